This design comes from an exercise in tuning for small area and few clock cycles per item on the open sky130 flow, not from production work. The RTL was checked by simulation tests, not by an equivalence proof against the original design. Order is by start time. A run may have started before the one above it ended, and the first run may already hold edits. Some runs may be left out. An edit can pass the tests and still lose a function that they never use. Power figures rest on the tool's default switching activity, not on a simulated workload.

$ cat flow/run.sh
#!/bin/bash
# synth_recipe.tcl (not shown) runs the flow's synth.tcl, then flattens the netlist and writes it again
# the make line also repeats each setting of config.mk as NAME=value (left out here)
make -C /OpenROAD-flow-scripts/flow DESIGN_CONFIG=/design/flow/config.mk WORK_HOME=/design/flow/orfs CLKGATE_MAP_FILE= SYNTH_SCRIPT=/design/flow/synth_recipe.tcl finish
$ cat flow/config.mk
export PLATFORM = sky130hd
export DESIGN_NAME = ex_stage
export DESIGN_NICKNAME = ex_stage
export VERILOG_FILES = /design/flow/design.v
export SDC_FILE = /design/flow/constraint.sdc
export NUM_CORES = 4
export LEC_CHECK = 0
export CAP_MARGIN = 20
export CORE_MARGIN = 2
export CORE_UTILIZATION = 40
export SLEW_MARGIN = 20
$ cat flow/constraint.sdc
create_clock -name core_clock -period 7.5 [get_ports {iw_clk}]
set_input_delay 1.5000 -clock core_clock [delete_from_list [all_inputs] [get_ports {iw_clk}]]
set_output_delay 1.5000 -clock core_clock [all_outputs]
set_load 0.01 [all_outputs]
$ cat flow/design.v
package ex_pkg;
    localparam int DATA_W  = 32;
    localparam int IMM_W   = 12;
    localparam int SHAMT_W = 5;   
    localparam logic [5:0] OPC_MOVU  = 6'h00;
    localparam logic [5:0] OPC_ADDU  = 6'h01;
    localparam logic [5:0] OPC_SUBU  = 6'h02;
    localparam logic [5:0] OPC_ANDU  = 6'h03;
    localparam logic [5:0] OPC_ORU   = 6'h04;
    localparam logic [5:0] OPC_XORU  = 6'h05;
    localparam logic [5:0] OPC_SHLU  = 6'h06;
    localparam logic [5:0] OPC_SHRU  = 6'h07;
    localparam logic [5:0] OPC_CMPU  = 6'h09;
    localparam logic [5:0] OPC_ADDS  = 6'h0A;
    localparam logic [5:0] OPC_SUBS  = 6'h0B;
    localparam logic [5:0] OPC_SHRS  = 6'h0C;
    localparam logic [5:0] OPC_CMPS  = 6'h0D;
    localparam logic [5:0] OPC_JCCU  = 6'h0E;
    localparam logic [5:0] OPC_MOVIU = 6'h10;
    localparam logic [5:0] OPC_ADDIU = 6'h11;
    localparam logic [5:0] OPC_ADDIS = 6'h12;
    localparam logic [5:0] OPC_BCCIS = 6'h13;
    localparam logic [3:0] CC_RA = 4'h0;
    localparam logic [3:0] CC_EQ = 4'h1;
    localparam logic [3:0] CC_NE = 4'h2;
    localparam logic [3:0] CC_LT = 4'h3;
    localparam logic [3:0] CC_GT = 4'h4;
    localparam logic [3:0] CC_GE = 4'h5;
    localparam logic [3:0] CC_LE = 4'h6;
    localparam logic [3:0] CC_BT = 4'h7;
    localparam logic [3:0] CC_AT = 4'h8;
    localparam logic [3:0] CC_BE = 4'h9;
    localparam logic [3:0] CC_AE = 4'hA;
    localparam int FL_Z = 3;
    localparam int FL_N = 2;
    localparam int FL_C = 1;
    localparam int FL_V = 0;
    localparam logic [3:0] FN_MOV     = 4'd0;
    localparam logic [3:0] FN_ADD     = 4'd1;
    localparam logic [3:0] FN_SUB     = 4'd2;
    localparam logic [3:0] FN_AND     = 4'd3;
    localparam logic [3:0] FN_OR      = 4'd4;
    localparam logic [3:0] FN_XOR     = 4'd5;
    localparam logic [3:0] FN_SHL     = 4'd6;
    localparam logic [3:0] FN_SHR     = 4'd7;
    localparam logic [3:0] FN_SAR     = 4'd8;
    localparam logic [3:0] FN_CMP     = 4'd9;
    localparam logic [3:0] FN_BRANCH  = 4'd10;
    localparam logic [3:0] FN_ILLEGAL = 4'd11;
    localparam int OP_W = 4 + 1 + 4 + 3 * DATA_W;
endpackage
import ex_pkg::*;
module ex_issue (
    input  logic                  iw_clk,
    input  logic                  iw_rst,
    input  logic                  in_req,
    output logic                  in_ack,
    input  logic [5:0]            in_opc,
    input  logic [3:0]            in_cc,
    input  logic [31:0]           in_pc,
    input  logic [31:0]           in_src,
    input  logic [31:0]           in_tgt,
    input  logic [11:0]           in_imm,
    output logic [ex_pkg::OP_W-1:0] q_op,
    output logic                  q_valid,
    input  logic                  q_ready
);
    logic [3:0]        dec_fn;
    logic              dec_sgn;
    logic [DATA_W-1:0] dec_a;
    logic [DATA_W-1:0] imm_zx;
    logic [DATA_W-1:0] imm_sx;
    assign imm_zx = {{(DATA_W-IMM_W){1'b0}}, in_imm};
    assign imm_sx = {{(DATA_W-IMM_W){in_imm[IMM_W-1]}}, in_imm};
    always_comb begin
        dec_fn  = FN_ILLEGAL;
        dec_sgn = 1'b0;
        dec_a   = in_src;
        case (in_opc)
            OPC_MOVU:  dec_fn = FN_MOV;
            OPC_ADDU:  dec_fn = FN_ADD;
            OPC_SUBU:  dec_fn = FN_SUB;
            OPC_ANDU:  dec_fn = FN_AND;
            OPC_ORU:   dec_fn = FN_OR;
            OPC_XORU:  dec_fn = FN_XOR;
            OPC_SHLU:  dec_fn = FN_SHL;
            OPC_SHRU:  dec_fn = FN_SHR;
            OPC_CMPU:  dec_fn = FN_CMP;
            OPC_JCCU:  dec_fn = FN_BRANCH;
            OPC_ADDS:  begin dec_fn = FN_ADD; dec_sgn = 1'b1; end
            OPC_SUBS:  begin dec_fn = FN_SUB; dec_sgn = 1'b1; end
            OPC_SHRS:  begin dec_fn = FN_SAR; dec_sgn = 1'b1; end
            OPC_CMPS:  begin dec_fn = FN_CMP; dec_sgn = 1'b1; end
            OPC_MOVIU: begin dec_fn = FN_MOV; dec_a = imm_zx; end
            OPC_ADDIU: begin dec_fn = FN_ADD; dec_a = imm_zx; end
            OPC_ADDIS: begin dec_fn = FN_ADD; dec_sgn = 1'b1; dec_a = imm_sx; end
            OPC_BCCIS: begin dec_fn = FN_BRANCH; dec_a = imm_sx; end
            default:   dec_fn = FN_ILLEGAL;
        endcase
    end
    always_ff @(posedge iw_clk or posedge iw_rst) begin
        if (iw_rst) begin
            q_valid <= 1'b0;
            in_ack  <= 1'b0;
        end else if (!q_valid && !in_ack && in_req) begin
            q_valid <= 1'b1;   
        end else if (q_valid && q_ready) begin
            q_valid <= 1'b0;
            in_ack  <= 1'b1;   
        end else if (in_ack && !in_req) begin
            in_ack  <= 1'b0;
        end
    end
    always_ff @(posedge iw_clk) begin
        if (!q_valid && !in_ack && in_req) begin
            q_op <= {dec_fn, dec_sgn, in_cc, in_pc, dec_a, in_tgt};
        end
    end
endmodule
import ex_pkg::*;
module ex_op_queue #(
    parameter int FIFO_DEPTH = 4
) (
    input  logic                    iw_clk,
    input  logic                    iw_rst,
    input  logic [ex_pkg::OP_W-1:0] wr_op,
    input  logic                    wr_valid,
    output logic                    wr_ready,
    output logic [ex_pkg::OP_W-1:0] rd_op,
    output logic                    rd_valid,
    input  logic                    rd_ready
);
    localparam int PTR_W = $clog2(FIFO_DEPTH);
    logic [OP_W-1:0]  mem [FIFO_DEPTH];
    logic [PTR_W-1:0] wr_ptr;
    logic [PTR_W-1:0] rd_ptr;
    logic [PTR_W:0]   count;
    logic             push;
    logic             pop;
    assign wr_ready = (count != FIFO_DEPTH[PTR_W:0]);
    assign rd_valid = (count != '0);
    assign rd_op    = mem[rd_ptr];
    assign push = wr_valid && wr_ready;
    assign pop  = rd_valid && rd_ready;
    always_ff @(posedge iw_clk or posedge iw_rst) begin
        if (iw_rst) begin
            wr_ptr <= '0;
            rd_ptr <= '0;
            count  <= '0;
        end else begin
            if (push) begin
                wr_ptr <= wr_ptr + 1'b1;   
            end
            if (pop) begin
                rd_ptr <= rd_ptr + 1'b1;
            end
            case ({push, pop})
                2'b10:   count <= count + 1'b1;
                2'b01:   count <= count - 1'b1;
                default: count <= count;
            endcase
        end
    end
    always_ff @(posedge iw_clk) begin
        if (push) begin
            mem[wr_ptr] <= wr_op;
        end
    end
endmodule
import ex_pkg::*;
module ex_alu (
    input  logic                    iw_clk,
    input  logic                    iw_rst,
    input  logic [ex_pkg::OP_W-1:0] q_op,
    input  logic                    q_valid,
    output logic                    q_ready,
    output logic                    out_req,
    input  logic                    out_ack,
    output logic [31:0]             out_result,
    output logic [3:0]              out_flags,
    output logic                    out_branch_taken,
    output logic [31:0]             out_branch_pc
);
    logic [3:0]        op_fn;
    logic              op_sgn;
    logic [3:0]        op_cc;
    logic [DATA_W-1:0] op_pc;
    logic [DATA_W-1:0] a;
    logic [DATA_W-1:0] b;
    logic [DATA_W-1:0] sum;
    logic [DATA_W-1:0] diff;
    logic [DATA_W-1:0] res;
    logic [3:0]        fl_nxt;
    logic              add_ovf;
    logic              sub_ovf;
    logic              sh_big;
    logic              is_shift;
    logic              writes_z;
    logic              cc_true;
    logic              taken;
    logic              pop;
    assign {op_fn, op_sgn, op_cc, op_pc, a, b} = q_op;
    assign sum  = a + b;
    assign diff = b - a;   
    assign add_ovf = (a[DATA_W-1] == b[DATA_W-1]) && (sum[DATA_W-1] != a[DATA_W-1]);
    assign sub_ovf = (a[DATA_W-1] != b[DATA_W-1]) && (diff[DATA_W-1] != b[DATA_W-1]);
    assign sh_big  = |a[DATA_W-1:SHAMT_W];
    assign is_shift = (op_fn == FN_SHL) || (op_fn == FN_SHR) || (op_fn == FN_SAR);
    assign writes_z = (op_fn == FN_MOV) || (op_fn == FN_ADD) || (op_fn == FN_SUB) ||
                      (op_fn == FN_AND) || (op_fn == FN_OR) || (op_fn == FN_XOR) || is_shift;
    always_comb begin
        res    = '0;
        fl_nxt = out_flags;   
        case (op_fn)
            FN_MOV: res = a;
            FN_ADD: begin
                res = sum;
                if (op_sgn) begin
                    fl_nxt[FL_N] = sum[DATA_W-1];
                    fl_nxt[FL_V] = add_ovf;
                end else begin
                    fl_nxt[FL_C] = (sum < a);
                end
            end
            FN_SUB: begin
                res = diff;
                if (op_sgn) begin
                    fl_nxt[FL_N] = diff[DATA_W-1];
                    fl_nxt[FL_V] = sub_ovf;
                end else begin
                    fl_nxt[FL_C] = (b < a);
                end
            end
            FN_AND: res = a & b;
            FN_OR:  res = a | b;
            FN_XOR: res = a ^ b;
            FN_SHL: res = sh_big ? '0 : b << a[SHAMT_W-1:0];
            FN_SHR: res = sh_big ? '0 : b >> a[SHAMT_W-1:0];
            FN_SAR: res = sh_big ? '0 : DATA_W'($signed(b) >>> a[SHAMT_W-1:0]);
            FN_CMP: begin
                fl_nxt[FL_Z] = (a == b);
                if (op_sgn) begin
                    fl_nxt[FL_N] = diff[DATA_W-1];
                    fl_nxt[FL_V] = sub_ovf;
                end else begin
                    fl_nxt[FL_C] = (b < a);
                end
            end
            FN_BRANCH: res = '0;
            default: fl_nxt = '0;   
        endcase
        if (writes_z) begin
            fl_nxt[FL_Z] = (res == '0);
        end
        if (is_shift) begin
            fl_nxt[FL_V] = sh_big;
        end
        if (op_fn == FN_SAR) begin
            fl_nxt[FL_N] = res[DATA_W-1];
        end
    end
    always_comb begin
        case (op_cc)
            CC_RA:   cc_true = 1'b1;
            CC_EQ:   cc_true = out_flags[FL_Z];
            CC_NE:   cc_true = !out_flags[FL_Z];
            CC_LT:   cc_true = out_flags[FL_N] ^ out_flags[FL_V];
            CC_GT:   cc_true = !out_flags[FL_Z] && !(out_flags[FL_N] ^ out_flags[FL_V]);
            CC_GE:   cc_true = !(out_flags[FL_N] ^ out_flags[FL_V]);
            CC_LE:   cc_true = out_flags[FL_Z] || (out_flags[FL_N] ^ out_flags[FL_V]);
            CC_BT:   cc_true = out_flags[FL_C];
            CC_AT:   cc_true = !out_flags[FL_C] && !out_flags[FL_Z];
            CC_BE:   cc_true = out_flags[FL_C] || out_flags[FL_Z];
            CC_AE:   cc_true = !out_flags[FL_C];
            default: cc_true = 1'b0;
        endcase
    end
    assign taken = (op_fn == FN_BRANCH) && cc_true;
    assign q_ready = !out_req && !out_ack;   
    assign pop     = q_valid && q_ready;
    always_ff @(posedge iw_clk or posedge iw_rst) begin
        if (iw_rst) begin
            out_req   <= 1'b0;
            out_flags <= '0;
        end else if (pop) begin
            out_req   <= 1'b1;
            out_flags <= fl_nxt;
        end else if (out_req && out_ack) begin
            out_req   <= 1'b0;
        end
    end
    always_ff @(posedge iw_clk) begin
        if (pop) begin
            out_result       <= res;
            out_branch_taken <= taken;
            out_branch_pc    <= taken ? op_pc + a : '0;
        end
    end
endmodule
module ex_stage #(
    parameter int FIFO_DEPTH = 4
) (
    input  logic        iw_clk,
    input  logic        iw_rst,
    input  logic        in_req,
    output logic        in_ack,
    input  logic [5:0]  in_opc,
    input  logic [3:0]  in_cc,
    input  logic [31:0] in_pc,
    input  logic [31:0] in_src,
    input  logic [31:0] in_tgt,
    input  logic [11:0] in_imm,
    output logic        out_req,
    input  logic        out_ack,
    output logic [31:0] out_result,
    output logic [3:0]  out_flags,
    output logic        out_branch_taken,
    output logic [31:0] out_branch_pc
);
    logic [ex_pkg::OP_W-1:0] in_op;    
    logic                    in_valid;
    logic                    in_ready;
    logic [ex_pkg::OP_W-1:0] alu_op;   
    logic                    alu_valid;
    logic                    alu_ready;
    ex_issue u_issue (
        .iw_clk  (iw_clk),
        .iw_rst  (iw_rst),
        .in_req  (in_req),
        .in_ack  (in_ack),
        .in_opc  (in_opc),
        .in_cc   (in_cc),
        .in_pc   (in_pc),
        .in_src  (in_src),
        .in_tgt  (in_tgt),
        .in_imm  (in_imm),
        .q_op    (in_op),
        .q_valid (in_valid),
        .q_ready (in_ready)
    );
    ex_op_queue #(
        .FIFO_DEPTH (FIFO_DEPTH)
    ) u_queue (
        .iw_clk   (iw_clk),
        .iw_rst   (iw_rst),
        .wr_op    (in_op),
        .wr_valid (in_valid),
        .wr_ready (in_ready),
        .rd_op    (alu_op),
        .rd_valid (alu_valid),
        .rd_ready (alu_ready)
    );
    ex_alu u_alu (
        .iw_clk           (iw_clk),
        .iw_rst           (iw_rst),
        .q_op             (alu_op),
        .q_valid          (alu_valid),
        .q_ready          (alu_ready),
        .out_req          (out_req),
        .out_ack          (out_ack),
        .out_result       (out_result),
        .out_flags        (out_flags),
        .out_branch_taken (out_branch_taken),
        .out_branch_pc    (out_branch_pc)
    );
endmodule
==> flow_summary.yaml, run 1 <==
cells_and_area:
  mostFrequentLayoutCells: "sky130_fd_sc_hd__edfxtp_1, sky130_fd_sc_hd__nor2_1, sky130_fd_sc_hd__clkdlybuf4s50_1"
  post_route_cells_drive_above_1_share_pct: 13.4
  final_common_cell: "sky130_fd_sc_hd__edfxtp_1"
  antenna_cells: 0
  numnets_final: 3158
  flow.area_growth_from_synthesis_pct: 15.6
route:
  via_per_inst: 6.10
  route.final.wire_length_um: 116000
  antenna_left: 0
  drt_first_pass_iters: 7
  drc: 0
  route.vias.total: 24301
  first_iter_violations: 2771
  wire_per_inst_um: 29.2
synth:
  yosys-top-cells-area: "sky130_fd_sc_hd__edfxtp_1, sky130_fd_sc_hd__mux4_2, sky130_fd_sc_hd__ha_1"
  avgSynthCellArea_um2: 12.6
  synth_edf_count: 590
  net_count_after_synthesis: 2977
  ys_seq_area_share_pct: 53.6
  async_reset_ff_share_pct: 2.32
  post-synth-top-area-cell: "sky130_fd_sc_hd__edfxtp_1"
  post_syn_instances: 2674
  yosysWarnings: 3
  synth_area_mm2: 0.0337
  dominantRegCellSynth: "sky130_fd_sc_hd__edfxtp_1"
  synth-seq-cells: 604
  synth.distinct_cells: 95
  synth.top_cell.area_share_pct: 52.5
clock_network:
  post_cts_resized: 0
  clkTransAtPathRegs_ns: 0.06
  post-cts-setup-buffers: 0
  tritoncts: "done"
  tritoncts_num_sinks: 604
  ctsHtreeMaxLevel: 3
  clk_root_buffer_cell: "sky130_fd_sc_hd__clkbuf_16"
  cts_hold_buffers: 0
  worst_skew_pair.late_latency_ns: 0.63
  cts_buffer_depth: 3
  inserted_clock_buffers: 66
sta:
  timing.clock.skew_ns: 0.0449
  rsz0062_at_grt: "no"
  max_freq_ghz: 0.147
  final.setup.tns_ns: 0
  report.final.setup_viol: 0
  tightestPinTransition_ns: 1.16
  timing.final.max_slew_violations: 0
  worst_slew_margin_rel_pct: 21.0
  hold_viol: 0
  layout_worst_path_cycle_share_pct: 91.0
  fin_crit_ns: 6.82
place:
  dp_hpwl_um: 85900
  gp_congestion: 0.979
  place.port_buffers: 192
die:
  num_rows: 106
  core_area_mm2: 0.0836
  num_io_pins: 193
  floorplan_die_area_mm2: 0.0867
  die_h_um: 294
  dieWidth_um: 294
  initial_utilization_pct: 40.4
global_route:
  grt_pass1_vias: 23825
  wire_length_of_the_first_global_routing_pass_um: 168000
  largest_net_degree_at_the_start_of_global_routing: 106
  number_of_antenna_violations_at_the_first_check_in_global_routing: 2
  gr-usage-all-layers_pct: 26.7
  gr-total-overflow: 0
worst_setup_path:
  cp.required_ns: 8.03
  critical_path.endpoint_type: "flop"
  timing.critical_path.slowest_stage_cell: "sky130_fd_sc_hd__mux4_1"
  worstSetupStartpointType: "flop"
  critical-path-top-cell-by-count: "sky130_fd_sc_hd__a21oi_1"
  delay_of_the_slowest_cell_on_the_worst_path_ns: 0.82
  worst-path-max-fanout: 25
  worstSetupPathType: "flop to flop"
  worst_ep_arrival_time_ns: 7.35
hold_path:
  hp-class: "flop to flop"
status:
  status: "timing/DRC/antenna clean"
job:
  maxCapViolations: 0
-- critical path: cells and delay by family (launching register included) --
family,cells,cell delay (ns)
buffers and inverters,2,0.50
flip-flops,1,0.72
multiplexers,1,0.82
AO/OA/AOI/OAI,15,3.40
adder cells (fa/ha/maj),2,0.45
XOR/XNOR,1,0.10
AND/OR/NAND/NOR,7,0.69
-- per-layer routing --
layer / part of all wire, % / track usage (%) / up-vias
met3: 6.6 / 4.06 / 215
met4: 4.0 / 10.0 / 0
li1: - / - / 10742
met2: 46 / 41.8 / 1104
met5: 0 / 0 / -
met1: 44 / 37.6 / 12240
-- synth_stat cells, types with 17 or more instances --
cell	number
sky130_fd_sc_hd__nand2b_1	38
sky130_fd_sc_hd__or3_1	17
sky130_fd_sc_hd__edfxtp_1	590
sky130_fd_sc_hd__xnor2_1	48
sky130_fd_sc_hd__xor2_1	21
sky130_fd_sc_hd__a211oi_1	28
sky130_fd_sc_hd__o211ai_1	26
sky130_fd_sc_hd__ha_1	177
sky130_fd_sc_hd__o221ai_1	18
sky130_fd_sc_hd__a22oi_1	27
sky130_fd_sc_hd__a31oi_1	23
sky130_fd_sc_hd__nor2b_1	32
sky130_fd_sc_hd__nor3_1	46
sky130_fd_sc_hd__o22ai_1	33
sky130_fd_sc_hd__inv_1	113
sky130_fd_sc_hd__mux2_2	62
sky130_fd_sc_hd__a21o_1	57
sky130_fd_sc_hd__mux4_2	105
sky130_fd_sc_hd__mux2i_1	86
sky130_fd_sc_hd__nor2_1	194
sky130_fd_sc_hd__a21oi_1	145
sky130_fd_sc_hd__buf_2	21
sky130_fd_sc_hd__o21bai_1	17
sky130_fd_sc_hd__nand2_1	149
sky130_fd_sc_hd__nand3_1	37
sky130_fd_sc_hd__buf_1	18
sky130_fd_sc_hd__nand4_1	17
sky130_fd_sc_hd__o21ai_0	125
sky130_fd_sc_hd__clkbuf_1	90
-- area by class of cell --
cell class                 count  area (um^2)
inverter                     118          452
timing repair buffer         266         2530
sequential                   604        18100
fill                        7492        44600
tap                         1080         1350
clock buffer                  83         1740
clock inverter                35          357
multi-input combinational   1799        14500
-- kinds of logic after synthesis --
kind of cell | count (synthesis) | share of synthesized area, %
AOI/OAI and AO/OA | 664 | 13.3
DFF | 604 | 53.6
muxes | 258 | 11.9
xor gates and xnor gates | 69 | 1.79
buffers and inverters | 271 | 3.62
and+or+nand+nor | 627 | 9.00
adders and majority gates | 181 | 6.80
-- path summary, 6_finish.rpt --
check | start | slack (ns) | to | cells past startpoint
worst max-delay path | u_queue.rd_ptr[0] | 0.68 | u_alu.out_flags[1] | 28
worst min-delay path | u_issue.q_op[3] | 0.48 | u_queue.mem[2][3] | 0
worst max register to register | u_queue.rd_ptr[0] | 0.68 | u_alu.out_flags[1] | 28
worst min register to register | u_issue.q_op[3] | 0.48 | u_queue.mem[2][3] | 0
max in group asynchronous | iw_rst | 5.34 | u_queue.rd_ptr[0] | 2
min in group asynchronous | iw_rst | 1.41 | u_issue.in_ack | 2
-- state kept, by name, summed over array words and instances, names as in the netlist --
signal	count
u_alu.out_branch_pc	32
u_alu.out_branch_taken	1
u_alu.out_flags	4
u_alu.out_req	1
u_alu.out_result	32
u_issue.in_ack	1
u_issue.q_op	105
u_issue.q_valid	1
u_queue.count	3
u_queue.mem	420
u_queue.rd_ptr	2
u_queue.wr_ptr	2
-- stage by stage --
step	setup WS, ns	cell area [um^2]	utilization [%]	instances	hold WS, ns
floorplan	0.680	33700	-	2674	0.459
global placement	0.811	36900	44.2	3867	0.469
detailed placement	0.825	36900	44.2	3867	0.482
CTS	0.797	39000	46.7	3985	0.472
global route	0.258	39000	46.7	3985	0.496
finish	0.678	39000	46.7	3985	0.482
Testbench counts, summed over its fixed seeds: cycles 7,210, items 2,400.
Power of run 1 is left out: the tool's default activity adds up to more than one toggle a clock period on the data nets, which glitch-free logic cannot reach.
==> run 2: changes to the inputs <==
==> flow/design.v (replaced) <==
package ex_pkg;
    localparam int DATA_W  = 32;
    localparam int IMM_W   = 12;
    localparam int SHAMT_W = 5;   
    localparam logic [5:0] OPC_MOVU  = 6'h00;
    localparam logic [5:0] OPC_ADDU  = 6'h01;
    localparam logic [5:0] OPC_SUBU  = 6'h02;
    localparam logic [5:0] OPC_ANDU  = 6'h03;
    localparam logic [5:0] OPC_ORU   = 6'h04;
    localparam logic [5:0] OPC_XORU  = 6'h05;
    localparam logic [5:0] OPC_SHLU  = 6'h06;
    localparam logic [5:0] OPC_SHRU  = 6'h07;
    localparam logic [5:0] OPC_CMPU  = 6'h09;
    localparam logic [5:0] OPC_ADDS  = 6'h0A;
    localparam logic [5:0] OPC_SUBS  = 6'h0B;
    localparam logic [5:0] OPC_SHRS  = 6'h0C;
    localparam logic [5:0] OPC_CMPS  = 6'h0D;
    localparam logic [5:0] OPC_JCCU  = 6'h0E;
    localparam logic [5:0] OPC_MOVIU = 6'h10;
    localparam logic [5:0] OPC_ADDIU = 6'h11;
    localparam logic [5:0] OPC_ADDIS = 6'h12;
    localparam logic [5:0] OPC_BCCIS = 6'h13;
    localparam logic [3:0] CC_RA = 4'h0;
    localparam logic [3:0] CC_EQ = 4'h1;
    localparam logic [3:0] CC_NE = 4'h2;
    localparam logic [3:0] CC_LT = 4'h3;
    localparam logic [3:0] CC_GT = 4'h4;
    localparam logic [3:0] CC_GE = 4'h5;
    localparam logic [3:0] CC_LE = 4'h6;
    localparam logic [3:0] CC_BT = 4'h7;
    localparam logic [3:0] CC_AT = 4'h8;
    localparam logic [3:0] CC_BE = 4'h9;
    localparam logic [3:0] CC_AE = 4'hA;
    localparam int FL_Z = 3;
    localparam int FL_N = 2;
    localparam int FL_C = 1;
    localparam int FL_V = 0;
    localparam int RES_W = 1 + 4 + DATA_W;
    localparam int CAPACITY = 5;
endpackage
import ex_pkg::*;
module ex_issue (
    input  logic              iw_clk,
    input  logic              iw_rst,
    input  logic              in_req,
    output logic              in_ack,
    input  logic [5:0]        in_opc,
    input  logic [3:0]        in_cc,
    input  logic [31:0]       in_pc,
    input  logic [31:0]       in_src,
    input  logic [31:0]       in_tgt,
    input  logic [11:0]       in_imm,
    input  logic              q_full,
    output logic              q_wr,
    output logic [RES_W-1:0]  q_data
);
    logic [3:0] flags;
    logic [3:0] flags_nxt;
    ex_alu u_alu (
        .in_opc    (in_opc),
        .in_cc     (in_cc),
        .in_pc     (in_pc),
        .in_src    (in_src),
        .in_tgt    (in_tgt),
        .in_imm    (in_imm),
        .flags     (flags),
        .res_out   (q_data),
        .flags_nxt (flags_nxt)
    );
    assign q_wr = in_req && !in_ack && !q_full;
    always_ff @(posedge iw_clk or posedge iw_rst) begin
        if (iw_rst) begin
            in_ack <= 1'b0;
            flags  <= '0;
        end else if (q_wr) begin
            in_ack <= 1'b1;
            flags  <= flags_nxt;
        end else if (in_ack && !in_req) begin
            in_ack <= 1'b0;
        end
    end
endmodule
import ex_pkg::*;
module ex_op_queue (
    input  logic              iw_clk,
    input  logic              iw_rst,
    input  logic [RES_W-1:0]  wr_data,
    input  logic              wr_en,
    input  logic              rd_en,
    output logic [RES_W-1:0]  rd_data,
    output logic              empty,
    output logic              full
);
    logic [RES_W-1:0] mem [CAPACITY];
    logic [CAPACITY-1:0] wr_ptr;   
    logic [CAPACITY-1:0] rd_ptr;   
    logic [2:0]          count;
    assign empty = (count == 3'd0);
    assign full  = (count == 3'(CAPACITY));
    always_ff @(posedge iw_clk or posedge iw_rst) begin
        if (iw_rst) begin
            wr_ptr <= CAPACITY'(1);
            rd_ptr <= CAPACITY'(1);
            count  <= '0;
        end else begin
            if (wr_en) begin
                wr_ptr <= {wr_ptr[CAPACITY-2:0], wr_ptr[CAPACITY-1]};
            end
            if (rd_en) begin
                rd_ptr <= {rd_ptr[CAPACITY-2:0], rd_ptr[CAPACITY-1]};
            end
            case ({wr_en, rd_en})
                2'b10:   count <= count + 1'b1;
                2'b01:   count <= count - 1'b1;
                default: count <= count;
            endcase
        end
    end
    always_ff @(posedge iw_clk) begin
        for (int i = 0; i < CAPACITY; i++) begin
            if (wr_en && wr_ptr[i]) begin
                mem[i] <= wr_data;
            end
        end
    end
    always_comb begin
        rd_data = '0;
        for (int i = 0; i < CAPACITY; i++) begin
            rd_data = rd_data | ({RES_W{rd_ptr[i]}} & mem[i]);
        end
    end
endmodule
import ex_pkg::*;
module ex_alu (
    input  logic [5:0]        in_opc,
    input  logic [3:0]        in_cc,
    input  logic [31:0]       in_pc,
    input  logic [31:0]       in_src,
    input  logic [31:0]       in_tgt,
    input  logic [11:0]       in_imm,
    input  logic [3:0]        flags,
    output logic [RES_W-1:0]  res_out,
    output logic [3:0]        flags_nxt
);
    logic op_mov, op_addu, op_adds, op_subu, op_subs, op_cmpu, op_cmps;
    logic op_and, op_or, op_xor, op_shl, op_shr, op_sar, op_br, legal;
    logic is_add, is_sub, is_cmp, is_shift, is_signed, is_unsigned;
    always_comb begin
        op_mov  = (in_opc == OPC_MOVU) || (in_opc == OPC_MOVIU);
        op_addu = (in_opc == OPC_ADDU) || (in_opc == OPC_ADDIU);
        op_adds = (in_opc == OPC_ADDS) || (in_opc == OPC_ADDIS);
        op_subu = (in_opc == OPC_SUBU);
        op_subs = (in_opc == OPC_SUBS);
        op_cmpu = (in_opc == OPC_CMPU);
        op_cmps = (in_opc == OPC_CMPS);
        op_and  = (in_opc == OPC_ANDU);
        op_or   = (in_opc == OPC_ORU);
        op_xor  = (in_opc == OPC_XORU);
        op_shl  = (in_opc == OPC_SHLU);
        op_shr  = (in_opc == OPC_SHRU);
        op_sar  = (in_opc == OPC_SHRS);
        op_br   = (in_opc == OPC_JCCU) || (in_opc == OPC_BCCIS);
    end
    assign is_add      = op_addu || op_adds;
    assign is_sub      = op_subu || op_subs || op_cmpu || op_cmps;   
    assign is_cmp      = op_cmpu || op_cmps;
    assign is_shift    = op_shl || op_shr || op_sar;
    assign is_signed   = op_adds || op_subs || op_cmps;
    assign is_unsigned = op_addu || op_subu || op_cmpu;
    assign legal       = op_mov || is_add || is_sub || op_and || op_or || op_xor || is_shift || op_br;
    logic [DATA_W-1:0] a;
    logic [DATA_W-1:0] b;
    assign a = in_opc[4] ? {{(DATA_W-IMM_W){in_opc[1] & in_imm[IMM_W-1]}}, in_imm} : in_src;
    assign b = in_tgt;
    logic [DATA_W-1:0] add_x;
    logic [DATA_W-1:0] add_y;
    logic [DATA_W+1:0] add_full;
    logic [DATA_W-1:0] sum;
    logic              cout;
    logic              ovf;
    assign add_x    = op_br ? in_pc : b;
    assign add_y    = a ^ {DATA_W{is_sub}};
    assign add_full = {1'b0, add_x, 1'b1} + {1'b0, add_y, is_sub};   
    assign sum      = add_full[DATA_W:1];
    assign cout     = add_full[DATA_W+1];
    assign ovf      = (add_x[DATA_W-1] == add_y[DATA_W-1]) && (sum[DATA_W-1] != add_x[DATA_W-1]);
    logic [DATA_W-1:0] sh_in;
    logic [DATA_W-1:0] sh_out;
    logic [DATA_W-1:0] sh_res;
    logic              sh_fill;
    logic              sh_big;
    always_comb begin
        for (int i = 0; i < DATA_W; i++) begin
            sh_in[i] = op_shl ? b[DATA_W-1-i] : b[i];
        end
    end
    assign sh_fill = op_sar && b[DATA_W-1];
    assign sh_out  = DATA_W'($signed({sh_fill, sh_in}) >>> a[SHAMT_W-1:0]);
    assign sh_big  = |a[DATA_W-1:SHAMT_W];
    always_comb begin
        for (int i = 0; i < DATA_W; i++) begin
            sh_res[i] = op_shl ? sh_out[DATA_W-1-i] : sh_out[i];
        end
    end
    logic [DATA_W-1:0] res_oth;   
    logic [DATA_W-1:0] val;
    logic              z_sum;
    logic              z_oth;
    logic              cc_true;
    logic              taken;
    assign res_oth = ({DATA_W{op_mov}} & a) |
                     ({DATA_W{op_and}} & (a & b)) |
                     ({DATA_W{op_or}}  & (a | b)) |
                     ({DATA_W{op_xor}} & (a ^ b)) |
                     ({DATA_W{is_shift && !sh_big}} & sh_res);
    assign z_sum = (sum == '0);       
    assign z_oth = (res_oth == '0);
    always_comb begin
        case (in_cc)
            CC_RA:   cc_true = 1'b1;
            CC_EQ:   cc_true = flags[FL_Z];
            CC_NE:   cc_true = !flags[FL_Z];
            CC_LT:   cc_true = flags[FL_N] ^ flags[FL_V];
            CC_GT:   cc_true = !flags[FL_Z] && !(flags[FL_N] ^ flags[FL_V]);
            CC_GE:   cc_true = !(flags[FL_N] ^ flags[FL_V]);
            CC_LE:   cc_true = flags[FL_Z] || (flags[FL_N] ^ flags[FL_V]);
            CC_BT:   cc_true = flags[FL_C];
            CC_AT:   cc_true = !flags[FL_C] && !flags[FL_Z];
            CC_BE:   cc_true = flags[FL_C] || flags[FL_Z];
            CC_AE:   cc_true = !flags[FL_C];
            default: cc_true = 1'b0;
        endcase
    end
    assign taken = op_br && cc_true;
    assign val   = res_oth | ({DATA_W{is_add || op_subu || op_subs || taken}} & sum);
    always_comb begin
        flags_nxt = flags;   
        if (!op_br) begin
            flags_nxt[FL_Z] = (is_add || is_sub) ? z_sum : z_oth;
        end
        if (is_unsigned) begin
            flags_nxt[FL_C] = cout ^ is_sub;   
        end
        if (is_signed) begin
            flags_nxt[FL_N] = sum[DATA_W-1];
            flags_nxt[FL_V] = ovf;
        end
        if (is_shift) begin
            flags_nxt[FL_V] = sh_big;
        end
        if (op_sar) begin
            flags_nxt[FL_N] = !sh_big && b[DATA_W-1];
        end
        if (!legal) begin
            flags_nxt = '0;   
        end
    end
    assign res_out = {taken, flags_nxt, val};
endmodule
import ex_pkg::*;
module ex_stage (
    input  logic        iw_clk,
    input  logic        iw_rst,
    input  logic        in_req,
    output logic        in_ack,
    input  logic [5:0]  in_opc,
    input  logic [3:0]  in_cc,
    input  logic [31:0] in_pc,
    input  logic [31:0] in_src,
    input  logic [31:0] in_tgt,
    input  logic [11:0] in_imm,
    output logic        out_req,
    input  logic        out_ack,
    output logic [31:0] out_result,
    output logic [3:0]  out_flags,
    output logic        out_branch_taken,
    output logic [31:0] out_branch_pc
);
    logic [RES_W-1:0] wr_data;
    logic [RES_W-1:0] rd_data;
    logic             wr_en;
    logic             rd_en;
    logic             q_empty;
    logic             q_full;
    ex_issue u_issue (
        .iw_clk  (iw_clk),
        .iw_rst  (iw_rst),
        .in_req  (in_req),
        .in_ack  (in_ack),
        .in_opc  (in_opc),
        .in_cc   (in_cc),
        .in_pc   (in_pc),
        .in_src  (in_src),
        .in_tgt  (in_tgt),
        .in_imm  (in_imm),
        .q_full  (q_full),
        .q_wr    (wr_en),
        .q_data  (wr_data)
    );
    ex_op_queue u_queue (
        .iw_clk  (iw_clk),
        .iw_rst  (iw_rst),
        .wr_data (wr_data),
        .wr_en   (wr_en),
        .rd_en   (rd_en),
        .rd_data (rd_data),
        .empty   (q_empty),
        .full    (q_full)
    );
    assign rd_en = out_req && out_ack;
    always_ff @(posedge iw_clk or posedge iw_rst) begin
        if (iw_rst) begin
            out_req <= 1'b0;
        end else if (rd_en) begin
            out_req <= 1'b0;
        end else if (!out_req && !out_ack && (!q_empty || wr_en)) begin
            out_req <= 1'b1;   
        end
    end
    assign out_branch_taken = rd_data[RES_W-1];
    assign out_flags        = rd_data[DATA_W+3:DATA_W];
    assign out_result       = out_branch_taken ? '0 : rd_data[DATA_W-1:0];
    assign out_branch_pc    = out_branch_taken ? rd_data[DATA_W-1:0] : '0;
endmodule
==> run 2 against run 1 <==
Net effect:
- synthesized cell count fell by 36%
- hold slack got worse by 0.011 ns
- final area is 50% lower
- routed wire length shrank 43%
- setup slack got worse by 0.26 ns
- maximum frequency down 3.7%
- sequential share of layout area fell by 15 points
- clock skew fell by 0.029 ns
- utilization increased by 1.3 points
- critical path type is now input port to flop
==> flow_summary.yaml, run 2 <==
cells_and_area:
  numnets_final: 2095
  largest_registers: "u_queue.mem: 185 flops, u_queue.rd_ptr: 5 flops, u_queue.wr_ptr: 5 flops"
  top_register_by_number_of_flip_flops: "u_queue.mem"
  mostFrequentLayoutCells: "sky130_fd_sc_hd__clkdlybuf4s50_1, sky130_fd_sc_hd__edfxtp_1, sky130_fd_sc_hd__nor2_1"
  layout.filler_cells: 3860
  largest_register_ffs: 185
  post_route_cells_drive_above_1_share_pct: 9.82
  flow.area_growth_from_synthesis_pct: 19.1
  antenna_cells: 0
  layout.cells.non_filler: 2415
  final_common_cell: "sky130_fd_sc_hd__clkdlybuf4s50_1"
clock_network:
  worst_skew_pair.late_latency_ns: 0.47
  clkTransAtPathRegs_ns: 0.07
  post-cts-setup-buffers: 0
  tritoncts: "done"
  post_cts_resized: 0
  tritoncts_num_sinks: 204
  clk_root_buffer_cell: "sky130_fd_sc_hd__clkbuf_16"
  cts_buffer_depth: 3
  cts_hold_buffers: 0
  inserted_clock_buffers: 17
  ctsHtreeMaxLevel: 1
synth:
  synth_edf_count: 185
  synth-seq-cells: 204
  avgSynthCellArea_um2: 9.51
  synth_simple_gate_area_share_pct: 13.8
  synth_area_mm2: 0.0164
  yosys-top-cells-area: "sky130_fd_sc_hd__edfxtp_1, sky130_fd_sc_hd__ha_1, sky130_fd_sc_hd__mux4_2"
  post_syn_instances: 1721
  compound_cell_area_share_of_the_yosys_netlist_pct: 23.8
  net_count_after_synthesis: 1941
  async_reset_ff_share_pct: 9.31
  synth_most_common_cell: "sky130_fd_sc_hd__edfxtp_1"
  synth.distinct_cells: 87
  ys_seq_area_share_pct: 36.8
  yosys.area_share.adder_pct: 7.53
  post-synth-top-area-cell: "sky130_fd_sc_hd__edfxtp_1"
  mux_share_of_post_synthesis_cell_area_pct: 9.22
  yosysWarnings: 5
  synth.top_cell.area_share_pct: 33.9
  largest_family_of_logic_cells_by_synthesized_area: "compound AO/OA/AOI/OAI gates"
  synthTopCellsByCount: "sky130_fd_sc_hd__edfxtp_1, sky130_fd_sc_hd__nor2_1, sky130_fd_sc_hd__nand2_1"
  dominantRegCellSynth: "sky130_fd_sc_hd__edfxtp_1"
  synth_xor_xnor_area_share_pct: 3.26
worst_setup_path:
  critical_path.endpoint_type: "flop"
  worstSetupStartpointType: "input port"
  setup.worst_path.end: "u_queue.mem[0][35]"
  cp.required_ns: 7.80
  r2r_end: "u_queue.mem[0][0]"
  reg2reg_from: "u_issue.flags[0]"
  worst-r2r-cell-count: 11
  worst-path-max-fanout: 26
  worst_ep_arrival_time_ns: 7.39
  regToRegSetupSlack_ns: 4.03
  worstSetupPathType: "input port to flop"
  timing.critical_path.from: "in_opc[3]"
die:
  num_rows: 74
  floorplan_die_area_mm2: 0.0426
  initial_utilization_pct: 40.3
  die_h_um: 206
  core_area_mm2: 0.0406
  dieWidth_um: 206
  num_io_pins: 193
route:
  wire_per_inst_um: 27.3
  via_per_inst: 6.42
  drt_first_pass_iters: 7
  route.vias.total: 15495
  drc: 0
  first_iter_violations: 1605
  route.final.wire_length_um: 66000
  antenna_left: 0
sta:
  rsz0062_at_grt: "no"
  timing.final.max_slew_violations: 0
  layout_worst_path_cycle_share_pct: 94.5
  worst_slew_margin_rel_pct: 27.9
  report.final.setup_viol: 0
  max_freq_ghz: 0.141
  final.setup.tns_ns: 0
  fin_crit_ns: 7.08
  hold_viol: 0
  timing.clock.skew_ns: 0.0156
  tightestPinTransition_ns: 1.08
pwr:
  proportion_of_total_power_due_to_net_switching_pct: 33.8
  power.ir.vdd_worst_v: 0.000117
  power.net_switching_uw: 1060
  logic_gate_share_of_total_power_pct: 33.9
  internal-power_uw: 2090
  p_seq_share_pct: 40.2
  power_density_mw_per_mm2: 162
  leakage_uw: 0.00798
  clock_power_share_pct: 25.9
global_route:
  grt_pass1_vias: 14735
  largest_net_degree_at_the_start_of_global_routing: 40
  number_of_antenna_violations_at_the_first_check_in_global_routing: 0
  wire_length_of_the_first_global_routing_pass_um: 96300
  gr-usage-all-layers_pct: 30.7
  gr-total-overflow: 0
place:
  dp_cells: 2388
  dp_hpwl_um: 51300
  gp_congestion: 1.03
  place.port_buffers: 192
hold_path:
  hp-class: "flop to flop"
  hp-start: "u_queue.wr_ptr[3]"
status:
  status: "timing/DRC/antenna clean"
job:
  maxCapViolations: 0
==> run 2: logic make-up (layout without fill, tap and decap cells) <==
| logic type | Yosys count | count (layout) |
|---|---|---|
| adders and majority gates | 98 | 98 |
| AOI/OAI and AO/OA | 538 | 538 |
| buffers and inverters | 237 | 399 |
| DFF | 204 | 204 |
| muxes | 108 | 108 |
| xor gates and xnor gates | 61 | 61 |
| and+or+nand+nor | 475 | 475 |
==> run 2: layout make-up <==
cell class | count | area (um^2) | share of cell area (%)
multi-input combinational | 1280 | 9490 | 48.7
timing repair buffer | 251 | 2360 | 12.1
sequential | 204 | 6030 | 30.9
clock inverter | 2 | 12.5 | 0.0641
tap | 532 | 666 | 3.41
inverter | 121 | 457 | 2.34
clock buffer | 25 | 487 | 2.50
==> run 2: power groups by stage <==
| stage | sequential (uW) | combinational, uW | clock (uW) |
|---|---|---|---|
| global route | 1270 | 1140 | 862 |
| finish | 1270 | 1070 | 816 |
| floorplan | 1290 | 627 | 0 |
| CTS | 1270 | 1040 | 829 |
| detailed placement | 1290 | 1040 | 0 |
| global placement | 1290 | 1030 | 0 |
==> run 2: worst min-delay path by stage <==
stage                                   end  cells after the start
after CTS                 u_queue.wr_ptr[3]                      1
after global routing      u_queue.wr_ptr[3]                      1
after detailed placement  u_queue.wr_ptr[3]                      1
after global placement    u_queue.wr_ptr[2]                      1
final                     u_queue.wr_ptr[3]                      1
after floorplan           u_queue.wr_ptr[1]                      1
==> run 2: critical path, stage by stage <==
cell,delay [ns]
sky130_fd_sc_hd__clkdlybuf4s50_1,0.54
sky130_fd_sc_hd__nor4b_1,0.46
sky130_fd_sc_hd__o31a_2,0.77
sky130_fd_sc_hd__buf_4,0.40
sky130_fd_sc_hd__xnor2_1,0.12
sky130_fd_sc_hd__ha_1,0.46
sky130_fd_sc_hd__nand4_1,0.23
sky130_fd_sc_hd__nor4_1,0.61
sky130_fd_sc_hd__or4b_1,0.50
sky130_fd_sc_hd__o221a_2,0.27
sky130_fd_sc_hd__a211o_1,0.29
sky130_fd_sc_hd__nor4_1,0.24
sky130_fd_sc_hd__nand4_1,0.19
sky130_fd_sc_hd__nor4_1,0.41
sky130_fd_sc_hd__buf_4,0.20
sky130_fd_sc_hd__a211o_1,0.15
==> run 2: layer usage <==
metal	part of all wire (%)	global-route usage (%)	vias to the layer above
li1	-	-	6967
met1	40	39.2	7588
met2	46	50.5	773
met3	7.2	4.10	167
met4	6.2	16.4	0
met5	0	0	-
==> run 2: metrics by stage <==
| step | instance area [um^2] | hold slack (ns) | worst slack (ns) | utilization [%] | power, uW |
|---|---|---|---|---|---|
| 2_1_floorplan | 16400 | 0.441 | 1.02 | - | 1920 |
| 3_3_place_gp | 19000 | 0.451 | 0.359 | 46.8 | 2330 |
| 3_5_place_dp | 19000 | 0.458 | 0.210 | 46.8 | 2330 |
| 4_1_cts | 19500 | 0.473 | 0.655 | 48.0 | 3140 |
| 5_1_grt | 19500 | 0.493 | 0.257 | 48.0 | 3270 |
| 6_report | 19500 | 0.470 | 0.416 | 48.0 | 3150 |
Testbench counts for the RTL of run 2, summed over its fixed seeds: cycles 5,568, items 2,400.
==> run 3: changes to the inputs <==
--- a/flow/design.v
+++ b/flow/design.v
@@ -174,19 +174,37 @@
     assign b = in_tgt;
     logic [DATA_W-1:0] add_x;
     logic [DATA_W-1:0] add_y;
-    logic [DATA_W+1:0] add_full;
+    logic [DATA_W-1:0] gen;
+    logic [DATA_W-1:0] prop;
+    logic [DATA_W:0]   pg [0:6];
+    logic [DATA_W:0]   pp [0:6];
     logic [DATA_W-1:0] sum;
     logic              cout;
     logic              ovf;
-    assign add_x    = op_br ? in_pc : b;
-    assign add_y    = a ^ {DATA_W{is_sub}};
-    assign add_full = {1'b0, add_x, 1'b1} + {1'b0, add_y, is_sub};   
-    assign sum      = add_full[DATA_W:1];
-    assign cout     = add_full[DATA_W+1];
-    assign ovf      = (add_x[DATA_W-1] == add_y[DATA_W-1]) && (sum[DATA_W-1] != add_x[DATA_W-1]);
+    assign add_x = op_br ? in_pc : (op_mov ? '0 : b);
+    assign add_y = a ^ {DATA_W{is_sub}};
+    assign gen   = add_x & add_y;
+    assign prop  = add_x ^ add_y;
+    always_comb begin
+        pg[0] = {gen, is_sub};
+        pp[0] = {prop, 1'b0};
+        for (int l = 0; l < 6; l++) begin
+            pg[l+1] = pg[l];
+            pp[l+1] = pp[l];
+            for (int i = 0; i <= DATA_W; i++) begin
+                if (((i >> l) & 1) == 1) begin
+                    pg[l+1][i] = pg[l][i] | (pp[l][i] & pg[l][((i >> l) << l) - 1]);
+                    pp[l+1][i] = pp[l][i] & pp[l][((i >> l) << l) - 1];
+                end
+            end
+        end
+    end
+    assign sum  = prop ^ pg[6][DATA_W-1:0];   
+    assign cout = pg[6][DATA_W];
+    assign ovf  = (add_x[DATA_W-1] == add_y[DATA_W-1]) && (sum[DATA_W-1] != add_x[DATA_W-1]);
     logic [DATA_W-1:0] sh_in;
     logic [DATA_W-1:0] sh_out;
-    logic [DATA_W-1:0] sh_res;
+    logic [DATA_W-1:0] sh_rev;
     logic              sh_fill;
     logic              sh_big;
     always_comb begin
@@ -199,7 +217,7 @@
     assign sh_big  = |a[DATA_W-1:SHAMT_W];
     always_comb begin
         for (int i = 0; i < DATA_W; i++) begin
-            sh_res[i] = op_shl ? sh_out[DATA_W-1-i] : sh_out[i];
+            sh_rev[i] = sh_out[DATA_W-1-i];
         end
     end
     logic [DATA_W-1:0] res_oth;   
@@ -208,11 +226,10 @@
     logic              z_oth;
     logic              cc_true;
     logic              taken;
-    assign res_oth = ({DATA_W{op_mov}} & a) |
-                     ({DATA_W{op_and}} & (a & b)) |
-                     ({DATA_W{op_or}}  & (a | b)) |
-                     ({DATA_W{op_xor}} & (a ^ b)) |
-                     ({DATA_W{is_shift && !sh_big}} & sh_res);
+    assign res_oth = ({DATA_W{op_and || op_or}}  & gen) |
+                     ({DATA_W{op_xor || op_or}}  & prop) |
+                     ({DATA_W{(op_shr || op_sar) && !sh_big}} & sh_out) |
+                     ({DATA_W{op_shl && !sh_big}} & sh_rev);
     assign z_sum = (sum == '0);       
     assign z_oth = (res_oth == '0);
     always_comb begin
@@ -232,11 +249,11 @@
         endcase
     end
     assign taken = op_br && cc_true;
-    assign val   = res_oth | ({DATA_W{is_add || op_subu || op_subs || taken}} & sum);
+    assign val   = res_oth | ({DATA_W{op_mov || is_add || op_subu || op_subs || taken}} & sum);
     always_comb begin
         flags_nxt = flags;   
         if (!op_br) begin
-            flags_nxt[FL_Z] = (is_add || is_sub) ? z_sum : z_oth;
+            flags_nxt[FL_Z] = (op_mov || is_add || is_sub) ? z_sum : z_oth;
         end
         if (is_unsigned) begin
             flags_nxt[FL_C] = cout ^ is_sub;   
==> run 3 against run 2 <==
Net effect:
- die area down 11%
- critical endpoint is now u_queue.mem[4][35]
- count of clock-buffer cells in the layout is 5 higher
- area after synthesis decreased by 11%
- clock skew grew 0.013 ns
- sequential power hardly changed
==> flow_summary.yaml, run 3 <==
status:
  status: "timing/DRC/antenna clean"
die:
  core_area_mm2: 0.0357
  dieWidth_um: 195
  initial_utilization_pct: 40.8
  floorplan_die_area_mm2: 0.0380
  die_h_um: 195
  num_io_pins: 193
  num_rows: 69
clock_network:
  tritoncts_num_sinks: 204
  tritoncts: "done"
  ctsHtreeMaxLevel: 1
  cts_buffer_depth: 3
  worst_skew_pair.late_latency_ns: 0.51
  inserted_clock_buffers: 22
  clkTransAtPathRegs_ns: 0.06
  clk_root_buffer_cell: "sky130_fd_sc_hd__clkbuf_16"
synth:
  synthTopCellsByCount: "sky130_fd_sc_hd__edfxtp_1, sky130_fd_sc_hd__nand2_1, sky130_fd_sc_hd__nor2_1"
  async_reset_ff_share_pct: 9.31
  net_count_after_synthesis: 1664
  avgSynthCellArea_um2: 9.71
  synth_area_mm2: 0.0146
  dominantRegCellSynth: "sky130_fd_sc_hd__edfxtp_1"
  synth-seq-cells: 204
  synth_edf_count: 185
  synth.top_cell.area_share_pct: 38.1
  synth_most_common_cell: "sky130_fd_sc_hd__edfxtp_1"
  yosysWarnings: 7
  yosys-top-cells-area: "sky130_fd_sc_hd__edfxtp_1, sky130_fd_sc_hd__mux2i_1, sky130_fd_sc_hd__nand2_1"
  post-synth-top-area-cell: "sky130_fd_sc_hd__edfxtp_1"
  synth.distinct_cells: 91
  ys_seq_area_share_pct: 41.3
  post_syn_instances: 1503
global_route:
  number_of_antenna_violations_at_the_first_check_in_global_routing: 0
  wire_length_of_the_first_global_routing_pass_um: 87100
  gr-total-overflow: 0
  largest_net_degree_at_the_start_of_global_routing: 40
  gr-usage-all-layers_pct: 30.4
  grt_pass1_vias: 13551
sta:
  hold_viol: 0
  timing.final.max_slew_violations: 0
  report.final.setup_viol: 0
  timing.clock.skew_ns: 0.0288
  layout_worst_path_cycle_share_pct: 94.7
  max_freq_ghz: 0.141
  fin_crit_ns: 7.10
  worst_slew_margin_rel_pct: 15.0
  tightestPinTransition_ns: 1.24
  timing.hold.ws_ns: 0.467
route:
  drt_first_pass_iters: 9
  antenna_left: 0
  first_iter_violations: 1823
  drc: 0
  route.vias.total: 14035
  wire_per_inst_um: 26.6
  route.final.wire_length_um: 58700
  via_per_inst: 6.37
pwr:
  p_seq_share_pct: 38.8
  power.ir.vdd_worst_v: 0.000133
  power.net_switching_uw: 1040
  internal-power_uw: 2250
  power_density_mw_per_mm2: 179
  proportion_of_total_power_due_to_net_switching_pct: 31.7
  leakage_uw: 0.00682
  p_total_uw: 3290
  logic_gate_share_of_total_power_pct: 30.3
  clock_power_share_pct: 30.8
cells_and_area:
  largest_registers: "u_queue.mem: 185 flops, u_queue.rd_ptr: 5 flops, u_queue.wr_ptr: 5 flops"
  numnets_final: 1888
  largest_register_ffs: 185
  layout.filler_cells: 3395
  final_common_cell: "sky130_fd_sc_hd__clkdlybuf4s50_1"
  top_register_by_number_of_flip_flops: "u_queue.mem"
  mostFrequentLayoutCells: "sky130_fd_sc_hd__clkdlybuf4s50_1, sky130_fd_sc_hd__edfxtp_1, sky130_fd_sc_hd__nand2_1"
  post_route_cells_drive_above_1_share_pct: 12.0
  flow.area_growth_from_synthesis_pct: 25.5
  layout.cells.non_filler: 2204
  antenna_cells: 0
place:
  gp_congestion: 1.05
  place.port_buffers: 192
  dp_cells: 2163
  dp_hpwl_um: 45900
worst_setup_path:
  critical-path-top-cell-by-count: "sky130_fd_sc_hd__a31oi_1"
  critical_path.endpoint_type: "flop"
  timing.critical_path.slowest_stage_cell: "sky130_fd_sc_hd__clkdlybuf4s50_1"
  worstSetupStartpointType: "input port"
  delay_of_the_slowest_cell_on_the_worst_path_ns: 0.57
  worst-r2r-cell-count: 7
  worstSetupPathType: "input port to flop"
  worst-path-max-fanout: 19
  worst_ep_arrival_time_ns: 7.40
  cp.required_ns: 7.80
hold_path:
  hp-class: "flop to flop"
  worstHoldPathCells: 1
job:
  maxCapViolations: 0
==> run 3: cell count changes after synthesis, moves of 20 or more <==
cell                      previous run  this run
sky130_fd_sc_hd__a21oi_1            97        61
sky130_fd_sc_hd__inv_1             117        63
sky130_fd_sc_hd__ha_1               97        33
sky130_fd_sc_hd__mux2_2             39        10
sky130_fd_sc_hd__nor2_1            160       138
sky130_fd_sc_hd__o21ai_0            75        47
sky130_fd_sc_hd__mux4_2             28         8
sky130_fd_sc_hd__a22oi_1            32        72
sky130_fd_sc_hd__nand3_1            25        55
sky130_fd_sc_hd__mux2i_1            39        74
==> run 3: worst max-delay path, delay by kind of cell <==
kind / cells / cell delay [ns]
adders and majority gates: 2 / 0.51
and+or+nand+nor: 9 / 1.75
buffers and inverters: 3 / 0.98
AOI/OAI and AO/OA: 12 / 2.49
xor gates and xnor gates: 1 / 0.16
==> run 3: final timing paths <==
kind,startpoint,to,slack [ns]
max,in_opc[1],u_queue.mem[4][35],0.40
min in group asynchronous,iw_rst,u_issue.flags[0],1.41
max reg2reg,u_issue.flags[0],u_queue.mem[4][2],4.01
min,u_queue.wr_ptr[3],u_queue.wr_ptr[3],0.47
min reg2reg,u_queue.wr_ptr[3],u_queue.wr_ptr[3],0.47
max in group asynchronous,iw_rst,u_queue.rd_ptr[2],5.57
==> run 3: cells by family (layout without fill, tap and decap cells) <==
group | Yosys count | after routing | synth area share (%)
DFF | 204 | 204 | 41.3
adders and majority gates | 39 | 39 | 3.65
buffers and inverters | 175 | 415 | 5.09
xor gates and xnor gates | 61 | 61 | 3.66
muxes | 94 | 94 | 7.25
AOI/OAI and AO/OA | 470 | 470 | 24.3
and+or+nand+nor | 460 | 460 | 14.7
==> run 3: area by class of cell <==
| type | count | area, um^2 | share of cell area (%) |
|---|---|---|---|
| Clock inverter | 10 | 88.8 | 0.485 |
| Multi-Input combinational cell | 1124 | 7890 | 43.1 |
| Clock buffer | 30 | 601 | 3.28 |
| Sequential cell | 204 | 6030 | 32.9 |
| Inverter | 64 | 240 | 1.31 |
| Tap cell | 461 | 577 | 3.15 |
| Timing Repair Buffer | 311 | 2890 | 15.8 |
==> run 3: timing repair <==
| item | 4_1_cts | 5_1_grt |
|---|---|---|
| setup buffers | 0 | 0 |
| setup endpoints to repair | 0 | 5 |
| resized for setup | 0 | 4 |
| hold endpoints to repair | 0 | 0 |
| hold buffers | 0 | 0 |
==> run 3: per-layer routing <==
layer / vias up / GRT usage [%] / wire length (um)
met3: 113 / 4.70 / 5460
met4: 0 / 10.3 / 2240
li1: 6318 / - / -
met5: - / 0 / 0
met1: 6775 / 43.2 / 25200
met2: 829 / 47.4 / 25900
==> run 3: per-stage QoR <==
| step | worst slack (ns) | utilization (%) | setup TNS (ns) | area [um^2] |
|---|---|---|---|---|
| after detailed placement | -0.207 | 49.2 | -1.04 | 17600 |
| after CTS | 0.276 | 51.1 | 0 | 18300 |
| final | 0.401 | 51.3 | 0 | 18300 |
| after floorplan | 0.0835 | - | 0 | 14600 |
| after global placement | 0.0756 | 49.2 | 0 | 17600 |
| after global routing | -0.00160 | 51.3 | -0.00458 | 18300 |
==> run 3: power groups by stage <==
| stage | Combinational (uW) | Clock [uW] | Sequential, uW |
|---|---|---|---|
| floorplan | 535 | 0 | 1300 |
| global placement | 954 | 0 | 1300 |
| detailed placement | 954 | 0 | 1300 |
| CTS | 958 | 1040 | 1280 |
| global route | 1050 | 1090 | 1280 |
| finish | 996 | 1010 | 1280 |
Testbench counts for the RTL of run 3, summed over its fixed seeds: cycles 5,568, items 2,400.
==> run 4: changes to the inputs <==
--- a/flow/design.v
+++ b/flow/design.v
@@ -50,7 +50,7 @@
     input  logic [31:0]       in_src,
     input  logic [31:0]       in_tgt,
     input  logic [11:0]       in_imm,
-    input  logic              q_full,
+    input  logic              q_ok,      
     output logic              q_wr,
     output logic [RES_W-1:0]  q_data
 );
@@ -67,7 +67,7 @@
         .res_out   (q_data),
         .flags_nxt (flags_nxt)
     );
-    assign q_wr = in_req && !in_ack && !q_full;
+    assign q_wr = in_req && !in_ack && q_ok;
     always_ff @(posedge iw_clk or posedge iw_rst) begin
         if (iw_rst) begin
             in_ack <= 1'b0;
@@ -85,29 +85,37 @@
     input  logic              iw_clk,
     input  logic              iw_rst,
     input  logic [RES_W-1:0]  wr_data,
-    input  logic              wr_en,
-    input  logic              rd_en,
-    output logic [RES_W-1:0]  rd_data,
-    output logic              empty,
-    output logic              full
+    input  logic              wr_en,     
+    output logic              wr_ok,     
+    input  logic              rd_en,     
+    output logic [RES_W-1:0]  rd_data,   
+    output logic              empty
 );
-    logic [RES_W-1:0] mem [CAPACITY];
-    logic [CAPACITY-1:0] wr_ptr;   
-    logic [CAPACITY-1:0] rd_ptr;   
+    logic [RES_W-1:0]    ring [CAPACITY];
+    logic [CAPACITY-1:0] rd_pos;   
+    logic [CAPACITY-1:0] wr_pos;   
     logic [2:0]          count;
+    logic                none_left;
     assign empty = (count == 3'd0);
-    assign full  = (count == 3'(CAPACITY));
+    assign none_left = empty || ((count == 3'd1) && rd_en);
+    assign wr_ok     = none_left || ((count != 3'(CAPACITY)) && wr_pos[1]);
     always_ff @(posedge iw_clk or posedge iw_rst) begin
         if (iw_rst) begin
-            wr_ptr <= CAPACITY'(1);
-            rd_ptr <= CAPACITY'(1);
+            rd_pos <= CAPACITY'(1);
+            wr_pos <= CAPACITY'(1);
             count  <= '0;
         end else begin
             if (wr_en) begin
-                wr_ptr <= {wr_ptr[CAPACITY-2:0], wr_ptr[CAPACITY-1]};
+                wr_pos <= CAPACITY'(1);
+            end else begin
+                wr_pos <= {wr_pos[CAPACITY-2:0], wr_pos[CAPACITY-1]};
             end
-            if (rd_en) begin
-                rd_ptr <= {rd_ptr[CAPACITY-2:0], rd_ptr[CAPACITY-1]};
+            if (wr_en && none_left) begin
+                rd_pos <= CAPACITY'(1);
+            end else if (rd_en) begin
+                rd_pos <= {rd_pos[0], rd_pos[CAPACITY-1:1]};
+            end else begin
+                rd_pos <= {rd_pos[CAPACITY-2:0], rd_pos[CAPACITY-1]};
             end
             case ({wr_en, rd_en})
                 2'b10:   count <= count + 1'b1;
@@ -117,16 +125,15 @@
         end
     end
     always_ff @(posedge iw_clk) begin
-        for (int i = 0; i < CAPACITY; i++) begin
-            if (wr_en && wr_ptr[i]) begin
-                mem[i] <= wr_data;
-            end
+        ring[0] <= wr_en ? wr_data : ring[CAPACITY-1];
+        for (int i = 1; i < CAPACITY; i++) begin
+            ring[i] <= ring[i-1];
         end
     end
     always_comb begin
         rd_data = '0;
         for (int i = 0; i < CAPACITY; i++) begin
-            rd_data = rd_data | ({RES_W{rd_ptr[i]}} & mem[i]);
+            rd_data = rd_data | ({RES_W{rd_pos[i]}} & ring[i]);
         end
     end
 endmodule
@@ -188,13 +195,23 @@
     always_comb begin
         pg[0] = {gen, is_sub};
         pp[0] = {prop, 1'b0};
-        for (int l = 0; l < 6; l++) begin
+        for (int l = 0; l < 5; l++) begin
             pg[l+1] = pg[l];
             pp[l+1] = pp[l];
             for (int i = 0; i <= DATA_W; i++) begin
-                if (((i >> l) & 1) == 1) begin
-                    pg[l+1][i] = pg[l][i] | (pp[l][i] & pg[l][((i >> l) << l) - 1]);
-                    pp[l+1][i] = pp[l][i] & pp[l][((i >> l) << l) - 1];
+                if (((i + 1) % (1 << (l + 1))) == 0) begin
+                    pg[l+1][i] = pg[l][i] | (pp[l][i] & pg[l][i - (1 << l)]);
+                    pp[l+1][i] = pp[l][i] & pp[l][i - (1 << l)];
+                end
+            end
+        end
+        pg[6] = pg[5];
+        pp[6] = pp[5];
+        for (int l = 4; l >= 0; l--) begin
+            for (int i = 0; i <= DATA_W; i++) begin
+                if ((((i + 1) % (1 << (l + 1))) == (1 << l)) && (i >= (1 << (l + 1)))) begin
+                    pg[6][i] = pg[6][i] | (pp[6][i] & pg[6][i - (1 << l)]);
+                    pp[6][i] = pp[6][i] & pp[6][i - (1 << l)];
                 end
             end
         end
@@ -298,7 +315,7 @@
     logic             wr_en;
     logic             rd_en;
     logic             q_empty;
-    logic             q_full;
+    logic             q_ok;
     ex_issue u_issue (
         .iw_clk  (iw_clk),
         .iw_rst  (iw_rst),
@@ -310,7 +327,7 @@
         .in_src  (in_src),
         .in_tgt  (in_tgt),
         .in_imm  (in_imm),
-        .q_full  (q_full),
+        .q_ok    (q_ok),
         .q_wr    (wr_en),
         .q_data  (wr_data)
     );
@@ -319,10 +336,10 @@
         .iw_rst  (iw_rst),
         .wr_data (wr_data),
         .wr_en   (wr_en),
+        .wr_ok   (q_ok),
         .rd_en   (rd_en),
         .rd_data (rd_data),
-        .empty   (q_empty),
-        .full    (q_full)
+        .empty   (q_empty)
     );
     assign rd_en = out_req && out_ack;
     always_ff @(posedge iw_clk or posedge iw_rst) begin
==> flow/flow/run.sh (new file) <==
#!/bin/bash
# The standard layout (standard.sh), with three changes:
#  - port buffers use the smallest buffer cell, sky130_fd_sc_hd__buf_1;
#  - clock tree: clkbuf_8/clkbuf_16 buffers, sink clusters of up to 20, no dummy loads;
#  - power recovery after global routing downsizes gates off the critical paths.
# The tools' output goes to standard.log in this folder.
export BUFFER_PORTS_ARGS="-buffer_cell sky130_fd_sc_hd__buf_1"
export CTS_ARGS="-sink_clustering_enable -repair_clock_nets -dont_use_dummy_load -buf_list {sky130_fd_sc_hd__clkbuf_8 sky130_fd_sc_hd__clkbuf_16} -sink_clustering_size 20 -sink_clustering_max_diameter 60"
export RECOVER_POWER=100
bash standard.sh > standard.log 2>&1
==> flow/standard.sh (new file) <==
#!/bin/bash
# synth_recipe.tcl (not shown) runs the flow's synth.tcl, then flattens the netlist and writes it again
# the make line also repeats each setting of config.mk as NAME=value (left out here)
make -C /OpenROAD-flow-scripts/flow DESIGN_CONFIG=/design/flow/config.mk WORK_HOME=/design/flow/orfs CLKGATE_MAP_FILE= SYNTH_SCRIPT=/design/flow/synth_recipe.tcl "${@:-finish}"
--- a/flow/config.mk
+++ b/flow/config.mk
@@ -5,7 +5,9 @@
 export SDC_FILE = /design/flow/constraint.sdc
 export NUM_CORES = 4
 export LEC_CHECK = 0
+export ABC_AREA = 1
 export CAP_MARGIN = 20
 export CORE_MARGIN = 2
 export CORE_UTILIZATION = 40
+export SETUP_SLACK_MARGIN = 0.1
 export SLEW_MARGIN = 20
removed: flow/run.sh
==> run 4 against run 3 <==
Net effect:
- the layout now fails its checks (max-capacitance violations, max-slew violations)
- cell count grew 9.1%
- via count shrank 2.5%
- utilization decreased by 6.8 points
- global-route usage is 1.8 points lower
- sequential share of layout area shrank 3.2 points
- combinational power grew 64%
- critical path type unchanged
- first-iteration DRC count is 23% lower
==> flow_summary.yaml, run 4 <==
die:
  floorplan_die_area_mm2: 0.0336
  core_area_mm2: 0.0316
  num_io_pins: 193
  dieWidth_um: 183
  num_rows: 65
  initial_utilization_pct: 40.7
  die_h_um: 183
global_route:
  wire_length_of_the_first_global_routing_pass_um: 74000
  grt_pass1_vias: 12509
  gr-total-overflow: 0
  gr-usage-all-layers_pct: 28.6
  number_of_antenna_violations_at_the_first_check_in_global_routing: 0
  largest_net_degree_at_the_start_of_global_routing: 59
cells_and_area:
  largest_register_ffs: 185
  post_route_cells_drive_above_1_share_pct: 3.10
  layout.filler_cells: 3370
  finish.instance_area_mm2: 0.0141
  mostFrequentLayoutCells: "sky130_fd_sc_hd__nand2_1, sky130_fd_sc_hd__nand3_1, sky130_fd_sc_hd__buf_1"
  antenna_cells: 0
  flow.area_growth_from_synthesis_pct: 9.38
  layout.cells.non_filler: 2404
  final_common_cell: "sky130_fd_sc_hd__nand2_1"
  top_register_by_number_of_flip_flops: "u_queue.ring"
  finish.utilization_pct: 44.5
  largest_registers: "u_queue.ring: 185 flops, u_queue.rd_pos: 5 flops, u_queue.wr_pos: 5 flops"
  numnets_final: 2179
worst_setup_path:
  worst_ep_arrival_time_ns: 6.92
  worstSetupPathType: "input port to flop"
  worst-r2r-cell-count: 12
  worst-path-max-fanout: 35
  worstSetupStartpointType: "input port"
  critical_path.endpoint_type: "flop"
  cp.required_ns: 7.90
route:
  via_per_inst: 5.69
  drt_first_pass_iters: 8
  antenna_left: 0
  first_iter_violations: 1397
  wire_per_inst_um: 20.2
  route.final.wire_length_um: 48700
  route.vias.total: 13683
  drc: 0
clock_network:
  post-cts-setup-buffers: 0
  post_cts_resized: 0
  inserted_clock_buffers: 15
  ctsHtreeMaxLevel: 1
  worst_skew_pair.late_latency_ns: 0.46
  clk_root_buffer_cell: "sky130_fd_sc_hd__clkbuf_16"
  tritoncts_num_sinks: 204
  cts_buffer_depth: 3
  clkTransAtPathRegs_ns: 0.08
  tritoncts: "done"
  cts_hold_buffers: 0
hold_path:
  hp-class: "flop to flop"
  worstHoldPathCells: 0
synth:
  post-synth-top-area-cell: "sky130_fd_sc_hd__dfxtp_1"
  mux_share_of_post_synthesis_cell_area_pct: 0.107
  async_reset_ff_share_pct: 9.31
  synth_xor_xnor_area_share_pct: 3.67
  yosysWarnings: 7
  net_count_after_synthesis: 2067
  yosys.area_share.adder_pct: 6.08
  compound_cell_area_share_of_the_yosys_netlist_pct: 13.1
  synth_most_common_cell: "sky130_fd_sc_hd__nand2_1"
  synth_edf_count: 0
  synth_area_mm2: 0.0129
  synth.top_cell.area_share_pct: 28.8
  avgSynthCellArea_um2: 6.81
  synth.distinct_cells: 53
  post_syn_instances: 1892
  synth-seq-cells: 204
  largest_family_of_logic_cells_by_synthesized_area: "simple AND/OR/NAND/NOR gates"
  synthTopCellsByCount: "sky130_fd_sc_hd__nand2_1, sky130_fd_sc_hd__nand3_1, sky130_fd_sc_hd__dfxtp_1"
  synth_simple_gate_area_share_pct: 35.7
  ys_seq_area_share_pct: 32.5
  yosys-top-cells-area: "sky130_fd_sc_hd__dfxtp_1, sky130_fd_sc_hd__nand3_1, sky130_fd_sc_hd__nand2_1"
  dominantRegCellSynth: "sky130_fd_sc_hd__dfxtp_1"
place:
  worst_slack_after_detailed_placement_ns: 0.846
  dp_hpwl_um: 38400
  dp_cells: 2389
  gp_congestion: 0.998
  place.port_buffers: 192
  placed_cell_area_mm2: 0.0137
sta:
  timing.final.max_slew_violations: 98
  tightestPinTransition_ns: 2.47
  fin_crit_ns: 6.52
  report.final.setup_viol: 0
  timing.clock.skew_ns: 0.0451
  setup_ws_ns: 0.983
  rsz0062_at_grt: "no"
  final.setup.tns_ns: 0
  max_freq_ghz: 0.153
  worst_slew_margin_rel_pct: -64.8
  hold_viol: 0
  layout_worst_path_cycle_share_pct: 86.9
job:
  maxCapViolations: 2
pwr:
  power.ir.vdd_worst_v: 0.000169
  leakage_uw: 0.00643
  power_density_mw_per_mm2: 304
status:
  violatedChecks: "max-capacitance violations, max-slew violations"
  status: "complete, but fails checks"
-- run 4: metrics by stage --
| stage | power (uW) | hold WS, ns |
|---|---|---|
| 2_1_floorplan | 2980 | 0.331 |
| 3_3_place_gp | 3560 | 0.332 |
| 3_5_place_dp | 3590 | 0.336 |
| 4_1_cts | 4280 | 0.330 |
| 5_1_grt | 4600 | 0.327 |
| 6_report | 4280 | 0.331 |
-- run 4: logic make-up after synthesis --
group                    count (synthesis)
multiplexers                             1
flip-flops                             204
AND/OR/NAND/NOR                       1043
AO/OA/AOI/OAI                          256
buffers and inverters                  281
adder cells (fa/ha/maj)                 53
XOR/XNOR                                54
-- run 4: critical path: stages --
cell and delay [ns]:
sky130_fd_sc_hd__clkbuf_1 0.19, sky130_fd_sc_hd__inv_1 0.36, sky130_fd_sc_hd__nor2_8 0.54, sky130_fd_sc_hd__nand3_1 0.24
sky130_fd_sc_hd__o211ai_1 0.17, sky130_fd_sc_hd__buf_4 0.38, sky130_fd_sc_hd__buf_4 0.31, sky130_fd_sc_hd__xor2_1 0.40
sky130_fd_sc_hd__ha_1 0.23, sky130_fd_sc_hd__inv_1 0.06, sky130_fd_sc_hd__nor4_1 0.32, sky130_fd_sc_hd__a221oi_1 0.14
sky130_fd_sc_hd__nand2_1 0.15, sky130_fd_sc_hd__nand2_1 0.07, sky130_fd_sc_hd__nand2_1 0.08, sky130_fd_sc_hd__inv_1 0.08
sky130_fd_sc_hd__o21ai_0 0.25, sky130_fd_sc_hd__fa_1 0.51, sky130_fd_sc_hd__nor2_1 0.13, sky130_fd_sc_hd__nand3_1 0.09
sky130_fd_sc_hd__nor4_1 0.31, sky130_fd_sc_hd__nand4_1 0.13, sky130_fd_sc_hd__nand2_1 0.09, sky130_fd_sc_hd__nand3_1 0.09
sky130_fd_sc_hd__nand2_1 0.08
-- run 4: cell type report --
cell class / instances / area (um^2) / share of cell area, %
well taps: 402 / 503 / 3.57
inverters: 168 / 631 / 4.48
multi-input cells: 1407 / 7560 / 53.7
repair buffers: 208 / 833 / 5.92
flip-flops and latches: 204 / 4180 / 29.7
clock buffers: 15 / 375 / 2.67
-- run 4: worst paths after layout --
kind / slack [ns] / startpoint / to
setup / recovery: 0.98 / in_opc[1] / u_issue.flags[3]
hold / removal: 0.33 / u_queue.ring[0][33] / u_queue.ring[1][33]
setup reg to reg: 2.17 / out_req / u_queue.count[2]
hold reg to reg: 0.33 / u_queue.ring[0][33] / u_queue.ring[1][33]
max in group asynchronous: 5.82 / iw_rst / u_queue.rd_pos[2]
min in group asynchronous: 1.14 / iw_rst / u_queue.wr_pos[2]
-- run 4: power by group --
group | leakage (uW) | internal [uW] | switching, uW
logic | 0.00446 | 577 | 1050
clock network | 0.000185 | 355 | 337
registers | 0.00178 | 1610 | 348
-- run 4: routing by layer --
metal  wire [um]  GRT usage, %
met5           0             0
met4        2370          12.7
met3        3400          1.78
met2       21900          46.6
met1       21000          39.1
Testbench counts for the RTL of run 4, summed over its fixed seeds: cycles 5,568, items 2,400.
==> run 5: changes to the inputs <==
--- a/flow/design.v
+++ b/flow/design.v
@@ -93,30 +93,25 @@
 );
     logic [RES_W-1:0]    ring [CAPACITY];
     logic [CAPACITY-1:0] rd_pos;   
-    logic [CAPACITY-1:0] wr_pos;   
     logic [2:0]          count;
     logic                none_left;
+    logic                in_step;   
     assign empty = (count == 3'd0);
     assign none_left = empty || ((count == 3'd1) && rd_en);
-    assign wr_ok     = none_left || ((count != 3'(CAPACITY)) && wr_pos[1]);
+    always_comb begin
+        case (count)
+            3'd1:    in_step = rd_pos[1];
+            3'd2:    in_step = rd_pos[3];
+            3'd3:    in_step = rd_pos[0];
+            3'd4:    in_step = rd_pos[2];
+            default: in_step = 1'b0;
+        endcase
+    end
+    assign wr_ok     = none_left || in_step;
     always_ff @(posedge iw_clk or posedge iw_rst) begin
         if (iw_rst) begin
-            rd_pos <= CAPACITY'(1);
-            wr_pos <= CAPACITY'(1);
             count  <= '0;
         end else begin
-            if (wr_en) begin
-                wr_pos <= CAPACITY'(1);
-            end else begin
-                wr_pos <= {wr_pos[CAPACITY-2:0], wr_pos[CAPACITY-1]};
-            end
-            if (wr_en && none_left) begin
-                rd_pos <= CAPACITY'(1);
-            end else if (rd_en) begin
-                rd_pos <= {rd_pos[0], rd_pos[CAPACITY-1:1]};
-            end else begin
-                rd_pos <= {rd_pos[CAPACITY-2:0], rd_pos[CAPACITY-1]};
-            end
             case ({wr_en, rd_en})
                 2'b10:   count <= count + 1'b1;
                 2'b01:   count <= count - 1'b1;
@@ -125,6 +120,15 @@
         end
     end
     always_ff @(posedge iw_clk) begin
+        if (wr_en && none_left) begin
+            rd_pos <= CAPACITY'(1);
+        end else if (rd_en) begin
+            rd_pos <= {rd_pos[0], rd_pos[CAPACITY-1:1]};
+        end else begin
+            rd_pos <= {rd_pos[CAPACITY-2:0], rd_pos[CAPACITY-1]};
+        end
+    end
+    always_ff @(posedge iw_clk) begin
         ring[0] <= wr_en ? wr_data : ring[CAPACITY-1];
         for (int i = 1; i < CAPACITY; i++) begin
             ring[i] <= ring[i-1];
@@ -230,8 +234,8 @@
         end
     end
     assign sh_fill = op_sar && b[DATA_W-1];
-    assign sh_out  = DATA_W'($signed({sh_fill, sh_in}) >>> a[SHAMT_W-1:0]);
-    assign sh_big  = |a[DATA_W-1:SHAMT_W];
+    assign sh_out  = DATA_W'($signed({sh_fill, sh_in}) >>> in_src[SHAMT_W-1:0]);
+    assign sh_big  = |in_src[DATA_W-1:SHAMT_W];
     always_comb begin
         for (int i = 0; i < DATA_W; i++) begin
             sh_rev[i] = sh_out[DATA_W-1-i];
==> flow/flow/run.sh (replaced) <==
#!/bin/bash
# The standard layout (standard.sh), with two changes:
#  - port buffers use the smallest buffer cell, sky130_fd_sc_hd__buf_1;
#  - clock tree: clkbuf_8 buffers, sink clusters of up to 20 within 60 um, no dummy loads.
# The tools' output goes to standard.log in this folder.
export BUFFER_PORTS_ARGS="-buffer_cell sky130_fd_sc_hd__buf_1"
export CTS_ARGS="-sink_clustering_enable -repair_clock_nets -dont_use_dummy_load -buf_list {sky130_fd_sc_hd__clkbuf_8} -sink_clustering_size 20 -sink_clustering_max_diameter 60"
bash standard.sh > standard.log 2>&1
--- a/flow/config.mk
+++ b/flow/config.mk
@@ -9,5 +9,4 @@
 export CAP_MARGIN = 20
 export CORE_MARGIN = 2
 export CORE_UTILIZATION = 40
-export SETUP_SLACK_MARGIN = 0.1
 export SLEW_MARGIN = 20
==> run 5 against run 4 <==
Net effect:
- hold slack got worse by 0.018 ns
- flip-flop and latch count fell by 5
- cell count fell by 2.2%
- register-to-register slack improved by 2.5 ns
- critical path depth rose by 3
- utilization rose by 0.14 points
- sequential power fell by 7%
- global-route usage rose by 0.39 points
- critical path type unchanged
- setup slack improved by 0.27 ns
- now clean on timing, DRC and antenna
- clock skew fell by 0.0018 ns
==> flow_summary.yaml, run 5 <==
synth:
  post_syn_instances: 1826
  net_count_after_synthesis: 2003
  synth_edf_count: 0
  synth.distinct_cells: 53
  dominantRegCellSynth: "sky130_fd_sc_hd__dfxtp_1"
  yosys-top-cells-area: "sky130_fd_sc_hd__dfxtp_1, sky130_fd_sc_hd__nand3_1, sky130_fd_sc_hd__nand2_1"
  synthTopCellsByCount: "sky130_fd_sc_hd__nand2_1, sky130_fd_sc_hd__nand3_1, sky130_fd_sc_hd__dfxtp_1"
  post-synth-top-area-cell: "sky130_fd_sc_hd__dfxtp_1"
  ys_seq_area_share_pct: 32.1
  synth_area_mm2: 0.0126
  async_reset_ff_share_pct: 4.52
  synth.top_cell.area_share_pct: 30.3
  avgSynthCellArea_um2: 6.87
  synth-seq-cells: 199
  yosysWarnings: 7
  synth_most_common_cell: "sky130_fd_sc_hd__nand2_1"
cells_and_area:
  post_route_cells_drive_above_1_share_pct: 4.81
  layout.filler_cells: 3283
  finish.utilization_pct: 44.7
  numnets_final: 2135
  final_common_cell: "sky130_fd_sc_hd__nand2_1"
  largest_registers: "u_queue.ring: 185 flops, u_queue.rd_pos: 5 flops, u_issue.flags: 4 flops"
  mostFrequentLayoutCells: "sky130_fd_sc_hd__nand2_1, sky130_fd_sc_hd__nand3_1, sky130_fd_sc_hd__buf_1"
  top_register_by_number_of_flip_flops: "u_queue.ring"
  largest_register_ffs: 185
  antenna_cells: 0
  finish.instance_area_mm2: 0.0137
  layout.cells.non_filler: 2352
  flow.area_growth_from_synthesis_pct: 9.40
place:
  dp_hpwl_um: 37900
  placed_cell_area_mm2: 0.0135
  gp_congestion: 1.11
  place.port_buffers: 192
  dp_cells: 2335
route:
  first_iter_violations: 1407
  wire_per_inst_um: 20.5
  route.vias.total: 13263
  drc: 0
  route.final.wire_length_um: 48100
  via_per_inst: 5.64
  drt_first_pass_iters: 6
  antenna_left: 0
job:
  maxCapViolations: 0
die:
  dieWidth_um: 181
  core_area_mm2: 0.0307
  floorplan_die_area_mm2: 0.0328
  num_rows: 64
  die_h_um: 181
  initial_utilization_pct: 40.8
  num_io_pins: 193
global_route:
  largest_net_degree_at_the_start_of_global_routing: 42
  number_of_antenna_violations_at_the_first_check_in_global_routing: 0
  gr-total-overflow: 0
  gr-usage-all-layers_pct: 29.0
  grt_pass1_vias: 12389
  wire_length_of_the_first_global_routing_pass_um: 73200
sta:
  final.setup.tns_ns: 0
  fin_crit_ns: 6.25
  worst_slew_margin_rel_pct: 33.4
  tightestPinTransition_ns: 0.998
  hold_viol: 0
  timing.hold.ws_ns: 0.313
  max_freq_ghz: 0.160
  report.final.setup_viol: 0
  timing.final.max_slew_violations: 0
  layout_worst_path_cycle_share_pct: 83.3
  rsz0062_at_grt: "no"
  timing.clock.skew_ns: 0.0433
clock_network:
  post-cts-setup-buffers: 0
  post_cts_resized: 0
  ctsHtreeMaxLevel: 4
  tritoncts: "done"
  clkTransAtPathRegs_ns: 0.12
  worst_skew_pair.late_latency_ns: 0.46
  cts_buffer_depth: 2
  tritoncts_num_sinks: 199
  inserted_clock_buffers: 17
  cts_hold_buffers: 0
  clk_root_buffer_cell: "sky130_fd_sc_hd__clkbuf_8"
worst_setup_path:
  worst-path-max-fanout: 33
  worstSetupStartpointType: "input port"
  critical_path.endpoint_type: "flop"
  regToRegSetupSlack_ns: 4.63
  worstSetupPathType: "input port to flop"
  worst_ep_arrival_time_ns: 6.64
  cp.required_ns: 7.89
pwr:
  leakage_uw: 0.00613
  clock_power_share_pct: 12.5
  power.net_switching_uw: 1670
  internal-power_uw: 2340
  p_seq_share_pct: 45.4
  power_density_mw_per_mm2: 292
  logic_gate_share_of_total_power_pct: 42.1
  power.ir.vdd_worst_v: 0.000134
  proportion_of_total_power_due_to_net_switching_pct: 41.6
status:
  status: "timing/DRC/antenna clean"
hold_path:
  hp-class: "flop to flop"
run 5: cell count changes in the layout (fill, tap and decap cells not counted), sizes merged, moves of 6 or more:
cell / change
a32oi: -15
a22oi: +30
nand3: -49
xor2: -14
clkinv: +7
inv: -40
dfrtp: -8
xnor2: +10
nor2: +23
mux2i: +6
o22ai: -13
buf: +16
o31ai: -11
nand2: -6
run 5: worst paths after layout:
| check | from | to | cells after the start |
|---|---|---|---|
| setup / recovery | in_opc[1] | u_issue.flags[3] | 28 |
| hold / removal | u_queue.ring[1][22] | u_queue.ring[2][22] | 0 |
| setup reg to reg | u_issue.flags[0] | u_queue.ring[0][11] | 12 |
| hold reg to reg | u_queue.ring[1][22] | u_queue.ring[2][22] | 0 |
| max in group asynchronous | iw_rst | u_queue.count[2] | 2 |
| min in group asynchronous | iw_rst | u_issue.flags[1] | 2 |
run 5: cell families after synthesis:
family                     Yosys count  synth area share (%)
and+or+nand+nor                   1017                  36.2
buffers and inverters              243                  8.01
xor gates and xnor gates            50                  3.49
DFF                                199                  32.1
AOI/OAI and AO/OA                  255                  13.2
muxes                                7                 0.558
adders and majority gates           55                  6.44
run 5: layout make-up:
| cell class | count | area (um^2) | area share [%] |
|---|---|---|---|
| Inverter | 135 | 510 | 3.72 |
| Tap cell | 396 | 495 | 3.61 |
| Sequential cell | 199 | 4030 | 29.3 |
| Multi-Input combinational cell | 1384 | 7530 | 54.8 |
| Clock buffer | 17 | 234 | 1.70 |
| Timing Repair Buffer | 221 | 938 | 6.83 |
run 5: through the flow:
step	power, uW	setup WS (ns)
4_1_cts	4020	1.43
6_report	4010	1.25
3_5_place_dp	3510	0.961
3_3_place_gp	3480	0.973
2_1_floorplan	2890	1.79
5_1_grt	4310	0.807
run 5: per-layer routing:
metal	part of all wire, %	GRT usage [%]	vias to the layer above
met5	0	0	-
met4	6.5	17.0	0
met1	42	38.0	6067
li1	-	-	6428
met3	6.4	3.41	130
met2	45	45.9	638
run 5: power groups by stage:
| stage | registers [uW] | logic [uW] | clock network, uW |
|---|---|---|---|
| 2_1_floorplan | 1760 | 1120 | 0 |
| 3_3_place_gp | 1820 | 1660 | 0 |
| 3_5_place_dp | 1840 | 1670 | 0 |
| 4_1_cts | 1820 | 1680 | 521 |
| 5_1_grt | 1880 | 1880 | 556 |
| 6_report | 1820 | 1690 | 502 |
run 5: worst max-delay path, cell delays in order:
cell	delay (ns)
sky130_fd_sc_hd__buf_1	0.20
sky130_fd_sc_hd__inv_2	0.08
sky130_fd_sc_hd__nor2_4	0.11
sky130_fd_sc_hd__buf_4	0.27
sky130_fd_sc_hd__nand3_1	0.11
sky130_fd_sc_hd__and2_1	0.25
sky130_fd_sc_hd__clkinv_2	0.33
sky130_fd_sc_hd__buf_4	0.39
sky130_fd_sc_hd__nor3_1	0.08
sky130_fd_sc_hd__a21oi_1	0.20
sky130_fd_sc_hd__inv_1	0.07
sky130_fd_sc_hd__ha_1	0.30
sky130_fd_sc_hd__nand3_1	0.09
sky130_fd_sc_hd__nand2_2	0.11
sky130_fd_sc_hd__nand4_1	0.10
sky130_fd_sc_hd__nand2_2	0.12
sky130_fd_sc_hd__a31oi_1	0.16
sky130_fd_sc_hd__o21ai_0	0.27
sky130_fd_sc_hd__inv_1	0.10
sky130_fd_sc_hd__fa_1	0.46
sky130_fd_sc_hd__xnor2_1	0.20
sky130_fd_sc_hd__nor4_1	0.31
sky130_fd_sc_hd__nand4_1	0.12
sky130_fd_sc_hd__nor4_1	0.27
sky130_fd_sc_hd__a41oi_1	0.18
sky130_fd_sc_hd__nand2_1	0.11
sky130_fd_sc_hd__nand2_1	0.07
sky130_fd_sc_hd__nand2_1	0.06
Testbench counts for the RTL of run 5, summed over its fixed seeds: cycles 5,568, items 2,400.
==> run 6: changes to the inputs <==
==> flow/design.v: back to that of run 4 <==
==> flow/flow/run.sh (replaced) <==
#!/bin/bash
# The standard layout (standard.sh), with two changes:
#  - port buffers use the smallest buffer cell, sky130_fd_sc_hd__buf_1;
#  - clock tree: clkbuf_8/clkbuf_16 buffers, sink clusters of up to 20, no dummy loads;
# The tools' output goes to standard.log in this folder.
export BUFFER_PORTS_ARGS="-buffer_cell sky130_fd_sc_hd__buf_1"
export CTS_ARGS="-sink_clustering_enable -repair_clock_nets -dont_use_dummy_load -buf_list {sky130_fd_sc_hd__clkbuf_8 sky130_fd_sc_hd__clkbuf_16} -sink_clustering_size 20 -sink_clustering_max_diameter 60"
bash standard.sh > standard.log 2>&1
==> run 6 against run 5 <==
Net effect:
- combinational power decreased by 4%
- critical path type unchanged
- cell count rose by 2.2%
- critical path depth is 3 lower
- non-clock buffer count fell by 13
- critical endpoint unchanged
- still clean on timing, DRC and antenna
==> flow_summary.yaml, run 6 <==
synth:
  ys_seq_area_share_pct: 32.5
  synth_most_common_cell: "sky130_fd_sc_hd__nand2_1"
  yosys-top-cells-area: "sky130_fd_sc_hd__dfxtp_1, sky130_fd_sc_hd__nand3_1, sky130_fd_sc_hd__nand2_1"
  synth_edf_count: 0
  dominantRegCellSynth: "sky130_fd_sc_hd__dfxtp_1"
  synth.distinct_cells: 53
  synthTopCellsByCount: "sky130_fd_sc_hd__nand2_1, sky130_fd_sc_hd__nand3_1, sky130_fd_sc_hd__dfxtp_1"
  post-synth-top-area-cell: "sky130_fd_sc_hd__dfxtp_1"
  net_count_after_synthesis: 2067
  synth-seq-cells: 204
  async_reset_ff_share_pct: 9.31
  avgSynthCellArea_um2: 6.81
  synth.top_cell.area_share_pct: 28.8
  post_syn_instances: 1892
  yosysWarnings: 7
  synth_area_mm2: 0.0129
cells_and_area:
  mostFrequentLayoutCells: "sky130_fd_sc_hd__nand2_1, sky130_fd_sc_hd__nand3_1, sky130_fd_sc_hd__buf_1"
  finish.instance_area_mm2: 0.0141
  numnets_final: 2179
  final_common_cell: "sky130_fd_sc_hd__nand2_1"
  post_route_cells_drive_above_1_share_pct: 3.50
  top_register_by_number_of_flip_flops: "u_queue.ring"
  antenna_cells: 0
  largest_registers: "u_queue.ring: 185 flops, u_queue.rd_pos: 5 flops, u_queue.wr_pos: 5 flops"
  largest_register_ffs: 185
  flow.area_growth_from_synthesis_pct: 9.49
sta:
  timing.clock.skew_ns: 0.0451
  fin_crit_ns: 6.27
  worst_slew_margin_rel_pct: 32.2
  layout_worst_path_cycle_share_pct: 83.6
  max_freq_ghz: 0.159
  rsz0062_at_grt: "no"
  timing.hold.ws_ns: 0.331
  report.final.setup_viol: 0
  final.setup.tns_ns: 0
  hold_viol: 0
  tightestPinTransition_ns: 1.02
  timing.final.max_slew_violations: 0
  setup_ws_ns: 1.23
pwr:
  power.ir.vdd_worst_v: 0.000169
  p_total_uw: 4280
  power_density_mw_per_mm2: 303
  leakage_uw: 0.00643
worst_setup_path:
  critical_path.endpoint_type: "flop"
  worstSetupPathType: "input port to flop"
  timing.critical_path.slowest_stage_cell: "sky130_fd_sc_hd__fa_1"
  cp.required_ns: 7.90
  critical-path-top-cell-by-count: "sky130_fd_sc_hd__nand2_1"
  worst_ep_arrival_time_ns: 6.67
  worst-path-max-fanout: 35
  worstSetupStartpointType: "input port"
  delay_of_the_slowest_cell_on_the_worst_path_ns: 0.56
die:
  dieWidth_um: 183
  die_h_um: 183
  num_io_pins: 193
  core_area_mm2: 0.0316
  num_rows: 65
  floorplan_die_area_mm2: 0.0336
  initial_utilization_pct: 40.7
clock_network:
  clk_root_buffer_cell: "sky130_fd_sc_hd__clkbuf_16"
  ctsHtreeMaxLevel: 1
  inserted_clock_buffers: 15
  tritoncts: "done"
  cts_hold_buffers: 0
  clkTransAtPathRegs_ns: 0.08
  post_cts_resized: 0
  cts_buffer_depth: 3
  post-cts-setup-buffers: 0
  worst_skew_pair.late_latency_ns: 0.46
  tritoncts_num_sinks: 204
route:
  via_per_inst: 5.72
  antenna_left: 0
  route.final.wire_length_um: 48700
  drc: 0
  route.vias.total: 13742
  first_iter_violations: 1439
  drt_first_pass_iters: 8
  wire_per_inst_um: 20.2
global_route:
  grt_pass1_vias: 12509
  gr-total-overflow: 0
  largest_net_degree_at_the_start_of_global_routing: 59
  gr-usage-all-layers_pct: 28.6
  number_of_antenna_violations_at_the_first_check_in_global_routing: 0
  wire_length_of_the_first_global_routing_pass_um: 74000
place:
  placed_cell_area_mm2: 0.0137
  place.port_buffers: 192
  worst_slack_after_detailed_placement_ns: 0.846
  gp_congestion: 0.998
  dp_hpwl_um: 38400
job:
  maxCapViolations: 0
hold_path:
  hp-class: "flop to flop"
status:
  status: "timing/DRC/antenna clean"
==> run 6: changes by cell type after synthesis, moves of 16 or more <==
cell / previous run / this run
sky130_fd_sc_hd__nand3_1: 365 / 429
sky130_fd_sc_hd__inv_1: 124 / 160
sky130_fd_sc_hd__a22oi_1: 30 / 0
sky130_fd_sc_hd__nor2_1: 151 / 130
sky130_fd_sc_hd__nand3_2: 16 / 0
==> run 6: final cells by class <==
cell class,count,area (um^2)
Sequential cell,204,4180
Tap cell,402,503
Timing Repair Buffer,208,841
Fill cell,3364,17500
Clock buffer,15,375
Multi-Input combinational cell,1407,7570
Inverter,168,631
==> run 6: final timing paths <==
check | start | end | slack [ns] | depth (start not counted)
max | in_opc[1] | u_issue.flags[3] | 1.23 | 25
min | u_queue.ring[0][33] | u_queue.ring[1][33] | 0.33 | 0
max reg2reg | out_req | u_queue.count[2] | 4.15 | 12
min reg2reg | u_queue.ring[0][33] | u_queue.ring[1][33] | 0.33 | 0
max in group asynchronous | iw_rst | u_queue.rd_pos[2] | 5.81 | 2
min in group asynchronous | iw_rst | u_queue.wr_pos[2] | 1.14 | 2
==> run 6: kinds of logic after synthesis <==
kind of cell,after synthesis,share of synthesized area (%)
DFF,204,32.5
muxes,1,0.107
adders and majority gates,53,6.08
xor gates and xnor gates,54,3.67
AOI/OAI and AO/OA,256,13.1
buffers and inverters,281,8.90
and+or+nand+nor,1043,35.7
==> run 6: layer usage <==
layer,global-route usage (%),wire length [um],vias up
li1,-,-,6591
met1,39.1,21300,6374
met2,46.6,22000,675
met3,1.78,3100,102
met4,12.7,2320,0
met5,0,0,-
==> run 6: power breakdown <==
part	switching (uW)	total, uW	internal (uW)
combinational	1050	1620	573
sequential	348	1960	1610
clock	339	694	355
total	1740	4280	2540
==> run 6: stage by stage <==
step	util, %	std cells
final	44.6	2404
after floorplan	-	1892
after detailed placement	43.4	2389
after global routing	44.6	2404
after global placement	43.4	2389
after CTS	44.6	2404
==> run 6: worst max-delay path, delay by kind of cell <==
kind | cells | cell delay, ns
buffers and inverters | 6 | 1.30
and+or+nand+nor | 13 | 2.02
adders and majority gates | 2 | 0.88
xor gates and xnor gates | 1 | 0.40
AOI/OAI and AO/OA | 3 | 0.55
Testbench counts for the RTL of run 6, summed over its fixed seeds: cycles 5,568, items 2,400.
==> run 7: changes to the inputs <==
==> flow/design.v: back to that of run 5 <==
==> flow/flow/run.sh (replaced) <==
#!/bin/bash
# The standard layout (standard.sh), with three changes:
#  - synthesis maps the logic with an area-oriented ABC script (flow/abc_area.script,
#    through flow/synth_abc.tcl); the rest of synthesis is the standard flow's own;
#  - port buffers use the smallest buffer cell, sky130_fd_sc_hd__buf_1;
#  - clock tree: clkbuf_8 buffers, sink clusters of up to 16 within 50 um, no dummy loads.
# The tools' output goes to standard.log in this folder.
export FLOW_ABC_SCRIPT="$PWD/flow/abc_area.script"
export FLOW_STD_SYNTH="$PWD/synth_recipe.tcl"
export BUFFER_PORTS_ARGS="-buffer_cell sky130_fd_sc_hd__buf_1"
export CTS_ARGS="-sink_clustering_enable -repair_clock_nets -dont_use_dummy_load -buf_list {sky130_fd_sc_hd__clkbuf_8} -sink_clustering_size 16 -sink_clustering_max_diameter 50"
bash standard.sh SYNTH_SCRIPT="$PWD/flow/synth_abc.tcl" finish > standard.log 2>&1
==> flow/flow/abc_area.script (new file) <==
strash
&get -n
&st
&synch2
&dch -f
&nf -R 1000
&put
topo
stime -c
buffer -c
upsize -c
dnsize -c
==> flow/flow/synth_abc.tcl (new file) <==
# The standard synthesis (synth_recipe.tcl in the work folder), with one change:
# Yosys's abc call maps the logic with the script in $FLOW_ABC_SCRIPT instead of
# ORFS's abc_speed/abc_area scripts. Registers are untouched (abc runs without -dff).
proc abc {args} {
  set i [lsearch -exact $args -script]
  lset args [expr {$i + 1}] $::env(FLOW_ABC_SCRIPT)
  yosys abc {*}$args
}
source $::env(FLOW_STD_SYNTH)
--- a/flow/config.mk
+++ b/flow/config.mk
@@ -5,7 +5,6 @@
 export SDC_FILE = /design/flow/constraint.sdc
 export NUM_CORES = 4
 export LEC_CHECK = 0
-export ABC_AREA = 1
 export CAP_MARGIN = 20
 export CORE_MARGIN = 2
 export CORE_UTILIZATION = 40
==> run 7 against run 6 <==
Net effect:
- setup slack got worse by 0.61 ns
- global-route usage fell by 2.2 points
- largest power group is now combinational cells
- largest cell class unchanged
- register-to-register slack improved by 0.33 ns
==> flow_summary.yaml, run 7 <==
synth:
  synth.top_cell.area_share_pct: 32.9
  synth.distinct_cells: 72
  synth-seq-cells: 199
  async_reset_ff_share_pct: 4.52
  synth_most_common_cell: "sky130_fd_sc_hd__nand2_1"
  post_syn_instances: 1419
  dominantRegCellSynth: "sky130_fd_sc_hd__dfxtp_1"
  avgSynthCellArea_um2: 8.16
  synth_area_mm2: 0.0116
  yosysWarnings: 7
  synthTopCellsByCount: "sky130_fd_sc_hd__nand2_1, sky130_fd_sc_hd__dfxtp_1, sky130_fd_sc_hd__nor2_1"
  post-synth-top-area-cell: "sky130_fd_sc_hd__dfxtp_1"
  synth_edf_count: 0
  net_count_after_synthesis: 1596
  ys_seq_area_share_pct: 34.8
  yosys-top-cells-area: "sky130_fd_sc_hd__dfxtp_1, sky130_fd_sc_hd__nand2_1, sky130_fd_sc_hd__a222oi_1"
place:
  gp_congestion: 1.02
  placed_cell_area_mm2: 0.0127
  place.port_buffers: 192
  dp_hpwl_um: 32200
  worst_slack_after_detailed_placement_ns: 0.277
  dp_cells: 1936
die:
  num_io_pins: 193
  floorplan_die_area_mm2: 0.0303
  die_h_um: 174
  initial_utilization_pct: 40.4
  core_area_mm2: 0.0286
  num_rows: 62
  dieWidth_um: 174
clock_network:
  post-cts-setup-buffers: 0
  worst_skew_pair.late_latency_ns: 0.46
  clkTransAtPathRegs_ns: 0.11
  post_cts_resized: 0
  tritoncts: "done"
  inserted_clock_buffers: 17
  clk_root_buffer_cell: "sky130_fd_sc_hd__clkbuf_8"
  cts_buffer_depth: 2
  cts_hold_buffers: 0
  tritoncts_num_sinks: 199
  ctsHtreeMaxLevel: 4
job:
  maxCapViolations: 0
global_route:
  wire_length_of_the_first_global_routing_pass_um: 62600
  gr-usage-all-layers_pct: 26.4
  gr-total-overflow: 0
  grt_pass1_vias: 10677
  largest_net_degree_at_the_start_of_global_routing: 50
  number_of_antenna_violations_at_the_first_check_in_global_routing: 0
worst_setup_path:
  worstSetupStartpointType: "input port"
  setup.worst_path.end: "u_queue.ring[0][35]"
  reg2reg_from: "u_queue.count[0]"
  r2r_end: "u_queue.count[2]"
  worst_ep_arrival_time_ns: 7.26
  worstSetupPathType: "input port to flop"
  cp.required_ns: 7.88
  regToRegSetupSlack_ns: 4.48
  worst-r2r-cell-count: 14
  critical_path.endpoint_type: "flop"
  worst-path-max-fanout: 29
  timing.critical_path.from: "in_opc[1]"
pwr:
  proportion_of_total_power_due_to_net_switching_pct: 42.6
  p_seq_share_pct: 41.8
  logic_gate_share_of_total_power_pct: 46.1
  power.ir.vdd_worst_v: 0.000137
  power.net_switching_uw: 1770
  internal-power_uw: 2390
  leakage_uw: 0.00510
  clock_power_share_pct: 12.1
  power_density_mw_per_mm2: 321
cells_and_area:
  largest_register_ffs: 185
  numnets_final: 1749
  mostFrequentLayoutCells: "sky130_fd_sc_hd__nand2_1, sky130_fd_sc_hd__buf_1, sky130_fd_sc_hd__dfxtp_1"
  top_register_by_number_of_flip_flops: "u_queue.ring"
  layout.cells.non_filler: 1954
  flow.area_growth_from_synthesis_pct: 12.1
  finish.instance_area_mm2: 0.0130
  final_common_cell: "sky130_fd_sc_hd__nand2_1"
  antenna_cells: 0
  layout.filler_cells: 2902
  largest_registers: "u_queue.ring: 185 flops, u_queue.rd_pos: 5 flops, u_issue.flags: 4 flops"
  post_route_cells_drive_above_1_share_pct: 6.18
sta:
  layout_worst_path_cycle_share_pct: 91.7
  worst_slew_margin_rel_pct: 44.4
  hold_viol: 0
  setup_ws_ns: 0.623
  timing.final.max_slew_violations: 0
  tightestPinTransition_ns: 0.826
  fin_crit_ns: 6.88
  report.final.setup_viol: 0
  max_freq_ghz: 0.145
  rsz0062_at_grt: "no"
  final.setup.tns_ns: 0
  timing.clock.skew_ns: 0.0451
  timing.hold.ws_ns: 0.327
hold_path:
  hp-class: "flop to flop"
route:
  wire_per_inst_um: 20.9
  route.final.wire_length_um: 40800
  via_per_inst: 5.88
  antenna_left: 0
  route.vias.total: 11496
  drt_first_pass_iters: 8
  first_iter_violations: 1177
  drc: 0
status:
  status: "timing/DRC/antenna clean"
## run 7: cell types whose count changed in the layout (fill, tap and decap cells not counted), sizes merged, moves of 28 or more
cell and delta:
a222oi +64, a21oi +55, inv -130, nand2 -211
mux2i +29, nand3 -425, o21ai +28, and3 +34
## run 7: cell families (layout without fill, tap and decap cells)
group / count (synthesis) / in the layout / synth area share (%)
flops: 199 / 199 / 34.8
compound gates: 412 / 412 / 24.2
mux: 48 / 48 / 5.94
fa+ha+maj: 55 / 55 / 6.98
xor+xnor: 54 / 54 / 4.09
buf+inv: 137 / 288 / 4.59
simple gates: 514 / 514 / 19.4
## run 7: final cells by class
type	instances	area (um^2)	area share [%]
Timing Repair Buffer	232	1060	8.14
Tap cell	384	480	3.70
Sequential cell	199	4030	31.0
Clock buffer	17	234	1.80
Multi-Input combinational cell	1083	7030	54.2
Inverter	39	146	1.13
## run 7: through the flow
step                util [%]  power (uW)
floorplan                  -        2970
global placement        44.5        3630
detailed placement      44.5        3670
CTS                     45.3        4180
global route            45.3        4480
finish                  45.3        4170
## run 7: power by group through the flow
stage | sequential, uW | combinational (uW) | clock [uW]
6_report | 1740 | 1920 | 503
5_1_grt | 1800 | 2130 | 562
4_1_cts | 1740 | 1910 | 524
3_5_place_dp | 1760 | 1910 | 0
3_3_place_gp | 1740 | 1890 | 0
2_1_floorplan | 1700 | 1280 | 0
## run 7: how the worst min path moves through the flow
stage,from,end,slack (ns),depth (start not counted)
2_1_floorplan,u_queue.ring[2][34],u_queue.ring[3][34],0.33,0
3_3_place_gp,u_queue.ring[2][12],u_queue.ring[3][12],0.33,0
3_5_place_dp,u_queue.ring[1][19],u_queue.ring[2][19],0.33,0
4_1_cts,u_queue.ring[3][21],u_queue.ring[4][21],0.33,0
5_1_grt,u_queue.ring[0][36],u_queue.ring[1][36],0.33,0
6_report,u_queue.ring[0][28],u_queue.ring[1][28],0.33,0
## run 7: critical path, cell delays in order
cell                       delay [ns]
sky130_fd_sc_hd__buf_1           0.40
sky130_fd_sc_hd__inv_1           0.23
sky130_fd_sc_hd__nand2_1         0.14
sky130_fd_sc_hd__nor3_1          0.08
sky130_fd_sc_hd__a311o_2         0.37
sky130_fd_sc_hd__buf_12          0.20
sky130_fd_sc_hd__xnor2_1         0.16
sky130_fd_sc_hd__ha_1            0.39
sky130_fd_sc_hd__nand2_1         0.07
sky130_fd_sc_hd__o21ai_0         0.18
sky130_fd_sc_hd__a41o_1          0.30
sky130_fd_sc_hd__a41oi_2         0.23
sky130_fd_sc_hd__o31ai_1         0.44
sky130_fd_sc_hd__and3_1          0.27
sky130_fd_sc_hd__a211o_1         0.22
sky130_fd_sc_hd__and3_4          0.23
sky130_fd_sc_hd__o21ai_4         0.08
sky130_fd_sc_hd__inv_2           0.05
sky130_fd_sc_hd__a31oi_1         0.10
sky130_fd_sc_hd__fa_1            0.45
sky130_fd_sc_hd__xnor2_1         0.15
sky130_fd_sc_hd__nor4_1          0.20
sky130_fd_sc_hd__nand3_1         0.13
sky130_fd_sc_hd__nor4_1          0.18
sky130_fd_sc_hd__nand3_1         0.11
sky130_fd_sc_hd__o21ai_0         0.17
sky130_fd_sc_hd__o221ai_1        0.14
sky130_fd_sc_hd__nand2_1         0.09
## run 7: layer usage
| layer | vias up | part of all wire, % | track usage (%) |
|---|---|---|---|
| li1 | 5443 | - | - |
| met1 | 5389 | 46 | 37.7 |
| met2 | 611 | 44 | 41.0 |
| met3 | 53 | 7.5 | 4.18 |
| met4 | 0 | 2.5 | 7.81 |
| met5 | - | 0 | 0 |
Testbench counts for the RTL of run 7, summed over its fixed seeds: cycles 5,568, items 2,400.
==> run 8: changes to the inputs <==
==> flow/flow/abc_area.script (replaced) <==
strash
&get -n
&st
&synch2
&dch -f
&nf -R 1000
&put
==> run 8 against run 7 <==
Net effect:
- die area is 3.9% lower
- clock skew is 0.0032 ns lower
- critical path depth is 3 lower
- total power is 1.2% lower
- combinational power is 5% lower
- via count is 1.4% lower
- routed wire length is 3.7% lower
- final area is 1.0% lower
- sequential share of layout area is 0.33 points higher
- hold slack worse by 0.0038 ns
- area after synthesis is 4.0% lower
- largest power group unchanged
==> flow_summary.yaml, run 8 <==
pwr:
  leakage_uw: 0.00491
  power.ir.vdd_worst_v: 0.000169
  power_density_mw_per_mm2: 320
route:
  route.vias.total: 11336
  drc: 0
  wire_per_inst_um: 20.2
  route.final.wire_length_um: 39300
  drt_first_pass_iters: 9
  antenna_left: 0
  via_per_inst: 5.84
  first_iter_violations: 1437
synth:
  net_count_after_synthesis: 1498
  avgSynthCellArea_um2: 8.41
  synth_edf_count: 0
  ys_seq_area_share_pct: 36.3
  synth-seq-cells: 199
  synth_most_common_cell: "sky130_fd_sc_hd__nand2_1"
  yosysWarnings: 7
  synthTopCellsByCount: "sky130_fd_sc_hd__nand2_1, sky130_fd_sc_hd__dfxtp_1, sky130_fd_sc_hd__nor2_1"
  post-synth-top-area-cell: "sky130_fd_sc_hd__dfxtp_1"
  post_syn_instances: 1321
  dominantRegCellSynth: "sky130_fd_sc_hd__dfxtp_1"
  synth.distinct_cells: 53
  yosys-top-cells-area: "sky130_fd_sc_hd__dfxtp_1, sky130_fd_sc_hd__nand2_1, sky130_fd_sc_hd__a222oi_1"
  async_reset_ff_share_pct: 4.52
  synth_area_mm2: 0.0111
  synth.top_cell.area_share_pct: 34.2
worst_setup_path:
  critical_path.endpoint_type: "flop"
  delay_of_the_slowest_cell_on_the_worst_path_ns: 0.66
  r2r_end: "u_issue.flags[1]"
  worst-r2r-cell-count: 11
  cp.buffers_inverters: 4
  timing.critical_path.slowest_stage_cell: "sky130_fd_sc_hd__fa_1"
  setup.worst_path.end: "u_issue.flags[0]"
  worst-path-stages: 25
  cp.required_ns: 7.82
  worst-path-max-fanout: 41
  worstSetupStartpointType: "input port"
  worst_ep_arrival_time_ns: 7.13
  critical_path.top_delay_family: "compound AO/OA/AOI/OAI gates"
  timing.critical_path.from: "in_opc[0]"
  reg2reg_from: "u_queue.rd_pos[3]"
  worstSetupPathType: "input port to flop"
  regToRegSetupSlack_ns: 3.84
sta:
  layout_worst_path_cycle_share_pct: 90.7
  tightestPinTransition_ns: 1.03
  final.setup.tns_ns: 0
  worst_slew_margin_rel_pct: 30.8
  timing.hold.ws_ns: 0.323
  fin_crit_ns: 6.81
  timing.final.max_slew_violations: 0
  max_freq_ghz: 0.147
  report.final.setup_viol: 0
  timing.clock.skew_ns: 0.0419
  hold_viol: 0
  rsz0062_at_grt: "no"
cells_and_area:
  largest_register_ffs: 185
  mostFrequentLayoutCells: "sky130_fd_sc_hd__nand2_1, sky130_fd_sc_hd__buf_1, sky130_fd_sc_hd__dfxtp_1"
  post_route_cells_drive_above_1_share_pct: 4.73
  top_register_by_number_of_flip_flops: "u_queue.ring"
  flow.area_growth_from_synthesis_pct: 15.7
  layout.filler_cells: 2833
  finish.instance_area_mm2: 0.0128
  finish.utilization_pct: 46.6
  final_common_cell: "sky130_fd_sc_hd__nand2_1"
  numnets_final: 1742
  largest_registers: "u_queue.ring: 185 flops, u_queue.rd_pos: 5 flops, u_issue.flags: 4 flops"
job:
  maxCapViolations: 0
clock_network:
  cts_hold_buffers: 0
  tritoncts_num_sinks: 199
  tritoncts: "done"
  clkTransAtPathRegs_ns: 0.11
  worst_skew_pair.late_latency_ns: 0.45
  cts_buffer_depth: 2
  clk_root_buffer_cell: "sky130_fd_sc_hd__clkbuf_8"
  inserted_clock_buffers: 17
  post-cts-setup-buffers: 0
  post_cts_resized: 0
  ctsHtreeMaxLevel: 4
die:
  floorplan_die_area_mm2: 0.0291
  num_rows: 61
  num_io_pins: 193
  dieWidth_um: 171
  die_h_um: 171
  core_area_mm2: 0.0276
  initial_utilization_pct: 40.3
place:
  placed_cell_area_mm2: 0.0126
  gp_congestion: 1.02
  dp_hpwl_um: 30300
  place.port_buffers: 192
global_route:
  grt_util_met2_pct: 43.7
  number_of_antenna_violations_at_the_first_check_in_global_routing: 1
  grt_most_used_layer: "met2"
  gr-total-overflow: 0
  gr-usage-all-layers_pct: 26.9
  largest_net_degree_at_the_start_of_global_routing: 44
  globalRouteMet1Util_pct: 37.1
  met3_usage_pct: 3.01
  grt_pass1_vias: 10313
  wire_length_of_the_first_global_routing_pass_um: 60200
hold_path:
  hp-start: "u_queue.ring[3][21]"
  hp-class: "flop to flop"
status:
  status: "timing/DRC/antenna clean"
## run 8: cell count changes in the layout (fill, tap and decap cells not counted), sizes merged
cell / before / now
clkinv: 1 / 39
inv: 38 / 0
buf: 230 / 223
diode: 0 / 1
## run 8: metrics by stage
stage | setup WS, ns | std cells | power (uW)
after CTS | 0.704 | 1941 | 4150
after global placement | 0.327 | 1924 | 3610
final | 0.695 | 1942 | 4120
after detailed placement | 0.232 | 1924 | 3640
after global routing | 0.119 | 1942 | 4450
after floorplan | 0.0537 | 1321 | 2890
## run 8: power by group
part / internal (uW) / switching [uW]
Combinational: 649 / 1190
Sequential: 1520 / 263
Clock: 201 / 302
## run 8: worst min-delay path by stage
stage          cells past startpoint             endpoint
2_1_floorplan                      0  u_queue.ring[3][34]
3_3_place_gp                       0  u_queue.ring[3][34]
3_5_place_dp                       0   u_queue.ring[2][3]
4_1_cts                            0  u_queue.ring[4][21]
5_1_grt                            0  u_queue.ring[4][21]
6_report                           0  u_queue.ring[4][21]
## run 8: layer usage
metal / up-vias / share of wire, % / wire, um
met5: - / 0 / 0
met3: 72 / 6.3 / 2470
met1: 5299 / 45 / 17600
li1: 5443 / - / -
met4: 0 / 3.3 / 1290
met2: 522 / 46 / 17900
## run 8: cells by family after synthesis
family	after synthesis	synth area share, %
buffers and inverters	39	1.32
and+or+nand+nor	514	19.9
muxes	48	6.05
AOI/OAI and AO/OA	412	25.0
DFF	199	36.3
adders and majority gates	55	7.28
xor gates and xnor gates	54	4.26
## run 8: area by class of cell
cell class	count	area [um^2]	area share, %
inverters	39	146	1.14
clock buffers	17	234	1.82
repair buffers	225	996	7.75
multi-input cells	1083	6970	54.2
diodes	1	2.50	0.0195
well taps	378	473	3.68
flip-flops and latches	199	4030	31.4
==> run 9: changes to the inputs <==
--- a/flow/config.mk
+++ b/flow/config.mk
@@ -7,5 +7,6 @@
 export LEC_CHECK = 0
 export CAP_MARGIN = 20
 export CORE_MARGIN = 2
-export CORE_UTILIZATION = 40
+export CORE_UTILIZATION = 55
+export GPL_TIMING_DRIVEN = 0
 export SLEW_MARGIN = 20
==> run 9 against run 8 <==
Net effect:
- highest routed layer unchanged
- count of clock-buffer cells in the layout unchanged
- setup slack worse by 0.35 ns
- hold slack better by 0.0055 ns
- utilization grew 19 points
- area after synthesis is the same
- total power is 1.0% higher
- non-clock buffer count decreased by 8
- routed wire length shrank 6.2%
- combinational power is essentially flat
==> flow_summary.yaml, run 9 <==
status:
  status: "timing/DRC/antenna clean"
cells_and_area:
  numnets_final: 1736
  regArea_mm2: 0.00404
  finish.utilization_pct: 65.6
  top_register_by_number_of_flip_flops: "u_queue.ring"
  largest_registers: "u_queue.ring: 185 flops, u_queue.rd_pos: 5 flops, u_issue.flags: 4 flops"
  layout.filler_cells: 1745
  antenna_cells: 0
  flow.area_growth_from_synthesis_pct: 16.1
  largest_register_ffs: 185
  multiInputGateArea_mm2: 0.00707
  final_common_cell: "sky130_fd_sc_hd__nand2_1"
  mostFrequentLayoutCells: "sky130_fd_sc_hd__nand2_1, sky130_fd_sc_hd__buf_1, sky130_fd_sc_hd__dfxtp_1"
  post_route_cells_drive_above_1_share_pct: 5.97
sta:
  timing.final.max_slew_violations: 0
  fin_crit_ns: 7.16
  timing.hold.ws_ns: 0.329
  max_freq_ghz: 0.140
  setup_ws_ns: 0.345
  layout_worst_path_cycle_share_pct: 95.4
  final.setup.tns_ns: 0
  rsz0062_at_grt: "no"
  timing.clock.skew_ns: 0.0397
  worst_slew_margin_rel_pct: 25.3
  report.final.setup_viol: 0
  hold_viol: 0
  tightestPinTransition_ns: 1.12
synth:
  synth_edf_count: 0
  async_reset_ff_share_pct: 4.52
  avgSynthCellArea_um2: 8.41
  synth_most_common_cell: "sky130_fd_sc_hd__nand2_1"
  yosys-top-cells-area: "sky130_fd_sc_hd__dfxtp_1, sky130_fd_sc_hd__nand2_1, sky130_fd_sc_hd__a222oi_1"
  ys_seq_area_share_pct: 36.3
  yosysWarnings: 7
  synthTopCellsByCount: "sky130_fd_sc_hd__nand2_1, sky130_fd_sc_hd__dfxtp_1, sky130_fd_sc_hd__nor2_1"
  synth-seq-cells: 199
  post_syn_instances: 1321
  post-synth-top-area-cell: "sky130_fd_sc_hd__dfxtp_1"
  synth_area_mm2: 0.0111
  synth.top_cell.area_share_pct: 34.2
  synth.distinct_cells: 53
  dominantRegCellSynth: "sky130_fd_sc_hd__dfxtp_1"
  net_count_after_synthesis: 1498
job:
  maxCapViolations: 0
hold_path:
  hp-class: "flop to flop"
place:
  place.port_buffers: 192
  gp_congestion: 0.976
  dp_hpwl_um: 28100
  worst_slack_after_detailed_placement_ns: -1.09
die:
  core_area_mm2: 0.0197
  initial_utilization_pct: 56.5
  dieWidth_um: 146
  floorplan_die_area_mm2: 0.0214
  num_rows: 51
  die_h_um: 146
  num_io_pins: 193
global_route:
  number_of_antenna_violations_at_the_first_check_in_global_routing: 0
  wire_length_of_the_first_global_routing_pass_um: 55700
  gr-usage-all-layers_pct: 32.7
  largest_net_degree_at_the_start_of_global_routing: 51
  gr-total-overflow: 0
  grt_pass1_vias: 10325
worst_setup_path:
  cp.required_ns: 7.87
  critical_path.endpoint_type: "flop"
  worst-path-max-fanout: 23
  worstSetupPathType: "input port to flop"
  worst_ep_arrival_time_ns: 7.52
  worstSetupStartpointType: "input port"
clock_network:
  ctsHtreeMaxLevel: 4
  cts_buffer_depth: 2
  worst_skew_pair.late_latency_ns: 0.46
  tritoncts: "done"
  cts_hold_buffers: 0
  clk_root_buffer_cell: "sky130_fd_sc_hd__clkbuf_8"
  clkTransAtPathRegs_ns: 0.08
  inserted_clock_buffers: 17
  tritoncts_num_sinks: 199
route:
  drt_first_pass_iters: 8
  route.final.wire_length_um: 36800
  first_iter_violations: 1278
  drc: 0
  antenna_left: 0
  via_per_inst: 6.34
  route.vias.total: 11548
  wire_per_inst_um: 20.2
pwr:
  leakage_uw: 0.00496
  power.ir.vdd_worst_v: 0.000199
  power_density_mw_per_mm2: 322
  p_total_uw: 4160
==> run 9: cell counts after synthesis <==
Identical to the previous run, type by type.
==> run 9: routing by layer <==
metal  global-route usage (%)  up-vias  wire length (um)
li1                         -     5433                 -
met1                     45.9     5413             15800
met2                     51.4      626             16600
met3                     5.84       76              3320
met4                     10.4        0              1100
met5                        0        -                 0
==> run 9: worst max-delay path, stage by stage <==
cell and delay (ns):
sky130_fd_sc_hd__clkbuf_2 0.20, sky130_fd_sc_hd__nand2b_1 0.26, sky130_fd_sc_hd__o22ai_1 0.28, sky130_fd_sc_hd__nand3b_1 0.12, sky130_fd_sc_hd__buf_4 0.18, sky130_fd_sc_hd__buf_6 0.17, sky130_fd_sc_hd__o21ai_1 0.41, sky130_fd_sc_hd__clkinv_1 0.14
sky130_fd_sc_hd__ha_1 0.38, sky130_fd_sc_hd__nand2_1 0.08, sky130_fd_sc_hd__o21ai_0 0.32, sky130_fd_sc_hd__a41oi_4 0.10, sky130_fd_sc_hd__o31ai_2 0.36, sky130_fd_sc_hd__and3_1 0.26, sky130_fd_sc_hd__a211o_1 0.22, sky130_fd_sc_hd__and3_1 0.27
sky130_fd_sc_hd__o21ai_2 0.12, sky130_fd_sc_hd__clkinv_1 0.05, sky130_fd_sc_hd__a31oi_1 0.10, sky130_fd_sc_hd__fa_1 0.45, sky130_fd_sc_hd__xnor2_1 0.17, sky130_fd_sc_hd__nor4_1 0.24, sky130_fd_sc_hd__nand3_1 0.12, sky130_fd_sc_hd__nor4_1 0.26
sky130_fd_sc_hd__nand3_1 0.23, sky130_fd_sc_hd__o21ai_1 0.19, sky130_fd_sc_hd__o221ai_1 0.21, sky130_fd_sc_hd__nand2_1 0.12
==> run 9: final timing paths <==
path | from | to | slack [ns] | depth (start not counted)
min in group asynchronous | iw_rst | u_issue.flags[2] | 0.94 | 2
max in group asynchronous | iw_rst | u_queue.count[2] | 6.30 | 2
worst max-delay path | in_opc[0] | u_queue.ring[0][35] | 0.34 | 28
worst min register to register | u_queue.ring[2][1] | u_queue.ring[3][1] | 0.33 | 0
worst min-delay path | u_queue.ring[2][1] | u_queue.ring[3][1] | 0.33 | 0
worst max register to register | u_queue.rd_pos[3] | u_queue.ring[0][35] | 3.53 | 10
==> run 9: cell families (layout without fill, tap and decap cells) <==
| kind of cell | count (synthesis) | in the layout | synth area share [%] |
|---|---|---|---|
| simple gates | 514 | 516 | 19.9 |
| compound gates | 412 | 412 | 25.0 |
| flops | 199 | 199 | 36.3 |
| fa+ha+maj | 55 | 55 | 7.28 |
| xor+xnor | 54 | 54 | 4.26 |
| mux | 48 | 48 | 6.05 |
| buf+inv | 39 | 273 | 1.32 |
==> run 9: area by class of cell <==
type	count	share of cell area, %
multi-input combinational	1085	54.8
sequential	199	31.3
timing repair buffer	217	8.41
tap	265	2.57
clock buffer	17	1.81
inverter	39	1.14
==> run 9: power breakdown <==
group	switching [uW]	total, uW	internal [uW]
clock	300	501	201
combinational	1140	1830	688
sequential	307	1830	1520
==> run 9: timing repair <==
action                                 CTS  global route
setup endpoints to repair                4             4
resized for setup                        8            17
setup buffers                            0             7
endpoints found under the hold margin    0             0
gates cloned                             1             1
pin swaps                                1             3
==> run 9: stage by stage <==
stage,instances,instance area [um^2]
2_1_floorplan,1321,11100
3_3_place_gp,1778,12200
3_5_place_dp,1796,12500
4_1_cts,1814,12800
5_1_grt,1822,12900
6_report,1822,12900
==> run 10: changes to the inputs <==
--- a/flow/config.mk
+++ b/flow/config.mk
@@ -7,6 +7,5 @@
 export LEC_CHECK = 0
 export CAP_MARGIN = 20
 export CORE_MARGIN = 2
-export CORE_UTILIZATION = 55
-export GPL_TIMING_DRIVEN = 0
+export CORE_UTILIZATION = 60
 export SLEW_MARGIN = 20
==> run 10 against run 9 <==
Net effect:
- setup slack worse by 0.0098 ns
- die area shrank 8.1%
- total power decreased by 0.73%
- synthesized cell count did not move
- final area shrank 2.3%
- clock skew is 0.0020 ns lower
- combinational power up 2%
- area after synthesis is the same
- critical path depth rose by 1
- via count grew 3.1%
- critical path type unchanged
- largest cell class unchanged
==> flow_summary.yaml, run 10 <==
clock_network:
  worst_skew_pair.late_latency_ns: 0.45
  post-cts-setup-buffers: 0
  ctsHtreeMaxLevel: 4
  tritoncts: "done"
  tritoncts_num_sinks: 199
  inserted_clock_buffers: 17
  clkTransAtPathRegs_ns: 0.10
  cts_hold_buffers: 0
  cts_buffer_depth: 2
  post_cts_resized: 0
  clk_root_buffer_cell: "sky130_fd_sc_hd__clkbuf_8"
sta:
  layout_worst_path_cycle_share_pct: 95.5
  fin_crit_ns: 7.16
  rsz0062_at_grt: "no"
  max_freq_ghz: 0.140
  worst_slew_margin_rel_pct: 34.9
  setup_ws_ns: 0.335
  tightestPinTransition_ns: 0.975
  hold_viol: 0
  final.setup.tns_ns: 0
  report.final.setup_viol: 0
  timing.clock.skew_ns: 0.0377
  timing.final.max_slew_violations: 0
die:
  core_area_mm2: 0.0181
  die_h_um: 140
  num_rows: 49
  floorplan_die_area_mm2: 0.0196
  dieWidth_um: 140
  num_io_pins: 193
  initial_utilization_pct: 61.4
place:
  placed_cell_area_mm2: 0.0124
  dp_hpwl_um: 28800
  place.port_buffers: 192
  worst_slack_after_detailed_placement_ns: 0.111
  gp_congestion: 1.06
synth:
  synth_area_mm2: 0.0111
  synth.distinct_cells: 53
  yosys-top-cells-area: "sky130_fd_sc_hd__dfxtp_1, sky130_fd_sc_hd__nand2_1, sky130_fd_sc_hd__a222oi_1"
  synthTopCellsByCount: "sky130_fd_sc_hd__nand2_1, sky130_fd_sc_hd__dfxtp_1, sky130_fd_sc_hd__nor2_1"
  synth-seq-cells: 199
  ys_seq_area_share_pct: 36.3
  net_count_after_synthesis: 1498
  dominantRegCellSynth: "sky130_fd_sc_hd__dfxtp_1"
  yosysWarnings: 7
  post_syn_instances: 1321
  synth_most_common_cell: "sky130_fd_sc_hd__nand2_1"
  synth.top_cell.area_share_pct: 34.2
  synth_edf_count: 0
  avgSynthCellArea_um2: 8.41
  post-synth-top-area-cell: "sky130_fd_sc_hd__dfxtp_1"
  async_reset_ff_share_pct: 4.52
route:
  detailroute.wirelength.met2_um: 16600
  route.final.wire_length_um: 37600
  drt_first_pass_iters: 27
  antenna_left: 0
  route.vias.total: 11904
  drc: 0
  first_iter_violations: 1689
  met1_routed_length_um: 15700
  wire_per_inst_um: 21.0
  via_per_inst: 6.65
  routed.top_layer: "met4"
  met3RoutedLength_um: 3870
worst_setup_path:
  cp.required_ns: 7.89
  worst_ep_arrival_time_ns: 7.55
  worst-path-max-fanout: 9
  worstSetupStartpointType: "input port"
  delay_of_the_slowest_cell_on_the_worst_path_ns: 0.63
  timing.critical_path.slowest_stage_cell: "sky130_fd_sc_hd__or4b_1"
  critical-path-top-cell-by-count: "sky130_fd_sc_hd__nor2_1"
  worst-r2r-cell-count: 14
  critical_path.endpoint_type: "flop"
  worstSetupPathType: "input port to flop"
global_route:
  wire_length_of_the_first_global_routing_pass_um: 58400
  gr-usage-all-layers_pct: 37.4
  grt_pass1_vias: 10779
  number_of_antenna_violations_at_the_first_check_in_global_routing: 0
  gr-total-overflow: 0
  largest_net_degree_at_the_start_of_global_routing: 50
cells_and_area:
  largest_registers: "u_queue.ring: 185 flops, u_queue.rd_pos: 5 flops, u_issue.flags: 4 flops"
  antenna_cells: 0
  flow.area_growth_from_synthesis_pct: 13.5
  mostFrequentLayoutCells: "sky130_fd_sc_hd__nand2_1, sky130_fd_sc_hd__buf_1, sky130_fd_sc_hd__dfxtp_1"
  final_common_cell: "sky130_fd_sc_hd__nand2_1"
  numnets_final: 1739
  top_register_by_number_of_flip_flops: "u_queue.ring"
  largest_register_ffs: 185
  post_route_cells_drive_above_1_share_pct: 4.42
  finish.instance_area_mm2: 0.0126
hold_path:
  hp-class: "flop to flop"
  worstHoldPathCells: 0
pwr:
  power_density_mw_per_mm2: 327
  p_total_uw: 4130
  power.ir.vdd_worst_v: 0.000295
  leakage_uw: 0.00488
status:
  status: "timing/DRC/antenna clean"
job:
  maxCapViolations: 0
==> run 10: where the power goes <==
| group | total, uW | switching [uW] | internal (uW) |
|---|---|---|---|
| Clock | 498 | 297 | 201 |
| Combinational | 1870 | 1220 | 650 |
| Sequential | 1760 | 239 | 1520 |
==> run 10: path summary, 6_finish.rpt <==
kind | slack [ns] | endpoint | from
max | 0.34 | u_issue.flags[3] | in_opc[5]
min | 0.31 | u_queue.ring[3][10] | u_queue.ring[2][10]
max reg2reg | 4.35 | u_queue.count[2] | u_queue.count[0]
min reg2reg | 0.31 | u_queue.ring[3][10] | u_queue.ring[2][10]
max in group asynchronous | 6.29 | u_issue.in_ack | iw_rst
min in group asynchronous | 0.95 | u_issue.flags[0] | iw_rst
==> run 10: cell type report <==
cell class	count	area, um^2
sequential	199	4030
tap	229	287
fill	1533	5480
inverter	39	146
clock buffer	17	234
multi-input combinational	1083	6960
timing repair buffer	222	948
==> run 10: worst max-delay path, delay by kind of cell <==
kind                     cells  cell delay [ns]
AND/OR/NAND/NOR             14             2.92
AO/OA/AOI/OAI                9             1.88
adder cells (fa/ha/maj)      2             0.76
buffers and inverters        3             0.31
XOR/XNOR                     1             0.16
==> run 10: stage by stage <==
step,util (%),hold slack (ns),std cells
floorplan,-,0.330,1321
global placement,68.4,0.331,1772
detailed placement,68.4,0.335,1772
CTS,69.7,0.306,1789
global route,69.7,0.313,1789
finish,69.7,0.307,1789
==> run 10: cells by family (layout without fill, tap and decap cells) <==
family,after synthesis,after routing,synth area share [%]
and+or+nand+nor,514,514,19.9
adders and majority gates,55,55,7.28
muxes,48,48,6.05
buffers and inverters,39,278,1.32
DFF,199,199,36.3
AOI/OAI and AO/OA,412,412,25.0
xor gates and xnor gates,54,54,4.26
==> run 10: metal layers <==
layer / global-route usage [%] / vias up
met3: 6.63 / 98
met2: 59.3 / 844
met4: 14.4 / 0
met1: 51.2 / 5532
li1: - / 5430
met5: 0 / -
==> run 11: changes to the inputs <==
--- a/flow/design.v
+++ b/flow/design.v
@@ -199,23 +199,13 @@
     always_comb begin
         pg[0] = {gen, is_sub};
         pp[0] = {prop, 1'b0};
-        for (int l = 0; l < 5; l++) begin
+        for (int l = 0; l < 6; l++) begin
             pg[l+1] = pg[l];
             pp[l+1] = pp[l];
             for (int i = 0; i <= DATA_W; i++) begin
-                if (((i + 1) % (1 << (l + 1))) == 0) begin
-                    pg[l+1][i] = pg[l][i] | (pp[l][i] & pg[l][i - (1 << l)]);
-                    pp[l+1][i] = pp[l][i] & pp[l][i - (1 << l)];
-                end
-            end
-        end
-        pg[6] = pg[5];
-        pp[6] = pp[5];
-        for (int l = 4; l >= 0; l--) begin
-            for (int i = 0; i <= DATA_W; i++) begin
-                if ((((i + 1) % (1 << (l + 1))) == (1 << l)) && (i >= (1 << (l + 1)))) begin
-                    pg[6][i] = pg[6][i] | (pp[6][i] & pg[6][i - (1 << l)]);
-                    pp[6][i] = pp[6][i] & pp[6][i - (1 << l)];
+                if (((i >> l) & 1) == 1) begin
+                    pg[l+1][i] = pg[l][i] | (pp[l][i] & pg[l][((i >> l) << l) - 1]);
+                    pp[l+1][i] = pp[l][i] & pp[l][((i >> l) << l) - 1];
                 end
             end
         end
--- a/flow/config.mk
+++ b/flow/config.mk
@@ -7,5 +7,5 @@
 export LEC_CHECK = 0
 export CAP_MARGIN = 20
 export CORE_MARGIN = 2
-export CORE_UTILIZATION = 60
+export CORE_UTILIZATION = 40
 export SLEW_MARGIN = 20
==> run 11 against run 10 <==
Net effect:
- via count fell by 2.1%
- clock skew is 0.0050 ns lower
- hold slack better by 0.023 ns
- flip-flop and latch count unchanged
- first-iteration DRC count decreased by 13%
- global-route usage down 8.7 points
- non-clock buffer count increased by 11
- cell count is 8.7% higher
- maximum frequency up 3.2%
- largest power group unchanged
==> flow_summary.yaml, run 11 <==
clock_network:
  cts_buffer_depth: 2
  clk_root_buffer_cell: "sky130_fd_sc_hd__clkbuf_8"
  ctsHtreeMaxLevel: 4
  post_cts_resized: 0
  cts_hold_buffers: 0
  tritoncts: "done"
  tritoncts_num_sinks: 199
  post-cts-setup-buffers: 0
  worst_skew_pair.late_latency_ns: 0.46
  clkTransAtPathRegs_ns: 0.09
  inserted_clock_buffers: 17
synth:
  synth-seq-cells: 199
  yosys-top-cells-area: "sky130_fd_sc_hd__dfxtp_1, sky130_fd_sc_hd__nand2_1, sky130_fd_sc_hd__a222oi_1"
  net_count_after_synthesis: 1519
  synth_most_common_cell: "sky130_fd_sc_hd__nand2_1"
  post-synth-top-area-cell: "sky130_fd_sc_hd__dfxtp_1"
  synthTopCellsByCount: "sky130_fd_sc_hd__nand2_1, sky130_fd_sc_hd__dfxtp_1, sky130_fd_sc_hd__nor2_1"
  ys_seq_area_share_pct: 36.5
  post_syn_instances: 1353
  synth.distinct_cells: 54
  avgSynthCellArea_um2: 8.15
  dominantRegCellSynth: "sky130_fd_sc_hd__dfxtp_1"
  async_reset_ff_share_pct: 4.52
  synth.top_cell.area_share_pct: 34.5
  synth_edf_count: 0
  yosysWarnings: 7
  synth_area_mm2: 0.0110
cells_and_area:
  mostFrequentLayoutCells: "sky130_fd_sc_hd__nand2_1, sky130_fd_sc_hd__buf_1, sky130_fd_sc_hd__dfxtp_1"
  final_common_cell: "sky130_fd_sc_hd__nand2_1"
  largest_register_ffs: 185
  antenna_cells: 0
  largest_registers: "u_queue.ring: 185 flops, u_queue.rd_pos: 5 flops, u_issue.flags: 4 flops"
  layout.filler_cells: 2740
  finish.utilization_pct: 47.3
  top_register_by_number_of_flip_flops: "u_queue.ring"
  numnets_final: 1771
  post_route_cells_drive_above_1_share_pct: 4.99
  flow.area_growth_from_synthesis_pct: 16.0
  finish.instance_area_mm2: 0.0128
worst_setup_path:
  critical_path.top_delay_family: "simple AND/OR/NAND/NOR gates"
  delay_of_the_slowest_cell_on_the_worst_path_ns: 0.53
  cp.buffers_inverters: 3
  worst_ep_arrival_time_ns: 7.32
  timing.critical_path.slowest_stage_cell: "sky130_fd_sc_hd__fa_1"
  worstSetupPathType: "input port to flop"
  worst-path-max-fanout: 34
  critical-path-top-cell-by-count: "sky130_fd_sc_hd__nand2_1"
  critical_path.endpoint_type: "flop"
  cp.required_ns: 7.87
  worstSetupStartpointType: "input port"
global_route:
  gr-usage-all-layers_pct: 28.7
  grt_pass1_vias: 10939
  wire_length_of_the_first_global_routing_pass_um: 64300
  largest_net_degree_at_the_start_of_global_routing: 43
  gr-total-overflow: 0
  number_of_antenna_violations_at_the_first_check_in_global_routing: 0
pwr:
  p_total_uw: 4090
  leakage_uw: 0.00491
  power_density_mw_per_mm2: 320
  power.ir.vdd_worst_v: 0.000147
sta:
  rsz0062_at_grt: "no"
  timing.final.max_slew_violations: 0
  fin_crit_ns: 6.95
  max_freq_ghz: 0.144
  layout_worst_path_cycle_share_pct: 92.6
  final.setup.tns_ns: 0
  worst_slew_margin_rel_pct: 29.5
  timing.clock.skew_ns: 0.0326
  hold_viol: 0
  tightestPinTransition_ns: 1.06
  report.final.setup_viol: 0
die:
  dieWidth_um: 170
  initial_utilization_pct: 40.8
  num_rows: 60
  core_area_mm2: 0.0270
  floorplan_die_area_mm2: 0.0289
  die_h_um: 170
  num_io_pins: 193
route:
  antenna_left: 0
  drt_first_pass_iters: 8
  route.final.wire_length_um: 42000
  first_iter_violations: 1473
  wire_per_inst_um: 21.6
  route.vias.total: 11653
  via_per_inst: 5.99
  drc: 0
job:
  maxCapViolations: 0
place:
  placed_cell_area_mm2: 0.0126
  gp_congestion: 1.05
  dp_hpwl_um: 32100
  place.port_buffers: 192
hold_path:
  hp-class: "flop to flop"
status:
  status: "timing/DRC/antenna clean"
## run 11: cell count changes in the layout (fill, tap and decap cells not counted), moves of 6 or more
cell                       delta
sky130_fd_sc_hd__buf_4        +8
sky130_fd_sc_hd__o22ai_1      -8
sky130_fd_sc_hd__clkinv_1    -13
sky130_fd_sc_hd__a21oi_1     +18
sky130_fd_sc_hd__a221oi_1    -16
sky130_fd_sc_hd__o22a_1       -7
sky130_fd_sc_hd__nor2_1      +13
sky130_fd_sc_hd__a222oi_1    +11
sky130_fd_sc_hd__xor2_1       +6
sky130_fd_sc_hd__o21ai_0      -9
sky130_fd_sc_hd__nand3_1     +12
sky130_fd_sc_hd__fa_1        -11
sky130_fd_sc_hd__nand2_1     +25
## run 11: cell type report
class / count / area [um^2] / area share, %
Multi-Input combinational cell: 1128 / 6930 / 54.2
Sequential cell: 199 / 4030 / 31.5
Tap cell: 341 / 427 / 3.34
Clock buffer: 17 / 234 / 1.83
Timing Repair Buffer: 233 / 1070 / 8.35
Inverter: 26 / 97.6 / 0.763
## run 11: kinds of logic after synthesis
| group | share of synthesized area, % |
|---|---|
| buffers and inverters | 0.885 |
| xor gates and xnor gates | 5.00 |
| adders and majority gates | 5.33 |
| AOI/OAI and AO/OA | 24.2 |
| muxes | 5.64 |
| and+or+nand+nor | 22.4 |
| DFF | 36.5 |
## run 11: power by group
group | switching (uW) | internal (uW) | total [uW]
logic | 1190 | 628 | 1820
clock network | 308 | 201 | 509
registers | 257 | 1500 | 1760
total | 1760 | 2330 | 4090
## run 11: per-stage QoR
| step | instances | setup slack (ns) | hold WS [ns] |
|---|---|---|---|
| after global placement | 1927 | 0.303 | 0.331 |
| after CTS | 1944 | 0.656 | 0.327 |
| final | 1944 | 0.554 | 0.330 |
| after detailed placement | 1927 | 0.163 | 0.335 |
| after global routing | 1944 | 0.110 | 0.329 |
| after floorplan | 1353 | 0.0354 | 0.330 |
## run 11: path summary, 6_finish.rpt
check | from | to | slack (ns) | cells after the start
setup / recovery | in_opc[2] | u_issue.flags[3] | 0.55 | 29
hold / removal | u_queue.ring[1][24] | u_queue.ring[2][24] | 0.33 | 0
setup reg to reg | u_queue.rd_pos[3] | u_issue.flags[1] | 4.31 | 11
hold reg to reg | u_queue.ring[1][24] | u_queue.ring[2][24] | 0.33 | 0
max in group asynchronous | iw_rst | u_queue.count[0] | 6.28 | 2
min in group asynchronous | iw_rst | u_issue.flags[1] | 0.97 | 2
## run 11: layer usage
metal	wire (um)	global-route usage (%)
met1	18800	39.7
met3	3110	4.02
met5	0	0
met2	19000	46.5
met4	1070	8.70
Testbench counts for the RTL of run 11, summed over its fixed seeds: cycles 5,568, items 2,400.
==> run 12: changes to the inputs <==
--- a/flow/design.v
+++ b/flow/design.v
@@ -199,13 +199,23 @@
     always_comb begin
         pg[0] = {gen, is_sub};
         pp[0] = {prop, 1'b0};
-        for (int l = 0; l < 6; l++) begin
+        for (int l = 0; l < 5; l++) begin
             pg[l+1] = pg[l];
             pp[l+1] = pp[l];
             for (int i = 0; i <= DATA_W; i++) begin
-                if (((i >> l) & 1) == 1) begin
-                    pg[l+1][i] = pg[l][i] | (pp[l][i] & pg[l][((i >> l) << l) - 1]);
-                    pp[l+1][i] = pp[l][i] & pp[l][((i >> l) << l) - 1];
+                if (((i + 1) % (1 << (l + 1))) == 0) begin
+                    pg[l+1][i] = pg[l][i] | (pp[l][i] & pg[l][i - (1 << l)]);
+                    pp[l+1][i] = pp[l][i] & pp[l][i - (1 << l)];
+                end
+            end
+        end
+        pg[6] = pg[5];
+        pp[6] = pp[5];
+        for (int l = 4; l >= 0; l--) begin
+            for (int i = 0; i <= DATA_W; i++) begin
+                if ((((i + 1) % (1 << (l + 1))) == (1 << l)) && (i >= (1 << (l + 1)))) begin
+                    pg[6][i] = pg[6][i] | (pp[6][i] & pg[6][i - (1 << l)]);
+                    pp[6][i] = pp[6][i] & pp[6][i - (1 << l)];
                 end
             end
         end
==> flow/flow/run.sh (replaced) <==
#!/bin/bash
# The standard layout (standard.sh), with four changes:
#  - synthesis maps the logic with an area-oriented ABC script (flow/abc_area.script,
#    through flow/synth_abc.tcl); the rest of synthesis is the standard flow's own;
#  - port buffers use the smallest buffer cell, sky130_fd_sc_hd__buf_1;
#  - clock tree: clkbuf_8 buffers, sink clusters of up to 16 within 50 um, no dummy loads;
#  - timing-driven global placement keeps none of its trial buffering (GPL_KEEP_OVERFLOW=0);
#    the later repair steps buffer what still needs it.
# The tools' output goes to standard.log in this folder.
export FLOW_ABC_SCRIPT="$PWD/flow/abc_area.script"
export FLOW_STD_SYNTH="$PWD/synth_recipe.tcl"
export BUFFER_PORTS_ARGS="-buffer_cell sky130_fd_sc_hd__buf_1"
export GPL_KEEP_OVERFLOW=0
export CTS_ARGS="-sink_clustering_enable -repair_clock_nets -dont_use_dummy_load -buf_list {sky130_fd_sc_hd__clkbuf_8} -sink_clustering_size 16 -sink_clustering_max_diameter 50"
bash standard.sh SYNTH_SCRIPT="$PWD/flow/synth_abc.tcl" finish > standard.log 2>&1
==> run 12 against run 11 <==
Net effect:
- final area up 1.4%
- sequential power up 3%
- count of clock-buffer cells in the layout unchanged
- critical path depth unchanged
- routed wire length down 4.3%
- maximum frequency down 1.2%
- critical endpoint unchanged
- largest cell class unchanged
==> flow_summary.yaml, run 12 <==
synth:
  synth.distinct_cells: 53
  synth-seq-cells: 199
  net_count_after_synthesis: 1498
  yosysWarnings: 7
  post-synth-top-area-cell: "sky130_fd_sc_hd__dfxtp_1"
  ys_seq_area_share_pct: 36.3
  yosys-top-cells-area: "sky130_fd_sc_hd__dfxtp_1, sky130_fd_sc_hd__nand2_1, sky130_fd_sc_hd__a222oi_1"
  dominantRegCellSynth: "sky130_fd_sc_hd__dfxtp_1"
  synth_most_common_cell: "sky130_fd_sc_hd__nand2_1"
  post_syn_instances: 1321
  async_reset_ff_share_pct: 4.52
  synth.top_cell.area_share_pct: 34.2
  synthTopCellsByCount: "sky130_fd_sc_hd__nand2_1, sky130_fd_sc_hd__dfxtp_1, sky130_fd_sc_hd__nor2_1"
  avgSynthCellArea_um2: 8.41
  synth_area_mm2: 0.0111
  synth_edf_count: 0
sta:
  timing.clock.skew_ns: 0.0353
  rsz0062_at_grt: "no"
  tightestPinTransition_ns: 1.13
  max_freq_ghz: 0.142
  timing.final.max_slew_violations: 0
  setup_ws_ns: 0.467
  worst_slew_margin_rel_pct: 24.8
  timing.hold.ws_ns: 0.318
  report.final.setup_viol: 0
  hold_viol: 0
  fin_crit_ns: 7.03
  layout_worst_path_cycle_share_pct: 93.8
pwr:
  power.net_switching_uw: 1770
  logic_gate_share_of_total_power_pct: 44.4
  leakage_uw: 0.00491
  proportion_of_total_power_due_to_net_switching_pct: 42.3
  internal-power_uw: 2410
  power.ir.vdd_worst_v: 0.000147
  p_seq_share_pct: 43.5
  p_total_uw: 4170
  power_density_mw_per_mm2: 322
  clock_power_share_pct: 12.1
global_route:
  largest_net_degree_at_the_start_of_global_routing: 51
  wire_length_of_the_first_global_routing_pass_um: 60400
  gr-total-overflow: 0
  grt_pass1_vias: 10542
  gr-usage-all-layers_pct: 26.9
  number_of_antenna_violations_at_the_first_check_in_global_routing: 0
place:
  placed_cell_area_mm2: 0.0127
  dp_hpwl_um: 31300
  place.port_buffers: 192
  gp_congestion: 0.956
  worst_slack_after_detailed_placement_ns: -0.522
  dp_cells: 1910
route:
  met3RoutedLength_um: 2570
  met1_routed_length_um: 17400
  routed.top_layer: "met4"
  wire_per_inst_um: 20.8
  antenna_left: 0
  drt_first_pass_iters: 10
  drc: 0
  detailroute.wirelength.met2_um: 18800
  via_per_inst: 5.93
  route.final.wire_length_um: 40200
  first_iter_violations: 1407
  route.vias.total: 11438
job:
  maxCapViolations: 0
clock_network:
  tritoncts: "done"
  tritoncts_num_sinks: 199
  worst_skew_pair.late_latency_ns: 0.44
  ctsHtreeMaxLevel: 4
  cts_hold_buffers: 0
  inserted_clock_buffers: 17
  clkTransAtPathRegs_ns: 0.11
  cts_buffer_depth: 2
  clk_root_buffer_cell: "sky130_fd_sc_hd__clkbuf_8"
die:
  initial_utilization_pct: 40.3
  num_rows: 61
  core_area_mm2: 0.0276
  num_io_pins: 193
  die_h_um: 171
  floorplan_die_area_mm2: 0.0291
  dieWidth_um: 171
worst_setup_path:
  worstSetupStartpointType: "input port"
  worst-path-max-fanout: 24
  timing.critical_path.slowest_stage_cell: "sky130_fd_sc_hd__a311o_2"
  worstSetupPathType: "input port to flop"
  reg2reg_from: "u_queue.rd_pos[1]"
  delay_of_the_slowest_cell_on_the_worst_path_ns: 0.49
  worst_ep_arrival_time_ns: 7.41
  worst-r2r-cell-count: 11
  setup.worst_path.end: "u_issue.flags[3]"
  r2r_end: "u_issue.flags[1]"
  regToRegSetupSlack_ns: 3.36
  timing.critical_path.from: "in_opc[1]"
  cp.required_ns: 7.88
  critical-path-top-cell-by-count: "sky130_fd_sc_hd__clkinv_1"
  critical_path.endpoint_type: "flop"
cells_and_area:
  numnets_final: 1730
  antenna_cells: 0
  largest_register_ffs: 185
  flow.area_growth_from_synthesis_pct: 16.7
  largest_registers: "u_queue.ring: 185 flops, u_queue.rd_pos: 5 flops, u_issue.flags: 4 flops"
  layout.cells.non_filler: 1929
  mostFrequentLayoutCells: "sky130_fd_sc_hd__nand2_1, sky130_fd_sc_hd__buf_1, sky130_fd_sc_hd__dfxtp_1"
  final_common_cell: "sky130_fd_sc_hd__nand2_1"
  top_register_by_number_of_flip_flops: "u_queue.ring"
  finish.instance_area_mm2: 0.0130
  post_route_cells_drive_above_1_share_pct: 5.16
  layout.filler_cells: 2780
status:
  status: "timing/DRC/antenna clean"
hold_path:
  hp-class: "flop to flop"
[run 12: cell types whose count changed after synthesis, sizes merged, moves of 12 or more]
cell	before	now
nand2	259	234
a21oi	115	97
a221oi	5	21
clkinv	26	39
nor2	175	162
nand3	17	5
[run 12: power by group through the flow]
stage	sequential (uW)	clock [uW]	combinational, uW
finish	1810	506	1850
CTS	1810	524	1860
detailed placement	1830	0	1850
floorplan	1780	0	1110
global placement	1930	0	1650
global route	1870	563	2050
[run 12: layout make-up]
| class | count | area (um^2) | share of cell area (%) |
|---|---|---|---|
| inverter | 39 | 148 | 1.14 |
| clock buffer | 17 | 234 | 1.81 |
| multi-input combinational | 1084 | 7020 | 54.2 |
| tap | 378 | 473 | 3.65 |
| timing repair buffer | 212 | 1050 | 8.11 |
| sequential | 199 | 4040 | 31.1 |
[run 12: layer usage]
layer  vias to the layer above  track usage [%]
met5                         -                0
met4                         0             8.62
met3                        59             2.96
met2                       524             45.3
met1                      5433             36.2
li1                       5422                -
[run 12: worst min path at each step]
stage / from / endpoint / slack, ns / depth (start not counted)
floorplan: u_queue.ring[2][34] / u_queue.ring[3][34] / 0.33 / 0
finish: u_queue.ring[1][22] / u_queue.ring[2][22] / 0.32 / 0
CTS: u_queue.ring[1][22] / u_queue.ring[2][22] / 0.32 / 0
global placement: u_queue.ring[2][9] / u_queue.ring[3][9] / 0.33 / 0
detailed placement: u_queue.ring[1][18] / u_queue.ring[2][18] / 0.33 / 0
global route: u_queue.ring[1][22] / u_queue.ring[2][22] / 0.33 / 0
[run 12: cell families after synthesis]
family / after synthesis / synth area share, %
mux: 48 / 6.05
compound gates: 412 / 25.0
flops: 199 / 36.3
fa+ha+maj: 55 / 7.28
simple gates: 514 / 19.9
xor+xnor: 54 / 4.26
buf+inv: 39 / 1.32
[run 12: what timing repair did]
item,CTS,global route
setup buffers,0,1
hold endpoints to repair,0,0
pin swaps,0,0
gates cloned,0,1
endpoints found under the setup margin,3,6
resized for setup,1,10
[run 12: stage by stage]
| stage | setup TNS, ns | util (%) |
|---|---|---|
| floorplan | 0 | - |
| global placement | -67.06 | 44.7 |
| detailed placement | -2.34 | 46.0 |
| CTS | 0 | 46.8 |
| global route | 0 | 47.0 |
| finish | 0 | 47.0 |
[run 12: worst max-delay path, delay by kind of cell]
family | cells | cell delay [ns]
compound gates | 11 | 2.73
fa+ha+maj | 2 | 0.51
buf+inv | 5 | 0.93
xor+xnor | 2 | 0.31
simple gates | 9 | 1.41
Testbench counts for the RTL of run 12, summed over its fixed seeds: cycles 5,568, items 2,400.
==> run 13: changes to the inputs <==
==> flow/flow/run.sh (replaced) <==
#!/bin/bash
# The standard layout (standard.sh), with three changes:
#  - synthesis maps the logic with an area-oriented ABC script (flow/abc_area.script,
#    through flow/synth_abc.tcl); the rest of synthesis is the standard flow's own;
#  - port buffers use the smallest buffer cell, sky130_fd_sc_hd__buf_1;
#  - clock tree: clkbuf_4 and clkbuf_8 buffers, sink clusters of up to 12 within 40 um, no dummy loads.
# The tools' output goes to standard.log in this folder.
export FLOW_ABC_SCRIPT="$PWD/flow/abc_area.script"
export FLOW_STD_SYNTH="$PWD/synth_recipe.tcl"
export BUFFER_PORTS_ARGS="-buffer_cell sky130_fd_sc_hd__buf_1"
export CTS_ARGS="-sink_clustering_enable -repair_clock_nets -dont_use_dummy_load -buf_list {sky130_fd_sc_hd__clkbuf_4 sky130_fd_sc_hd__clkbuf_8} -sink_clustering_size 12 -sink_clustering_max_diameter 40"
bash standard.sh SYNTH_SCRIPT="$PWD/flow/synth_abc.tcl" finish > standard.log 2>&1
==> run 13 against run 12 <==
Net effect:
- still clean on timing, DRC and antenna
- sequential power is essentially flat
- first-iteration DRC count is 2.1% higher
- clock power about the same
- combinational power barely moved
- flip-flop and latch count unchanged
==> flow_summary.yaml, run 13 <==
worst_setup_path:
  worstSetupPathType: "input port to flop"
  delay_of_the_slowest_cell_on_the_worst_path_ns: 0.66
  cp.required_ns: 7.82
  regToRegSetupSlack_ns: 3.84
  worst-path-max-fanout: 41
  critical_path.endpoint_type: "flop"
  timing.critical_path.slowest_stage_cell: "sky130_fd_sc_hd__fa_1"
  worst-r2r-cell-count: 11
  worst_ep_arrival_time_ns: 7.13
  r2r_end: "u_issue.flags[1]"
  worstSetupStartpointType: "input port"
  reg2reg_from: "u_queue.rd_pos[3]"
route:
  route.vias.total: 11336
  first_iter_violations: 1437
  drt_first_pass_iters: 9
  detailroute.wirelength.met2_um: 17900
  met1_routed_length_um: 17600
  route.final.wire_length_um: 39300
  antenna_left: 0
  met3RoutedLength_um: 2470
  drc: 0
  routed.top_layer: "met4"
  via_per_inst: 5.84
  wire_per_inst_um: 20.2
die:
  num_rows: 61
  core_area_mm2: 0.0276
  die_h_um: 171
  dieWidth_um: 171
  num_io_pins: 193
  initial_utilization_pct: 40.3
  floorplan_die_area_mm2: 0.0291
pwr:
  power.net_switching_uw: 1750
  logic_gate_share_of_total_power_pct: 44.5
  clock_power_share_pct: 12.2
  p_seq_share_pct: 43.2
  power_density_mw_per_mm2: 320
  internal-power_uw: 2370
  proportion_of_total_power_due_to_net_switching_pct: 42.5
  power.ir.vdd_worst_v: 0.000169
  leakage_uw: 0.00491
  p_total_uw: 4120
sta:
  rsz0062_at_grt: "no"
  fin_crit_ns: 6.81
  layout_worst_path_cycle_share_pct: 90.7
  worst_slew_margin_rel_pct: 30.8
  timing.final.max_slew_violations: 0
  hold_viol: 0
  tightestPinTransition_ns: 1.03
  timing.clock.skew_ns: 0.0419
  timing.hold.ws_ns: 0.323
  report.final.setup_viol: 0
  max_freq_ghz: 0.147
  final.setup.tns_ns: 0
clock_network:
  inserted_clock_buffers: 17
  cts_buffer_depth: 2
  tritoncts_num_sinks: 199
  post_cts_resized: 0
  cts_hold_buffers: 0
  tritoncts: "done"
  ctsHtreeMaxLevel: 4
  post-cts-setup-buffers: 0
  clk_root_buffer_cell: "sky130_fd_sc_hd__clkbuf_8"
  worst_skew_pair.late_latency_ns: 0.45
  clkTransAtPathRegs_ns: 0.11
cells_and_area:
  largest_registers: "u_queue.ring: 185 flops, u_queue.rd_pos: 5 flops, u_issue.flags: 4 flops"
  final_common_cell: "sky130_fd_sc_hd__nand2_1"
  mostFrequentLayoutCells: "sky130_fd_sc_hd__nand2_1, sky130_fd_sc_hd__buf_1, sky130_fd_sc_hd__dfxtp_1"
  layout.filler_cells: 2833
  numnets_final: 1742
  finish.utilization_pct: 46.6
  post_route_cells_drive_above_1_share_pct: 4.73
  top_register_by_number_of_flip_flops: "u_queue.ring"
  layout.cells.non_filler: 1942
  largest_register_ffs: 185
  flow.area_growth_from_synthesis_pct: 15.7
synth:
  post_syn_instances: 1321
  synth_xor_xnor_area_share_pct: 4.26
  yosys.area_share.adder_pct: 7.28
  synthTopCellsByCount: "sky130_fd_sc_hd__nand2_1, sky130_fd_sc_hd__dfxtp_1, sky130_fd_sc_hd__nor2_1"
  synth-seq-cells: 199
  post-synth-top-area-cell: "sky130_fd_sc_hd__dfxtp_1"
  yosysWarnings: 7
  synth_simple_gate_area_share_pct: 19.9
  synth_most_common_cell: "sky130_fd_sc_hd__nand2_1"
  dominantRegCellSynth: "sky130_fd_sc_hd__dfxtp_1"
  synth_edf_count: 0
  synth.top_cell.area_share_pct: 34.2
  async_reset_ff_share_pct: 4.52
  yosys-top-cells-area: "sky130_fd_sc_hd__dfxtp_1, sky130_fd_sc_hd__nand2_1, sky130_fd_sc_hd__a222oi_1"
  synth_area_mm2: 0.0111
  avgSynthCellArea_um2: 8.41
  largest_family_of_logic_cells_by_synthesized_area: "compound AO/OA/AOI/OAI gates"
  synth.distinct_cells: 53
  net_count_after_synthesis: 1498
  mux_share_of_post_synthesis_cell_area_pct: 6.05
  compound_cell_area_share_of_the_yosys_netlist_pct: 25.0
  ys_seq_area_share_pct: 36.3
place:
  dp_cells: 1924
  dp_hpwl_um: 30300
  place.port_buffers: 192
  gp_congestion: 1.02
hold_path:
  hold_end: "u_queue.ring[4][21]"
  hp-start: "u_queue.ring[3][21]"
  hp-class: "flop to flop"
  worstHoldPathCells: 0
global_route:
  largest_net_degree_at_the_start_of_global_routing: 44
  wire_length_of_the_first_global_routing_pass_um: 60200
  grt_pass1_vias: 10313
  gr-usage-all-layers_pct: 26.9
  number_of_antenna_violations_at_the_first_check_in_global_routing: 1
  gr-total-overflow: 0
status:
  status: "timing/DRC/antenna clean"
job:
  maxCapViolations: 0
run 13: cell counts after synthesis:
No cell type changed its count.
run 13: final cells by class:
cell class                 instances  area, um^2  area share (%)
sequential                       199        4030            31.4
inverter                          39         146            1.14
multi-input combinational       1083        6970            54.2
tap                              378         473            3.68
clock buffer                      17         234            1.82
timing repair buffer             225         996            7.75
antenna                            1        2.50          0.0195
run 13: logic make-up after synthesis:
family / count (synthesis)
multiplexers: 48
adder cells (fa/ha/maj): 55
buffers and inverters: 39
AO/OA/AOI/OAI: 412
flip-flops: 199
XOR/XNOR: 54
AND/OR/NAND/NOR: 514
run 13: worst max-delay path: cells and delay by family:
family	cells	cell delay, ns
buf+inv	4	0.77
compound gates	11	2.64
simple gates	7	1.10
xor+xnor	1	0.14
fa+ha+maj	2	0.98
run 13: stage by stage:
step                      area, um^2  setup slack, ns
final                          12800            0.695
after global routing           12800            0.119
after CTS                      12800            0.704
after detailed placement       12600            0.232
after global placement         12600            0.327
after floorplan                11100           0.0537
run 13: layer usage:
metal	vias up	GRT usage, %
met2	522	43.7
met3	72	3.01
li1	5443	-
met4	0	8.96
met1	5299	37.1
met5	-	0
run 13: how the worst max path moves through the flow:
stage,from,endpoint,slack [ns],cells after the start
2_1_floorplan,in_opc[4],u_issue.flags[0],0.05,22
3_3_place_gp,in_opc[0],u_issue.flags[0],0.33,25
3_5_place_dp,in_opc[0],u_issue.flags[0],0.23,25
4_1_cts,in_opc[0],u_issue.flags[0],0.70,25
5_1_grt,in_opc[3],u_issue.flags[3],0.12,27
6_report,in_opc[0],u_issue.flags[0],0.69,25
run 13: power by group through the flow:
stage	logic (uW)	registers [uW]	clock network, uW
CTS	1850	1780	524
floorplan	1110	1780	0
global route	2050	1840	563
global placement	1830	1780	0
detailed placement	1840	1800	0
finish	1830	1780	504
==> run 14: changes to the inputs <==
--- a/flow/design.v
+++ b/flow/design.v
@@ -199,23 +199,13 @@
     always_comb begin
         pg[0] = {gen, is_sub};
         pp[0] = {prop, 1'b0};
-        for (int l = 0; l < 5; l++) begin
+        for (int l = 0; l < 6; l++) begin
             pg[l+1] = pg[l];
             pp[l+1] = pp[l];
             for (int i = 0; i <= DATA_W; i++) begin
-                if (((i + 1) % (1 << (l + 1))) == 0) begin
-                    pg[l+1][i] = pg[l][i] | (pp[l][i] & pg[l][i - (1 << l)]);
-                    pp[l+1][i] = pp[l][i] & pp[l][i - (1 << l)];
-                end
-            end
-        end
-        pg[6] = pg[5];
-        pp[6] = pp[5];
-        for (int l = 4; l >= 0; l--) begin
-            for (int i = 0; i <= DATA_W; i++) begin
-                if ((((i + 1) % (1 << (l + 1))) == (1 << l)) && (i >= (1 << (l + 1)))) begin
-                    pg[6][i] = pg[6][i] | (pp[6][i] & pg[6][i - (1 << l)]);
-                    pp[6][i] = pp[6][i] & pp[6][i - (1 << l)];
+                if (((i >> l) & 1) == 1) begin
+                    pg[l+1][i] = pg[l][i] | (pp[l][i] & pg[l][((i >> l) << l) - 1]);
+                    pp[l+1][i] = pp[l][i] & pp[l][((i >> l) << l) - 1];
                 end
             end
         end
==> flow/flow/run.sh (replaced) <==
#!/bin/bash
# The standard layout (standard.sh), with three changes:
#  - synthesis maps the logic with an area-oriented ABC script (flow/abc_area.script,
#    through flow/synth_abc.tcl); the rest of synthesis is the standard flow's own;
#  - port buffers use the smallest buffer cell, sky130_fd_sc_hd__buf_1;
#  - clock tree: clkbuf_8 buffers, sink clusters of up to 16 within 50 um, no dummy loads.
# The tools' output goes to standard.log in this folder.
export FLOW_ABC_SCRIPT="$PWD/flow/abc_area.script"
export FLOW_STD_SYNTH="$PWD/synth_recipe.tcl"
export BUFFER_PORTS_ARGS="-buffer_cell sky130_fd_sc_hd__buf_1"
export CTS_ARGS="-sink_clustering_enable -repair_clock_nets -dont_use_dummy_load -buf_list {sky130_fd_sc_hd__clkbuf_8} -sink_clustering_size 16 -sink_clustering_max_diameter 50"
bash standard.sh SYNTH_SCRIPT="$PWD/flow/synth_abc.tcl" finish > standard.log 2>&1
--- a/flow/config.mk
+++ b/flow/config.mk
@@ -7,5 +7,5 @@
 export LEC_CHECK = 0
 export CAP_MARGIN = 20
 export CORE_MARGIN = 2
-export CORE_UTILIZATION = 40
+export CORE_UTILIZATION = 60
 export SLEW_MARGIN = 20
==> run 14 against run 13 <==
Net effect:
- still clean
- setup slack got worse by 0.18 ns
- maximum frequency decreased by 2.6%
- clock skew increased by 0.015 ns
- cell count decreased by 5.8%
- final area decreased by 1.8%
- critical path depth increased by 6
- area after synthesis decreased by 0.75%
- register-to-register slack improved by 0.56 ns
- die area decreased by 33%
- combinational power about the same
- critical endpoint is now u_issue.flags[3]
==> flow_summary.yaml, run 14 <==
status:
  status: "timing/DRC/antenna clean"
die:
  core_area_mm2: 0.0180
  initial_utilization_pct: 61.2
  floorplan_die_area_mm2: 0.0195
  die_h_um: 140
  dieWidth_um: 140
  num_io_pins: 193
  num_rows: 49
worst_setup_path:
  worstSetupPathType: "input port to flop"
  timing.critical_path.slowest_stage_cell: "sky130_fd_sc_hd__fa_1"
  critical-path-top-cell-by-count: "sky130_fd_sc_hd__nand2_1"
  worstSetupStartpointType: "input port"
  delay_of_the_slowest_cell_on_the_worst_path_ns: 0.53
  cp.required_ns: 7.86
  worst-path-max-fanout: 17
  worst-path-stages: 31
  critical_path.top_delay_family: "simple AND/OR/NAND/NOR gates"
  setup.worst_path.end: "u_issue.flags[3]"
  reg2reg_from: "u_queue.count[0]"
  r2r_end: "u_queue.count[2]"
  critical_path.endpoint_type: "flop"
  timing.critical_path.from: "in_opc[0]"
  worst_ep_arrival_time_ns: 7.34
  worst-r2r-cell-count: 13
  cp.buffers_inverters: 5
  regToRegSetupSlack_ns: 4.40
clock_network:
  clk_root_buffer_cell: "sky130_fd_sc_hd__clkbuf_8"
  tritoncts: "done"
  cts_hold_buffers: 0
  cts_buffer_depth: 2
  ctsHtreeMaxLevel: 4
  inserted_clock_buffers: 17
  clkTransAtPathRegs_ns: 0.10
  tritoncts_num_sinks: 199
  worst_skew_pair.late_latency_ns: 0.48
route:
  route.final.wire_length_um: 39100
  wire_per_inst_um: 21.4
  drc: 0
  route.vias.total: 12064
  first_iter_violations: 1880
  via_per_inst: 6.60
  antenna_left: 0
  drt_first_pass_iters: 9
global_route:
  gr-total-overflow: 0
  grt_pass1_vias: 11245
  grt_util_met2_pct: 60.7
  globalRouteMet1Util_pct: 54.0
  largest_net_degree_at_the_start_of_global_routing: 53
  met3_usage_pct: 8.40
  number_of_antenna_violations_at_the_first_check_in_global_routing: 1
  wire_length_of_the_first_global_routing_pass_um: 61200
  grt_most_used_layer: "met2"
  gr-usage-all-layers_pct: 39.6
synth:
  net_count_after_synthesis: 1519
  synth.distinct_cells: 54
  post-synth-top-area-cell: "sky130_fd_sc_hd__dfxtp_1"
  yosys-top-cells-area: "sky130_fd_sc_hd__dfxtp_1, sky130_fd_sc_hd__nand2_1, sky130_fd_sc_hd__a222oi_1"
  post_syn_instances: 1353
  synth.top_cell.area_share_pct: 34.5
  yosysWarnings: 7
  avgSynthCellArea_um2: 8.15
  dominantRegCellSynth: "sky130_fd_sc_hd__dfxtp_1"
  synth_most_common_cell: "sky130_fd_sc_hd__nand2_1"
  synth_edf_count: 0
  ys_seq_area_share_pct: 36.5
  async_reset_ff_share_pct: 4.52
  synth-seq-cells: 199
  synthTopCellsByCount: "sky130_fd_sc_hd__nand2_1, sky130_fd_sc_hd__dfxtp_1, sky130_fd_sc_hd__nor2_1"
  synth_area_mm2: 0.0110
pwr:
  power_density_mw_per_mm2: 326
  leakage_uw: 0.00489
  power.ir.vdd_worst_v: 0.000449
sta:
  worst_slew_margin_rel_pct: 19.6
  timing.final.max_slew_violations: 0
  setup_ws_ns: 0.512
  final.setup.tns_ns: 0
  max_freq_ghz: 0.143
  rsz0062_at_grt: "no"
  report.final.setup_viol: 0
  fin_crit_ns: 6.99
  hold_viol: 0
  tightestPinTransition_ns: 1.20
  timing.hold.ws_ns: 0.309
  layout_worst_path_cycle_share_pct: 93.2
  timing.clock.skew_ns: 0.0564
hold_path:
  hp-class: "flop to flop"
place:
  gp_congestion: 1.03
  place.port_buffers: 192
  worst_slack_after_detailed_placement_ns: 0.147
  dp_hpwl_um: 29800
job:
  maxCapViolations: 0
cells_and_area:
  top_register_by_number_of_flip_flops: "u_queue.ring"
  mostFrequentLayoutCells: "sky130_fd_sc_hd__nand2_1, sky130_fd_sc_hd__buf_1, sky130_fd_sc_hd__dfxtp_1"
  largest_register_ffs: 185
  post_route_cells_drive_above_1_share_pct: 4.63
  final_common_cell: "sky130_fd_sc_hd__nand2_1"
  largest_registers: "u_queue.ring: 185 flops, u_queue.rd_pos: 5 flops, u_issue.flags: 4 flops"
  numnets_final: 1767
  flow.area_growth_from_synthesis_pct: 14.4
  layout.filler_cells: 1502
==> run 14: cell count changes in the layout (fill, tap and decap cells not counted), sizes merged, moves of 6 or more <==
cell    before  now
a21oi       97  115
a221oi      21    5
a222oi      64   75
clkinv      39   26
fa          16    5
nand2      234  259
nand3        5   17
nor2       162  175
o21ai      112  104
o22a        11    4
o22ai       19   11
xor2         5   11
==> run 14: cells by family (layout without fill, tap and decap cells) <==
group                    count (synthesis)  count (layout)  share of synthesized area [%]
buffers and inverters                   26             272                          0.885
multiplexers                            47              47                           5.64
AND/OR/NAND/NOR                        572             572                           22.4
flip-flops                             199             199                           36.5
adder cells (fa/ha/maj)                 44              44                           5.33
AO/OA/AOI/OAI                          402             402                           24.2
other                                    0               1                              0
XOR/XNOR                                63              63                           5.00
==> run 14: how the worst min path moves through the flow <==
stage	start	to	slack [ns]	cells after the start
floorplan	u_queue.ring[2][34]	u_queue.ring[3][34]	0.33	0
global placement	u_queue.ring[2][6]	u_queue.ring[3][6]	0.33	0
detailed placement	u_queue.ring[2][27]	u_queue.ring[3][27]	0.34	0
CTS	u_queue.ring[1][16]	u_queue.ring[2][16]	0.31	0
global route	u_queue.ring[1][16]	u_queue.ring[2][16]	0.30	0
finish	u_queue.ring[1][16]	u_queue.ring[2][16]	0.31	0
==> run 14: stage by stage <==
stage,area (um^2),utilization [%],power [uW],cells
2_1_floorplan,11000,-,2850,1353
3_3_place_gp,12400,68.6,3470,1811
3_5_place_dp,12400,68.6,3550,1811
4_1_cts,12600,69.9,4070,1828
5_1_grt,12600,70.0,4370,1829
6_report,12600,70.0,4110,1829
==> run 14: cell type report <==
| class | instances | area, um^2 | share of cell area (%) |
|---|---|---|---|
| antenna | 1 | 2.50 | 0.0198 |
| inverter | 26 | 97.6 | 0.774 |
| clock buffer | 17 | 234 | 1.86 |
| sequential | 199 | 4030 | 32.0 |
| multi-input combinational | 1128 | 6920 | 54.9 |
| tap | 229 | 287 | 2.27 |
| timing repair buffer | 229 | 1040 | 8.22 |
==> run 14: what timing repair did <==
item | CTS | global route
setup endpoints to repair | 0 | 2
endpoints found under the hold margin | 0 | 0
gates resized for setup | 0 | 1
setup buffers | 0 | 0
==> run 14: report_power, final <==
part	internal [uW]	switching, uW	leakage (uW)
registers	1500	283	0.00168
logic	625	1170	0.00309
clock network	201	320	0.000122
==> run 14: metal layers <==
metal  share of wire [%]  wire (um)
met3                  12       4520
met4                 4.5       1770
met1                  40      15700
met5                   0          0
met2                  44      17100
Testbench counts for the RTL of run 14, summed over its fixed seeds: cycles 5,568, items 2,400.
==> run 15: changes to the inputs <==
==> flow/config.mk (replaced) <==
export PLATFORM = sky130hd
export DESIGN_NAME = ex_stage
export DESIGN_NICKNAME = ex_stage
export VERILOG_FILES = /design/flow/design.v
export SDC_FILE = /design/flow/constraint.sdc
export NUM_CORES = 4
export LEC_CHECK = 0
export CAP_MARGIN = 10
export CORE_MARGIN = 2
export CORE_UTILIZATION = 40
export SLEW_MARGIN = 10
==> run 15 against run 14 <==
Net effect:
- final area up 1.4%
- setup slack better by 0.042 ns
- die area grew 48%
- first-iteration DRC count down 22%
- sequential share of layout area decreased by 0.43 points
- register-to-register slack lost 0.09 ns
- combinational power barely moved
==> flow_summary.yaml, run 15 <==
cells_and_area:
  finish.instance_area_mm2: 0.0128
  post_route_cells_drive_above_1_share_pct: 4.99
  top_register_by_number_of_flip_flops: "u_queue.ring"
  layout.filler_cells: 2740
  final_common_cell: "sky130_fd_sc_hd__nand2_1"
  largest_register_ffs: 185
  layout.cells.non_filler: 1944
  mostFrequentLayoutCells: "sky130_fd_sc_hd__nand2_1, sky130_fd_sc_hd__buf_1, sky130_fd_sc_hd__dfxtp_1"
  numnets_final: 1771
  finish.utilization_pct: 47.3
  flow.area_growth_from_synthesis_pct: 16.0
  largest_registers: "u_queue.ring: 185 flops, u_queue.rd_pos: 5 flops, u_issue.flags: 4 flops"
  antenna_cells: 0
synth:
  synth.top_cell.area_share_pct: 34.5
  yosys-top-cells-area: "sky130_fd_sc_hd__dfxtp_1, sky130_fd_sc_hd__nand2_1, sky130_fd_sc_hd__a222oi_1"
  dominantRegCellSynth: "sky130_fd_sc_hd__dfxtp_1"
  synth.distinct_cells: 54
  post-synth-top-area-cell: "sky130_fd_sc_hd__dfxtp_1"
  async_reset_ff_share_pct: 4.52
  synth_edf_count: 0
  yosysWarnings: 7
  synth-seq-cells: 199
  synth_area_mm2: 0.0110
  net_count_after_synthesis: 1519
  avgSynthCellArea_um2: 8.15
  synth_most_common_cell: "sky130_fd_sc_hd__nand2_1"
  post_syn_instances: 1353
  synthTopCellsByCount: "sky130_fd_sc_hd__nand2_1, sky130_fd_sc_hd__dfxtp_1, sky130_fd_sc_hd__nor2_1"
  ys_seq_area_share_pct: 36.5
pwr:
  power.ir.vdd_worst_v: 0.000147
  leakage_uw: 0.00491
  power_density_mw_per_mm2: 320
global_route:
  largest_net_degree_at_the_start_of_global_routing: 43
  wire_length_of_the_first_global_routing_pass_um: 64300
  grt_pass1_vias: 10939
  number_of_antenna_violations_at_the_first_check_in_global_routing: 0
  gr-total-overflow: 0
  gr-usage-all-layers_pct: 28.7
worst_setup_path:
  worst_ep_arrival_time_ns: 7.32
  cp.required_ns: 7.87
  worstSetupStartpointType: "input port"
  delay_of_the_slowest_cell_on_the_worst_path_ns: 0.53
  critical-path-top-cell-by-count: "sky130_fd_sc_hd__nand2_1"
  worstSetupPathType: "input port to flop"
  critical_path.endpoint_type: "flop"
  timing.critical_path.slowest_stage_cell: "sky130_fd_sc_hd__fa_1"
  worst-path-max-fanout: 34
sta:
  timing.hold.ws_ns: 0.330
  timing.clock.skew_ns: 0.0326
  layout_worst_path_cycle_share_pct: 92.6
  tightestPinTransition_ns: 1.06
  hold_viol: 0
  rsz0062_at_grt: "no"
  fin_crit_ns: 6.95
  timing.final.max_slew_violations: 0
  max_freq_ghz: 0.144
  report.final.setup_viol: 0
  final.setup.tns_ns: 0
  worst_slew_margin_rel_pct: 29.5
die:
  floorplan_die_area_mm2: 0.0289
  initial_utilization_pct: 40.8
  core_area_mm2: 0.0270
  num_io_pins: 193
  dieWidth_um: 170
  num_rows: 60
  die_h_um: 170
place:
  dp_hpwl_um: 32100
  dp_cells: 1927
  place.port_buffers: 192
  placed_cell_area_mm2: 0.0126
  gp_congestion: 1.05
route:
  met3RoutedLength_um: 3110
  antenna_left: 0
  routed.top_layer: "met4"
  wire_per_inst_um: 21.6
  via_per_inst: 5.99
  drt_first_pass_iters: 8
  route.vias.total: 11653
  route.final.wire_length_um: 42000
  met1_routed_length_um: 18800
  drc: 0
  detailroute.wirelength.met2_um: 19000
  first_iter_violations: 1473
clock_network:
  worst_skew_pair.late_latency_ns: 0.46
  ctsHtreeMaxLevel: 4
  post_cts_resized: 0
  clkTransAtPathRegs_ns: 0.09
  tritoncts: "done"
  clk_root_buffer_cell: "sky130_fd_sc_hd__clkbuf_8"
  cts_hold_buffers: 0
  tritoncts_num_sinks: 199
  inserted_clock_buffers: 17
  cts_buffer_depth: 2
  post-cts-setup-buffers: 0
job:
  maxCapViolations: 0
hold_path:
  hp-class: "flop to flop"
status:
  status: "timing/DRC/antenna clean"
[run 15: cell types whose count changed in the layout (fill, tap and decap cells not counted), sizes merged]
cell,previous run,this run
buf,228,232
diode,1,0
[run 15: cell type report]
class | instances | area (um^2) | area share [%]
timing repair buffer | 233 | 1070 | 8.35
clock buffer | 17 | 234 | 1.83
tap | 341 | 427 | 3.34
multi-input combinational | 1128 | 6930 | 54.2
inverter | 26 | 97.6 | 0.763
sequential | 199 | 4030 | 31.5
[run 15: kinds of logic (layout without fill, tap and decap cells)]
family | after synthesis | in the layout | share of synthesized area, %
simple gates | 572 | 572 | 22.4
compound gates | 402 | 402 | 24.2
flops | 199 | 199 | 36.5
xor+xnor | 63 | 63 | 5.00
mux | 47 | 47 | 5.64
fa+ha+maj | 44 | 44 | 5.33
buf+inv | 26 | 276 | 0.885
[run 15: metrics by stage]
| step | setup WS [ns] | total power, uW |
|---|---|---|
| finish | 0.554 | 4090 |
| detailed placement | 0.163 | 3590 |
| global route | 0.110 | 4390 |
| floorplan | 0.0354 | 2850 |
| global placement | 0.303 | 3570 |
| CTS | 0.656 | 4110 |
[run 15: where the power goes]
group | internal [uW] | leakage [uW] | switching (uW)
logic | 628 | 0.00311 | 1190
registers | 1500 | 0.00168 | 257
clock network | 201 | 0.000122 | 308
[run 15: layer usage]
metal | up-vias | GRT usage, %
met4 | 0 | 8.70
met2 | 579 | 46.5
met5 | - | 0
met3 | 64 | 4.02
met1 | 5462 | 39.7
li1 | 5548 | -
[run 15: path summary, 6_finish.rpt]
check / from / to / slack (ns) / cells after the start
worst max-delay path: in_opc[2] / u_issue.flags[3] / 0.55 / 29
worst min-delay path: u_queue.ring[1][24] / u_queue.ring[2][24] / 0.33 / 0
worst max register to register: u_queue.rd_pos[3] / u_issue.flags[1] / 4.31 / 11
worst min register to register: u_queue.ring[1][24] / u_queue.ring[2][24] / 0.33 / 0
max in group asynchronous: iw_rst / u_queue.count[0] / 6.28 / 2
min in group asynchronous: iw_rst / u_issue.flags[1] / 0.97 / 2
[run 15: worst max-delay path: cells and delay by family]
kind	cells	cell delay [ns]
simple gates	15	2.94
compound gates	9	1.23
fa+ha+maj	2	0.92
buf+inv	3	0.71
==> run 16: changes to the inputs <==
==> flow/config.mk (replaced) <==
export PLATFORM = sky130hd
export DESIGN_NAME = ex_stage
export DESIGN_NICKNAME = ex_stage
export VERILOG_FILES = /design/flow/design.v
export SDC_FILE = /design/flow/constraint.sdc
export NUM_CORES = 4
export LEC_CHECK = 0
export CAP_MARGIN = 20
export CORE_MARGIN = 2
export CORE_UTILIZATION = 60
export PLACE_DENSITY = 0.75
export SLEW_MARGIN = 20
==> run 16 against run 15 <==
Net effect:
- setup slack worse by 0.24 ns
- largest power group unchanged
- count of clock-buffer cells in the layout unchanged
- synthesized cell count unchanged
- combinational power about the same
- non-clock buffer count unchanged
- cell count down 5.8%
==> flow_summary.yaml, run 16 <==
sta:
  layout_worst_path_cycle_share_pct: 95.8
  timing.clock.skew_ns: 0.0549
  hold_viol: 0
  rsz0062_at_grt: "no"
  timing.final.max_slew_violations: 0
  fin_crit_ns: 7.19
  worst_slew_margin_rel_pct: 23.1
  tightestPinTransition_ns: 1.15
  max_freq_ghz: 0.139
  report.final.setup_viol: 0
cells_and_area:
  numnets_final: 1771
  final_common_cell: "sky130_fd_sc_hd__nand2_1"
  top_register_by_number_of_flip_flops: "u_queue.ring"
  antenna_cells: 0
  finish.instance_area_mm2: 0.0126
  largest_registers: "u_queue.ring: 185 flops, u_queue.rd_pos: 5 flops, u_issue.flags: 4 flops"
  largest_register_ffs: 185
  layout.cells.non_filler: 1832
  mostFrequentLayoutCells: "sky130_fd_sc_hd__nand2_1, sky130_fd_sc_hd__buf_1, sky130_fd_sc_hd__dfxtp_1"
  flow.area_growth_from_synthesis_pct: 14.7
  post_route_cells_drive_above_1_share_pct: 4.87
die:
  die_h_um: 140
  floorplan_die_area_mm2: 0.0195
  core_area_mm2: 0.0180
  num_rows: 49
  initial_utilization_pct: 61.2
  dieWidth_um: 140
  num_io_pins: 193
route:
  drc: 0
  wire_per_inst_um: 21.6
  antenna_left: 0
  route.final.wire_length_um: 39500
  drt_first_pass_iters: 9
  via_per_inst: 6.62
  first_iter_violations: 1535
  route.vias.total: 12122
place:
  dp_cells: 1815
  place.port_buffers: 192
  placed_cell_area_mm2: 0.0124
  gp_congestion: 1.06
  dp_hpwl_um: 30100
worst_setup_path:
  regToRegSetupSlack_ns: 4.23
  worst-path-max-fanout: 35
  worstSetupPathType: "input port to flop"
  worstSetupStartpointType: "input port"
  worst_ep_arrival_time_ns: 7.55
  timing.critical_path.slowest_stage_cell: "sky130_fd_sc_hd__fa_1"
  delay_of_the_slowest_cell_on_the_worst_path_ns: 0.54
  critical_path.endpoint_type: "flop"
  critical-path-top-cell-by-count: "sky130_fd_sc_hd__nand2_1"
  cp.required_ns: 7.86
synth:
  ys_seq_area_share_pct: 36.5
  avgSynthCellArea_um2: 8.15
  synth-seq-cells: 199
  async_reset_ff_share_pct: 4.52
  post-synth-top-area-cell: "sky130_fd_sc_hd__dfxtp_1"
  synth_edf_count: 0
  synth.distinct_cells: 54
  synth_most_common_cell: "sky130_fd_sc_hd__nand2_1"
  synthTopCellsByCount: "sky130_fd_sc_hd__nand2_1, sky130_fd_sc_hd__dfxtp_1, sky130_fd_sc_hd__nor2_1"
  dominantRegCellSynth: "sky130_fd_sc_hd__dfxtp_1"
  yosysWarnings: 7
  synth_area_mm2: 0.0110
  net_count_after_synthesis: 1519
  yosys-top-cells-area: "sky130_fd_sc_hd__dfxtp_1, sky130_fd_sc_hd__nand2_1, sky130_fd_sc_hd__a222oi_1"
  post_syn_instances: 1353
  synth.top_cell.area_share_pct: 34.5
clock_network:
  tritoncts: "done"
  tritoncts_num_sinks: 199
  clk_root_buffer_cell: "sky130_fd_sc_hd__clkbuf_8"
  worst_skew_pair.late_latency_ns: 0.46
  post_cts_resized: 0
  ctsHtreeMaxLevel: 4
  inserted_clock_buffers: 17
  post-cts-setup-buffers: 0
  cts_buffer_depth: 2
  clkTransAtPathRegs_ns: 0.12
  cts_hold_buffers: 0
global_route:
  grt_pass1_vias: 11279
  largest_net_degree_at_the_start_of_global_routing: 43
  number_of_antenna_violations_at_the_first_check_in_global_routing: 0
  gr-usage-all-layers_pct: 39.5
  gr-total-overflow: 0
  wire_length_of_the_first_global_routing_pass_um: 61200
pwr:
  power.ir.vdd_worst_v: 0.000453
  power_density_mw_per_mm2: 325
  leakage_uw: 0.00491
job:
  maxCapViolations: 0
hold_path:
  hp-class: "flop to flop"
status:
  status: "timing/DRC/antenna clean"
==> run 16: cell count changes in the layout (fill, tap and decap cells not counted) <==
cell,previous run,this run
sky130_fd_sc_hd__nor2b_1,6,8
sky130_fd_sc_hd__nor2b_2,2,0
sky130_fd_sc_hd__nor4_2,0,1
sky130_fd_sc_hd__dfxtp_1,188,189
sky130_fd_sc_hd__dfxtp_2,2,1
sky130_fd_sc_hd__nor4_1,15,14
==> run 16: layer usage <==
layer / share of wire [%] / vias to the layer above / wire (um) / GRT usage [%]
met3: 12 / 97 / 4720 / 8.84
li1: - / 5540 / - / -
met5: 0 / - / 0 / 0
met1: 40 / 5620 / 15700 / 53.6
met4: 3.8 / 0 / 1520 / 14.5
met2: 45 / 865 / 17600 / 61.9
==> run 16: area by class of cell <==
type                            count  area (um^2)
Timing Repair Buffer              233         1070
Inverter                           26         97.6
Multi-Input combinational cell   1128         6930
Fill cell                        1480         5380
Sequential cell                   199         4030
Clock buffer                       17          234
Tap cell                          229          287
==> run 16: power by group <==
part           switching, uW  leakage (uW)  internal (uW)
Clock                    323      0.000122            202
Combinational           1180       0.00310            628
Sequential               280       0.00168           1500
==> run 16: final timing paths <==
check,cells after the start,start,to
worst max-delay path,28,in_opc[3],u_issue.flags[3]
worst min-delay path,0,u_queue.ring[2][28],u_queue.ring[3][28]
worst max register to register,11,u_queue.rd_pos[3],u_issue.flags[1]
worst min register to register,0,u_queue.ring[2][28],u_queue.ring[3][28]
max in group asynchronous,2,iw_rst,u_issue.flags[3]
min in group asynchronous,2,iw_rst,u_queue.count[0]
==> run 16: critical path: cells and delay by family <==
family	cells	cell delay, ns
AND/OR/NAND/NOR	16	2.96
adder cells (fa/ha/maj)	2	0.86
buffers and inverters	3	0.74
AO/OA/AOI/OAI	7	1.45
==> run 16: cells by family after synthesis <==
family,Yosys count,synth area share (%)
fa+ha+maj,44,5.33
buf+inv,26,0.885
simple gates,572,22.4
mux,47,5.64
compound gates,402,24.2
xor+xnor,63,5.00
flops,199,36.5
==> run 16: through the flow <==
step	setup TNS, ns	setup WS [ns]	hold slack (ns)	total power [uW]	util [%]
6_report	0	0.312	0.301	4120	70.2
3_5_place_dp	-0.0670	-0.0518	0.336	3560	68.8
3_3_place_gp	0	0.289	0.331	3480	68.8
4_1_cts	0	0.403	0.300	4080	70.1
5_1_grt	0	0.0575	0.305	4360	70.2
2_1_floorplan	0	0.0354	0.330	2850	-

-- static timing again, ports no longer ideal --
The flow's constraints put no driver on any port. The routed layouts listed below were extracted and timed again, unchanged, in two steps.
Step 1 sets driving cells, clkbuf_16 on the clock port and buf_2 on the other inputs (assumed; they add their load-dependent delay and slew).
Step 2 moves the port delays by t, midway between the first and last clock arrival at a register: inputs arrive t later, outputs are due t later. That takes back most of the time a late clock gives input paths.
Slacks: no drivers / after step 1 / after step 2; pairs: no drivers / after step 1.
run	shift t [ns]	setup slack, ns	latest minus earliest clock arrival (ns)
run 1	0.669	0.678 / 0.678 / 0.678	0.045 / 0.045
run 2	0.504	0.416 / 0.436 / -0.068	0.016 / 0.016
run 3	0.551	0.401 / 0.430 / -0.121	0.030 / 0.030
run 4	0.484	0.983 / 1.001 / 0.518	0.045 / 0.045
run 5	0.478	1.250 / 1.255 / 0.777	0.048 / 0.048
run 6	0.485	1.229 / 1.246 / 0.762	0.046 / 0.045
run 7	0.476	0.623 / 0.641 / 0.165	0.046 / 0.047
run 8	0.465	0.695 / 0.708 / 0.243	0.042 / 0.042
run 9	0.474	0.345 / 0.362 / -0.112	0.039 / 0.040
run 10	0.469	0.335 / 0.356 / -0.113	0.038 / 0.037
run 11	0.480	0.554 / 0.570 / 0.091	0.042 / 0.041
run 12	0.461	0.467 / 0.481 / 0.021	0.039 / 0.039
run 13	0.465	0.695 / 0.708 / 0.243	0.042 / 0.042
run 14	0.496	0.512 / 0.525 / 0.029	0.060 / 0.059
run 15	0.480	0.554 / 0.570 / 0.091	0.042 / 0.041
run 16	0.479	0.312 / 0.326 / -0.152	0.065 / 0.065
Met with ideal ports but missed after step 2: setup timing in 5 of these runs. The setup slack of run 3, which loses most, moves by +0.029 ns with the drivers and by -0.522 ns with both steps.
